From an optimization exercise on the open Yosys and OpenROAD flow, aimed at small area and a short achievable clock period; shortcuts taken in it are not production practice.
At most, simulation tests tie the RTL to the original design; equivalence was not proved.
Order is by start time. A run may have started before the one above it ended, and the first run may already hold edits.
Some runs may be left out. An edit can pass the tests and still lose a function that they never use.
No functional check of the RTL was part of runs 4, 10, 11, 21 and 26.
The clock port is modelled as an ideal driver, which makes a skipped or thinned clock tree look cheaper than it is; a real chip needs a root buffer or a tree.
No activity file was given, so power comes from the tool's default toggle rates.

===== flow/run.sh =====
#!/bin/bash
# synth_recipe.tcl (not shown) runs the flow's synth.tcl, then flattens the netlist and writes it again
# the make line also repeats each setting of config.mk as NAME=value (left out here)
make -C /OpenROAD-flow-scripts/flow DESIGN_CONFIG=/design/flow/config.mk WORK_HOME=/design/flow/orfs CLKGATE_MAP_FILE= SYNTH_SCRIPT=/design/flow/synth_recipe.tcl finish

===== flow/config.mk =====
export PLATFORM = sky130hd
export DESIGN_NAME = ddr_port_mux
export DESIGN_NICKNAME = ddr_port_mux
export VERILOG_FILES = /design/flow/design.v
export SDC_FILE = /design/flow/constraint.sdc
export NUM_CORES = 4
export LEC_CHECK = 0
export CAP_MARGIN = 20
export CORE_MARGIN = 2
export CORE_UTILIZATION = 40
export SLEW_MARGIN = 20

===== flow/constraint.sdc =====
create_clock -name core_clock -period 8.0 [get_ports {afi_phy_clk}]
set_input_delay 1.6000 -clock core_clock [delete_from_list [all_inputs] [get_ports {afi_phy_clk}]]
set_output_delay 1.6000 -clock core_clock [all_outputs]
set_load 0.01 [all_outputs]

===== flow/design.v =====
package ddr_mux_pkg;
	localparam int addr_width    = 32;
	localparam int data_width    = 32;
	localparam int num_ports     = 4;
	localparam int req_depth     = 4;
	localparam int tag_depth     = 33;
	typedef logic [addr_width-1:0] ddr_addr_t;
	typedef logic [data_width-1:0] ddr_data_t;
endpackage
`timescale 1ns/100ps
module sync_fifo #(
	parameter int width = 32
)
(
	input  logic             rst,
	input  logic             afi_phy_clk,
	input  logic [width-1:0] data,
	input  logic             req,
	input  logic             pop,
	output logic [width-1:0] q,
	output logic             ready,
	output logic             pending
);
	logic [width-1:0] mem [4];
	logic [1:0]       wr_ptr;
	logic [1:0]       rd_ptr;
	logic [2:0]       cnt;
	logic [2:0]       cnt_next;
	logic             push;
	assign push     = req && ready;
	assign cnt_next = cnt + {2'b0, push} - {2'b0, pop};
	assign q        = mem[rd_ptr];
	always_ff @(posedge afi_phy_clk)
	begin
		for (int k = 0; k < 4; k++)
		begin
			if (ready && wr_ptr == 2'(k))
			begin
				mem[k] <= data;
			end
		end
	end
	always_ff @(posedge afi_phy_clk)
	begin
		if (rst)
		begin
			wr_ptr  <= '0;
			rd_ptr  <= '0;
			cnt     <= '0;
			ready   <= 1'b1;
			pending <= 1'b0;
		end
		else
		begin
			wr_ptr  <= wr_ptr + {1'b0, push};
			rd_ptr  <= rd_ptr + {1'b0, pop};
			cnt     <= cnt_next;
			ready   <= (cnt_next != 3'd4);
			pending <= (cnt_next != 3'd0);
		end
	end
endmodule
`timescale 1ns/100ps
module port_arbiter
(
	input  logic                   rst,
	input  logic                   afi_phy_clk,
	input  logic                   local_init_done,
	input  logic                   local_ready,
	input  logic [1:0][63:0]       wr_head,
	input  ddr_mux_pkg::ddr_addr_t [1:0] rd_head,
	input  logic [3:0]             pending,
	output logic [3:0]             pop,
	output logic                   tag_push,
	output logic                   tag_hi,
	output ddr_mux_pkg::ddr_addr_t local_address,
	output ddr_mux_pkg::ddr_data_t local_wdata,
	output logic                   local_write_req,
	output logic                   local_read_req
);
	logic       cmd_hi;
	logic [3:0] last_mask;
	logic [3:0] avail;
	logic [1:0] pick;
	logic       any;
	assign last_mask[0] = local_write_req && !cmd_hi;
	assign last_mask[1] = local_read_req  && !cmd_hi;
	assign last_mask[2] = local_write_req &&  cmd_hi;
	assign last_mask[3] = local_read_req  &&  cmd_hi;
	assign avail = pending & ~last_mask;
	assign any   = |avail;
	always_comb
	begin
		if (avail[0])      pick = 2'd0;
		else if (avail[1]) pick = 2'd1;
		else if (avail[2]) pick = 2'd2;
		else               pick = 2'd3;
	end
	always_ff @(posedge afi_phy_clk)
	begin
		if (rst || !local_init_done)
		begin
			local_write_req <= 1'b0;
			local_read_req  <= 1'b0;
			pop             <= '0;
			tag_push        <= 1'b0;
		end
		else
		begin
			pop      <= '0;
			tag_push <= 1'b0;
			if (local_ready)
			begin
				local_write_req <= any && !pick[0];
				local_read_req  <= any &&  pick[0];
				pop[pick]       <= any;
				tag_push        <= any && pick[0];
			end
		end
	end
	always_ff @(posedge afi_phy_clk)
	begin
		if (local_ready)
		begin
			cmd_hi        <= pick[1];
			local_address <= pick[0] ? rd_head[pick[1]] : wr_head[pick[1]][63:32];
			local_wdata   <= wr_head[pick[1]][31:0];
		end
	end
	assign tag_hi = cmd_hi;
endmodule
`timescale 1ns/100ps
module read_return_router
(
	input  logic                   rst,
	input  logic                   afi_phy_clk,
	input  logic                   tag_push,
	input  logic                   tag_hi,
	input  ddr_mux_pkg::ddr_data_t local_rdata,
	input  logic                   local_rdata_valid,
	output ddr_mux_pkg::ddr_data_t rdata,
	output logic [1:0]             rport_data_valid
);
	logic [ddr_mux_pkg::tag_depth-1:0] tags;
	logic [5:0]                        tag_last;
	logic                              tag_q;
	assign tag_q = tags[tag_last];
	always_ff @(posedge afi_phy_clk)
	begin
		if (tag_push)
		begin
			tags <= {tags[ddr_mux_pkg::tag_depth-2:0], tag_hi};
		end
	end
	always_ff @(posedge afi_phy_clk)
	begin
		if (rst)
		begin
			tag_last         <= '1;
			rport_data_valid <= '0;
		end
		else
		begin
			tag_last         <= tag_last + {5'b0, tag_push} - {5'b0, local_rdata_valid};
			rport_data_valid <= {local_rdata_valid && tag_q, local_rdata_valid && !tag_q};
		end
	end
	always_ff @(posedge afi_phy_clk)
	begin
		rdata <= local_rdata;
	end
endmodule
`timescale 1ns/100ps
module mux_ddr_access
(
	input  logic                   rst,
	input  logic                   afi_phy_clk,
	input  ddr_mux_pkg::ddr_addr_t [1:0] wport_addr,
	input  ddr_mux_pkg::ddr_data_t [1:0] wport_data,
	input  logic [1:0]             wport_req,
	output logic [1:0]             wport_ready,
	input  ddr_mux_pkg::ddr_addr_t [1:0] rport_addr,
	input  logic [1:0]             rport_req,
	output logic [1:0]             rport_ready,
	output ddr_mux_pkg::ddr_data_t rport_data,
	output logic [1:0]             rport_data_valid,
	input  logic                   local_init_done,
	input  logic                   local_ready,
	input  ddr_mux_pkg::ddr_data_t local_rdata,
	input  logic                   local_rdata_valid,
	output ddr_mux_pkg::ddr_addr_t local_address,
	output ddr_mux_pkg::ddr_data_t local_wdata,
	output logic                   local_write_req,
	output logic                   local_read_req
);
	logic [1:0][63:0]             wr_head;
	ddr_mux_pkg::ddr_addr_t [1:0] rd_head;
	logic [3:0]                   pending;
	logic [3:0]                   pop;
	logic                         tag_push;
	logic                         tag_hi;
	for (genvar i = 0; i < 2; i++)
	begin : g_req
		sync_fifo #(.width(64)) wr_fifo_i (
			.rst         (rst),
			.afi_phy_clk (afi_phy_clk),
			.data        ({wport_addr[i], wport_data[i]}),
			.req         (wport_req[i]),
			.pop         (pop[2*i]),
			.q           (wr_head[i]),
			.ready       (wport_ready[i]),
			.pending     (pending[2*i])
		);
		sync_fifo #(.width(32)) rd_fifo_i (
			.rst         (rst),
			.afi_phy_clk (afi_phy_clk),
			.data        (rport_addr[i]),
			.req         (rport_req[i]),
			.pop         (pop[2*i+1]),
			.q           (rd_head[i]),
			.ready       (rport_ready[i]),
			.pending     (pending[2*i+1])
		);
	end
	port_arbiter port_arbiter_i (
		.rst             (rst),
		.afi_phy_clk     (afi_phy_clk),
		.local_init_done (local_init_done),
		.local_ready     (local_ready),
		.wr_head         (wr_head),
		.rd_head         (rd_head),
		.pending         (pending),
		.pop             (pop),
		.tag_push        (tag_push),
		.tag_hi          (tag_hi),
		.local_address   (local_address),
		.local_wdata     (local_wdata),
		.local_write_req (local_write_req),
		.local_read_req  (local_read_req)
	);
	read_return_router read_return_router_i (
		.rst               (rst),
		.afi_phy_clk       (afi_phy_clk),
		.tag_push          (tag_push),
		.tag_hi            (tag_hi),
		.local_rdata       (local_rdata),
		.local_rdata_valid (local_rdata_valid),
		.rdata             (rport_data),
		.rport_data_valid  (rport_data_valid)
	);
endmodule
`timescale 1ns/100ps
module ddr_port_mux
(
	input  logic        afi_phy_clk,
	input  logic        rst,
	input  logic [31:0] wport0_addr,
	input  logic [31:0] wport0_data,
	input  logic [31:0] wport2_addr,
	input  logic [31:0] wport2_data,
	input  logic [1:0]  wport_req,
	output logic [1:0]  wport_ready,
	input  logic [31:0] rport1_addr,
	input  logic [31:0] rport3_addr,
	input  logic [1:0]  rport_req,
	output logic [1:0]  rport_ready,
	output logic [31:0] rport1_data,
	output logic [31:0] rport3_data,
	output logic [1:0]  rport_data_valid,
	input  logic        local_init_done,
	input  logic        local_ready,
	input  logic [31:0] local_rdata,
	input  logic        local_rdata_valid,
	output logic [31:0] local_address,
	output logic [31:0] local_wdata,
	output logic        local_write_req,
	output logic        local_read_req
);
	ddr_mux_pkg::ddr_addr_t [ddr_mux_pkg::num_ports/2-1:0] wport_addr;
	ddr_mux_pkg::ddr_data_t [ddr_mux_pkg::num_ports/2-1:0] wport_data;
	ddr_mux_pkg::ddr_addr_t [ddr_mux_pkg::num_ports/2-1:0] rport_addr;
	ddr_mux_pkg::ddr_data_t rport_data;
	assign wport_addr[0] = wport0_addr;
	assign wport_addr[1] = wport2_addr;
	assign wport_data[0] = wport0_data;
	assign wport_data[1] = wport2_data;
	assign rport_addr[0] = rport1_addr;
	assign rport_addr[1] = rport3_addr;
	assign rport1_data   = rport_data;
	assign rport3_data   = rport_data;
	mux_ddr_access mux_ddr_access_i (
		.rst               (rst),
		.afi_phy_clk       (afi_phy_clk),
		.wport_addr        (wport_addr),
		.wport_data        (wport_data),
		.wport_req         (wport_req),
		.wport_ready       (wport_ready),
		.rport_addr        (rport_addr),
		.rport_req         (rport_req),
		.rport_ready       (rport_ready),
		.rport_data        (rport_data),
		.rport_data_valid  (rport_data_valid),
		.local_init_done   (local_init_done),
		.local_ready       (local_ready),
		.local_rdata       (local_rdata),
		.local_rdata_valid (local_rdata_valid),
		.local_address     (local_address),
		.local_wdata       (local_wdata),
		.local_write_req   (local_write_req),
		.local_read_req    (local_read_req)
	);
endmodule

==> reports/qor.txt, run 1 <==
SETUP PATH
------------------------------------------------------------------------------
Critical-path cell list                                           clkdlybuf4s50_1
Worst path depth                                                             1
Reg2Reg Depth                                                                6
Kind of cell adding the most delay to the critical path           buffers and inverters
Crit Path Max Fanout                                                         6
Worst Path Buf+Inv                                                           1
Slowest cell on the critical path                                 clkdlybuf4s50_1
Crit end category                                                   output pin
Largest stage delay on the critical path                               0.59 ns
Destination of the worst register-to-register timing path         mux_ddr_access_i.port_arbiter_i.local_address[30]
Startpoint of the worst-slack reg-to-reg timing path              mux_ddr_access_i.port_arbiter_i.cmd_hi
Data arrival at the endpoint of the critical path                      1.69 ns
Minimum setup slack among reg-to-reg paths                             4.92 ns
Required time of the critical path                                     6.40 ns
Critical setup path kind                                               reg2out
Kind of start point of the critical path                             flip-flop
Worst setup startpoint                                            mux_ddr_access_i.g_req[1].wr_fifo_i.ready

ROUTE
------------------------------------------------------------------------------
Total via count after detailed routing                                  16,500
Antenna Nets Post-Route                                                      0
Routed WL per cell                                                     25.1 um
Pre-antenna DRT Iters                                                        9
Detailed Route WL                                                      81.1 mm
First DRT Iteration DRCs                                                 1,090
Detailed-route vias per instance                                          5.11
Remaining DRCs                                                               0

CTS
------------------------------------------------------------------------------
Number of post-CTS setup repair buffers                                      0
CTS Buf Count                                                              103
Number of hold buffers added after cts                                       0
Number of buffers between clock root and the deepest sink                    3
Buffer cell driving the clock tree root                              clkbuf_16
Number of resized instances in the post-cts repair step                      0
H-tree levels                                                                3
Clock-pin transition on the worst setup and hold timing paths          0.06 ns
Number of sinks driven by the clock tree                                   949
TritonCTS clock tree                                                     built
Clock latency reported for the late side of the worst-skew pair        0.65 ns

HOLD PATH
------------------------------------------------------------------------------
Worst min-delay path endpoint                                     mux_ddr_access_i.read_return_router_i.tags[15]
Type of the tightest min-delay check                                   reg2reg
Worst Hold Launch                                                 mux_ddr_access_i.read_return_router_i.tags[14]
Worst hold path stage count                                                  0

PLACE
------------------------------------------------------------------------------
Hpwl dp                                                                50.2 mm
Gpl congestion                                                           0.746
Cells after DPL                                                          3,032
Number of buffer cells added on primary ports                              368

LOGIC SYNTHESIS
------------------------------------------------------------------------------
Instance count of the mapped netlist                                     1,572
Post-synthesis sequential area ratio                                     78.1%
Synthesized area                                                    35,400 um2
Main synth FF type                                                    edfxtp_1
Count of synthesis-stage warnings from yosys                                 6
FF+latch count, synth                                                      949
Fraction of registers with async set or reset after synthesis               0%
Syn nets                                                                 1,834
Number of synthesized flops with an enable pin                             866
Post-Synthesis Mean Instance Area                                     22.5 um2
Netlist cell types                                                          42

FLOORPLANNING
------------------------------------------------------------------------------
Die span in y                                                           302 um
Starting utilization of the core area                                    40.2%
Die area                                                            91,000 um2
Area of the core region                                             88,100 um2
Floorplan die width                                                     302 um
Number of primary I/O pins                                                 369
Number of core rows                                                        109

TIMING
------------------------------------------------------------------------------
Setup violators final                                                        0
Worst Clk Skew                                                       0.0239 ns
Count of endpoints failing hold in the final timing report                   0
Max-slew violation count                                                     0
Slew of the pin with the lowest slew margin                            1.01 ns
Relative slew slack                                                      32.8%
Top achievable clock speed                                           0.304 GHz
Post-route minimum period                                              3.29 ns
Unrepaired setup endpoints after global routing                             no
Total negative slack                                                      0 ns
Final period utilization                                                 41.1%

GRT
------------------------------------------------------------------------------
Final global-route overflow total                                            0
Global-route wire length before repair                                  117 mm
Via count of the first global-routing pass                              17,700
GRT Overall Usage                                                        17.9%
Largest net degree at the start of global routing                           46
Antenna violations before repair                                            25

PWR
------------------------------------------------------------------------------
Switching fraction of total power                                        26.7%
Part of the total power dissipated in combinational logic                22.2%
Internal cell power                                                  11,300 uW
Part of the total power dissipated in the clock network                  31.4%
Static leakage                                                       0.0145 uW
Psw                                                                    4110 uW
Areal power density over the cells                                  350 nW/um2
Total power of the final layout                                      15,400 uW
Part of the power in registers                                           46.4%
Worst ir drop on vdd                                                  0.274 mV

FINAL LAYOUT
------------------------------------------------------------------------------
Net count, final                                                         2,234
Area taken by multi-input logic gates                                 7160 um2
Number of filler cells placed in the layout                              7,112
Share of cells above drive strength 1                                    21.6%
Non-filler instance count after layout                                   3,230
Register area                                                       27,700 um2
Synthesis-to-finish area growth                                          23.8%

FLOW RUN
------------------------------------------------------------------------------
Max-Cap Viols                                                                0

STATUS
------------------------------------------------------------------------------
Run status                                                        complete, no violations

==> placed cells by master, fill, tap and decap left out, types with 6 or more instances in the layout <==
cell	synthesis	routed
nor2b_1	18	18
ha_1	24	24
a21oi_1	8	8
clkinv_2	0	20
clkinv_1	0	17
clkdlybuf4s50_1	0	367
nor2_1	24	20
bufinv_16	0	9
buf_4	37	30
mux2_2	32	32
clkbuf_1	31	16
nand2_1	19	19
xnor2_1	17	17
mux2i_1	98	98
clkbuf_16	0	112
mux4_2	194	194
dfxtp_1	83	75
edfxtp_1	866	866
mux4_1	6	6
inv_1	27	27
clkbuf_8	0	11
==> layer usage <==
layer	wire length, um	track usage, %	part of all wire [%]	vias up
met2	40500	29.7	50	457
met3	5480	4.75	6.8	143
li1	-	-	-	7239
met4	1760	4.82	2.2	34
met1	33100	23.2	41	8634
met5	217	0	0.27	-
==> Yosys cell counts, types with 2 or more instances <==
cell | number | area share, %
xor2_1 | 3 | 0.074
nor3b_1 | 5 | 0.11
and3b_1 | 5 | 0.12
or2_2 | 2 | 0.035
mux2i_1 | 98 | 2.8
edfxtp_1 | 866 | 73
a2111oi_0 | 2 | 0.049
mux2_2 | 32 | 1.0
nor2_1 | 24 | 0.25
nand2b_1 | 5 | 0.088
ha_1 | 24 | 0.85
and3_1 | 8 | 0.14
o21ai_0 | 2 | 0.028
o21bai_1 | 2 | 0.042
clkbuf_1 | 31 | 0.33
fa_1 | 5 | 0.28
nor2b_1 | 18 | 0.32
mux4_2 | 194 | 12
inv_1 | 27 | 0.29
buf_4 | 37 | 0.78
a21oi_1 | 8 | 0.11
nand2_1 | 19 | 0.20
xnor2_1 | 17 | 0.42
buf_2 | 33 | 0.47
dfxtp_1 | 83 | 4.7
mux4_1 | 6 | 0.44
==> final cells by class <==
| type | instances | area share, % |
|---|---|---|
| sequential | 949 | 63.1 |
| antenna | 5 | 0.0285 |
| multi-input combinational | 493 | 16.3 |
| tap | 1165 | 3.32 |
| clock buffer | 139 | 6.87 |
| inverter | 28 | 0.240 |
| clock inverter | 54 | 1.20 |
| timing repair buffer | 397 | 8.89 |
==> state kept, by name (all words and copies together) (netlist names), 6 cells and up <==
register / flops
mux_ddr_access_i.g_req.wr_fifo_i.mem: 512
mux_ddr_access_i.port_arbiter_i.local_address: 32
mux_ddr_access_i.g_req.wr_fifo_i.cnt: 6
mux_ddr_access_i.read_return_router_i.tag_last: 6
mux_ddr_access_i.port_arbiter_i.local_wdata: 32
mux_ddr_access_i.g_req.rd_fifo_i.cnt: 6
mux_ddr_access_i.read_return_router_i.tags: 33
mux_ddr_access_i.read_return_router_i.rdata: 32
mux_ddr_access_i.g_req.rd_fifo_i.mem: 256
==> power groups by stage <==
stage,clock network (uW),registers (uW),logic (uW)
6_report,4830,7130,3410
5_1_grt,5150,7240,3690
4_1_cts,4960,7160,3510
3_5_place_dp,0,7250,3490
3_3_place_gp,0,7190,3450
2_1_floorplan,0,7230,2030
==> logic make-up (layout without fill, tap and decap cells) <==
group                    Yosys count  after routing  synth area share, %
flip-flops                       949            949                 78.1
AND/OR/NAND/NOR                   92             92                 1.39
AO/OA/AOI/OAI                     22             22                0.424
buffers and inverters            130            618                 1.91
adder cells (fa/ha/maj)           29             29                 1.13
XOR/XNOR                          20             20                0.494
other                              0              5                    0
multiplexers                     330            330                 16.6
==> how the worst max path moves through the flow <==
| stage | endpoint | slack [ns] |
|---|---|---|
| CTS | wport_ready[0] | 4.63 |
| global route | wport_ready[0] | 4.62 |
| floorplan | mux_ddr_access_i.g_req[0].wr_fifo_i.mem[0][0] | 2.34 |
| detailed placement | mux_ddr_access_i.g_req[0].rd_fifo_i.ready | 4.25 |
| global placement | mux_ddr_access_i.g_req[0].rd_fifo_i.ready | 4.33 |
| finish | wport_ready[1] | 4.71 |
==> stage by stage <==
step | hold WS, ns | worst slack [ns] | area [um2] | util (%)
finish | 0.435 | 4.71 | 43900 | 49.8
global route | 0.450 | 4.62 | 43900 | 49.8
CTS | 0.442 | 4.63 | 43900 | 49.8
detailed placement | 0.429 | 4.25 | 40300 | 45.8
global placement | 0.426 | 4.33 | 40300 | 45.8
floorplan | 0.417 | 2.34 | 35400 | -
==> run 2, diff against run 1 <==
--- a/flow/config.mk
+++ b/flow/config.mk
@@ -7,5 +7,5 @@
 export LEC_CHECK = 0
 export CAP_MARGIN = 20
 export CORE_MARGIN = 2
-export CORE_UTILIZATION = 40
+export CORE_UTILIZATION = 65
 export SLEW_MARGIN = 20
==> run 2 against run 1 <==
  * Still clean on timing, DRC and antenna
  * Hold slack improved by 0.0075 ns
  * Total power decreased by 5.8%
  * Combinational power decreased by 1%
  * Synthesized cell count unchanged
  * Fmax decreased by 0.57%
  * Global-route usage increased by 8.8 points
  * Non-clock buffer count increased by 1
  * Cell area decreased by 3.2%
  * Critical endpoint is now wport_ready[0]
  * Highest routed layer unchanged
==> reports/qor.txt, run 2 <==
SETUP PATH
------------------------------------------------------------------------------
Slowest cell on the critical path                                 clkdlybuf4s50_1
Kind of start point of the critical path                             flip-flop
Worst Path Buf+Inv                                                           1   unchanged
Crit end category                                                   output pin
Largest stage delay on the critical path                               0.60 ns   about the same
Kind of cell adding the most delay to the critical path           buffers and inverters
Required time of the critical path                                     6.40 ns   about the same
Crit Path Max Fanout                                                         6   unchanged
Data arrival at the endpoint of the critical path                      1.71 ns   +0.02 ns
Critical-path cell list                                           clkdlybuf4s50_1
Critical setup path kind                                               reg2out

FINAL LAYOUT
------------------------------------------------------------------------------
Largest registers                                                 mux_ddr_access_i.g_req.wr_fifo_i.mem: 512 flops, mux_ddr_access_i.g_req.rd_fifo_i.mem: 256 flops, mux_ddr_access_i.read_return_router_i.tags: 33 flops
Share of cells above drive strength 1                                    19.5%   -2.1 points
Net count, final                                                         2,223   -0.49%
Commonest cells after routing, fill and taps aside                edfxtp_1, clkdlybuf4s50_1, mux4_2, mux2i_1, clkbuf_16
Synthesis-to-finish area growth                                          19.9%
Register with the most flip-flops                                 mux_ddr_access_i.g_req.wr_fifo_i.mem
Utilization of the core after routing                                    78.9%   +29 points
Max reg flops                                                              512   unchanged
Commonest non-fill, non-tap cell in the layout                        edfxtp_1

FLOORPLANNING
------------------------------------------------------------------------------
Number of primary I/O pins                                                 369   unchanged
Number of core rows                                                         85   -22%
Floorplan die width                                                     237 um   -21%
Starting utilization of the core area                                    65.8%   +26 points
Area of the core region                                             53,800 um2   -39%
Die span in y                                                           237 um   -21%
Die area                                                            56,400 um2   -38%

LOGIC SYNTHESIS
------------------------------------------------------------------------------
Syn nets                                                                 1,834   unchanged
Main synth FF type                                                    edfxtp_1
Top cell types by occurrence after synthesis                      edfxtp_1, mux4_2, mux2i_1, dfxtp_1, buf_4
FF+latch count, synth                                                      949   unchanged
Post-synthesis sequential area ratio                                     78.1%   unchanged
Fraction of registers with async set or reset after synthesis               0%   unchanged
Cell accounting for the most synthesized area                         edfxtp_1
Top-count cell post-synth                                             edfxtp_1
Largest cells by area after synthesis                             edfxtp_1, mux4_2, dfxtp_1
Synthesized area                                                    35,400 um2   unchanged
Count of synthesis-stage warnings from yosys                                 6   unchanged
Post-Synthesis Mean Instance Area                                     22.5 um2   unchanged
Netlist cell types                                                          42   unchanged
Instance count of the mapped netlist                                     1,572   unchanged
Area fraction of the dominant cell type after synthesis                  73.4%   unchanged
Number of synthesized flops with an enable pin                             866   unchanged

ROUTE
------------------------------------------------------------------------------
First DRT Iteration DRCs                                                 1,589   +46%
Met2 routed WL                                                         35.9 mm   -11%
Detailed-route vias per instance                                          6.13   +20%
Routed WL per cell                                                     26.8 um   +6.7%
Total via count after detailed routing                                  16,800   +1.6%
Pre-antenna DRT Iters                                                        5   -4
Sum of routed wire segments on met1                                    29.9 mm   -9.6%
Uppermost metal layer occupied by signal nets                             met5
Detailed Route WL                                                      73.3 mm   -9.6%
Remaining DRCs                                                               0   unchanged
Antenna Nets Post-Route                                                      0   unchanged
Met3 routed WL                                                         5.85 mm   +6.6%

PLACE
------------------------------------------------------------------------------
Number of buffer cells added on primary ports                              368   unchanged
Setup slack after placement                                            4.30 ns   +0.0552 ns
Gpl congestion                                                           0.774   +3.8%
Hpwl dp                                                                44.7 mm   -11%

TIMING
------------------------------------------------------------------------------
Post-route minimum period                                              3.31 ns   +0.0189 ns
Final worst hold slack                                                0.443 ns   +0.00747 ns
Slew of the pin with the lowest slew margin                            1.13 ns   +0.121 ns
Top achievable clock speed                                           0.302 GHz   -0.57%
Max-slew violation count                                                     0   unchanged
Worst Clk Skew                                                       0.0197 ns   -0.00425 ns
Least setup slack across all paths after layout                        4.69 ns   -0.0189 ns
Setup violators final                                                        0   unchanged
Final period utilization                                                 41.3%   +0.24 points
Unrepaired setup endpoints after global routing                             no
Relative slew slack                                                      24.7%   -8.0 points
Count of endpoints failing hold in the final timing report                   0   unchanged
Total negative slack                                                      0 ns   unchanged

GRT
------------------------------------------------------------------------------
Global-route wire length before repair                                  108 mm   -7.6%
GRT Overall Usage                                                        26.6%   +8.8 points
Antenna violations before repair                                            19   -24%
Via count of the first global-routing pass                              17,000   -3.6%
Final global-route overflow total                                            0   unchanged
Largest net degree at the start of global routing                           66   +43%

CTS
------------------------------------------------------------------------------
Number of resized instances in the post-cts repair step                      0   unchanged
Number of hold buffers added after cts                                       0   unchanged
Number of buffers between clock root and the deepest sink                    3   unchanged
Number of sinks driven by the clock tree                                   949   unchanged
TritonCTS clock tree                                                     built
CTS Buf Count                                                               91   -12%
Number of post-CTS setup repair buffers                                      0   unchanged
H-tree levels                                                                3   unchanged
Clock latency reported for the late side of the worst-skew pair        0.64 ns   about the same
Clock-pin transition on the worst setup and hold timing paths          0.06 ns   about the same
Buffer cell driving the clock tree root                              clkbuf_16

STATUS
------------------------------------------------------------------------------
Run status                                                        complete, no violations

PWR
------------------------------------------------------------------------------
Total power of the final layout                                      14,500 uW   -5.8%
Static leakage                                                       0.0141 uW   -2.7%
Worst ir drop on vdd                                                  0.256 mV   -6.7%
Areal power density over the cells                                  341 nW/um2   -2.7%

HOLD PATH
------------------------------------------------------------------------------
Type of the tightest min-delay check                                   reg2reg

FLOW RUN
------------------------------------------------------------------------------
Max-Cap Viols                                                                0   unchanged

[run 2: cell counts after synthesis]
Identical to the previous run, type by type.
[run 2: routing by layer]
layer,global-route usage [%],vias to the layer above
li1,-,7211
met1,38.8,8796
met2,41.4,605
met3,6.81,140
met4,6.94,26
met5,0,-
[run 2: final cells by class]
| class | count | area (um2) |
|---|---|---|
| Multi-Input combinational cell | 493 | 7150 |
| Antenna cell | 7 | 17.5 |
| Sequential cell | 949 | 27700 |
| Clock buffer | 121 | 2450 |
| Tap cell | 696 | 871 |
| Fill cell | 2800 | 11300 |
| Clock inverter | 45 | 285 |
| Timing Repair Buffer | 398 | 3910 |
| Inverter | 28 | 105 |
[run 2: cell families (layout without fill, tap and decap cells)]
logic type | count (synthesis) | in the layout | share of synthesized area (%)
xor gates and xnor gates | 20 | 20 | 0.494
DFF | 949 | 949 | 78.1
and+or+nand+nor | 92 | 92 | 1.39
other | 0 | 7 | 0
buffers and inverters | 130 | 592 | 1.91
AOI/OAI and AO/OA | 22 | 22 | 0.424
muxes | 330 | 330 | 16.6
adders and majority gates | 29 | 29 | 1.13
[run 2: final timing paths]
kind / start / end / slack, ns / cells after the start
max: mux_ddr_access_i.g_req[0].wr_fifo_i.ready / wport_ready[0] / 4.69 / 1
min: mux_ddr_access_i.read_return_router_i.tags[4] / mux_ddr_access_i.read_return_router_i.tags[5] / 0.44 / 0
max reg2reg: mux_ddr_access_i.port_arbiter_i.cmd_hi / mux_ddr_access_i.port_arbiter_i.local_address[10] / 5.00 / 6
min reg2reg: mux_ddr_access_i.read_return_router_i.tags[4] / mux_ddr_access_i.read_return_router_i.tags[5] / 0.44 / 0
[run 2: power breakdown]
part	leakage [uW]	switching (uW)	internal [uW]
Sequential	0.00882	389	6780
Combinational	0.00396	1810	1560
Clock	0.00134	1730	2220
Total	0.0141	3920	10500
[run 2: metrics by stage]
stage	cells	cell area, um2
detailed placement	2564	39700
global placement	2564	39700
global route	2734	42500
floorplan	1572	35400
finish	2737	42500
CTS	2730	42500
==> run 3, diff against run 2 <==
--- a/flow/config.mk
+++ b/flow/config.mk
@@ -8,4 +8,5 @@
 export CAP_MARGIN = 20
 export CORE_MARGIN = 2
 export CORE_UTILIZATION = 65
+export SETUP_SLACK_MARGIN = 5
 export SLEW_MARGIN = 20
==> run 3 against run 2 <==
  * First-iteration DRC count fell by 11%
  * Clock skew is 0.0037 ns lower
  * Clock power rose by 3%
  * Register-to-register slack better by 0.25 ns
  * Fmax grew 12%
  * Worst setup slack gained 0.34 ns
  * Utilization up 0.17 points
  * Sequential power about the same
  * Wire length decreased by 1.0%
  * Cell area rose by 0.22%
  * Largest cell class unchanged
  * Sequential share of layout area fell by 0.13 points
==> reports/qor.txt, run 3 <==
GRT
------------------------------------------------------------------------------
GRT Overall Usage                                                        26.4%   -0.23 points
Via count of the first global-routing pass                              17,000   -0.24%
Antenna violations before repair                                            18   -1
Largest net degree at the start of global routing                           66   unchanged
Global-route wire length before repair                                  108 mm   -0.81%
Final global-route overflow total                                            0   unchanged

PLACE
------------------------------------------------------------------------------
Cells after DPL                                                          2,563   -0.039%
Hpwl dp                                                                44.5 mm   -0.44%
Number of buffer cells added on primary ports                              368   unchanged
Gpl congestion                                                           0.784   +1.3%

ROUTE
------------------------------------------------------------------------------
First DRT Iteration DRCs                                                 1,410   -11%
Detailed Route WL                                                      72.6 mm   -1.0%
Antenna Nets Post-Route                                                      0   unchanged
Remaining DRCs                                                               0   unchanged
Pre-antenna DRT Iters                                                        5   unchanged
Total via count after detailed routing                                  16,600   -0.77%
Routed WL per cell                                                     26.5 um   -1.1%
Detailed-route vias per instance                                          6.08   -0.84%

CTS
------------------------------------------------------------------------------
Number of sinks driven by the clock tree                                   949   unchanged
Number of buffers between clock root and the deepest sink                    3   unchanged
Buffer cell driving the clock tree root                              clkbuf_16
TritonCTS clock tree                                                     built
Number of post-CTS setup repair buffers                                      0   unchanged
Number of hold buffers added after cts                                       0   unchanged
CTS Buf Count                                                               90   -1.1%
H-tree levels                                                                3   unchanged
Clock-pin transition on the worst setup and hold timing paths          0.06 ns   about the same
Clock latency reported for the late side of the worst-skew pair        0.65 ns   about the same

STATUS
------------------------------------------------------------------------------
Run status                                                        complete, no violations

SETUP PATH
------------------------------------------------------------------------------
Worst Path Buf+Inv                                                           1   unchanged
Required time of the critical path                                     6.40 ns   about the same
Slowest cell on the critical path                                     edfxtp_1
Largest stage delay on the critical path                               0.44 ns   -0.16 ns
Worst setup startpoint                                            mux_ddr_access_i.port_arbiter_i.local_wdata[22]
Data arrival at the endpoint of the critical path                      1.36 ns   -0.35 ns
Crit Path Max Fanout                                                         1   -5
Minimum setup slack among reg-to-reg paths                             5.25 ns   +0.25 ns
Crit end category                                                   output pin
Critical-path cell list                                           clkdlybuf4s15_1
Startpoint of the worst-slack reg-to-reg timing path              mux_ddr_access_i.port_arbiter_i.cmd_hi
Kind of cell adding the most delay to the critical path             flip-flops
Critical setup path kind                                               reg2out
Kind of start point of the critical path                             flip-flop

TIMING
------------------------------------------------------------------------------
Count of endpoints failing hold in the final timing report                   0   unchanged
Final period utilization                                                 37.0%   -4.3 points
Top achievable clock speed                                           0.338 GHz   +12%
Total negative slack                                                      0 ns   unchanged
Slew of the pin with the lowest slew margin                            1.13 ns   -0.000764 ns
Setup violators final                                                        0   unchanged
Worst Clk Skew                                                       0.0160 ns   -0.00371 ns
Unrepaired setup endpoints after global routing                             no
Relative slew slack                                                      24.8%   +0.051 points
Post-route minimum period                                              2.96 ns   -0.345 ns
Max-slew violation count                                                     0   unchanged

LOGIC SYNTHESIS
------------------------------------------------------------------------------
Netlist cell types                                                          42   unchanged
Post-Synthesis Mean Instance Area                                     22.5 um2   unchanged
Area fraction of the dominant cell type after synthesis                  73.4%   unchanged
FF+latch count, synth                                                      949   unchanged
Main synth FF type                                                    edfxtp_1
Post-synthesis sequential area ratio                                     78.1%   unchanged
Synthesized area                                                    35,400 um2   unchanged
Instance count of the mapped netlist                                     1,572   unchanged
Top cell types by occurrence after synthesis                      edfxtp_1, mux4_2, mux2i_1, dfxtp_1, buf_4
Cell accounting for the most synthesized area                         edfxtp_1
Number of synthesized flops with an enable pin                             866   unchanged
Count of synthesis-stage warnings from yosys                                 6   unchanged
Largest cells by area after synthesis                             edfxtp_1, mux4_2, dfxtp_1
Syn nets                                                                 1,834   unchanged
Top-count cell post-synth                                             edfxtp_1
Fraction of registers with async set or reset after synthesis               0%   unchanged

FLOORPLANNING
------------------------------------------------------------------------------
Starting utilization of the core area                                    65.8%   unchanged
Floorplan die width                                                     237 um   unchanged
Die area                                                            56,400 um2   unchanged
Die span in y                                                           237 um   unchanged
Number of primary I/O pins                                                 369   unchanged
Area of the core region                                             53,800 um2   unchanged
Number of core rows                                                         85   unchanged

FINAL LAYOUT
------------------------------------------------------------------------------
Synthesis-to-finish area growth                                          20.1%
Commonest non-fill, non-tap cell in the layout                        edfxtp_1
Commonest cells after routing, fill and taps aside                edfxtp_1, clkdlybuf4s50_1, mux4_2, dlygate4sd2_1, mux2i_1
Number of filler cells placed in the layout                              2,827   +0.96%
Net count, final                                                         2,221   -0.090%
Register with the most flip-flops                                 mux_ddr_access_i.g_req.wr_fifo_i.mem
Non-filler instance count after layout                                   2,739   +0.073%
Share of cells above drive strength 1                                    21.6%   +2.1 points
Max reg flops                                                              512   unchanged
Largest registers                                                 mux_ddr_access_i.g_req.wr_fifo_i.mem: 512 flops, mux_ddr_access_i.g_req.rd_fifo_i.mem: 256 flops, mux_ddr_access_i.read_return_router_i.tags: 33 flops

PWR
------------------------------------------------------------------------------
Static leakage                                                       0.0144 uW   +1.8%
Internal cell power                                                  10,600 uW   about the same
Areal power density over the cells                                  342 nW/um2   +0.29%
Psw                                                                    3990 uW   +1.7%
Part of the power in registers                                           49.4%   about the same
Part of the total power dissipated in combinational logic                22.7%   -0.6 points
Switching fraction of total power                                        27.4%   +0.31 points
Part of the total power dissipated in the clock network                  27.9%   +0.7 points
Worst ir drop on vdd                                                  0.256 mV   +0.37%

HOLD PATH
------------------------------------------------------------------------------
Worst Hold Launch                                                 mux_ddr_access_i.read_return_router_i.tags[21]
Type of the tightest min-delay check                                   reg2reg

FLOW RUN
------------------------------------------------------------------------------
Max-Cap Viols                                                                0   unchanged

-- run 3: cell families (layout without fill, tap and decap cells) --
group	count (synthesis)	in the layout	share of synthesized area (%)
flops	949	949	78.1
mux	330	330	16.6
buf+inv	130	590	1.91
simple gates	92	92	1.39
fa+ha+maj	29	29	1.13
compound gates	22	22	0.424
xor+xnor	20	20	0.494
other cells	0	11	0
-- run 3: area by class of cell --
type,count,area [um2],share of cell area [%]
flip-flops and latches,949,27700,65.1
clock buffers,113,2380,5.59
well taps,696,871,2.05
clock inverters,52,457,1.07
multi-input cells,493,7250,17.0
diodes,11,27.5,0.0647
inverters,28,108,0.253
repair buffers,397,3780,8.89
-- run 3: per-layer routing --
metal | global-route usage, % | part of all wire (%) | vias up
li1 | - | - | 7207
met1 | 38.3 | 41 | 8658
met2 | 40.3 | 48 | 646
met3 | 7.35 | 8.8 | 116
met4 | 7.72 | 2.3 | 22
met5 | 0 | 0.20 | -
-- run 3: final timing paths --
path,endpoint,cells after the start
max,local_wdata[22],1
min,mux_ddr_access_i.read_return_router_i.tags[22],0
max reg2reg,mux_ddr_access_i.port_arbiter_i.local_address[23],5
min reg2reg,mux_ddr_access_i.read_return_router_i.tags[22],0
-- run 3: what timing repair did --
action | CTS | global route
gates resized for setup | 174 | 26
pin swaps | 1 | 4
setup endpoints to repair | 153 | 40
cloned | 0 | 0
-- run 3: stage by stage --
stage	hold slack (ns)	area, um2	total power, uW	setup WS (ns)	util (%)
5_1_grt	0.451	42600	15100	5.00	79.1
3_5_place_dp	0.430	39800	10700	4.29	73.9
3_3_place_gp	0.425	39800	10500	4.40	73.9
4_1_cts	0.442	42500	14600	4.75	78.9
6_report	0.439	42600	14500	5.04	79.1
2_1_floorplan	0.417	35500	9230	4.64	-
-- run 3: power groups by stage --
stage	clock, uW	sequential, uW	combinational, uW
2_1_floorplan	0	7190	2040
3_3_place_gp	0	7220	3320
3_5_place_dp	0	7290	3390
4_1_cts	4130	7200	3300
5_1_grt	4320	7290	3530
6_report	4060	7190	3300
==> run 4, diff against run 3 <==
--- a/flow/design.v
+++ b/flow/design.v
@@ -25,10 +25,12 @@
 	logic [1:0]       wr_ptr;
 	logic [1:0]       rd_ptr;
 	logic [2:0]       cnt;
-	logic [2:0]       cnt_next;
+	logic [2:0]       cnt_push;
+	logic [2:0]       cnt_hold;
 	logic             push;
 	assign push     = req && ready;
-	assign cnt_next = cnt + {2'b0, push} - {2'b0, pop};
+	assign cnt_push = pop ? cnt : cnt + 3'd1;
+	assign cnt_hold = pop ? cnt - 3'd1 : cnt;
 	assign q        = mem[rd_ptr];
 	always_ff @(posedge afi_phy_clk)
 	begin
@@ -52,11 +54,20 @@
 		end
 		else
 		begin
-			wr_ptr  <= wr_ptr + {1'b0, push};
-			rd_ptr  <= rd_ptr + {1'b0, pop};
-			cnt     <= cnt_next;
-			ready   <= (cnt_next != 3'd4);
-			pending <= (cnt_next != 3'd0);
+			rd_ptr <= rd_ptr + {1'b0, pop};
+			if (push)
+			begin
+				wr_ptr  <= wr_ptr + 2'd1;
+				cnt     <= cnt_push;
+				ready   <= (cnt_push != 3'd4);
+				pending <= 1'b1;
+			end
+			else
+			begin
+				cnt     <= cnt_hold;
+				ready   <= (cnt_hold != 3'd4);
+				pending <= (cnt_hold != 3'd0);
+			end
 		end
 	end
 endmodule
@@ -144,7 +155,11 @@
 	logic [ddr_mux_pkg::tag_depth-1:0] tags;
 	logic [5:0]                        tag_last;
 	logic                              tag_q;
+	logic [5:0]                        last_keep;
+	logic [5:0]                        last_pop;
 	assign tag_q = tags[tag_last];
+	assign last_keep = tag_push ? tag_last + 6'd1 : tag_last;
+	assign last_pop  = tag_push ? tag_last : tag_last - 6'd1;
 	always_ff @(posedge afi_phy_clk)
 	begin
 		if (tag_push)
@@ -161,7 +176,7 @@
 		end
 		else
 		begin
-			tag_last         <= tag_last + {5'b0, tag_push} - {5'b0, local_rdata_valid};
+			tag_last         <= local_rdata_valid ? last_pop : last_keep;
 			rport_data_valid <= {local_rdata_valid && tag_q, local_rdata_valid && !tag_q};
 		end
 	end
==> run 4 against run 3 <==
  * Synthesized cell count grew 5.3%
  * Critical path depth is the same
  * Cell count grew 3.2%
  * Flip-flop and latch count is the same
  * Global-route usage grew 0.15 points
  * Non-clock buffer count shrank 4
  * Combinational power shrank 61%
  * Die area grew 1.4%
  * Register-to-register slack lost 0.08 ns
  * Wire length grew 2.7%
  * Sequential power shrank 16%
  * Synthesized area grew 1.5%
  * Critical endpoint is now local_address[26]
  * Largest cell class unchanged
==> reports/qor.txt, run 4 <==
SETUP PATH
------------------------------------------------------------------------------
Critical-path cell list                                           clkdlybuf4s15_2
Kind of start point of the critical path                             flip-flop
Kind of cell adding the most delay to the critical path             flip-flops
Critical setup path kind                                               reg2out
Worst Path Buf+Inv                                                           1   unchanged
Largest stage delay on the critical path                               0.46 ns   +0.02 ns
Crit Path Max Fanout                                                         1   unchanged
Reg2Reg Depth                                                                7   +2
Data arrival at the endpoint of the critical path                      1.37 ns   about the same
Slowest cell on the critical path                                     edfxtp_1
Crit end category                                                   output pin
Minimum setup slack among reg-to-reg paths                             5.17 ns   -0.08 ns
Worst path depth                                                             1   unchanged
Required time of the critical path                                     6.40 ns   about the same

LOGIC SYNTHESIS
------------------------------------------------------------------------------
Synthesized area                                                    35,900 um2   +1.5%
Instance count of the mapped netlist                                     1,655   +5.3%
Number of synthesized flops with an enable pin                             866   unchanged
Main synth FF type                                                    edfxtp_1
Fraction of registers with async set or reset after synthesis               0%   unchanged
Post-Synthesis Mean Instance Area                                     21.7 um2   -3.6%
FF+latch count, synth                                                      949   unchanged
Netlist cell types                                                          54   +29%
Largest cells by area after synthesis                             edfxtp_1, mux4_2, dfxtp_1
Top-count cell post-synth                                             edfxtp_1
Top cell types by occurrence after synthesis                      edfxtp_1, mux4_2, mux2i_1, dfxtp_1, clkbuf_1
Post-synthesis sequential area ratio                                     77.0%   -1.1 points
Count of synthesis-stage warnings from yosys                                 6   unchanged
Area fraction of the dominant cell type after synthesis                  72.3%   -1.1 points
Syn nets                                                                 1,923   +4.9%
Cell accounting for the most synthesized area                         edfxtp_1

FINAL LAYOUT
------------------------------------------------------------------------------
Register area                                                       27,700 um2   unchanged
Commonest cells after routing, fill and taps aside                edfxtp_1, clkdlybuf4s50_1, mux4_2, dlygate4sd2_1, mux2i_1
Number of filler cells placed in the layout                              2,972   +5.1%
Max reg flops                                                              512   unchanged
Synthesis-to-finish area growth                                          19.4%
Area taken by multi-input logic gates                                 7620 um2   +5.0%
Share of cells above drive strength 1                                    19.5%   -2.1 points
Commonest non-fill, non-tap cell in the layout                        edfxtp_1
Net count, final                                                         2,303   +3.7%
Largest registers                                                 mux_ddr_access_i.g_req.wr_fifo_i.mem: 512 flops, mux_ddr_access_i.g_req.rd_fifo_i.mem: 256 flops, mux_ddr_access_i.read_return_router_i.tags: 33 flops
Register with the most flip-flops                                 mux_ddr_access_i.g_req.wr_fifo_i.mem

GRT
------------------------------------------------------------------------------
Global-route wire length before repair                                  110 mm   +2.1%
Largest net degree at the start of global routing                           66   unchanged
Final global-route overflow total                                            0   unchanged
Antenna violations before repair                                            15   -3
Via count of the first global-routing pass                              17,300   +2.1%
GRT Overall Usage                                                        26.5%   +0.15 points

TIMING
------------------------------------------------------------------------------
Top achievable clock speed                                           0.337 GHz   -0.14%
Relative slew slack                                                      25.8%   +0.99 points
Setup violators final                                                        0   unchanged
Total negative slack                                                      0 ns   unchanged
Final period utilization                                                 37.1%   +0.053 points
Post-route minimum period                                              2.97 ns   +0.00427 ns
Worst Clk Skew                                                       0.0230 ns   +0.00699 ns
Slew of the pin with the lowest slew margin                            1.11 ns   -0.0149 ns
Unrepaired setup endpoints after global routing                             no
Count of endpoints failing hold in the final timing report                   0   unchanged
Max-slew violation count                                                     0   unchanged

FLOORPLANNING
------------------------------------------------------------------------------
Number of primary I/O pins                                                 369   unchanged
Area of the core region                                             54,900 um2   +2.0%
Floorplan die width                                                     239 um   +0.71%
Die area                                                            57,200 um2   +1.4%
Number of core rows                                                         86   +1.2%
Die span in y                                                           239 um   +0.71%
Starting utilization of the core area                                    65.5%   -0.34 points

ROUTE
------------------------------------------------------------------------------
Total via count after detailed routing                                  17,200   +3.4%
Remaining DRCs                                                               0   unchanged
First DRT Iteration DRCs                                                 1,254   -11%
Detailed-route vias per instance                                          6.09   +0.15%
Routed WL per cell                                                     26.3 um   -0.56%
Pre-antenna DRT Iters                                                        5   unchanged
Antenna Nets Post-Route                                                      0   unchanged
Detailed Route WL                                                      74.5 mm   +2.7%

CTS
------------------------------------------------------------------------------
Number of hold buffers added after cts                                       0   unchanged
Clock-pin transition on the worst setup and hold timing paths          0.06 ns   about the same
CTS Buf Count                                                               92   +2.2%
Clock latency reported for the late side of the worst-skew pair        0.64 ns   about the same
Number of buffers between clock root and the deepest sink                    3   unchanged
Number of sinks driven by the clock tree                                   949   unchanged
Buffer cell driving the clock tree root                              clkbuf_16
TritonCTS clock tree                                                     built
H-tree levels                                                                3   unchanged

STATUS
------------------------------------------------------------------------------
Run status                                                        complete, no violations

HOLD PATH
------------------------------------------------------------------------------
Type of the tightest min-delay check                                   reg2reg
Worst hold path stage count                                                  0   unchanged

PWR
------------------------------------------------------------------------------
Areal power density over the cells                                  266 nW/um2   -22%
Total power of the final layout                                      11,400 uW   -22%
Static leakage                                                       0.0145 uW   +0.79%
Worst ir drop on vdd                                                  0.236 mV   -7.8%

PLACE
------------------------------------------------------------------------------
Hpwl dp                                                                45.1 mm   +1.3%
Gpl congestion                                                           0.771   -1.7%
Number of buffer cells added on primary ports                              368   unchanged

FLOW RUN
------------------------------------------------------------------------------
Max-Cap Viols                                                                0   unchanged

[run 4: routing by layer]
metal	GRT usage, %	vias up	routed length (um)
li1	-	7531	-
met5	0	-	122
met2	41.8	605	36900
met4	5.97	20	1230
met3	6.50	104	5950
met1	38.5	8956	30300
[run 4: timing repair]
item	in CTS	in global routing
setup buffers	1	0
setup endpoints to repair	145	12
gates resized for setup	169	10
[run 4: through the flow]
step	hold slack, ns	std cells	util (%)	worst slack [ns]	area [um2]
2_1_floorplan	0.417	1655	-	5.25	35900
3_3_place_gp	0.421	2642	73.1	4.52	40100
3_5_place_dp	0.423	2642	73.1	4.43	40100
4_1_cts	0.438	2815	78.1	5.00	42800
5_1_grt	0.444	2819	78.2	5.00	42900
6_report	0.437	2828	78.2	5.03	42900
[run 4: kinds of logic after synthesis]
group,Yosys count,synth area share [%]
muxes,332,16.4
and+or+nand+nor,119,1.73
buffers and inverters,136,1.91
DFF,949,77.0
AOI/OAI and AO/OA,59,1.11
xor gates and xnor gates,25,0.609
adders and majority gates,35,1.24
[run 4: worst reg2reg max path: stages, from the launching register on]
cell	delay, ns
edfxtp_1	0.47
o21ai_1	0.11
and3_2	0.18
buf_4	0.50
inv_2	0.57
o311a_1	0.55
and2_1	0.18
a31o_1	0.18
[run 4: path summary, 6_finish.rpt]
check	startpoint	end
max	mux_ddr_access_i.port_arbiter_i.local_address[26]	local_address[26]
min	mux_ddr_access_i.read_return_router_i.tags[10]	mux_ddr_access_i.read_return_router_i.tags[11]
max reg2reg	mux_ddr_access_i.port_arbiter_i.cmd_hi	mux_ddr_access_i.port_arbiter_i.local_read_req
min reg2reg	mux_ddr_access_i.read_return_router_i.tags[10]	mux_ddr_access_i.read_return_router_i.tags[11]
[run 4: power breakdown]
| group | switching, uW | total [uW] | internal, uW |
|---|---|---|---|
| Sequential | 160 | 6070 | 5910 |
| Combinational | 686 | 1290 | 600 |
| Clock | 1750 | 4040 | 2300 |
[run 4: area by class of cell]
cell class	instances	share of cell area, %
timing repair buffer	393	8.78
clock buffer	130	5.87
inverter	29	0.254
antenna	11	0.0641
sequential	949	64.5
multi-input combinational	570	17.7
tap	704	2.05
clock inverter	42	0.717
==> run 5, diff against run 4 <==
--- a/flow/design.v
+++ b/flow/design.v
@@ -12,33 +12,31 @@
 	parameter int width = 32
 )
 (
-	input  logic             rst,
-	input  logic             afi_phy_clk,
-	input  logic [width-1:0] data,
-	input  logic             req,
-	input  logic             pop,
-	output logic [width-1:0] q,
-	output logic             ready,
-	output logic             pending
+	input  logic                  rst,
+	input  logic                  afi_phy_clk,
+	input  logic [width-1:0]      data,
+	input  logic                  req,
+	input  logic                  pop,
+	output logic [3:0][width-1:0] slots,
+	output logic [3:0]            head,
+	output logic                  ready,
+	output logic                  pending
 );
-	logic [width-1:0] mem [4];
-	logic [1:0]       wr_ptr;
-	logic [1:0]       rd_ptr;
-	logic [2:0]       cnt;
-	logic [2:0]       cnt_push;
-	logic [2:0]       cnt_hold;
-	logic             push;
+	logic [3:0] wr_sel;
+	logic [2:0] cnt;
+	logic [2:0] cnt_push;
+	logic [2:0] cnt_hold;
+	logic       push;
 	assign push     = req && ready;
 	assign cnt_push = pop ? cnt : cnt + 3'd1;
 	assign cnt_hold = pop ? cnt - 3'd1 : cnt;
-	assign q        = mem[rd_ptr];
 	always_ff @(posedge afi_phy_clk)
 	begin
 		for (int k = 0; k < 4; k++)
 		begin
-			if (ready && wr_ptr == 2'(k))
+			if (ready && wr_sel[k])
 			begin
-				mem[k] <= data;
+				slots[k] <= data;
 			end
 		end
 	end
@@ -46,18 +44,21 @@
 	begin
 		if (rst)
 		begin
-			wr_ptr  <= '0;
-			rd_ptr  <= '0;
+			wr_sel  <= 4'b0001;
+			head    <= 4'b0001;
 			cnt     <= '0;
 			ready   <= 1'b1;
 			pending <= 1'b0;
 		end
 		else
 		begin
-			rd_ptr <= rd_ptr + {1'b0, pop};
+			if (pop)
+			begin
+				head <= {head[2:0], head[3]};
+			end
 			if (push)
 			begin
-				wr_ptr  <= wr_ptr + 2'd1;
+				wr_sel  <= {wr_sel[2:0], wr_sel[3]};
 				cnt     <= cnt_push;
 				ready   <= (cnt_push != 3'd4);
 				pending <= 1'b1;
@@ -78,8 +79,9 @@
 	input  logic                   afi_phy_clk,
 	input  logic                   local_init_done,
 	input  logic                   local_ready,
-	input  logic [1:0][63:0]       wr_head,
-	input  ddr_mux_pkg::ddr_addr_t [1:0] rd_head,
+	input  logic [1:0][3:0][63:0]  wr_slots,
+	input  logic [1:0][3:0][31:0]  rd_slots,
+	input  logic [3:0][3:0]        head,
 	input  logic [3:0]             pending,
 	output logic [3:0]             pop,
 	output logic                   tag_push,
@@ -94,6 +96,9 @@
 	logic [3:0] avail;
 	logic [1:0] pick;
 	logic       any;
+	logic [3:0] pick_oh;
+	ddr_mux_pkg::ddr_addr_t next_address;
+	ddr_mux_pkg::ddr_data_t next_wdata;
 	assign last_mask[0] = local_write_req && !cmd_hi;
 	assign last_mask[1] = local_read_req  && !cmd_hi;
 	assign last_mask[2] = local_write_req &&  cmd_hi;
@@ -107,6 +112,26 @@
 		else if (avail[2]) pick = 2'd2;
 		else               pick = 2'd3;
 	end
+	assign pick_oh[0] = avail[0];
+	assign pick_oh[1] = !avail[0] && avail[1];
+	assign pick_oh[2] = !avail[0] && !avail[1] && avail[2];
+	assign pick_oh[3] = !avail[0] && !avail[1] && !avail[2];
+	always_comb
+	begin
+		next_address = '0;
+		next_wdata   = '0;
+		for (int i = 0; i < 2; i++)
+		begin
+			for (int k = 0; k < 4; k++)
+			begin
+				next_address = next_address
+					| ({32{pick_oh[2*i]   && head[2*i][k]}}   & wr_slots[i][k][63:32])
+					| ({32{pick_oh[2*i+1] && head[2*i+1][k]}} & rd_slots[i][k]);
+				next_wdata   = next_wdata
+					| ({32{(pick[1] == 1'(i)) && head[2*i][k]}} & wr_slots[i][k][31:0]);
+			end
+		end
+	end
 	always_ff @(posedge afi_phy_clk)
 	begin
 		if (rst || !local_init_done)
@@ -134,8 +159,8 @@
 		if (local_ready)
 		begin
 			cmd_hi        <= pick[1];
-			local_address <= pick[0] ? rd_head[pick[1]] : wr_head[pick[1]][63:32];
-			local_wdata   <= wr_head[pick[1]][31:0];
+			local_address <= next_address;
+			local_wdata   <= next_wdata;
 		end
 	end
 	assign tag_hi = cmd_hi;
@@ -208,8 +233,9 @@
 	output logic                   local_write_req,
 	output logic                   local_read_req
 );
-	logic [1:0][63:0]             wr_head;
-	ddr_mux_pkg::ddr_addr_t [1:0] rd_head;
+	logic [1:0][3:0][63:0]        wr_slots;
+	logic [1:0][3:0][31:0]        rd_slots;
+	logic [3:0][3:0]              head;
 	logic [3:0]                   pending;
 	logic [3:0]                   pop;
 	logic                         tag_push;
@@ -222,7 +248,8 @@
 			.data        ({wport_addr[i], wport_data[i]}),
 			.req         (wport_req[i]),
 			.pop         (pop[2*i]),
-			.q           (wr_head[i]),
+			.slots       (wr_slots[i]),
+			.head        (head[2*i]),
 			.ready       (wport_ready[i]),
 			.pending     (pending[2*i])
 		);
@@ -232,7 +259,8 @@
 			.data        (rport_addr[i]),
 			.req         (rport_req[i]),
 			.pop         (pop[2*i+1]),
-			.q           (rd_head[i]),
+			.slots       (rd_slots[i]),
+			.head        (head[2*i+1]),
 			.ready       (rport_ready[i]),
 			.pending     (pending[2*i+1])
 		);
@@ -242,8 +270,9 @@
 		.afi_phy_clk     (afi_phy_clk),
 		.local_init_done (local_init_done),
 		.local_ready     (local_ready),
-		.wr_head         (wr_head),
-		.rd_head         (rd_head),
+		.wr_slots        (wr_slots),
+		.rd_slots        (rd_slots),
+		.head            (head),
 		.pending         (pending),
 		.pop             (pop),
 		.tag_push        (tag_push),
==> run 5 against run 4 <==
  * Still clean
  * Via count increased by 17%
  * Die area decreased by 3.4%
  * Utilization increased by 0.86 points
  * Hold slack improved by 0.0071 ns
  * Global-route usage increased by 4.4 points
  * Register-to-register slack got worse by 0.33 ns
  * Combinational power decreased by about 30%
  * Worst setup slack got worse by 0.19 ns
  * Sequential share of layout area increased by 2.7 points
==> reports/qor.txt, run 5 <==
LOGIC SYNTHESIS
--------------------------------------------------------------------------------------------
Xor-xnor portion of the synthesized cell area                                         0.505%   -0.10 points
Area fraction of the dominant cell type after synthesis                                74.9%   +2.6 points
Adder-cell area share of the yosys netlist                                            0.526%   -0.71 points
Combinational family with the most area after synthesis                         compound AO/OA/AOI/OAI gates
Top cell types by occurrence after synthesis                                    edfxtp_1, a22oi_1, clkbuf_1, dfxtp_1, nand2_1
FF+latch count, synth                                                                    965   +1.7%
Fraction of registers with async set or reset after synthesis                             0%   unchanged
Instance count of the mapped netlist                                                   1,963   +19%
Post-synthesis sequential area ratio                                                   80.6%   +3.7 points
Number of synthesized flops with an enable pin                                           866   unchanged
Compound-Gate Fraction of Synth Area                                                   11.1%   +10 points
Post-Synthesis Mean Instance Area                                                   17.7 um2   -19%
Synthesized area                                                                  34,700 um2   -3.4%
Count of synthesis-stage warnings from yosys                                               4   -2
Main synth FF type                                                                  edfxtp_1
Cell accounting for the most synthesized area                                       edfxtp_1
Netlist cell types                                                                        53   -1.9%
Basic-gate share of the synthesized area counting and, or, nand and nor cells          3.40%   +1.7 points
Top-count cell post-synth                                                           edfxtp_1
Largest cells by area after synthesis                                           edfxtp_1, dfxtp_1, a22oi_1
Syn nets                                                                               2,210   +15%
Share of synthesized area spent on multiplexers                                        1.24%   -15 points

GRT
--------------------------------------------------------------------------------------------
GRT Overall Usage                                                                      30.9%   +4.4 points
Via count of the first global-routing pass                                            20,100   +16%
Global-route wire length before repair                                                127 mm   +15%
Largest net degree at the start of global routing                                         65   -1.5%
Final global-route overflow total                                                          0   unchanged
Antenna violations before repair                                                          28   +13

FINAL LAYOUT
--------------------------------------------------------------------------------------------
Post-route cell area                                                              41,600 um2   -3.0%
Net count, final                                                                       2,532   +9.9%
Commonest non-fill, non-tap cell in the layout                                      edfxtp_1
Number of filler cells placed in the layout                                            2,874   -3.3%
Share of cells above drive strength 1                                                  9.37%   -10 points
Register with the most flip-flops                                               mux_ddr_access_i.g_req.wr_fifo_i.slots
Max reg flops                                                                            512   unchanged
Utilization of the core after routing                                                  79.1%   +0.86 points
Largest registers                                                               mux_ddr_access_i.g_req.wr_fifo_i.slots: 512 flops, mux_ddr_access_i.g_req.rd_fifo_i.slots: 256 flops, mux_ddr_access_i.read_return_router_i.tags: 33 flops
Synthesis-to-finish area growth                                                        19.9%
Commonest cells after routing, fill and taps aside                              edfxtp_1, clkdlybuf4s50_1, a22oi_1, dlygate4sd2_1, clkbuf_16

CTS
--------------------------------------------------------------------------------------------
Number of buffers between clock root and the deepest sink                                  3   unchanged
Number of hold buffers added after cts                                                     0   unchanged
Number of post-CTS setup repair buffers                                                    0   -1
TritonCTS clock tree                                                                   built
Buffer cell driving the clock tree root                                            clkbuf_16
Number of sinks driven by the clock tree                                                 965   +1.7%
Clock latency reported for the late side of the worst-skew pair                      0.64 ns   about the same
Clock-pin transition on the worst setup and hold timing paths                        0.06 ns   about the same
H-tree levels                                                                              3   unchanged
CTS Buf Count                                                                             90   -2.2%

TIMING
--------------------------------------------------------------------------------------------
Top achievable clock speed                                                         0.317 GHz   -6.1%
Total negative slack                                                                    0 ns   unchanged
Least setup slack across all paths after layout                                      4.84 ns   -0.192 ns
Setup violators final                                                                      0   unchanged
Unrepaired setup endpoints after global routing                                          yes
Count of endpoints failing hold in the final timing report                                 0   unchanged
Final worst hold slack                                                              0.444 ns   +0.00708 ns
Max-slew violation count                                                                   0   unchanged
Slew of the pin with the lowest slew margin                                          1.15 ns   +0.0319 ns
Relative slew slack                                                                    23.7%   -2.1 points
Worst Clk Skew                                                                     0.0288 ns   +0.00582 ns
Post-route minimum period                                                            3.16 ns   +0.192 ns
Final period utilization                                                               39.5%   +2.4 points

PWR
--------------------------------------------------------------------------------------------
Part of the power in registers                                                         53.4%   +0.2 points
Areal power density over the cells                                                266 nW/um2   +0.31%
Static leakage                                                                     0.0139 uW   -4.3%
Part of the total power dissipated in the clock network                                38.4%   +2.9 points
Worst ir drop on vdd                                                                0.220 mV   -7.2%
Switching fraction of total power                                                      21.9%   -0.84 points
Internal cell power                                                                  8660 uW   -1.6%
Psw                                                                                  2430 uW   -6.3%
Part of the total power dissipated in combinational logic                               8.2%   -3.1 points

ROUTE
--------------------------------------------------------------------------------------------
Antenna Nets Post-Route                                                                    0   unchanged
First DRT Iteration DRCs                                                               2,695   +110%
Pre-antenna DRT Iters                                                                      7   +2
Remaining DRCs                                                                             0   unchanged
Routed WL per cell                                                                   28.0 um   +6.3%
Detailed Route WL                                                                    85.9 mm   +15%
Detailed-route vias per instance                                                        6.55   +7.6%
Total via count after detailed routing                                                20,100   +17%

FLOW RUN
--------------------------------------------------------------------------------------------
Max-Cap Viols                                                                              0   unchanged

PLACE
--------------------------------------------------------------------------------------------
Gpl congestion                                                                         0.811   +5.1%
Number of buffer cells added on primary ports                                            368   unchanged
Placed Area                                                                       38,700 um2   -3.6%
Setup slack after placement                                                          4.27 ns   -0.152 ns
Hpwl dp                                                                              49.3 mm   +9.4%

FLOORPLANNING
--------------------------------------------------------------------------------------------
Floorplan die width                                                                   235 um   -1.7%
Area of the core region                                                           52,700 um2   -4.0%
Starting utilization of the core area                                                  65.9%   +0.42 points
Die span in y                                                                         235 um   -1.7%
Number of core rows                                                                       84   -2.3%
Number of primary I/O pins                                                               369   unchanged
Die area                                                                          55,300 um2   -3.4%

SETUP PATH
--------------------------------------------------------------------------------------------
Required time of the critical path                                                   8.32 ns   +1.92 ns
Kind of start point of the critical path                                           flip-flop
Largest stage delay on the critical path                                             0.77 ns   +0.31 ns
Crit Path Max Fanout                                                                      32   +31
Data arrival at the endpoint of the critical path                                    3.48 ns   +2.11 ns
Slowest cell on the critical path                                                    a21oi_1
Crit end category                                                                  flip-flop
Worst Path Buf+Inv                                                                         0   -1
Critical-path cell list                                                         nand2b_4, and3_2, a222oi_1, o21ai_0, a21oi_1, o2111ai_1
Kind of cell adding the most delay to the critical path                         compound AO/OA/AOI/OAI gates
Critical setup path kind                                                             reg2reg

STATUS
--------------------------------------------------------------------------------------------
Run status                                                                      complete, no violations

HOLD PATH
--------------------------------------------------------------------------------------------
Type of the tightest min-delay check                                                 reg2reg

## run 5: changes by cell type in the layout (fill, tap and decap cells not counted), sizes merged, moves of 26 or more
cell     delta
a221oi     +40
a222oi     +53
a22oi     +216
mux2       -32
mux2i      -79
mux4      -192
nand2      +40
nand4      +26
nor2       +27
o2111ai    +33
## run 5: logic make-up after synthesis
group,count (synthesis)
AND/OR/NAND/NOR,239
multiplexers,29
XOR/XNOR,20
adder cells (fa/ha/maj),14
flip-flops,965
AO/OA/AOI/OAI,506
buffers and inverters,190
## run 5: final timing paths
path | start | end | slack [ns] | cells after the start
worst max-delay path | mux_ddr_access_i.port_arbiter_i.cmd_hi | mux_ddr_access_i.port_arbiter_i.local_address[31] | 4.84 | 6
worst min-delay path | mux_ddr_access_i.read_return_router_i.tags[14] | mux_ddr_access_i.read_return_router_i.tags[15] | 0.44 | 0
worst max register to register | mux_ddr_access_i.port_arbiter_i.cmd_hi | mux_ddr_access_i.port_arbiter_i.local_address[31] | 4.84 | 6
worst min register to register | mux_ddr_access_i.read_return_router_i.tags[14] | mux_ddr_access_i.read_return_router_i.tags[15] | 0.44 | 0
## run 5: cell type report
cell class                 count  area [um2]  area share [%]
sequential                   965       28000            67.2
multi-input combinational    808        5960            14.3
timing repair buffer         399        3740            8.98
clock buffer                 119        2470            5.94
tap                          688         861            2.07
clock inverter                46         473            1.14
inverter                      21        78.8           0.189
antenna                       20        50.0           0.120
## run 5: power groups by stage
| stage | Combinational (uW) | Sequential [uW] | Clock (uW) |
|---|---|---|---|
| after global routing | 967 | 5940 | 4500 |
| after detailed placement | 929 | 6020 | 0 |
| after floorplan | 417 | 6020 | 0 |
| final | 907 | 5920 | 4260 |
| after CTS | 890 | 5920 | 4300 |
| after global placement | 910 | 6010 | 0 |
## run 5: repair_timing
item,CTS,global route
setup endpoints to repair,138,31
gates resized for setup,146,26
pin swaps,0,2
## run 5: per-stage QoR
stage	total power, uW	cells
final	11100	3066
after CTS	11100	3046
after detailed placement	6950	2881
after global routing	11400	3057
after global placement	6920	2881
after floorplan	6440	1963
## run 5: routing by layer
metal	global-route usage, %	vias up	routed length, um
met5	0	-	132
met4	10.2	20	2040
met3	9.56	147	9940
met2	48.0	1198	41000
met1	42.5	10000	32800
li1	-	8686	-
==> run 6, diff against run 5 <==
--- a/flow/config.mk
+++ b/flow/config.mk
@@ -8,5 +8,7 @@
 export CAP_MARGIN = 20
 export CORE_MARGIN = 2
 export CORE_UTILIZATION = 65
+export CTS_CLUSTER_DIAMETER = 60
+export CTS_CLUSTER_SIZE = 30
 export SETUP_SLACK_MARGIN = 5
 export SLEW_MARGIN = 20
==> run 6 against run 5 <==
  * Critical path depth down 5
  * Register-to-register slack better by 0.32 ns
  * Cell count down 2.7%
  * Clock skew down 0.0025 ns
  * Count of clock-buffer cells in the layout down 65
  * Flip-flop and latch count unchanged
  * Die area unchanged
  * Sequential share of layout area up 2.1 points
==> reports/qor.txt, run 6 <==
STATUS
------------------------------------------------------------------------------
Run status                                                        complete, no violations

GRT
------------------------------------------------------------------------------
GRT Overall Usage                                                        30.1%   -0.79 points
Via count of the first global-routing pass                              19,300   -3.8%
Largest net degree at the start of global routing                           65   unchanged
Antenna violations before repair                                            25   -11%
Final global-route overflow total                                            0   unchanged
Global-route wire length before repair                                  124 mm   -2.5%

CTS
------------------------------------------------------------------------------
Clock latency reported for the late side of the worst-skew pair        0.64 ns   about the same
H-tree levels                                                                2   -1
Buffer cell driving the clock tree root                              clkbuf_16
Clock-pin transition on the worst setup and hold timing paths          0.11 ns   +0.05 ns
CTS Buf Count                                                               49   -46%
Number of hold buffers added after cts                                       0   unchanged
Number of sinks driven by the clock tree                                   965   unchanged
Number of buffers between clock root and the deepest sink                    3   unchanged
Number of post-CTS setup repair buffers                                      0   unchanged
TritonCTS clock tree                                                     built

ROUTE
------------------------------------------------------------------------------
Routed WL per cell                                                     28.2 um   +0.52%
Total via count after detailed routing                                  19,600   -2.4%
Detailed-route vias per instance                                          6.57   +0.26%
Remaining DRCs                                                               0   unchanged
Pre-antenna DRT Iters                                                        9   +2
Antenna Nets Post-Route                                                      0   unchanged
Detailed Route WL                                                      84.0 mm   -2.2%
First DRT Iteration DRCs                                                 2,589   -3.9%

LOGIC SYNTHESIS
------------------------------------------------------------------------------
Post-Synthesis Mean Instance Area                                     17.7 um2   unchanged
Largest cells by area after synthesis                             edfxtp_1, dfxtp_1, a22oi_1
FF+latch count, synth                                                      965   unchanged
Number of synthesized flops with an enable pin                             866   unchanged
Post-synthesis sequential area ratio                                     80.6%   unchanged
Syn nets                                                                 2,210   unchanged
Instance count of the mapped netlist                                     1,963   unchanged
Count of synthesis-stage warnings from yosys                                 4   unchanged
Fraction of registers with async set or reset after synthesis               0%   unchanged
Synthesized area                                                    34,700 um2   unchanged
Top cell types by occurrence after synthesis                      edfxtp_1, a22oi_1, clkbuf_1, dfxtp_1, nand2_1
Top-count cell post-synth                                             edfxtp_1
Area fraction of the dominant cell type after synthesis                  74.9%   unchanged
Main synth FF type                                                    edfxtp_1
Cell accounting for the most synthesized area                         edfxtp_1
Netlist cell types                                                          53   unchanged

FINAL LAYOUT
------------------------------------------------------------------------------
Register with the most flip-flops                                 mux_ddr_access_i.g_req.wr_fifo_i.slots
Commonest non-fill, non-tap cell in the layout                        edfxtp_1
Number of filler cells placed in the layout                              3,049   +6.1%
Max reg flops                                                              512   unchanged
Largest registers                                                 mux_ddr_access_i.g_req.wr_fifo_i.slots: 512 flops, mux_ddr_access_i.g_req.rd_fifo_i.slots: 256 flops, mux_ddr_access_i.read_return_router_i.tags: 33 flops
Commonest cells after routing, fill and taps aside                edfxtp_1, clkdlybuf4s50_1, a22oi_1, dlygate4sd2_1, dfxtp_1
Synthesis-to-finish area growth                                          16.3%
Register area                                                       28,000 um2   unchanged
Area taken by multi-input logic gates                                 5910 um2   -0.80%
Post-route cell area                                                40,400 um2   -3.1%
Net count, final                                                         2,491   -1.6%
Share of cells above drive strength 1                                    7.15%   -2.2 points

SETUP PATH
------------------------------------------------------------------------------
Critical-path cell list                                           dlygate4sd2_1
Data arrival at the endpoint of the critical path                      1.37 ns   -2.11 ns
Required time of the critical path                                     6.40 ns   -1.92 ns
Startpoint of the worst-slack reg-to-reg timing path              mux_ddr_access_i.port_arbiter_i.cmd_hi
Kind of cell adding the most delay to the critical path             flip-flops
Minimum setup slack among reg-to-reg paths                             5.16 ns   +0.32 ns
Reg2Reg Depth                                                                6   unchanged
Destination of the worst register-to-register timing path         mux_ddr_access_i.port_arbiter_i.local_address[0]
Largest stage delay on the critical path                               0.43 ns   -0.34 ns
Slowest cell on the critical path                                     edfxtp_1
Crit end category                                                   output pin
Critical setup path kind                                               reg2out
Kind of start point of the critical path                             flip-flop
Worst Path Buf+Inv                                                           1   +1
Crit Path Max Fanout                                                         1   -97%

HOLD PATH
------------------------------------------------------------------------------
Worst Hold Launch                                                 mux_ddr_access_i.read_return_router_i.tags[13]
Worst hold path stage count                                                  0   unchanged
Type of the tightest min-delay check                                   reg2reg
Worst min-delay path endpoint                                     mux_ddr_access_i.read_return_router_i.tags[14]

PWR
------------------------------------------------------------------------------
Internal cell power                                                    7450 uW   -14%
Psw                                                                    2340 uW   -3.7%
Switching fraction of total power                                        23.9%   +2.0 points
Static leakage                                                       0.0132 uW   -4.6%
Areal power density over the cells                                  243 nW/um2   -8.9%
Part of the power in registers                                           60.3%   +6.9 points
Part of the total power dissipated in combinational logic                 9.2%   +1.0 points
Worst ir drop on vdd                                                  0.251 mV   +15%
Part of the total power dissipated in the clock network                  30.5%   -7.9 points

FLOORPLANNING
------------------------------------------------------------------------------
Number of core rows                                                         84   unchanged
Number of primary I/O pins                                                 369   unchanged
Starting utilization of the core area                                    65.9%   unchanged
Die span in y                                                           235 um   unchanged
Floorplan die width                                                     235 um   unchanged
Die area                                                            55,300 um2   unchanged
Area of the core region                                             52,700 um2   unchanged

FLOW RUN
------------------------------------------------------------------------------
Max-Cap Viols                                                                0   unchanged

PLACE
------------------------------------------------------------------------------
Number of buffer cells added on primary ports                              368   unchanged
Hpwl dp                                                                49.3 mm   unchanged
Placed Area                                                         38,700 um2   unchanged
Gpl congestion                                                           0.811   unchanged

TIMING
------------------------------------------------------------------------------
Post-route minimum period                                              2.97 ns   -0.188 ns
Count of endpoints failing hold in the final timing report                   0   unchanged
Relative slew slack                                                      22.7%   -0.95 points
Top achievable clock speed                                           0.337 GHz   +6.3%
Final period utilization                                                 37.1%   -2.4 points
Unrepaired setup endpoints after global routing                            yes
Setup violators final                                                        0   unchanged
Slew of the pin with the lowest slew margin                            1.16 ns   +0.0143 ns
Total negative slack                                                      0 ns   unchanged
Worst Clk Skew                                                       0.0263 ns   -0.00246 ns
Max-slew violation count                                                     0   unchanged

## run 6: cell counts after synthesis
Identical to the previous run, type by type.
## run 6: worst max path at each step
| stage | from | end | depth (start not counted) | slack [ns] |
|---|---|---|---|---|
| after floorplan | local_rdata_valid | flip-flop | 7 | 5.03 |
| after global routing | mux_ddr_access_i.port_arbiter_i.cmd_hi | mux_ddr_access_i.port_arbiter_i.local_address[23] | 7 | 4.97 |
| after CTS | mux_ddr_access_i.port_arbiter_i.local_write_req | local_write_req | 1 | 4.93 |
| after detailed placement | local_rdata_valid | flip-flop | 8 | 4.27 |
| final | mux_ddr_access_i.port_arbiter_i.local_wdata[5] | local_wdata[5] | 1 | 5.03 |
| after global placement | local_rdata_valid | flip-flop | 8 | 4.31 |
## run 6: repair_timing
item / CTS / global route
setup endpoints to repair: 138 / 26
resized for setup: 152 / 11
hold endpoints to repair: 0 / 0
pin swaps: 0 / 1
## run 6: cells by family after synthesis
logic type      Yosys count  share of synthesized area, %
compound gates          506                          11.1
xor+xnor                 20                         0.505
fa+ha+maj                14                         0.526
buf+inv                 190                          2.58
flops                   965                          80.6
mux                      29                          1.24
simple gates            239                          3.40
## run 6: area by class of cell
cell class	count	share of cell area, %
antenna	16	0.0992
clock buffer	54	3.11
clock inverter	33	1.15
inverter	21	0.195
multi-input combinational	808	14.7
sequential	965	69.4
tap	688	2.13
timing repair buffer	399	9.28
## run 6: per-layer routing
| metal | global-route usage (%) | share of wire, % |
|---|---|---|
| met5 | 0 | 0.14 |
| met3 | 7.81 | 9.9 |
| met2 | 47.7 | 48 |
| met1 | 42.1 | 40 |
| met4 | 8.86 | 2.4 |
## run 6: power groups by stage
stage	Clock (uW)	Combinational [uW]	Sequential (uW)
6_report	2990	898	5910
5_1_grt	3190	962	5940
4_1_cts	3020	889	5910
3_5_place_dp	0	929	6020
3_3_place_gp	0	910	6010
2_1_floorplan	0	417	6020
## run 6: per-stage QoR
| stage | worst slack [ns] | utilization [%] | std cells | hold slack (ns) | power, uW |
|---|---|---|---|---|---|
| 2_1_floorplan | 5.03 | - | 1963 | 0.417 | 6440 |
| 6_report | 5.03 | 76.6 | 2984 | 0.451 | 9800 |
| 4_1_cts | 4.93 | 76.5 | 2968 | 0.452 | 9820 |
| 3_3_place_gp | 4.31 | 73.5 | 2881 | 0.422 | 6920 |
| 5_1_grt | 4.97 | 76.6 | 2978 | 0.461 | 10100 |
| 3_5_place_dp | 4.27 | 73.5 | 2881 | 0.428 | 6950 |
==> run 7, diff against run 6 <==
==> flow/flow/run.sh (new file) <==
#!/bin/bash
# standard layout with a tighter setup margin for repair_timing, small port buffers and free resizing
set -euo pipefail
bash standard.sh SETUP_SLACK_MARGIN=5.7 "BUFFER_PORTS_ARGS=-buffer_cell sky130_fd_sc_hd__buf_1" MATCH_CELL_FOOTPRINT=0 finish > standard_flow.log 2>&1
==> flow/standard.sh (new file) <==
#!/bin/bash
# synth_recipe.tcl (not shown) runs the flow's synth.tcl, then flattens the netlist and writes it again
# the make line also repeats each setting of config.mk as NAME=value (left out here)
make -C /OpenROAD-flow-scripts/flow DESIGN_CONFIG=/design/flow/config.mk WORK_HOME=/design/flow/orfs CLKGATE_MAP_FILE= SYNTH_SCRIPT=/design/flow/synth_recipe.tcl "${@:-finish}"
removed: flow/run.sh
==> run 7 against run 6 <==
  * Hold slack got worse by 0.0082 ns
  * Clock skew increased by 0.015 ns
  * Sequential power about the same
  * Largest cell class unchanged
  * Highest routed layer unchanged
==> reports/qor.txt, run 7 <==
STATUS
--------------------------------------------------------------------------------------------
Run status                                                                      complete, no violations

GRT
--------------------------------------------------------------------------------------------
Final global-route overflow total                                                          0   unchanged
Via count of the first global-routing pass                                            19,500   +0.91%
Largest net degree at the start of global routing                                         61   -6.2%
Antenna violations before repair                                                          22   -12%
Global-route wire length before repair                                                129 mm   +4.8%
GRT Overall Usage                                                                      31.7%   +1.6 points

FLOW RUN
--------------------------------------------------------------------------------------------
Max-Cap Viols                                                                              0   unchanged

LOGIC SYNTHESIS
--------------------------------------------------------------------------------------------
Top-count cell post-synth                                                           edfxtp_1
Post-synthesis sequential area ratio                                                   80.6%   unchanged
Number of synthesized flops with an enable pin                                           866   unchanged
Main synth FF type                                                                  edfxtp_1
Post-Synthesis Mean Instance Area                                                   17.7 um2   unchanged
Cell accounting for the most synthesized area                                       edfxtp_1
Xor-xnor portion of the synthesized cell area                                         0.505%   unchanged
Basic-gate share of the synthesized area counting and, or, nand and nor cells          3.40%   unchanged
Synthesized area                                                                  34,700 um2   unchanged
Compound-Gate Fraction of Synth Area                                                   11.1%   unchanged
Largest cells by area after synthesis                                           edfxtp_1, dfxtp_1, a22oi_1
Area fraction of the dominant cell type after synthesis                                74.9%   unchanged
Adder-cell area share of the yosys netlist                                            0.526%   unchanged
Instance count of the mapped netlist                                                   1,963   unchanged
FF+latch count, synth                                                                    965   unchanged
Combinational family with the most area after synthesis                         compound AO/OA/AOI/OAI gates
Count of synthesis-stage warnings from yosys                                               4   unchanged
Netlist cell types                                                                        53   unchanged
Fraction of registers with async set or reset after synthesis                             0%   unchanged
Share of synthesized area spent on multiplexers                                        1.24%   unchanged
Top cell types by occurrence after synthesis                                    edfxtp_1, a22oi_1, clkbuf_1, dfxtp_1, nand2_1
Syn nets                                                                               2,210   unchanged

CTS
--------------------------------------------------------------------------------------------
CTS Buf Count                                                                             48   -2.0%
Number of buffers between clock root and the deepest sink                                  3   unchanged
Clock-pin transition on the worst setup and hold timing paths                        0.09 ns   -0.02 ns
Clock latency reported for the late side of the worst-skew pair                      0.65 ns   about the same
H-tree levels                                                                              2   unchanged
TritonCTS clock tree                                                                   built
Number of sinks driven by the clock tree                                                 965   unchanged
Number of hold buffers added after cts                                                     0   unchanged
Buffer cell driving the clock tree root                                            clkbuf_16

SETUP PATH
--------------------------------------------------------------------------------------------
Kind of start point of the critical path                                           flip-flop
Largest stage delay on the critical path                                             0.47 ns   +0.04 ns
Slowest cell on the critical path                                                   edfxtp_1
Crit end category                                                                 output pin
Data arrival at the endpoint of the critical path                                    1.28 ns   -0.09 ns
Worst Path Buf+Inv                                                                         1   unchanged
Crit Path Max Fanout                                                                       1   unchanged
Critical setup path kind                                                             reg2out
Critical-path cell list                                                             clkbuf_2
Kind of cell adding the most delay to the critical path                           flip-flops
Required time of the critical path                                                   6.40 ns   about the same

ROUTE
--------------------------------------------------------------------------------------------
Detailed-route vias per instance                                                        6.67   +1.6%
Met2 routed WL                                                                       44.0 mm   +9.5%
Remaining DRCs                                                                             0   unchanged
First DRT Iteration DRCs                                                               2,691   +3.9%
Detailed Route WL                                                                    91.3 mm   +8.6%
Antenna Nets Post-Route                                                                    0   unchanged
Sum of routed wire segments on met1                                                  35.0 mm   +4.8%
Met3 routed WL                                                                       9.86 mm   +18%
Total via count after detailed routing                                                20,300   +3.4%
Routed WL per cell                                                                   30.1 um   +6.8%
Pre-antenna DRT Iters                                                                      6   -3
Uppermost metal layer occupied by signal nets                                           met5

FLOORPLANNING
--------------------------------------------------------------------------------------------
Starting utilization of the core area                                                  65.9%   unchanged
Area of the core region                                                           52,700 um2   unchanged
Floorplan die width                                                                   235 um   unchanged
Number of core rows                                                                       84   unchanged
Number of primary I/O pins                                                               369   unchanged
Die span in y                                                                         235 um   unchanged
Die area                                                                          55,300 um2   unchanged

TIMING
--------------------------------------------------------------------------------------------
Post-route minimum period                                                            2.88 ns   -0.0935 ns
Setup violators final                                                                      0   unchanged
Max-slew violation count                                                                   0   unchanged
Count of endpoints failing hold in the final timing report                                 0   unchanged
Final period utilization                                                               36.0%   -1.2 points
Least setup slack across all paths after layout                                      5.12 ns   +0.0935 ns
Unrepaired setup endpoints after global routing                                          yes
Total negative slack                                                                    0 ns   unchanged
Worst Clk Skew                                                                     0.0417 ns   +0.0154 ns
Relative slew slack                                                                    27.3%   +4.6 points
Top achievable clock speed                                                         0.348 GHz   +3.3%
Slew of the pin with the lowest slew margin                                          1.09 ns   -0.0688 ns

PWR
--------------------------------------------------------------------------------------------
Worst ir drop on vdd                                                                0.268 mV   +6.5%
Areal power density over the cells                                                247 nW/um2   +1.6%
Static leakage                                                                     0.0130 uW   -1.8%

FINAL LAYOUT
--------------------------------------------------------------------------------------------
Net count, final                                                                       2,534   +1.7%
Commonest non-fill, non-tap cell in the layout                                      edfxtp_1
Register with the most flip-flops                                               mux_ddr_access_i.g_req.wr_fifo_i.slots
Share of cells above drive strength 1                                                  19.6%   +12 points
Max reg flops                                                                            512   unchanged
Synthesis-to-finish area growth                                                        15.3%
Largest registers                                                               mux_ddr_access_i.g_req.wr_fifo_i.slots: 512 flops, mux_ddr_access_i.g_req.rd_fifo_i.slots: 256 flops, mux_ddr_access_i.read_return_router_i.tags: 33 flops
Post-route cell area                                                              40,000 um2   -0.80%
Commonest cells after routing, fill and taps aside                              edfxtp_1, buf_1, a22oi_1, buf_6, nand2_1

PLACE
--------------------------------------------------------------------------------------------
Placed Area                                                                       36,500 um2   -5.7%
Number of buffer cells added on primary ports                                            368   unchanged
Gpl congestion                                                                         0.807   -0.47%
Setup slack after placement                                                          4.56 ns   +0.284 ns
Hpwl dp                                                                              49.3 mm   about the same

HOLD PATH
--------------------------------------------------------------------------------------------
Type of the tightest min-delay check                                                 reg2reg

## run 7: cell counts after synthesis
Identical to the previous run, type by type.
## run 7: final timing paths
path                                                                          end  cells past startpoint  slack, ns                                         startpoint
worst max-delay path                                            local_address[30]                      1       5.12  mux_ddr_access_i.port_arbiter_i.local_address[30]
worst min-delay path               mux_ddr_access_i.read_return_router_i.tags[28]                      0       0.44     mux_ddr_access_i.read_return_router_i.tags[27]
worst max register to register  mux_ddr_access_i.port_arbiter_i.local_address[30]                      8       5.52             mux_ddr_access_i.port_arbiter_i.cmd_hi
worst min register to register     mux_ddr_access_i.read_return_router_i.tags[28]                      0       0.44     mux_ddr_access_i.read_return_router_i.tags[27]
## run 7: repair_timing
action,in CTS,in global routing
pin swaps,20,55
gates cloned,10,8
setup buffers,21,8
setup endpoints to repair,256,208
resized for setup,412,107
## run 7: area by class of cell
cell class              instances  area [um2]
repair buffers                425        2590
multi-input cells             826        6650
flip-flops and latches        965       28100
well taps                     688         861
fillers                      3095       12600
inverters                      21        90.1
clock buffers                  53        1270
diodes                         21        52.6
clock inverters                36         447
## run 7: per-stage QoR
stage,hold slack (ns),std cells,total power (uW),util [%]
CTS,0.445,2998,9820,75.1
floorplan,0.417,1963,6440,-
global placement,0.425,2878,6770,69.3
detailed placement,0.423,2878,6810,69.3
global route,0.460,3025,10100,76.0
finish,0.443,3035,9880,76.0
## run 7: per-layer routing
layer	up-vias	global-route usage [%]
met2	1206	49.7
met3	147	6.65
met4	12	9.01
met1	10200	46.1
met5	-	0
li1	8694	-
## run 7: where the power goes
part           switching (uW)  total (uW)  internal (uW)
combinational             597         940            343
sequential                133        5940           5800
clock                    1680        3000           1320
total                    2400        9880           7470
## run 7: cell families (layout without fill, tap and decap cells)
kind of cell               count (synthesis)  count (layout)
other                                      0              21
muxes                                     29              29
adders and majority gates                 14              14
and+or+nand+nor                          239             256
xor gates and xnor gates                  20              20
buffers and inverters                    190             535
DFF                                      965             965
AOI/OAI and AO/OA                        506             507
==> run 8, diff against run 7 <==
==> flow/flow/run.sh (replaced) <==
#!/bin/bash
# standard layout with a tighter setup margin for repair_timing, small port
# buffers, free resizing, and the clock tree's root buffer dropped after CTS
set -euo pipefail
export POST_CTS_TCL=$PWD/flow/noroot.tcl
bash standard.sh SETUP_SLACK_MARGIN=5.4 "BUFFER_PORTS_ARGS=-buffer_cell sky130_fd_sc_hd__buf_1" MATCH_CELL_FOOTPRINT=0 POST_CTS_TCL=$PWD/flow/noroot.tcl finish > standard_flow.log 2>&1
==> flow/flow/noroot.tcl (new file) <==
set block [ord::get_db_block]
proc sink_iterms {net} {
  set l {}
  foreach it [$net getITerms] { if {[$it isInputSignal]} { lappend l $it } }
  return $l
}
set pnet [[$block findBTerm afi_phy_clk] getNet]
set roots [sink_iterms $pnet]
if {[llength $roots] == 1} {
  set root [[lindex $roots 0] getInst]
  set rnet [[$root findITerm X] getNet]
  set loads [sink_iterms $rnet]
  set ok [expr {[llength $loads] >= 1 && [llength $loads] <= 4}]
  foreach l $loads {
    if {![string match sky130_fd_sc_hd__clkbuf_* [[[$l getInst] getMaster] getName]]} { set ok 0 }
  }
  if {$ok} {
    puts "noroot: removing [$root getName], port now drives [llength $loads] buffers"
    [lindex $roots 0] disconnect
    foreach l $loads { $l disconnect; $l connect $pnet }
    [$root findITerm X] disconnect
    odb::dbInst_destroy $root
    odb::dbNet_destroy $rnet
  } else {
    puts "noroot: tree shape not as expected, left unchanged"
  }
}
estimate_parasitics -placement
==> run 8 against run 7 <==
  * Synthesized cell count unchanged
  * Global-route usage down 1.1 points
  * Via count down 2.4%
  * Hold slack better by 0.011 ns
  * Highest routed layer unchanged
  * Register-to-register slack worse by 0.06 ns
  * Critical endpoint is now local_address[12]
  * Fmax up 7.3%
  * Sequential share of layout area up 1.6 points
  * Synthesized area unchanged
  * Clock skew down 0.016 ns
  * First-iteration DRC count down 7.8%
==> reports/qor.txt, run 8 <==
SETUP PATH
------------------------------------------------------------------------------
Slowest cell on the critical path                                     edfxtp_1
Worst Path Buf+Inv                                                           1   unchanged
Data arrival at the endpoint of the critical path                      1.08 ns   -0.20 ns
Kind of cell adding the most delay to the critical path             flip-flops
Critical-path cell list                                               clkbuf_2
Crit end category                                                   output pin
Worst path depth                                                             1   unchanged
Reg2Reg Depth                                                                5   -3
Crit Path Max Fanout                                                         1   unchanged
Destination of the worst register-to-register timing path         mux_ddr_access_i.port_arbiter_i.local_address[24]
Required time of the critical path                                     6.40 ns   about the same
Startpoint of the worst-slack reg-to-reg timing path              mux_ddr_access_i.port_arbiter_i.cmd_hi
Worst setup startpoint                                            mux_ddr_access_i.port_arbiter_i.local_address[12]
Critical setup path kind                                               reg2out
Minimum setup slack among reg-to-reg paths                             5.46 ns   -0.06 ns
Largest stage delay on the critical path                               0.47 ns   about the same
Kind of start point of the critical path                             flip-flop
Crit path to                                                      local_address[12]

GRT
------------------------------------------------------------------------------
Largest net degree at the start of global routing                           59   -3.3%
Via count of the first global-routing pass                              19,400   -0.46%
Global-route wire length before repair                                  126 mm   -2.8%
Final global-route overflow total                                            0   unchanged
Antenna violations before repair                                            25   +14%
GRT Overall Usage                                                        30.7%   -1.1 points

TIMING
------------------------------------------------------------------------------
Total negative slack                                                      0 ns   unchanged
Setup violators final                                                        0   unchanged
Count of endpoints failing hold in the final timing report                   0   unchanged
Relative slew slack                                                      29.3%   +2.0 points
Max-slew violation count                                                     0   unchanged
Slew of the pin with the lowest slew margin                            1.06 ns   -0.0304 ns
Post-route minimum period                                              2.68 ns   -0.194 ns
Top achievable clock speed                                           0.373 GHz   +7.3%
Worst Clk Skew                                                       0.0261 ns   -0.0156 ns
Final worst hold slack                                                0.454 ns   +0.0111 ns
Unrepaired setup endpoints after global routing                            yes
Final period utilization                                                 33.5%   -2.4 points

FLOORPLANNING
------------------------------------------------------------------------------
Die span in y                                                           235 um   unchanged
Floorplan die width                                                     235 um   unchanged
Number of primary I/O pins                                                 369   unchanged
Starting utilization of the core area                                    65.9%   unchanged
Die area                                                            55,300 um2   unchanged
Number of core rows                                                         84   unchanged
Area of the core region                                             52,700 um2   unchanged

HOLD PATH
------------------------------------------------------------------------------
Type of the tightest min-delay check                                   reg2reg

PWR
------------------------------------------------------------------------------
Total power of the final layout                                        9670 uW   -2.1%
Static leakage                                                       0.0126 uW   -2.8%
Worst ir drop on vdd                                                  0.269 mV   +0.65%
Areal power density over the cells                                  247 nW/um2   +0.24%

PLACE
------------------------------------------------------------------------------
Cells after DPL                                                          2,877   -0.035%
Gpl congestion                                                           0.806   -0.16%
Hpwl dp                                                                48.8 mm   -1.0%
Number of buffer cells added on primary ports                              368   unchanged

LOGIC SYNTHESIS
------------------------------------------------------------------------------
Instance count of the mapped netlist                                     1,963   unchanged
Synthesized area                                                    34,700 um2   unchanged
Number of synthesized flops with an enable pin                             866   unchanged
Fraction of registers with async set or reset after synthesis               0%   unchanged
Area fraction of the dominant cell type after synthesis                  74.9%   unchanged
Main synth FF type                                                    edfxtp_1
Largest cells by area after synthesis                             edfxtp_1, dfxtp_1, a22oi_1
Top-count cell post-synth                                             edfxtp_1
Cell accounting for the most synthesized area                         edfxtp_1
Post-synthesis sequential area ratio                                     80.6%   unchanged
Count of synthesis-stage warnings from yosys                                 4   unchanged
Netlist cell types                                                          53   unchanged
FF+latch count, synth                                                      965   unchanged
Post-Synthesis Mean Instance Area                                     17.7 um2   unchanged
Syn nets                                                                 2,210   unchanged
Top cell types by occurrence after synthesis                      edfxtp_1, a22oi_1, clkbuf_1, dfxtp_1, nand2_1

CTS
------------------------------------------------------------------------------
Clock latency reported for the late side of the worst-skew pair        0.45 ns   -0.20 ns
TritonCTS clock tree                                                     built
Clock-pin transition on the worst setup and hold timing paths          0.11 ns   +0.02 ns
Number of sinks driven by the clock tree                                   965   unchanged

ROUTE
------------------------------------------------------------------------------
Antenna Nets Post-Route                                                      0   unchanged
Detailed Route WL                                                      86.4 mm   -5.3%
First DRT Iteration DRCs                                                 2,480   -7.8%
Remaining DRCs                                                               0   unchanged
Routed WL per cell                                                     28.9 um   -4.0%
Total via count after detailed routing                                  19,800   -2.4%
Pre-antenna DRT Iters                                                        8   +2
Detailed-route vias per instance                                          6.61   -0.97%

STATUS
------------------------------------------------------------------------------
Run status                                                        complete, no violations

FINAL LAYOUT
------------------------------------------------------------------------------
Register with the most flip-flops                                 mux_ddr_access_i.g_req.wr_fifo_i.slots
Largest registers                                                 mux_ddr_access_i.g_req.wr_fifo_i.slots: 512 flops, mux_ddr_access_i.g_req.rd_fifo_i.slots: 256 flops, mux_ddr_access_i.read_return_router_i.tags: 33 flops
Net count, final                                                         2,498   -1.4%
Commonest cells after routing, fill and taps aside                edfxtp_1, buf_1, a22oi_1, buf_6, nand2_1
Share of cells above drive strength 1                                    15.9%   -3.7 points
Commonest non-fill, non-tap cell in the layout                        edfxtp_1
Non-filler instance count after layout                                   2,991   -1.4%
Synthesis-to-finish area growth                                          12.6%
Max reg flops                                                              512   unchanged

FLOW RUN
------------------------------------------------------------------------------
Max-Cap Viols                                                                0   unchanged

run 8: logic make-up after synthesis:
group | synth area share, %
flip-flops | 80.6
AO/OA/AOI/OAI | 11.1
AND/OR/NAND/NOR | 3.40
buffers and inverters | 2.58
multiplexers | 1.24
XOR/XNOR | 0.505
adder cells (fa/ha/maj) | 0.526
run 8: power breakdown:
| group | leakage, uW | switching [uW] | internal [uW] | total [uW] |
|---|---|---|---|---|
| logic | 0.00289 | 549 | 299 | 848 |
| clock network | 0.000797 | 1660 | 1240 | 2890 |
| registers | 0.00895 | 125 | 5800 | 5930 |
run 8: stage by stage:
| step | setup slack, ns | instance area (um2) | utilization, % |
|---|---|---|---|
| after floorplan | 5.19 | 34700 | - |
| after global placement | 4.67 | 36400 | 69.2 |
| after detailed placement | 4.64 | 36400 | 69.2 |
| after global routing | 5.29 | 39100 | 74.2 |
| final | 5.32 | 39100 | 74.2 |
run 8: how the worst min path moves through the flow:
stage | start | end | cells after the start
floorplan | mux_ddr_access_i.read_return_router_i.tags[9] | mux_ddr_access_i.read_return_router_i.tags[10] | 0
global placement | mux_ddr_access_i.read_return_router_i.tags[20] | mux_ddr_access_i.read_return_router_i.tags[21] | 0
detailed placement | mux_ddr_access_i.read_return_router_i.tags[17] | mux_ddr_access_i.read_return_router_i.tags[18] | 0
global route | mux_ddr_access_i.read_return_router_i.tags[17] | mux_ddr_access_i.read_return_router_i.tags[18] | 0
finish | mux_ddr_access_i.read_return_router_i.tags[8] | mux_ddr_access_i.read_return_router_i.tags[9] | 0
run 8: routing by layer:
layer  global-route usage (%)  wire, um
met1                     43.3     33000
met2                     48.6     41500
met3                     8.34      9980
met4                     7.19      1790
met5                        0       142
run 8: layout make-up:
cell class                 instances  area [um2]
clock buffer                      53        1220
tap                              688         861
antenna                           13        32.5
timing repair buffer             407        2330
sequential                       965       28000
inverter                          21        82.6
clock inverter                    35         428
fill                            3210       13600
multi-input combinational        809        6090
==> run 9, diff against run 8 <==
==> flow/flow/run.sh (replaced) <==
#!/bin/bash
# standard layout with a tighter setup margin for repair_timing, small port buffers and free resizing
set -euo pipefail
bash standard.sh SETUP_SLACK_MARGIN=5.4 "BUFFER_PORTS_ARGS=-buffer_cell sky130_fd_sc_hd__buf_1" MATCH_CELL_FOOTPRINT=0 finish > standard_flow.log 2>&1
removed: flow/flow/noroot.tcl
==> run 9 against run 8 <==
  * Cell count is essentially flat
  * Flip-flop and latch count did not move
  * Still clean
  * Register-to-register slack worse by 0.02 ns
  * Synthesized area is the same
  * First-iteration DRC count increased by 1.2%
  * Wire length grew 0.57%
  * Utilization hardly changed
  * Largest cell class unchanged
  * Clock power increased by 2%
==> reports/qor.txt, run 9 <==
STATUS
--------------------------------------------------------------------------------------------
Run status                                                                      complete, no violations

LOGIC SYNTHESIS
--------------------------------------------------------------------------------------------
Main synth FF type                                                                  edfxtp_1
Top cell types by occurrence after synthesis                                    edfxtp_1, a22oi_1, clkbuf_1, dfxtp_1, nand2_1
Adder-cell area share of the yosys netlist                                            0.526%   unchanged
Netlist cell types                                                                        53   unchanged
Post-synthesis sequential area ratio                                                   80.6%   unchanged
FF+latch count, synth                                                                    965   unchanged
Basic-gate share of the synthesized area counting and, or, nand and nor cells          3.40%   unchanged
Area fraction of the dominant cell type after synthesis                                74.9%   unchanged
Instance count of the mapped netlist                                                   1,963   unchanged
Fraction of registers with async set or reset after synthesis                             0%   unchanged
Top-count cell post-synth                                                           edfxtp_1
Compound-Gate Fraction of Synth Area                                                   11.1%   unchanged
Share of synthesized area spent on multiplexers                                        1.24%   unchanged
Largest cells by area after synthesis                                           edfxtp_1, dfxtp_1, a22oi_1
Synthesized area                                                                  34,700 um2   unchanged
Cell accounting for the most synthesized area                                       edfxtp_1
Combinational family with the most area after synthesis                         compound AO/OA/AOI/OAI gates
Xor-xnor portion of the synthesized cell area                                         0.505%   unchanged
Count of synthesis-stage warnings from yosys                                               4   unchanged
Number of synthesized flops with an enable pin                                           866   unchanged
Post-Synthesis Mean Instance Area                                                   17.7 um2   unchanged
Syn nets                                                                               2,210   unchanged

FLOORPLANNING
--------------------------------------------------------------------------------------------
Number of primary I/O pins                                                               369   unchanged
Number of core rows                                                                       84   unchanged
Die span in y                                                                         235 um   unchanged
Die area                                                                          55,300 um2   unchanged
Area of the core region                                                           52,700 um2   unchanged
Starting utilization of the core area                                                  65.9%   unchanged
Floorplan die width                                                                   235 um   unchanged

FINAL LAYOUT
--------------------------------------------------------------------------------------------
Commonest non-fill, non-tap cell in the layout                                      edfxtp_1
Register with the most flip-flops                                               mux_ddr_access_i.g_req.wr_fifo_i.slots
Commonest cells after routing, fill and taps aside                              edfxtp_1, buf_1, a22oi_1, buf_6, nand2_1
Synthesis-to-finish area growth                                                        12.6%   about the same
Share of cells above drive strength 1                                                  15.9%   -0.073 points
Largest registers                                                               mux_ddr_access_i.g_req.wr_fifo_i.slots: 512 flops, mux_ddr_access_i.g_req.rd_fifo_i.slots: 256 flops, mux_ddr_access_i.read_return_router_i.tags: 33 flops
Max reg flops                                                                            512   unchanged
Number of filler cells placed in the layout                                            3,209   -0.031%
Utilization of the core after routing                                                  74.2%   about the same
Non-filler instance count after layout                                                 2,990   -0.033%
Net count, final                                                                       2,496   -0.080%

PLACE
--------------------------------------------------------------------------------------------
Hpwl dp                                                                              48.8 mm   unchanged
Gpl congestion                                                                         0.806   unchanged
Cells after DPL                                                                        2,877   unchanged
Number of buffer cells added on primary ports                                            368   unchanged

TIMING
--------------------------------------------------------------------------------------------
Relative slew slack                                                                    27.4%   -1.9 points
Final period utilization                                                               36.2%   +2.7 points
Final worst hold slack                                                              0.452 ns   -0.00149 ns
Post-route minimum period                                                            2.90 ns   +0.216 ns
Setup violators final                                                                      0   unchanged
Total negative slack                                                                    0 ns   unchanged
Worst Clk Skew                                                                     0.0245 ns   -0.00163 ns
Unrepaired setup endpoints after global routing                                          yes
Max-slew violation count                                                                   0   unchanged
Top achievable clock speed                                                         0.345 GHz   -7.5%
Slew of the pin with the lowest slew margin                                          1.09 ns   +0.0281 ns
Count of endpoints failing hold in the final timing report                                 0   unchanged

CTS
--------------------------------------------------------------------------------------------
H-tree levels                                                                              2
Buffer cell driving the clock tree root                                            clkbuf_16
TritonCTS clock tree                                                                   built
Clock latency reported for the late side of the worst-skew pair                      0.64 ns   +0.19 ns
Clock-pin transition on the worst setup and hold timing paths                        0.10 ns   about the same
Number of sinks driven by the clock tree                                                 965   unchanged
Number of buffers between clock root and the deepest sink                                  3
CTS Buf Count                                                                             48

GRT
--------------------------------------------------------------------------------------------
GRT Overall Usage                                                                      30.8%   +0.11 points
Largest net degree at the start of global routing                                         59   unchanged
Antenna violations before repair                                                          25   unchanged
Via count of the first global-routing pass                                            19,400   -0.19%
Global-route wire length before repair                                                125 mm   -0.30%
Final global-route overflow total                                                          0   unchanged

ROUTE
--------------------------------------------------------------------------------------------
Remaining DRCs                                                                             0   unchanged
Detailed Route WL                                                                    86.9 mm   +0.57%
Antenna Nets Post-Route                                                                    0   unchanged
Pre-antenna DRT Iters                                                                      8   unchanged
Total via count after detailed routing                                                19,800   +0.29%
Routed WL per cell                                                                   29.1 um   +0.60%
Detailed-route vias per instance                                                        6.63   +0.33%
First DRT Iteration DRCs                                                               2,509   +1.2%

SETUP PATH
--------------------------------------------------------------------------------------------
Critical setup path kind                                                             reg2out
Largest stage delay on the critical path                                             0.49 ns   +0.02 ns
Kind of cell adding the most delay to the critical path                           flip-flops
Crit end category                                                                 output pin
Crit Path Max Fanout                                                                       1   unchanged
Kind of start point of the critical path                                           flip-flop
Data arrival at the endpoint of the critical path                                    1.30 ns   +0.22 ns
Worst Path Buf+Inv                                                                         1   unchanged
Slowest cell on the critical path                                                   edfxtp_1
Required time of the critical path                                                   6.40 ns   about the same
Critical-path cell list                                                             clkbuf_2

HOLD PATH
--------------------------------------------------------------------------------------------
Type of the tightest min-delay check                                                 reg2reg

PWR
--------------------------------------------------------------------------------------------
Areal power density over the cells                                                249 nW/um2   +0.63%
Static leakage                                                                     0.0126 uW   about the same
Worst ir drop on vdd                                                                0.269 mV   about the same

FLOW RUN
--------------------------------------------------------------------------------------------
Max-Cap Viols                                                                              0   unchanged

[run 9: cells by family after synthesis]
kind of cell,count (synthesis)
flops,965
compound gates,506
fa+ha+maj,14
mux,29
simple gates,239
xor+xnor,20
buf+inv,190
[run 9: final cells by class]
type	count	area [um2]	share of cell area (%)
Sequential cell	965	28100	71.8
Multi-Input combinational cell	809	6080	15.6
Timing Repair Buffer	404	2300	5.87
Clock buffer	54	1240	3.19
Tap cell	688	861	2.20
Clock inverter	35	428	1.09
Inverter	21	78.8	0.202
Antenna cell	14	35.0	0.0896
[run 9: worst paths after layout]
kind	endpoint	slack [ns]	start	cells past startpoint
setup / recovery	local_address[0]	5.10	mux_ddr_access_i.port_arbiter_i.local_address[0]	1
hold / removal	mux_ddr_access_i.read_return_router_i.tags[22]	0.45	mux_ddr_access_i.read_return_router_i.tags[21]	0
setup reg to reg	mux_ddr_access_i.port_arbiter_i.local_address[16]	5.44	mux_ddr_access_i.port_arbiter_i.cmd_hi	7
hold reg to reg	mux_ddr_access_i.read_return_router_i.tags[22]	0.45	mux_ddr_access_i.read_return_router_i.tags[21]	0
[run 9: routing by layer]
metal | vias up | share of wire (%) | wire (um) | track usage (%)
met5 | - | 0.17 | 147 | 0
met4 | 24 | 2.2 | 1900 | 8.07
met3 | 157 | 12 | 10200 | 9.35
met2 | 1033 | 48 | 41800 | 48.3
met1 | 10000 | 38 | 32800 | 42.8
li1 | 8568 | - | - | -
[run 9: what timing repair did]
action / in CTS / in global routing
pin swaps: 1 / 4
gates cloned: 0 / 1
setup endpoints to repair: 204 / 201
hold buffers: 0 / 0
setup buffers: 5 / 4
gates resized for setup: 351 / 30
[run 9: where the power goes]
part	internal (uW)	leakage (uW)	total, uW	switching [uW]
Clock	1260	0.000810	2950	1690
Combinational	295	0.00287	846	551
Sequential	5800	0.00895	5930	126
[run 9: per-stage QoR]
stage,setup WS (ns),area (um2),total power (uW)
after floorplan,5.19,34700,6440
after global placement,4.67,36400,6770
after detailed placement,4.64,36400,6800
after CTS,5.10,38900,9730
after global routing,5.07,39100,10000
final,5.10,39100,9730
==> run 10, diff against run 9 <==
--- a/flow/design.v
+++ b/flow/design.v
@@ -23,13 +23,16 @@
 	output logic                  pending
 );
 	logic [3:0] wr_sel;
-	logic [2:0] cnt;
-	logic [2:0] cnt_push;
-	logic [2:0] cnt_hold;
+	logic [3:0] wr_next;
+	logic [3:0] head_next;
 	logic       push;
-	assign push     = req && ready;
-	assign cnt_push = pop ? cnt : cnt + 3'd1;
-	assign cnt_hold = pop ? cnt - 3'd1 : cnt;
+	logic       fills;
+	logic       drains;
+	assign push      = req && ready;
+	assign wr_next   = {wr_sel[2:0], wr_sel[3]};
+	assign head_next = {head[2:0], head[3]};
+	assign fills     = |(wr_next & head);
+	assign drains    = |(head_next & wr_sel);
 	always_ff @(posedge afi_phy_clk)
 	begin
 		for (int k = 0; k < 4; k++)
@@ -46,7 +49,6 @@
 		begin
 			wr_sel  <= 4'b0001;
 			head    <= 4'b0001;
-			cnt     <= '0;
 			ready   <= 1'b1;
 			pending <= 1'b0;
 		end
@@ -54,20 +56,21 @@
 		begin
 			if (pop)
 			begin
-				head <= {head[2:0], head[3]};
+				head <= head_next;
 			end
 			if (push)
 			begin
-				wr_sel  <= {wr_sel[2:0], wr_sel[3]};
-				cnt     <= cnt_push;
-				ready   <= (cnt_push != 3'd4);
+				wr_sel <= wr_next;
+			end
+			if (push && !pop)
+			begin
+				ready   <= !fills;
 				pending <= 1'b1;
 			end
-			else
+			else if (pop && !push)
 			begin
-				cnt     <= cnt_hold;
-				ready   <= (cnt_hold != 3'd4);
-				pending <= (cnt_hold != 3'd0);
+				ready   <= 1'b1;
+				pending <= !drains;
 			end
 		end
 	end
@@ -158,7 +161,18 @@
 	begin
 		if (local_ready)
 		begin
-			cmd_hi        <= pick[1];
+			cmd_hi <= pick[1];
+		end
+	end
+	always_ff @(posedge afi_phy_clk)
+	begin
+		if (rst)
+		begin
+			local_address <= '0;
+			local_wdata   <= '0;
+		end
+		else if (local_ready)
+		begin
 			local_address <= next_address;
 			local_wdata   <= next_wdata;
 		end
@@ -180,11 +194,8 @@
 	logic [ddr_mux_pkg::tag_depth-1:0] tags;
 	logic [5:0]                        tag_last;
 	logic                              tag_q;
-	logic [5:0]                        last_keep;
-	logic [5:0]                        last_pop;
-	assign tag_q = tags[tag_last];
-	assign last_keep = tag_push ? tag_last + 6'd1 : tag_last;
-	assign last_pop  = tag_push ? tag_last : tag_last - 6'd1;
+	logic                              popped;
+	assign tag_q = tags[tag_last - {5'b0, popped}];
 	always_ff @(posedge afi_phy_clk)
 	begin
 		if (tag_push)
@@ -197,11 +208,13 @@
 		if (rst)
 		begin
 			tag_last         <= '1;
+			popped           <= 1'b0;
 			rport_data_valid <= '0;
 		end
 		else
 		begin
-			tag_last         <= local_rdata_valid ? last_pop : last_keep;
+			tag_last         <= tag_last + {5'b0, tag_push} - {5'b0, popped};
+			popped           <= local_rdata_valid;
 			rport_data_valid <= {local_rdata_valid && tag_q, local_rdata_valid && !tag_q};
 		end
 	end
==> flow/flow/run.sh (replaced) <==
#!/bin/bash
# standard layout with a tighter setup margin for repair_timing, small port
# buffers, free resizing, and the clock tree's root buffer dropped after CTS
set -euo pipefail
export POST_CTS_TCL=$PWD/flow/noroot.tcl
bash standard.sh SETUP_SLACK_MARGIN=5.4 "BUFFER_PORTS_ARGS=-buffer_cell sky130_fd_sc_hd__buf_1" MATCH_CELL_FOOTPRINT=0 POST_CTS_TCL=$PWD/flow/noroot.tcl finish > standard_flow.log 2>&1
==> flow/flow/noroot.tcl (new file) <==
set block [ord::get_db_block]
proc sink_iterms {net} {
  set l {}
  foreach it [$net getITerms] { if {[$it isInputSignal]} { lappend l $it } }
  return $l
}
set pnet [[$block findBTerm afi_phy_clk] getNet]
set roots [sink_iterms $pnet]
if {[llength $roots] == 1} {
  set root [[lindex $roots 0] getInst]
  set rnet [[$root findITerm X] getNet]
  set loads [sink_iterms $rnet]
  set ok [expr {[llength $loads] >= 1 && [llength $loads] <= 4}]
  foreach l $loads {
    if {![string match sky130_fd_sc_hd__clkbuf_* [[[$l getInst] getMaster] getName]]} { set ok 0 }
  }
  if {$ok} {
    puts "noroot: removing [$root getName], port now drives [llength $loads] buffers"
    [lindex $roots 0] disconnect
    foreach l $loads { $l disconnect; $l connect $pnet }
    [$root findITerm X] disconnect
    odb::dbInst_destroy $root
    odb::dbNet_destroy $rnet
  } else {
    puts "noroot: tree shape not as expected, left unchanged"
  }
}
estimate_parasitics -placement
==> run 10 against run 9 <==
  * Still clean
  * Register-to-register slack barely moved
  * Synthesized cell count is 1.6% higher
  * Count of clock-buffer cells in the layout down 4
  * Utilization is 2.0 points higher
  * Global-route usage grew 1.2 points
  * Flip-flop and latch count shrank 11
  * Clock skew is 0.013 ns higher
  * Total power about the same
  * First-iteration DRC count decreased by 10%
  * Fmax up 10%
  * Combinational power increased by 9.7%
  * Non-clock buffer count is 49 higher
==> reports/qor.txt, run 10 <==
ROUTE
------------------------------------------------------------------------------
Detailed-route vias per instance                                          6.74   +1.6%
Pre-antenna DRT Iters                                                        6   -2
Remaining DRCs                                                               0   unchanged
First DRT Iteration DRCs                                                 2,257   -10%
Routed WL per cell                                                     29.1 um   about the same
Detailed Route WL                                                      89.6 mm   +3.2%
Total via count after detailed routing                                  20,800   +4.8%
Antenna Nets Post-Route                                                      0   unchanged

FLOORPLANNING
------------------------------------------------------------------------------
Number of core rows                                                         84   unchanged
Number of primary I/O pins                                                 369   unchanged
Die span in y                                                           234 um   -0.53%
Floorplan die width                                                     234 um   -0.53%
Area of the core region                                             52,400 um2   -0.40%
Die area                                                            54,700 um2   -1.1%
Starting utilization of the core area                                    65.5%   -0.45 points

PLACE
------------------------------------------------------------------------------
Hpwl dp                                                                50.9 mm   +4.3%
Placed Area                                                         36,400 um2   -0.15%
Number of buffer cells added on primary ports                              368   unchanged
Cells after DPL                                                          2,934   +2.0%
Gpl congestion                                                           0.801   -0.57%

PWR
------------------------------------------------------------------------------
Static leakage                                                       0.0132 uW   +4.3%
Total power of the final layout                                        9730 uW   about the same
Worst ir drop on vdd                                                  0.272 mV   +1.0%
Areal power density over the cells                                  243 nW/um2   -2.2%

GRT
------------------------------------------------------------------------------
Via count of the first global-routing pass                              19,800   +2.2%
GRT Overall Usage                                                        32.0%   +1.2 points
Global-route wire length before repair                                  127 mm   +0.95%
Largest net degree at the start of global routing                           65   +10%
Antenna violations before repair                                            23   -8.0%
Final global-route overflow total                                            0   unchanged

TIMING
------------------------------------------------------------------------------
Count of endpoints failing hold in the final timing report                   0   unchanged
Max-slew violation count                                                     0   unchanged
Total negative slack                                                      0 ns   unchanged
Setup violators final                                                        0   unchanged
Final period utilization                                                 32.8%   -3.4 points
Top achievable clock speed                                           0.381 GHz   +10%
Slew of the pin with the lowest slew margin                            1.16 ns   +0.0712 ns
Post-route minimum period                                              2.63 ns   -0.271 ns
Relative slew slack                                                      22.7%   -4.7 points
Worst Clk Skew                                                       0.0377 ns   +0.0132 ns
Unrepaired setup endpoints after global routing                            yes

FINAL LAYOUT
------------------------------------------------------------------------------
Number of filler cells placed in the layout                              3,037   -5.4%
Synthesis-to-finish area growth                                          16.4%
Commonest non-fill, non-tap cell in the layout                        edfxtp_1
Utilization of the core after routing                                    76.2%   +2.0 points
Max reg flops                                                              512   unchanged
Largest registers                                                 mux_ddr_access_i.g_req.wr_fifo_i.slots: 512 flops, mux_ddr_access_i.g_req.rd_fifo_i.slots: 256 flops, mux_ddr_access_i.read_return_router_i.tags: 33 flops
Non-filler instance count after layout                                   3,084   +3.1%
Share of cells above drive strength 1                                    21.5%   +5.7 points
Register with the most flip-flops                                 mux_ddr_access_i.g_req.wr_fifo_i.slots
Commonest cells after routing, fill and taps aside                edfxtp_1, buf_1, buf_6, a22oi_1, dfxtp_2
Net count, final                                                         2,592   +3.8%
Post-route cell area                                                40,000 um2   +2.3%

CTS
------------------------------------------------------------------------------
Clock-pin transition on the worst setup and hold timing paths          0.10 ns   about the same
TritonCTS clock tree                                                     built
Clock latency reported for the late side of the worst-skew pair        0.45 ns   -0.19 ns
Number of sinks driven by the clock tree                                   954   -1.1%

SETUP PATH
------------------------------------------------------------------------------
Data arrival at the endpoint of the critical path                      3.01 ns   +1.71 ns
Required time of the critical path                                     8.38 ns   +1.98 ns
Crit end category                                                    flip-flop
Kind of start point of the critical path                             input pin
Crit Path Max Fanout                                                        50   +49
Critical setup path kind                                                in2reg

LOGIC SYNTHESIS
------------------------------------------------------------------------------
Area fraction of the dominant cell type after synthesis                  70.1%   -4.8 points
Main synth FF type                                                    edfxtp_1
Top cell types by occurrence after synthesis                      edfxtp_1, dfxtp_1, a22oi_1, a222oi_1, clkbuf_1
Instance count of the mapped netlist                                     1,995   +1.6%
Count of synthesis-stage warnings from yosys                                 4   unchanged
Post-synthesis sequential area ratio                                     79.0%   -1.6 points
Fraction of registers with async set or reset after synthesis               0%   unchanged
Netlist cell types                                                          55   +3.8%
Top-count cell post-synth                                             edfxtp_1
FF+latch count, synth                                                      954   -1.1%
Syn nets                                                                 2,244   +1.5%
Cell accounting for the most synthesized area                         edfxtp_1
Post-Synthesis Mean Instance Area                                     17.2 um2   -2.7%
Number of synthesized flops with an enable pin                             802   -7.4%
Synthesized area                                                    34,300 um2   -1.1%
Largest cells by area after synthesis                             edfxtp_1, dfxtp_1, a222oi_1

FLOW RUN
------------------------------------------------------------------------------
Max-Cap Viols                                                                0   unchanged

STATUS
------------------------------------------------------------------------------
Run status                                                        complete, no violations

HOLD PATH
------------------------------------------------------------------------------
Type of the tightest min-delay check                                   reg2reg

==> run 10: cell types whose count changed after synthesis, sizes merged, moves of 32 or more <==
cell / previous run / this run
nand4: 32 / 0
edfxtp: 866 / 802
a222oi: 54 / 92
o2111ai: 33 / 0
a22oi: 216 / 109
a22o: 18 / 61
nor3b: 0 / 32
or3: 0 / 33
dfxtp: 99 / 152
a221oi: 42 / 75
==> run 10: cells by family after synthesis <==
family,share of synthesized area (%)
AND/OR/NAND/NOR,3.83
multiplexers,1.15
AO/OA/AOI/OAI,12.7
XOR/XNOR,0.128
adder cells (fa/ha/maj),0.605
flip-flops,79.0
buffers and inverters,2.62
==> run 10: through the flow <==
step | hold WS [ns] | setup WS (ns)
finish | 0.457 | 5.37
global route | 0.473 | 5.32
detailed placement | 0.428 | 4.45
global placement | 0.425 | 4.48
floorplan | 0.421 | 5.40
==> run 10: power breakdown <==
part           leakage, uW  total, uW  switching, uW  internal [uW]
Clock             0.000850       3010           1660           1360
Sequential         0.00878       5780            125           5660
Combinational      0.00355        928            545            383
==> run 10: area by class of cell <==
| cell class | count | area (um2) | area share, % |
|---|---|---|---|
| timing repair buffer | 453 | 3150 | 7.88 |
| sequential | 954 | 27300 | 68.3 |
| clock inverter | 40 | 546 | 1.36 |
| antenna | 13 | 32.5 | 0.0814 |
| clock buffer | 50 | 1230 | 3.08 |
| inverter | 32 | 123 | 0.307 |
| multi-input combinational | 854 | 6740 | 16.9 |
| tap | 688 | 861 | 2.15 |
==> run 10: worst paths after layout <==
kind,slack (ns),start,end,cells past startpoint
min,0.46,mux_ddr_access_i.read_return_router_i.tags[0],mux_ddr_access_i.read_return_router_i.tags[1],0
max,5.37,rst,flip-flop,7
min reg2reg,0.46,mux_ddr_access_i.read_return_router_i.tags[0],mux_ddr_access_i.read_return_router_i.tags[1],0
max reg2reg,5.43,mux_ddr_access_i.port_arbiter_i.cmd_hi,flip-flop,7
==> run 10: metal layers <==
metal,track usage [%],share of wire [%],vias up
li1,-,-,8901
met2,51.5,48,1124
met3,7.45,11,181
met1,44.5,38,10500
met4,8.70,2.5,32
met5,0,0.22,-
==> run 10: critical path, cell delays in order <==
cell and delay, ns:
clkbuf_2 0.10, buf_12 0.17, inv_2 0.08, buf_12 0.34, o21ai_2 0.17, a211oi_1 0.36, or3_1 0.16
==> run 11, diff against run 10 <==
--- a/flow/config.mk
+++ b/flow/config.mk
@@ -7,7 +7,7 @@
 export LEC_CHECK = 0
 export CAP_MARGIN = 20
 export CORE_MARGIN = 2
-export CORE_UTILIZATION = 65
+export CORE_UTILIZATION = 78
 export CTS_CLUSTER_DIAMETER = 60
 export CTS_CLUSTER_SIZE = 30
 export SETUP_SLACK_MARGIN = 5
==> run 11 against run 10 <==
  * Still clean
  * Flip-flop and latch count is the same
  * Sequential power grew 0.7%
  * Fmax shrank 7.3%
  * Cell area is essentially flat
  * Count of clock-buffer cells in the layout grew 1
  * Clock skew grew 0.011 ns
  * Synthesized area is the same
  * Sequential share of layout area is essentially flat
  * Cell count shrank 2.6%
  * Total power shrank 0.74%
  * Hold slack lost 0.0079 ns
  * Die area shrank 16%
  * Largest power group unchanged
==> reports/qor.txt, run 11 <==
LOGIC SYNTHESIS
------------------------------------------------------------------------------
Largest cells by area after synthesis                             edfxtp_1, dfxtp_1, a222oi_1
Top-count cell post-synth                                             edfxtp_1
Instance count of the mapped netlist                                     1,995   unchanged
Top cell types by occurrence after synthesis                      edfxtp_1, dfxtp_1, a22oi_1, a222oi_1, clkbuf_1
Cell accounting for the most synthesized area                         edfxtp_1
Count of synthesis-stage warnings from yosys                                 4   unchanged
Number of synthesized flops with an enable pin                             802   unchanged
Post-synthesis sequential area ratio                                     79.0%   unchanged
Syn nets                                                                 2,244   unchanged
Area fraction of the dominant cell type after synthesis                  70.1%   unchanged
Main synth FF type                                                    edfxtp_1
Fraction of registers with async set or reset after synthesis               0%   unchanged
FF+latch count, synth                                                      954   unchanged
Post-Synthesis Mean Instance Area                                     17.2 um2   unchanged
Synthesized area                                                    34,300 um2   unchanged
Netlist cell types                                                          55   unchanged

ROUTE
------------------------------------------------------------------------------
First DRT Iteration DRCs                                                 5,654   +150%
Antenna Nets Post-Route                                                      0   unchanged
Detailed Route WL                                                       110 mm   +22%
Routed WL per cell                                                     36.5 um   +26%
Detailed-route vias per instance                                          7.88   +17%
Pre-antenna DRT Iters                                                       12   +6
Total via count after detailed routing                                  23,700   +14%
Remaining DRCs                                                               0   unchanged

TIMING
------------------------------------------------------------------------------
Slew of the pin with the lowest slew margin                            1.17 ns   +0.0147 ns
Worst Clk Skew                                                       0.0489 ns   +0.0112 ns
Final period utilization                                                 35.4%   +2.6 points
Total negative slack                                                      0 ns   unchanged
Relative slew slack                                                      21.7%   -0.98 points
Setup violators final                                                        0   unchanged
Max-slew violation count                                                     0   unchanged
Count of endpoints failing hold in the final timing report                   0   unchanged
Post-route minimum period                                              2.84 ns   +0.208 ns
Top achievable clock speed                                           0.353 GHz   -7.3%
Unrepaired setup endpoints after global routing                            yes
Least setup slack across all paths after layout                        5.16 ns   -0.208 ns

SETUP PATH
------------------------------------------------------------------------------
Kind of start point of the critical path                             input pin
Data arrival at the endpoint of the critical path                      3.20 ns   +0.19 ns
Critical setup path kind                                                in2reg
Crit Path Max Fanout                                                        19   -62%
Crit end category                                                    flip-flop
Required time of the critical path                                     8.37 ns   about the same

GRT
------------------------------------------------------------------------------
Largest net degree at the start of global routing                           65   unchanged
Global-route wire length before repair                                  144 mm   +14%
GRT Overall Usage                                                        44.4%   +12 points
Final global-route overflow total                                            0   unchanged
Via count of the first global-routing pass                              22,800   +15%
Antenna violations before repair                                            27   +17%

CTS
------------------------------------------------------------------------------
Number of sinks driven by the clock tree                                   954   unchanged
Clock latency reported for the late side of the worst-skew pair        0.44 ns   about the same
Clock-pin transition on the worst setup and hold timing paths          0.11 ns   about the same
TritonCTS clock tree                                                     built

FINAL LAYOUT
------------------------------------------------------------------------------
Commonest cells after routing, fill and taps aside                edfxtp_1, buf_1, buf_6, a22oi_1, a222oi_1
Net count, final                                                         2,612   +0.77%
Max reg flops                                                              512   unchanged
Register with the most flip-flops                                 mux_ddr_access_i.g_req.wr_fifo_i.slots
Synthesis-to-finish area growth                                          16.4%   about the same
Post-route cell area                                                40,000 um2   about the same
Commonest non-fill, non-tap cell in the layout                        edfxtp_1
Largest registers                                                 mux_ddr_access_i.g_req.wr_fifo_i.slots: 512 flops, mux_ddr_access_i.g_req.rd_fifo_i.slots: 256 flops, mux_ddr_access_i.read_return_router_i.tags: 33 flops
Number of filler cells placed in the layout                              1,280   -58%
Share of cells above drive strength 1                                    21.5%   -0.033 points

FLOORPLANNING
------------------------------------------------------------------------------
Number of primary I/O pins                                                 369   unchanged
Die span in y                                                           214 um   -8.6%
Number of core rows                                                         76   -9.5%
Area of the core region                                             43,300 um2   -18%
Floorplan die width                                                     214 um   -8.6%
Starting utilization of the core area                                    79.4%   +14 points
Die area                                                            45,700 um2   -16%

PLACE
------------------------------------------------------------------------------
Setup slack after placement                                            4.20 ns   -0.249 ns
Hpwl dp                                                                52.2 mm   +2.5%
Number of buffer cells added on primary ports                              368   unchanged
Gpl congestion                                                           0.814   +1.6%
Placed Area                                                         36,200 um2   -0.52%

PWR
------------------------------------------------------------------------------
Static leakage                                                       0.0132 uW   +0.39%
Areal power density over the cells                                  242 nW/um2   -0.73%
Worst ir drop on vdd                                                  0.245 mV   -9.9%

FLOW RUN
------------------------------------------------------------------------------
Max-Cap Viols                                                                0   unchanged

HOLD PATH
------------------------------------------------------------------------------
Type of the tightest min-delay check                                   reg2reg

STATUS
------------------------------------------------------------------------------
Run status                                                        complete, no violations

[run 11: changes by cell type in the layout (fill, tap and decap cells not counted), sizes merged, moves of 3 or more]
cell | previous run | this run
buf | 451 | 470
clkbuf | 52 | 60
clkinv | 9 | 13
clkinvlp | 5 | 2
diode | 13 | 24
inv | 54 | 43
[run 11: critical path: stages]
cell	delay (ns)
clkbuf_4	0.16
buf_12	0.17
inv_12	0.17
buf_16	0.23
o21ai_2	0.11
nor3b_1	0.51
or3_1	0.22
[run 11: through the flow]
step	hold slack [ns]	total power [uW]	util (%)	std cells
5_1_grt	0.462	9800	92.3	2992
3_5_place_dp	0.432	6650	83.7	2826
3_3_place_gp	0.428	6590	83.7	2826
2_1_floorplan	0.421	6300	-	1995
6_report	0.449	9650	92.4	3005
[run 11: path summary, 6_finish.rpt]
check        slack [ns]                                            end  cells past startpoint                                           from
max                5.16                                      flip-flop                      7                                            rst
min                0.45  mux_ddr_access_i.read_return_router_i.tags[4]                      0  mux_ddr_access_i.read_return_router_i.tags[3]
max reg2reg        5.26                                      flip-flop                      5    mux_ddr_access_i.g_req[1].rd_fifo_i.head[2]
min reg2reg        0.45  mux_ddr_access_i.read_return_router_i.tags[4]                      0  mux_ddr_access_i.read_return_router_i.tags[3]
[run 11: cell type report]
class	instances	area (um2)	share of cell area [%]
sequential	954	27300	68.3
multi-input combinational	852	6700	16.8
timing repair buffer	479	3560	8.90
clock buffer	51	1130	2.82
tap	585	732	1.83
clock inverter	28	350	0.877
inverter	32	140	0.351
antenna	24	60.1	0.150
[run 11: layer usage]
layer,vias up,global-route usage (%),routed length [um]
met5,-,0,151
met4,22,23.5,7760
met3,686,14.4,18200
met2,2857,71.4,51600
met1,11200,54.6,32000
li1,8931,-,-
[run 11: report_power, final]
group          internal [uW]  leakage, uW  switching [uW]
registers               5660      0.00878             155
logic                    402      0.00374             636
clock network           1160     0.000709            1640
[run 11: logic make-up (layout without fill, tap and decap cells)]
logic type / count (synthesis) / after routing / share of synthesized area, %
xor+xnor: 5 / 5 / 0.128
mux: 28 / 28 / 1.15
other cells: 0 / 24 / 0
buf+inv: 191 / 590 / 2.62
compound gates: 551 / 551 / 12.7
flops: 954 / 954 / 79.0
simple gates: 250 / 252 / 3.83
fa+ha+maj: 16 / 16 / 0.605
==> run 12, diff against run 11 <==
--- a/flow/design.v
+++ b/flow/design.v
@@ -161,18 +161,7 @@
 	begin
 		if (local_ready)
 		begin
-			cmd_hi <= pick[1];
-		end
-	end
-	always_ff @(posedge afi_phy_clk)
-	begin
-		if (rst)
-		begin
-			local_address <= '0;
-			local_wdata   <= '0;
-		end
-		else if (local_ready)
-		begin
+			cmd_hi        <= pick[1];
 			local_address <= next_address;
 			local_wdata   <= next_wdata;
 		end
@@ -194,8 +183,11 @@
 	logic [ddr_mux_pkg::tag_depth-1:0] tags;
 	logic [5:0]                        tag_last;
 	logic                              tag_q;
-	logic                              popped;
-	assign tag_q = tags[tag_last - {5'b0, popped}];
+	logic [5:0]                        last_keep;
+	logic [5:0]                        last_pop;
+	assign tag_q = tags[tag_last];
+	assign last_keep = tag_push ? tag_last + 6'd1 : tag_last;
+	assign last_pop  = tag_push ? tag_last : tag_last - 6'd1;
 	always_ff @(posedge afi_phy_clk)
 	begin
 		if (tag_push)
@@ -208,13 +200,11 @@
 		if (rst)
 		begin
 			tag_last         <= '1;
-			popped           <= 1'b0;
 			rport_data_valid <= '0;
 		end
 		else
 		begin
-			tag_last         <= tag_last + {5'b0, tag_push} - {5'b0, popped};
-			popped           <= local_rdata_valid;
+			tag_last         <= local_rdata_valid ? last_pop : last_keep;
 			rport_data_valid <= {local_rdata_valid && tag_q, local_rdata_valid && !tag_q};
 		end
 	end
--- a/flow/config.mk
+++ b/flow/config.mk
@@ -7,7 +7,7 @@
 export LEC_CHECK = 0
 export CAP_MARGIN = 20
 export CORE_MARGIN = 2
-export CORE_UTILIZATION = 78
+export CORE_UTILIZATION = 65
 export CTS_CLUSTER_DIAMETER = 60
 export CTS_CLUSTER_SIZE = 30
 export SETUP_SLACK_MARGIN = 5
==> run 12 against run 11 <==
  * Still clean on timing, DRC and antenna
  * Cell count shrank 2.1%
  * Non-clock buffer count is 62 lower
  * Combinational power down 33%
  * Flip-flop and latch count is 1 lower
  * Wire length decreased by 20%
  * Via count shrank 17%
  * Synthesized area is 0.48% lower
  * Hold slack better by 0.0047 ns
  * Largest power group unchanged
==> reports/qor.txt, run 12 <==
LOGIC SYNTHESIS
--------------------------------------------------------------------------------------------
Basic-gate share of the synthesized area counting and, or, nand and nor cells          3.42%   -0.41 points
Netlist cell types                                                                        50   -9.1%
Xor-xnor portion of the synthesized cell area                                         0.103%   -0.025 points
Compound-Gate Fraction of Synth Area                                                   11.0%   -1.7 points
Number of synthesized flops with an enable pin                                           866   +8.0%
Cell accounting for the most synthesized area                                       edfxtp_1
Post-synthesis sequential area ratio                                                   81.2%   +2.2 points
Adder-cell area share of the yosys netlist                                            0.351%   -0.25 points
Main synth FF type                                                                  edfxtp_1
Syn nets                                                                               2,138   -4.7%
Instance count of the mapped netlist                                                   1,896   -5.0%
Synthesized area                                                                  34,200 um2   -0.48%
Count of synthesis-stage warnings from yosys                                               4   unchanged
Area fraction of the dominant cell type after synthesis                                76.1%   +6.0 points
Largest cells by area after synthesis                                           edfxtp_1, dfxtp_1, a22oi_1
Top cell types by occurrence after synthesis                                    edfxtp_1, a22oi_1, clkbuf_1, dfxtp_1, a222oi_1
Fraction of registers with async set or reset after synthesis                             0%   unchanged
Share of synthesized area spent on multiplexers                                        1.33%   +0.18 points
Top-count cell post-synth                                                           edfxtp_1
FF+latch count, synth                                                                    953   -0.10%
Post-Synthesis Mean Instance Area                                                   18.0 um2   +4.7%
Combinational family with the most area after synthesis                         compound AO/OA/AOI/OAI gates

HOLD PATH
--------------------------------------------------------------------------------------------
Worst min-delay path endpoint                                                   mux_ddr_access_i.read_return_router_i.tags[9]
Type of the tightest min-delay check                                                 reg2reg
Worst hold path stage count                                                                0   unchanged
Worst Hold Launch                                                               mux_ddr_access_i.read_return_router_i.tags[8]

FLOORPLANNING
--------------------------------------------------------------------------------------------
Starting utilization of the core area                                                  65.4%   -14 points
Number of primary I/O pins                                                               369   unchanged
Area of the core region                                                           52,200 um2   +21%
Floorplan die width                                                                   233 um   +9.1%
Number of core rows                                                                       84   +11%
Die area                                                                          54,400 um2   +19%
Die span in y                                                                         233 um   +9.1%

PWR
--------------------------------------------------------------------------------------------
Static leakage                                                                     0.0126 uW   -4.9%
Areal power density over the cells                                                244 nW/um2   +0.93%
Worst ir drop on vdd                                                                0.282 mV   +15%

GRT
--------------------------------------------------------------------------------------------
Final global-route overflow total                                                          0   unchanged
GRT Overall Usage                                                                      31.3%   -13 points
Largest net degree at the start of global routing                                         65   unchanged
Antenna violations before repair                                                          14   -48%
Via count of the first global-routing pass                                            19,100   -16%
Global-route wire length before repair                                                123 mm   -15%

ROUTE
--------------------------------------------------------------------------------------------
Uppermost metal layer occupied by signal nets                                           met5
First DRT Iteration DRCs                                                               2,500   -56%
Pre-antenna DRT Iters                                                                      7   -5
Remaining DRCs                                                                             0   unchanged
Detailed Route WL                                                                    87.9 mm   -20%
Sum of routed wire segments on met1                                                  32.7 mm   +2.0%
Antenna Nets Post-Route                                                                    0   unchanged
Routed WL per cell                                                                   29.9 um   -18%
Detailed-route vias per instance                                                        6.72   -15%
Met3 routed WL                                                                       8.50 mm   -53%
Met2 routed WL                                                                       44.5 mm   -14%
Total via count after detailed routing                                                19,800   -17%

FINAL LAYOUT
--------------------------------------------------------------------------------------------
Non-filler instance count after layout                                                 2,941   -2.1%
Commonest cells after routing, fill and taps aside                              edfxtp_1, buf_1, a22oi_1, a222oi_1, buf_6
Commonest non-fill, non-tap cell in the layout                                      edfxtp_1
Largest registers                                                               mux_ddr_access_i.g_req.wr_fifo_i.slots: 512 flops, mux_ddr_access_i.g_req.rd_fifo_i.slots: 256 flops, mux_ddr_access_i.read_return_router_i.tags: 33 flops
Max reg flops                                                                            512   unchanged
Share of cells above drive strength 1                                                  15.7%   -5.8 points
Synthesis-to-finish area growth                                                        13.2%
Register with the most flip-flops                                               mux_ddr_access_i.g_req.wr_fifo_i.slots
Net count, final                                                                       2,451   -6.2%

TIMING
--------------------------------------------------------------------------------------------
Total negative slack                                                                    0 ns   unchanged
Final period utilization                                                               33.2%   -2.2 points
Unrepaired setup endpoints after global routing                                          yes
Least setup slack across all paths after layout                                      5.34 ns   +0.176 ns
Max-slew violation count                                                                   0   unchanged
Slew of the pin with the lowest slew margin                                          1.10 ns   -0.0787 ns
Post-route minimum period                                                            2.66 ns   -0.176 ns
Setup violators final                                                                      0   unchanged
Relative slew slack                                                                    27.0%   +5.2 points
Worst Clk Skew                                                                     0.0233 ns   -0.0256 ns
Top achievable clock speed                                                         0.376 GHz   +6.6%
Count of endpoints failing hold in the final timing report                                 0   unchanged

PLACE
--------------------------------------------------------------------------------------------
Hpwl dp                                                                              49.1 mm   -5.9%
Gpl congestion                                                                         0.817   +0.45%
Number of buffer cells added on primary ports                                            368   unchanged
Setup slack after placement                                                          4.41 ns   +0.217 ns
Cells after DPL                                                                        2,828   +0.071%

SETUP PATH
--------------------------------------------------------------------------------------------
Largest stage delay on the critical path                                             0.46 ns   -0.05 ns
Slowest cell on the critical path                                                   edfxtp_1
Kind of cell adding the most delay to the critical path                           flip-flops
Destination of the worst register-to-register timing path                       mux_ddr_access_i.port_arbiter_i.local_address[12]
Critical-path cell list                                                             clkbuf_2
Critical setup path kind                                                             reg2out
Crit end category                                                                 output pin
Required time of the critical path                                                   6.40 ns   -1.97 ns
Data arrival at the endpoint of the critical path                                    1.06 ns   -2.14 ns
Reg2Reg Depth                                                                              8   +3
Kind of start point of the critical path                                           flip-flop
Minimum setup slack among reg-to-reg paths                                           5.38 ns   +0.12 ns
Crit Path Max Fanout                                                                       1   -18
Worst setup startpoint                                                          mux_ddr_access_i.port_arbiter_i.local_address[4]
Worst Path Buf+Inv                                                                         1   -3
Startpoint of the worst-slack reg-to-reg timing path                            mux_ddr_access_i.port_arbiter_i.local_write_req

CTS
--------------------------------------------------------------------------------------------
Clock-pin transition on the worst setup and hold timing paths                        0.10 ns   about the same
Number of sinks driven by the clock tree                                                 953   -0.10%
Clock latency reported for the late side of the worst-skew pair                      0.45 ns   about the same
TritonCTS clock tree                                                                   built

STATUS
--------------------------------------------------------------------------------------------
Run status                                                                      complete, no violations

FLOW RUN
--------------------------------------------------------------------------------------------
Max-Cap Viols                                                                              0   unchanged

-- run 12: where the power goes --
part	leakage [uW]	switching (uW)	internal, uW	total [uW]
Clock	0.000822	1670	1260	2930
Sequential	0.00886	97.9	5710	5810
Combinational	0.00291	461	239	700
Total	0.0126	2230	7200	9430
-- run 12: cell families after synthesis --
group | Yosys count
AND/OR/NAND/NOR | 240
AO/OA/AOI/OAI | 477
flip-flops | 953
buffers and inverters | 180
XOR/XNOR | 4
adder cells (fa/ha/maj) | 9
multiplexers | 33
-- run 12: stage by stage --
stage	power, uW	utilization [%]	hold slack (ns)	instance area [um2]
floorplan	6230	-	0.417	34200
detailed placement	6540	68.8	0.427	36000
finish	9430	74.1	0.453	38700
global placement	6520	68.8	0.421	36000
global route	9690	74.0	0.467	38700
-- run 12: how the worst max path moves through the flow --
stage	to	depth (start not counted)
floorplan	flip-flop	7
global placement	mux_ddr_access_i.port_arbiter_i.pop[1]	4
detailed placement	mux_ddr_access_i.port_arbiter_i.pop[1]	4
global route	local_address[4]	1
finish	local_address[4]	1
-- run 12: layout make-up --
| type | instances | area, um2 |
|---|---|---|
| antenna | 7 | 17.5 |
| clock buffer | 51 | 1250 |
| clock inverter | 36 | 459 |
| fill | 3193 | 13600 |
| inverter | 20 | 78.8 |
| multi-input combinational | 769 | 5790 |
| sequential | 953 | 27800 |
| tap | 688 | 861 |
| timing repair buffer | 417 | 2410 |
-- run 12: layer usage --
layer / vias up / track usage (%)
li1: 8427 / -
met2: 1061 / 52.6
met4: 20 / 7.84
met3: 139 / 5.75
met5: - / 0
met1: 10100 / 43.0
==> run 13, diff against run 12 <==
--- a/flow/config.mk
+++ b/flow/config.mk
@@ -8,7 +8,8 @@
 export CAP_MARGIN = 20
 export CORE_MARGIN = 2
 export CORE_UTILIZATION = 65
-export CTS_CLUSTER_DIAMETER = 60
-export CTS_CLUSTER_SIZE = 30
+export CTS_BUF_LIST = sky130_fd_sc_hd__clkbuf_8
+export CTS_CLUSTER_DIAMETER = 50
+export CTS_CLUSTER_SIZE = 20
 export SETUP_SLACK_MARGIN = 5
 export SLEW_MARGIN = 20
==> run 13 against run 12 <==
  * Still clean
  * First-iteration DRC count is 6.7% higher
  * Combinational power is 2% lower
  * Hold slack better by 0.0016 ns
  * Register-to-register slack better by 0.04 ns
  * Cell area is 0.35% lower
  * Global-route usage is 0.32 points higher
  * Total power is 0.55% lower
  * Fmax is 9.3% lower
  * Count of clock-buffer cells in the layout is 24 higher
  * Utilization is 0.26 points lower
  * Wire length is 1.5% lower
  * Critical path type unchanged
  * Largest cell class unchanged
  * Largest power group unchanged
==> reports/qor.txt, run 13 <==
GRT
------------------------------------------------------------------------------
Met2 Usage GRT                                                           51.8%   -0.79 points
Largest net degree at the start of global routing                           65   unchanged
Via count of the first global-routing pass                              19,300   +0.78%
Met1 Track Usage GR                                                      43.6%   +0.55 points
Met3 track utilization from global routing                               6.20%   +0.45 points
Final global-route overflow total                                            0   unchanged
Global route hottest layer                                                met2
Global-route wire length before repair                                  124 mm   +0.44%
Antenna violations before repair                                            16   +2
GRT Overall Usage                                                        31.6%   +0.32 points

TIMING
------------------------------------------------------------------------------
Least setup slack across all paths after layout                        5.07 ns   -0.271 ns
Worst Clk Skew                                                       0.0365 ns   +0.0132 ns
Slew of the pin with the lowest slew margin                            1.09 ns   -0.00519 ns
Post-route minimum period                                              2.93 ns   +0.271 ns
Unrepaired setup endpoints after global routing                            yes
Setup violators final                                                        0   unchanged
Total negative slack                                                      0 ns   unchanged
Count of endpoints failing hold in the final timing report                   0   unchanged
Top achievable clock speed                                           0.341 GHz   -9.3%
Relative slew slack                                                      27.3%   +0.35 points
Max-slew violation count                                                     0   unchanged
Final worst hold slack                                                0.455 ns   +0.00156 ns
Final period utilization                                                 36.6%   +3.4 points

SETUP PATH
------------------------------------------------------------------------------
Slowest cell on the critical path                                     edfxtp_1
Worst path depth                                                             1   unchanged
Minimum setup slack among reg-to-reg paths                             5.42 ns   +0.04 ns
Critical setup path kind                                               reg2out
Required time of the critical path                                     6.40 ns   about the same
Data arrival at the endpoint of the critical path                      1.33 ns   +0.27 ns
Worst Path Buf+Inv                                                           1   unchanged
Destination of the worst register-to-register timing path         mux_ddr_access_i.port_arbiter_i.local_address[20]
Crit end category                                                   output pin
Crit Path Max Fanout                                                         1   unchanged
Reg2Reg Depth                                                                7   -1
Startpoint of the worst-slack reg-to-reg timing path              mux_ddr_access_i.port_arbiter_i.cmd_hi
Kind of cell adding the most delay to the critical path             flip-flops
Largest stage delay on the critical path                               0.46 ns   about the same
Worst setup startpoint                                            mux_ddr_access_i.port_arbiter_i.local_address[4]
Critical-path cell list                                               clkbuf_2
Kind of start point of the critical path                             flip-flop

LOGIC SYNTHESIS
------------------------------------------------------------------------------
Post-Synthesis Mean Instance Area                                     18.0 um2   unchanged
Post-synthesis sequential area ratio                                     81.2%   unchanged
Main synth FF type                                                    edfxtp_1
Top cell types by occurrence after synthesis                      edfxtp_1, a22oi_1, clkbuf_1, dfxtp_1, a222oi_1
Instance count of the mapped netlist                                     1,896   unchanged
Fraction of registers with async set or reset after synthesis               0%   unchanged
Synthesized area                                                    34,200 um2   unchanged
Largest cells by area after synthesis                             edfxtp_1, dfxtp_1, a22oi_1
Cell accounting for the most synthesized area                         edfxtp_1
Syn nets                                                                 2,138   unchanged
Number of synthesized flops with an enable pin                             866   unchanged
Netlist cell types                                                          50   unchanged
Area fraction of the dominant cell type after synthesis                  76.1%   unchanged
FF+latch count, synth                                                      953   unchanged
Count of synthesis-stage warnings from yosys                                 4   unchanged
Top-count cell post-synth                                             edfxtp_1

ROUTE
------------------------------------------------------------------------------
Pre-antenna DRT Iters                                                        8   +1
First DRT Iteration DRCs                                                 2,668   +6.7%
Detailed Route WL                                                      86.6 mm   -1.5%
Remaining DRCs                                                               0   unchanged
Total via count after detailed routing                                  19,700   -0.37%
Routed WL per cell                                                     29.1 um   -2.7%
Antenna Nets Post-Route                                                      0   unchanged
Detailed-route vias per instance                                          6.62   -1.6%

FINAL LAYOUT
------------------------------------------------------------------------------
Commonest cells after routing, fill and taps aside                edfxtp_1, buf_1, a22oi_1, a222oi_1
Number of filler cells placed in the layout                              3,201   +0.25%
Register with the most flip-flops                                 mux_ddr_access_i.g_req.wr_fifo_i.slots
Synthesis-to-finish area growth                                          12.8%
Area taken by multi-input logic gates                                 5710 um2   -1.4%
Post-route cell area                                                38,500 um2   -0.35%
Register area                                                       27,800 um2   about the same
Commonest non-fill, non-tap cell in the layout                        edfxtp_1
Largest registers                                                 mux_ddr_access_i.g_req.wr_fifo_i.slots: 512 flops, mux_ddr_access_i.g_req.rd_fifo_i.slots: 256 flops, mux_ddr_access_i.read_return_router_i.tags: 33 flops
Utilization of the core after routing                                    73.8%   -0.26 points
Share of cells above drive strength 1                                    17.2%   +1.4 points
Net count, final                                                         2,468   +0.69%
Max reg flops                                                              512   unchanged

PWR
------------------------------------------------------------------------------
Worst ir drop on vdd                                                  0.202 mV   -28%
Part of the total power dissipated in the clock network                  30.8%   -0.2 points
Switching fraction of total power                                        23.9%   +0.27 points
Areal power density over the cells                                  243 nW/um2   -0.20%
Part of the power in registers                                           61.9%   +0.3 points
Part of the total power dissipated in combinational logic                 7.3%   about the same
Static leakage                                                       0.0126 uW   -0.14%
Psw                                                                    2240 uW   +0.60%
Internal cell power                                                    7140 uW   -0.91%

HOLD PATH
------------------------------------------------------------------------------
Worst hold path stage count                                                  0   unchanged
Worst min-delay path endpoint                                     mux_ddr_access_i.read_return_router_i.tags[7]
Worst Hold Launch                                                 mux_ddr_access_i.read_return_router_i.tags[6]
Type of the tightest min-delay check                                   reg2reg

CTS
------------------------------------------------------------------------------
Clock-pin transition on the worst setup and hold timing paths          0.11 ns   about the same
Number of sinks driven by the clock tree                                   953   unchanged
TritonCTS clock tree                                                     built
Clock latency reported for the late side of the worst-skew pair        0.71 ns   +0.26 ns

STATUS
------------------------------------------------------------------------------
Run status                                                        complete, no violations

PLACE
------------------------------------------------------------------------------
Number of buffer cells added on primary ports                              368   unchanged
Placed Area                                                         36,000 um2   unchanged
Setup slack after placement                                            4.41 ns   unchanged
Hpwl dp                                                                49.1 mm   unchanged
Gpl congestion                                                           0.817   unchanged

FLOORPLANNING
------------------------------------------------------------------------------
Die area                                                            54,400 um2   unchanged
Floorplan die width                                                     233 um   unchanged
Starting utilization of the core area                                    65.4%   unchanged
Number of primary I/O pins                                                 369   unchanged
Area of the core region                                             52,200 um2   unchanged
Die span in y                                                           233 um   unchanged
Number of core rows                                                         84   unchanged

FLOW RUN
------------------------------------------------------------------------------
Max-Cap Viols                                                                0   unchanged

## run 13: power groups by stage
stage / registers [uW] / logic [uW] / clock network (uW)
floorplan: 5910 / 318 / 0
global placement: 5900 / 616 / 0
detailed placement: 5910 / 628 / 0
global route: 5820 / 734 / 3100
finish: 5800 / 685 / 2890
## run 13: how the worst max path moves through the flow
stage	endpoint	slack (ns)
after floorplan	flip-flop	5.19
after global placement	mux_ddr_access_i.port_arbiter_i.pop[1]	4.51
after detailed placement	mux_ddr_access_i.port_arbiter_i.pop[1]	4.41
after global routing	local_address[4]	5.04
final	local_address[4]	5.07
## run 13: logic make-up (layout without fill, tap and decap cells)
family	count (synthesis)	count (layout)	share of synthesized area, %
other	0	10	0
DFF	953	953	81.2
adders and majority gates	9	9	0.351
muxes	33	33	1.33
and+or+nand+nor	240	241	3.42
buffers and inverters	180	562	2.61
xor gates and xnor gates	4	4	0.103
AOI/OAI and AO/OA	477	477	11.0
## run 13: stage by stage
step                power (uW)  instances
floorplan                 6230       1896
global placement          6520       2828
detailed placement        6540       2828
global route              9650       2969
finish                    9380       2977
## run 13: cell type report
| type | instances | share of cell area, % |
|---|---|---|
| Clock inverter | 54 | 1.69 |
| Clock buffer | 75 | 2.68 |
| Inverter | 20 | 0.204 |
| Sequential cell | 953 | 72.2 |
| Tap cell | 688 | 2.23 |
| Multi-Input combinational cell | 764 | 14.8 |
| Timing Repair Buffer | 413 | 6.16 |
| Antenna cell | 10 | 0.0649 |
## run 13: metal layers
metal / share of wire [%] / wire, um
met1: 38 / 32500
met3: 9.2 / 7940
met5: 0.15 / 128
met2: 50 / 43600
met4: 2.8 / 2460
==> run 14, diff against run 13 <==
--- a/flow/config.mk
+++ b/flow/config.mk
@@ -8,8 +8,8 @@
 export CAP_MARGIN = 20
 export CORE_MARGIN = 2
 export CORE_UTILIZATION = 65
-export CTS_BUF_LIST = sky130_fd_sc_hd__clkbuf_8
-export CTS_CLUSTER_DIAMETER = 50
-export CTS_CLUSTER_SIZE = 20
+export CTS_CLUSTER_DIAMETER = 60
+export CTS_CLUSTER_SIZE = 30
+export PLACE_DENSITY = 0.8
 export SETUP_SLACK_MARGIN = 5
 export SLEW_MARGIN = 20
==> run 14 against run 13 <==
  * Synthesized cell count is the same
  * Largest power group unchanged
  * Combinational power is essentially flat
  * Highest routed layer unchanged
  * First-iteration DRC count grew 3.6%
  * Critical endpoint is now local_address[9]
  * Clock skew grew 0.0068 ns
==> reports/qor.txt, run 14 <==
ROUTE
------------------------------------------------------------------------------
Detailed Route WL                                                      84.1 mm   -2.8%
Antenna Nets Post-Route                                                      0   unchanged
Routed WL per cell                                                     28.5 um   -1.8%
Detailed-route vias per instance                                          6.80   +2.8%
Remaining DRCs                                                               0   unchanged
Pre-antenna DRT Iters                                                        7   -1
First DRT Iteration DRCs                                                 2,763   +3.6%
Total via count after detailed routing                                  20,000   +1.8%

LOGIC SYNTHESIS
------------------------------------------------------------------------------
Top-count cell post-synth                                             edfxtp_1
Post-synthesis sequential area ratio                                     81.2%   unchanged
Area fraction of the dominant cell type after synthesis                  76.1%   unchanged
FF+latch count, synth                                                      953   unchanged
Count of synthesis-stage warnings from yosys                                 4   unchanged
Top cell types by occurrence after synthesis                      edfxtp_1, a22oi_1, clkbuf_1, dfxtp_1, a222oi_1
Synthesized area                                                    34,200 um2   unchanged
Instance count of the mapped netlist                                     1,896   unchanged
Main synth FF type                                                    edfxtp_1
Syn nets                                                                 2,138   unchanged
Cell accounting for the most synthesized area                         edfxtp_1
Netlist cell types                                                          50   unchanged
Fraction of registers with async set or reset after synthesis               0%   unchanged
Largest cells by area after synthesis                             edfxtp_1, dfxtp_1, a22oi_1
Post-Synthesis Mean Instance Area                                     18.0 um2   unchanged
Number of synthesized flops with an enable pin                             866   unchanged

GRT
------------------------------------------------------------------------------
Largest net degree at the start of global routing                           65   unchanged
Final global-route overflow total                                            0   unchanged
GRT Overall Usage                                                        30.0%   -1.6 points
Antenna violations before repair                                            22   +6
Via count of the first global-routing pass                              19,600   +1.6%
Global-route wire length before repair                                  120 mm   -2.7%

SETUP PATH
------------------------------------------------------------------------------
Critical-path cell list                                               clkbuf_2
Slowest cell on the critical path                                     edfxtp_1
Crit Path Max Fanout                                                         1   unchanged
Destination of the worst register-to-register timing path         mux_ddr_access_i.port_arbiter_i.local_address[24]
Required time of the critical path                                     6.40 ns   about the same
Kind of cell adding the most delay to the critical path             flip-flops
Reg2Reg Depth                                                                7   unchanged
Data arrival at the endpoint of the critical path                      1.05 ns   -0.28 ns
Critical setup path kind                                               reg2out
Worst Path Buf+Inv                                                           1   unchanged
Crit end category                                                   output pin
Kind of start point of the critical path                             flip-flop
Largest stage delay on the critical path                               0.44 ns   -0.02 ns
Startpoint of the worst-slack reg-to-reg timing path              mux_ddr_access_i.port_arbiter_i.cmd_hi
Worst path depth                                                             1   unchanged
Minimum setup slack among reg-to-reg paths                             5.39 ns   -0.03 ns

HOLD PATH
------------------------------------------------------------------------------
Worst hold path stage count                                                  0   unchanged
Worst min-delay path endpoint                                     mux_ddr_access_i.read_return_router_i.tags[16]
Worst Hold Launch                                                 mux_ddr_access_i.read_return_router_i.tags[15]
Type of the tightest min-delay check                                   reg2reg

PLACE
------------------------------------------------------------------------------
Placed Area                                                         35,900 um2   about the same
Gpl congestion                                                           0.829   +1.4%
Number of buffer cells added on primary ports                              368   unchanged
Hpwl dp                                                                48.4 mm   -1.4%

FLOORPLANNING
------------------------------------------------------------------------------
Area of the core region                                             52,200 um2   unchanged
Number of primary I/O pins                                                 369   unchanged
Floorplan die width                                                     233 um   unchanged
Die span in y                                                           233 um   unchanged
Number of core rows                                                         84   unchanged
Starting utilization of the core area                                    65.4%   unchanged
Die area                                                            54,400 um2   unchanged

FLOW RUN
------------------------------------------------------------------------------
Max-Cap Viols                                                                0   unchanged

PWR
------------------------------------------------------------------------------
Worst ir drop on vdd                                                  0.255 mV   +26%
Switching fraction of total power                                        23.4%   -0.53 points
Part of the total power dissipated in the clock network                  31.6%   +0.8 points
Internal cell power                                                    7270 uW   +1.9%
Static leakage                                                       0.0126 uW   +0.53%
Psw                                                                    2220 uW   -1.1%
Part of the power in registers                                           61.2%   -0.7 points
Part of the total power dissipated in combinational logic                 7.2%   about the same
Areal power density over the cells                                  244 nW/um2   +0.43%

FINAL LAYOUT
------------------------------------------------------------------------------
Max reg flops                                                              512   unchanged
Register with the most flip-flops                                 mux_ddr_access_i.g_req.wr_fifo_i.slots
Largest registers                                                 mux_ddr_access_i.g_req.wr_fifo_i.slots: 512 flops, mux_ddr_access_i.g_req.rd_fifo_i.slots: 256 flops, mux_ddr_access_i.read_return_router_i.tags: 33 flops
Post-route cell area                                                38,800 um2   +0.75%
Commonest cells after routing, fill and taps aside                edfxtp_1, buf_1, a22oi_1, a222oi_1, buf_6
Commonest non-fill, non-tap cell in the layout                        edfxtp_1
Share of cells above drive strength 1                                    16.2%   -0.94 points
Synthesis-to-finish area growth                                          13.6%
Net count, final                                                         2,447   -0.85%

TIMING
------------------------------------------------------------------------------
Relative slew slack                                                      21.3%   -6.0 points
Top achievable clock speed                                           0.377 GHz   +10%
Unrepaired setup endpoints after global routing                            yes
Post-route minimum period                                              2.65 ns   -0.276 ns
Setup violators final                                                        0   unchanged
Max-slew violation count                                                     0   unchanged
Count of endpoints failing hold in the final timing report                   0   unchanged
Final period utilization                                                 33.2%   -3.5 points
Worst Clk Skew                                                       0.0433 ns   +0.00680 ns
Slew of the pin with the lowest slew margin                            1.18 ns   +0.0894 ns
Total negative slack                                                      0 ns   unchanged

CTS
------------------------------------------------------------------------------
TritonCTS clock tree                                                     built
Clock-pin transition on the worst setup and hold timing paths          0.10 ns   about the same
Number of sinks driven by the clock tree                                   953   unchanged
Clock latency reported for the late side of the worst-skew pair        0.46 ns   -0.25 ns

STATUS
------------------------------------------------------------------------------
Run status                                                        complete, no violations

run 14: cell families (layout without fill, tap and decap cells):
| logic type | count (synthesis) | after routing | synth area share [%] |
|---|---|---|---|
| AOI/OAI and AO/OA | 477 | 477 | 11.0 |
| xor gates and xnor gates | 4 | 4 | 0.103 |
| adders and majority gates | 9 | 9 | 0.351 |
| buffers and inverters | 180 | 528 | 2.61 |
| DFF | 953 | 953 | 81.2 |
| muxes | 33 | 33 | 1.33 |
| other | 0 | 16 | 0 |
| and+or+nand+nor | 240 | 240 | 3.42 |
run 14: cell type report:
class	count	area [um2]
Sequential cell	953	27800
Timing Repair Buffer	419	2520
Multi-Input combinational cell	763	5740
Clock buffer	52	1260
Clock inverter	37	520
Fill cell	2971	13400
Antenna cell	16	40.0
Inverter	20	78.8
Tap cell	688	861
run 14: worst max-delay path by stage:
stage	startpoint	end	slack [ns]
after floorplan	local_rdata_valid	flip-flop	5.19
after global placement	local_ready	mux_ddr_access_i.port_arbiter_i.pop[3]	4.65
after detailed placement	local_ready	mux_ddr_access_i.port_arbiter_i.pop[3]	4.59
after global routing	mux_ddr_access_i.port_arbiter_i.local_wdata[29]	local_wdata[29]	5.34
final	mux_ddr_access_i.port_arbiter_i.local_address[9]	local_address[9]	5.35
run 14: routing by layer:
layer	global-route usage [%]	share of wire (%)	up-vias
met3	5.75	10	247
met1	39.3	35	10000
met4	11.7	4.3	20
met5	0	0.15	-
li1	-	-	8418
met2	50.3	50	1332
run 14: through the flow:
step / cells / worst slack, ns / utilization (%) / hold slack, ns / total power (uW)
after floorplan: 1896 / 5.19 / - / 0.417 / 6230
after global placement: 2826 / 4.65 / 68.8 / 0.424 / 6500
after detailed placement: 2826 / 4.59 / 68.8 / 0.431 / 6530
after global routing: 2940 / 5.34 / 74.3 / 0.464 / 9750
final: 2948 / 5.35 / 74.4 / 0.455 / 9490
run 14: power by group through the flow:
stage	clock, uW	sequential [uW]	combinational, uW
after global routing	3200	5830	725
final	3000	5810	682
after global placement	0	5910	589
after detailed placement	0	5920	609
after floorplan	0	5910	318
run 14: worst register-to-register path: cells and delay by family (launching register included):
kind	cells	cell delay [ns]
AO/OA/AOI/OAI	4	1.18
flip-flops	1	0.53
AND/OR/NAND/NOR	2	0.44
buffers and inverters	1	0.16
==> run 15, diff against run 14 <==
==> flow/flow/run.sh (replaced) <==
#!/bin/bash
# standard layout with a tighter setup margin for repair_timing, small port
# buffers, free resizing, and the clock tree's root buffer dropped after CTS
set -euo pipefail
export POST_CTS_TCL=$PWD/flow/noroot.tcl
bash standard.sh SETUP_SLACK_MARGIN=5.2 "BUFFER_PORTS_ARGS=-buffer_cell sky130_fd_sc_hd__buf_1" MATCH_CELL_FOOTPRINT=0 POST_CTS_TCL=$PWD/flow/noroot.tcl finish > standard_flow.log 2>&1
--- a/flow/config.mk
+++ b/flow/config.mk
@@ -9,7 +9,6 @@
 export CORE_MARGIN = 2
 export CORE_UTILIZATION = 65
 export CTS_CLUSTER_DIAMETER = 60
-export CTS_CLUSTER_SIZE = 30
-export PLACE_DENSITY = 0.8
+export CTS_CLUSTER_SIZE = 35
 export SETUP_SLACK_MARGIN = 5
 export SLEW_MARGIN = 20
==> run 15 against run 14 <==
  * Count of clock-buffer cells in the layout is 4 lower
  * First-iteration DRC count is 7.2% lower
  * Sequential share of layout area rose by 1.7 points
  * Fmax fell by 1.6%
  * Clock skew fell by 0.012 ns
  * Synthesized cell count did not move
  * Worst setup slack got worse by 0.044 ns
  * Utilization is 1.8 points lower
  * Combinational power is 7.6% lower
  * Synthesized area unchanged
  * Critical path depth unchanged
  * Critical path type unchanged
==> reports/qor.txt, run 15 <==
FINAL LAYOUT
------------------------------------------------------------------------------
Largest registers                                                 mux_ddr_access_i.g_req.wr_fifo_i.slots: 512 flops, mux_ddr_access_i.g_req.rd_fifo_i.slots: 256 flops, mux_ddr_access_i.read_return_router_i.tags: 33 flops
Max reg flops                                                              512   unchanged
Net count, final                                                         2,429   -0.74%
Share of cells above drive strength 1                                    9.40%   -6.8 points
Utilization of the core after routing                                    72.5%   -1.8 points
Commonest cells after routing, fill and taps aside                edfxtp_1, buf_1, a22oi_1, a222oi_1, dfxtp_1
Commonest non-fill, non-tap cell in the layout                        edfxtp_1
Register with the most flip-flops                                 mux_ddr_access_i.g_req.wr_fifo_i.slots
Post-route cell area                                                37,900 um2   -2.5%
Synthesis-to-finish area growth                                          10.8%

PLACE
------------------------------------------------------------------------------
Placed Area                                                         35,900 um2   about the same
Hpwl dp                                                                50.6 mm   +4.6%
Number of buffer cells added on primary ports                              368   unchanged
Gpl congestion                                                           0.806   -2.7%

LOGIC SYNTHESIS
------------------------------------------------------------------------------
Main synth FF type                                                    edfxtp_1
Post-synthesis sequential area ratio                                     81.2%   unchanged
Count of synthesis-stage warnings from yosys                                 4   unchanged
Top-count cell post-synth                                             edfxtp_1
Syn nets                                                                 2,138   unchanged
Area fraction of the dominant cell type after synthesis                  76.1%   unchanged
Cell accounting for the most synthesized area                         edfxtp_1
Fraction of registers with async set or reset after synthesis               0%   unchanged
FF+latch count, synth                                                      953   unchanged
Number of synthesized flops with an enable pin                             866   unchanged
Instance count of the mapped netlist                                     1,896   unchanged
Post-Synthesis Mean Instance Area                                     18.0 um2   unchanged
Synthesized area                                                    34,200 um2   unchanged
Largest cells by area after synthesis                             edfxtp_1, dfxtp_1, a22oi_1
Netlist cell types                                                          50   unchanged
Top cell types by occurrence after synthesis                      edfxtp_1, a22oi_1, clkbuf_1, dfxtp_1, a222oi_1

ROUTE
------------------------------------------------------------------------------
Detailed Route WL                                                      85.7 mm   +1.8%
Detailed-route vias per instance                                          6.63   -2.5%
First DRT Iteration DRCs                                                 2,565   -7.2%
Pre-antenna DRT Iters                                                        7   unchanged
Routed WL per cell                                                     29.3 um   +2.8%
Total via count after detailed routing                                  19,400   -3.4%
Antenna Nets Post-Route                                                      0   unchanged
Remaining DRCs                                                               0   unchanged

SETUP PATH
------------------------------------------------------------------------------
Crit end category                                                   output pin
Kind of start point of the critical path                             flip-flop
Required time of the critical path                                     6.40 ns   about the same
Largest stage delay on the critical path                               0.49 ns   +0.05 ns
Critical-path cell list                                                  buf_1
Worst Path Buf+Inv                                                           1   unchanged
Kind of cell adding the most delay to the critical path             flip-flops
Data arrival at the endpoint of the critical path                      1.10 ns   +0.05 ns
Critical setup path kind                                               reg2out
Crit Path Max Fanout                                                         1   unchanged
Slowest cell on the critical path                                     edfxtp_1

TIMING
------------------------------------------------------------------------------
Count of endpoints failing hold in the final timing report                   0   unchanged
Unrepaired setup endpoints after global routing                             no
Setup violators final                                                        0   unchanged
Max-slew violation count                                                     0   unchanged
Final worst hold slack                                                0.438 ns   -0.0163 ns
Final period utilization                                                 33.7%   +0.55 points
Worst Clk Skew                                                       0.0309 ns   -0.0123 ns
Relative slew slack                                                      25.6%   +4.3 points
Slew of the pin with the lowest slew margin                            1.12 ns   -0.0642 ns
Top achievable clock speed                                           0.371 GHz   -1.6%
Post-route minimum period                                              2.70 ns   +0.0438 ns
Total negative slack                                                      0 ns   unchanged

PWR
------------------------------------------------------------------------------
Static leakage                                                       0.0121 uW   -4.0%
Areal power density over the cells                                  250 nW/um2   +2.2%
Worst ir drop on vdd                                                  0.286 mV   +12%

HOLD PATH
------------------------------------------------------------------------------
Type of the tightest min-delay check                                   reg2reg

FLOORPLANNING
------------------------------------------------------------------------------
Number of primary I/O pins                                                 369   unchanged
Die area                                                            54,400 um2   unchanged
Die span in y                                                           233 um   unchanged
Number of core rows                                                         84   unchanged
Floorplan die width                                                     233 um   unchanged
Area of the core region                                             52,200 um2   unchanged
Starting utilization of the core area                                    65.4%   unchanged

GRT
------------------------------------------------------------------------------
Final global-route overflow total                                            0   unchanged
Antenna violations before repair                                            23   +4.5%
Via count of the first global-routing pass                              18,700   -4.5%
Global-route wire length before repair                                  122 mm   +1.2%
Largest net degree at the start of global routing                           65   unchanged
GRT Overall Usage                                                        31.1%   +1.1 points

FLOW RUN
------------------------------------------------------------------------------
Max-Cap Viols                                                                0   unchanged

CTS
------------------------------------------------------------------------------
TritonCTS clock tree                                                     built
Number of sinks driven by the clock tree                                   953   unchanged
Clock latency reported for the late side of the worst-skew pair        0.45 ns   about the same
Clock-pin transition on the worst setup and hold timing paths          0.12 ns   +0.02 ns

STATUS
------------------------------------------------------------------------------
Run status                                                        complete, no violations

[run 15: cell counts after synthesis]
Identical to the previous run, type by type.
[run 15: logic make-up after synthesis]
family / share of synthesized area, %
DFF: 81.2
AOI/OAI and AO/OA: 11.0
and+or+nand+nor: 3.42
buffers and inverters: 2.61
muxes: 1.33
adders and majority gates: 0.351
xor gates and xnor gates: 0.103
[run 15: layout make-up]
| class | count | area, um2 |
|---|---|---|
| repair buffers | 402 | 1720 |
| well taps | 688 | 861 |
| inverters | 20 | 78.8 |
| clock buffers | 48 | 1200 |
| diodes | 7 | 17.5 |
| clock inverters | 38 | 592 |
| fillers | 3252 | 14400 |
| multi-input cells | 763 | 5630 |
| flip-flops and latches | 953 | 27800 |
[run 15: per-stage QoR]
step | total power (uW) | instances | worst slack (ns)
floorplan | 6230 | 1896 | 5.19
global placement | 6520 | 2823 | 4.57
detailed placement | 6540 | 2823 | 4.48
global route | 9720 | 2917 | 5.21
finish | 9460 | 2919 | 5.30
[run 15: power breakdown]
group / total, uW / switching (uW) / internal, uW
Sequential: 5810 / 98.7 / 5710
Clock: 3030 / 1710 / 1310
Combinational: 630 / 434 / 196
Total: 9460 / 2250 / 7210
[run 15: path summary, 6_finish.rpt]
kind	from	to	slack [ns]	cells after the start
setup / recovery	mux_ddr_access_i.port_arbiter_i.local_address[9]	local_address[9]	5.30	1
setup reg to reg	mux_ddr_access_i.port_arbiter_i.local_write_req	mux_ddr_access_i.port_arbiter_i.local_wdata[7]	5.32	9
hold reg to reg	mux_ddr_access_i.read_return_router_i.tags[12]	mux_ddr_access_i.read_return_router_i.tags[13]	0.44	0
hold / removal	mux_ddr_access_i.read_return_router_i.tags[12]	mux_ddr_access_i.read_return_router_i.tags[13]	0.44	0
[run 15: layer usage]
| metal | wire (um) | track usage (%) |
|---|---|---|
| met1 | 32000 | 42.4 |
| met2 | 43600 | 51.6 |
| met3 | 7230 | 5.46 |
| met4 | 2680 | 10.5 |
| met5 | 192 | 0 |
==> run 16, diff against run 15 <==
==> flow/flow/run.sh (replaced) <==
#!/bin/bash
# standard layout with a tighter setup margin for repair_timing, small port
# buffers, free resizing, and the clock tree's root buffer dropped after CTS
set -euo pipefail
export POST_CTS_TCL=$PWD/flow/noroot.tcl
bash standard.sh SETUP_SLACK_MARGIN=5.6 "BUFFER_PORTS_ARGS=-buffer_cell sky130_fd_sc_hd__buf_1" MATCH_CELL_FOOTPRINT=0 POST_CTS_TCL=$PWD/flow/noroot.tcl finish > standard_flow.log 2>&1
==> run 16 against run 15 <==
  * Cell count increased by 2.8%
  * Via count increased by 4.7%
  * Critical endpoint is now local_address[6]
  * Non-clock buffer count increased by 55
  * Flip-flop and latch count unchanged
  * Register-to-register slack improved by 0.18 ns
  * Global-route usage decreased by 0.31 points
  * Clock skew increased by 0.0064 ns
  * Synthesized area unchanged
  * Cell area increased by 5.1%
  * Combinational power increased by 24%
  * Fmax increased by 1.3%
==> reports/qor.txt, run 16 <==
FINAL LAYOUT
--------------------------------------------------------------------------------------------
Register with the most flip-flops                                               mux_ddr_access_i.g_req.wr_fifo_i.slots
Largest registers                                                               mux_ddr_access_i.g_req.wr_fifo_i.slots: 512 flops, mux_ddr_access_i.g_req.rd_fifo_i.slots: 256 flops, mux_ddr_access_i.read_return_router_i.tags: 33 flops
Utilization of the core after routing                                                  76.2%   +3.7 points
Area taken by multi-input logic gates                                               6230 um2   +11%
Commonest non-fill, non-tap cell in the layout                                      edfxtp_1
Max reg flops                                                                            512   unchanged
Net count, final                                                                       2,499   +2.9%
Number of filler cells placed in the layout                                            3,021   -7.1%
Commonest cells after routing, fill and taps aside                              edfxtp_1, buf_1, a22oi_1, a222oi_1, buf_6
Post-route cell area                                                              39,800 um2   +5.1%
Register area                                                                     27,800 um2   +0.18%
Synthesis-to-finish area growth                                                        16.4%
Share of cells above drive strength 1                                                  21.0%   +12 points

SETUP PATH
--------------------------------------------------------------------------------------------
Crit Path Max Fanout                                                                       1   unchanged
Minimum setup slack among reg-to-reg paths                                           5.50 ns   +0.18 ns
Reg2Reg Depth                                                                              8   -1
Data arrival at the endpoint of the critical path                                    1.06 ns   -0.04 ns
Largest stage delay on the critical path                                             0.46 ns   -0.03 ns
Critical-path cell list                                                             clkbuf_2
Kind of cell adding the most delay to the critical path                           flip-flops
Destination of the worst register-to-register timing path                       mux_ddr_access_i.port_arbiter_i.local_address[18]
Required time of the critical path                                                   6.40 ns   about the same
Worst Path Buf+Inv                                                                         1   unchanged
Critical setup path kind                                                             reg2out
Kind of start point of the critical path                                           flip-flop
Crit end category                                                                 output pin
Slowest cell on the critical path                                                   edfxtp_1
Startpoint of the worst-slack reg-to-reg timing path                            mux_ddr_access_i.port_arbiter_i.cmd_hi

TIMING
--------------------------------------------------------------------------------------------
Slew of the pin with the lowest slew margin                                          1.14 ns   +0.0229 ns
Unrepaired setup endpoints after global routing                                          yes
Top achievable clock speed                                                         0.375 GHz   +1.3%
Least setup slack across all paths after layout                                      5.34 ns   +0.0338 ns
Max-slew violation count                                                                   0   unchanged
Post-route minimum period                                                            2.66 ns   -0.0338 ns
Final period utilization                                                               33.3%   -0.42 points
Total negative slack                                                                    0 ns   unchanged
Setup violators final                                                                      0   unchanged
Count of endpoints failing hold in the final timing report                                 0   unchanged
Relative slew slack                                                                    24.1%   -1.5 points
Worst Clk Skew                                                                     0.0373 ns   +0.00636 ns

LOGIC SYNTHESIS
--------------------------------------------------------------------------------------------
Post-Synthesis Mean Instance Area                                                   18.0 um2   unchanged
Combinational family with the most area after synthesis                         compound AO/OA/AOI/OAI gates
Top-count cell post-synth                                                           edfxtp_1
Syn nets                                                                               2,138   unchanged
Instance count of the mapped netlist                                                   1,896   unchanged
Cell accounting for the most synthesized area                                       edfxtp_1
Largest cells by area after synthesis                                           edfxtp_1, dfxtp_1, a22oi_1
Basic-gate share of the synthesized area counting and, or, nand and nor cells          3.42%   unchanged
Top cell types by occurrence after synthesis                                    edfxtp_1, a22oi_1, clkbuf_1, dfxtp_1, a222oi_1
Share of synthesized area spent on multiplexers                                        1.33%   unchanged
Number of synthesized flops with an enable pin                                           866   unchanged
Xor-xnor portion of the synthesized cell area                                         0.103%   unchanged
Count of synthesis-stage warnings from yosys                                               4   unchanged
Netlist cell types                                                                        50   unchanged
Main synth FF type                                                                  edfxtp_1
Synthesized area                                                                  34,200 um2   unchanged
Compound-Gate Fraction of Synth Area                                                   11.0%   unchanged
Post-synthesis sequential area ratio                                                   81.2%   unchanged
Adder-cell area share of the yosys netlist                                            0.351%   unchanged
FF+latch count, synth                                                                    953   unchanged
Area fraction of the dominant cell type after synthesis                                76.1%   unchanged
Fraction of registers with async set or reset after synthesis                             0%   unchanged

CTS
--------------------------------------------------------------------------------------------
Number of sinks driven by the clock tree                                                 953   unchanged
Clock-pin transition on the worst setup and hold timing paths                        0.12 ns   about the same
Clock latency reported for the late side of the worst-skew pair                      0.45 ns   about the same
TritonCTS clock tree                                                                   built

GRT
--------------------------------------------------------------------------------------------
GRT Overall Usage                                                                      30.8%   -0.31 points
Largest net degree at the start of global routing                                         65   unchanged
Via count of the first global-routing pass                                            19,300   +3.4%
Final global-route overflow total                                                          0   unchanged
Global-route wire length before repair                                                121 mm   -0.23%
Antenna violations before repair                                                          25   +8.7%

ROUTE
--------------------------------------------------------------------------------------------
Detailed-route vias per instance                                                        6.76   +1.9%
First DRT Iteration DRCs                                                               3,008   +17%
Detailed Route WL                                                                    90.9 mm   +6.1%
Pre-antenna DRT Iters                                                                      6   -1
Routed WL per cell                                                                   30.3 um   +3.2%
Total via count after detailed routing                                                20,300   +4.7%
Remaining DRCs                                                                             0   unchanged
Antenna Nets Post-Route                                                                    0   unchanged

PWR
--------------------------------------------------------------------------------------------
Static leakage                                                                     0.0130 uW   +7.5%
Total power of the final layout                                                      9510 uW   +0.55%
Worst ir drop on vdd                                                                0.285 mV   -0.32%
Areal power density over the cells                                                239 nW/um2   -4.3%

PLACE
--------------------------------------------------------------------------------------------
Number of buffer cells added on primary ports                                            368   unchanged
Setup slack after placement                                                          4.52 ns   +0.0357 ns
Gpl congestion                                                                         0.860   +6.7%
Hpwl dp                                                                              48.5 mm   -4.2%
Placed Area                                                                       36,000 um2   +0.32%

HOLD PATH
--------------------------------------------------------------------------------------------
Type of the tightest min-delay check                                                 reg2reg
Worst Hold Launch                                                               mux_ddr_access_i.read_return_router_i.tags[22]
Worst min-delay path endpoint                                                   mux_ddr_access_i.read_return_router_i.tags[23]
Worst hold path stage count                                                                0   unchanged

FLOORPLANNING
--------------------------------------------------------------------------------------------
Starting utilization of the core area                                                  65.4%   unchanged
Number of primary I/O pins                                                               369   unchanged
Number of core rows                                                                       84   unchanged
Area of the core region                                                           52,200 um2   unchanged
Die span in y                                                                         233 um   unchanged
Floorplan die width                                                                   233 um   unchanged
Die area                                                                          54,400 um2   unchanged

STATUS
--------------------------------------------------------------------------------------------
Run status                                                                      complete, no violations

FLOW RUN
--------------------------------------------------------------------------------------------
Max-Cap Viols                                                                              0   unchanged

## run 16: per-stage QoR
step	hold WS [ns]	cells
3_5_place_dp	0.427	2827
2_1_floorplan	0.417	1896
3_3_place_gp	0.423	2827
6_report	0.447	3000
5_1_grt	0.459	2991
## run 16: cell families (layout without fill, tap and decap cells)
logic type | Yosys count | count (layout)
other | 0 | 17
multiplexers | 33 | 33
XOR/XNOR | 4 | 4
AND/OR/NAND/NOR | 240 | 256
AO/OA/AOI/OAI | 477 | 478
adder cells (fa/ha/maj) | 9 | 9
flip-flops | 953 | 953
buffers and inverters | 180 | 562
## run 16: area by class of cell
type | count | area share (%)
repair buffers | 457 | 7.68
clock inverters | 37 | 1.25
clock buffers | 48 | 3.02
inverters | 20 | 0.226
diodes | 17 | 0.107
well taps | 688 | 2.16
flip-flops and latches | 953 | 69.9
multi-input cells | 780 | 15.6
## run 16: how the worst max path moves through the flow
stage / start / to / depth (start not counted)
final: mux_ddr_access_i.port_arbiter_i.local_address[6] / local_address[6] / 1
after global routing: mux_ddr_access_i.port_arbiter_i.local_address[6] / local_address[6] / 1
after detailed placement: local_ready / mux_ddr_access_i.port_arbiter_i.pop[1] / 4
after global placement: local_rdata_valid / flip-flop / 8
after floorplan: local_rdata_valid / flip-flop / 7
## run 16: metal layers
| metal | GRT usage [%] | wire [um] | up-vias |
|---|---|---|---|
| met4 | 9.97 | 2430 | 32 |
| met1 | 41.9 | 33300 | 10300 |
| met3 | 6.05 | 9760 | 186 |
| met5 | 0 | 236 | - |
| met2 | 50.8 | 45200 | 1153 |
| li1 | - | - | 8561 |
## run 16: power breakdown
group | switching [uW] | internal, uW | leakage (uW) | total [uW]
clock network | 1670 | 1250 | 0.000816 | 2920
registers | 105 | 5710 | 0.00886 | 5810
logic | 483 | 297 | 0.00336 | 780
total | 2250 | 7260 | 0.0130 | 9510
==> run 17, diff against run 16 <==
==> flow/flow/run.sh (replaced) <==
#!/bin/bash
# standard layout with a tighter setup margin for repair_timing, small port
# buffers, free resizing, and the clock tree's root buffer dropped after CTS
set -euo pipefail
export POST_CTS_TCL=$PWD/flow/noroot.tcl
bash standard.sh SETUP_SLACK_MARGIN=5.3 "BUFFER_PORTS_ARGS=-buffer_cell sky130_fd_sc_hd__buf_1" MATCH_CELL_FOOTPRINT=0 POST_CTS_TCL=$PWD/flow/noroot.tcl finish > standard_flow.log 2>&1
==> run 17 against run 16 <==
  * Still clean on timing, DRC and antenna
  * Die area unchanged
  * Clock skew down 0.013 ns
  * Total power barely moved
  * Via count fell by 3.9%
  * First-iteration DRC count fell by 18%
  * Global-route usage grew 0.87 points
  * Sequential power is essentially flat
  * Utilization is 2.3 points lower
  * Combinational power down 14%
  * Hold slack lost 0.012 ns
  * Flip-flop and latch count unchanged
  * Cell area decreased by 3.0%
  * Largest power group unchanged
==> reports/qor.txt, run 17 <==
TIMING
--------------------------------------------------------------------------------------------
Total negative slack                                                                    0 ns   unchanged
Setup violators final                                                                      0   unchanged
Final period utilization                                                               33.8%   +0.46 points
Worst Clk Skew                                                                     0.0243 ns   -0.0130 ns
Top achievable clock speed                                                         0.370 GHz   -1.4%
Max-slew violation count                                                                   0   unchanged
Post-route minimum period                                                            2.70 ns   +0.0369 ns
Relative slew slack                                                                    24.9%   +0.81 points
Slew of the pin with the lowest slew margin                                          1.13 ns   -0.0122 ns
Unrepaired setup endpoints after global routing                                          yes
Count of endpoints failing hold in the final timing report                                 0   unchanged

SETUP PATH
--------------------------------------------------------------------------------------------
Startpoint of the worst-slack reg-to-reg timing path                            mux_ddr_access_i.port_arbiter_i.cmd_hi
Largest stage delay on the critical path                                             0.49 ns   +0.03 ns
Crit Path Max Fanout                                                                       1   unchanged
Kind of start point of the critical path                                           flip-flop
Worst setup startpoint                                                          mux_ddr_access_i.port_arbiter_i.local_address[8]
Minimum setup slack among reg-to-reg paths                                           5.39 ns   -0.11 ns
Kind of cell adding the most delay to the critical path                           flip-flops
Critical-path cell list                                                             clkbuf_2
Worst Path Buf+Inv                                                                         1   unchanged
Data arrival at the endpoint of the critical path                                    1.10 ns   +0.04 ns
Crit end category                                                                 output pin
Critical setup path kind                                                             reg2out
Required time of the critical path                                                   6.40 ns   about the same
Slowest cell on the critical path                                                   edfxtp_1

LOGIC SYNTHESIS
--------------------------------------------------------------------------------------------
Count of synthesis-stage warnings from yosys                                               4   unchanged
Compound-Gate Fraction of Synth Area                                                   11.0%   unchanged
Xor-xnor portion of the synthesized cell area                                         0.103%   unchanged
Top-count cell post-synth                                                           edfxtp_1
Combinational family with the most area after synthesis                         compound AO/OA/AOI/OAI gates
Largest cells by area after synthesis                                           edfxtp_1, dfxtp_1, a22oi_1
Fraction of registers with async set or reset after synthesis                             0%   unchanged
Basic-gate share of the synthesized area counting and, or, nand and nor cells          3.42%   unchanged
Syn nets                                                                               2,138   unchanged
FF+latch count, synth                                                                    953   unchanged
Main synth FF type                                                                  edfxtp_1
Netlist cell types                                                                        50   unchanged
Area fraction of the dominant cell type after synthesis                                76.1%   unchanged
Synthesized area                                                                  34,200 um2   unchanged
Post-synthesis sequential area ratio                                                   81.2%   unchanged
Adder-cell area share of the yosys netlist                                            0.351%   unchanged
Cell accounting for the most synthesized area                                       edfxtp_1
Number of synthesized flops with an enable pin                                           866   unchanged
Share of synthesized area spent on multiplexers                                        1.33%   unchanged
Post-Synthesis Mean Instance Area                                                   18.0 um2   unchanged
Top cell types by occurrence after synthesis                                    edfxtp_1, a22oi_1, clkbuf_1, dfxtp_1, a222oi_1
Instance count of the mapped netlist                                                   1,896   unchanged

CTS
--------------------------------------------------------------------------------------------
TritonCTS clock tree                                                                   built
Clock latency reported for the late side of the worst-skew pair                      0.44 ns   about the same
Clock-pin transition on the worst setup and hold timing paths                        0.11 ns   about the same
Number of sinks driven by the clock tree                                                 953   unchanged

FINAL LAYOUT
--------------------------------------------------------------------------------------------
Utilization of the core after routing                                                  73.9%   -2.3 points
Post-route cell area                                                              38,600 um2   -3.0%
Commonest non-fill, non-tap cell in the layout                                      edfxtp_1
Number of filler cells placed in the layout                                            3,166   +4.8%
Register area                                                                     27,800 um2   about the same
Synthesis-to-finish area growth                                                        12.9%
Register with the most flip-flops                                               mux_ddr_access_i.g_req.wr_fifo_i.slots
Area taken by multi-input logic gates                                               5670 um2   -9.0%
Max reg flops                                                                            512   unchanged
Share of cells above drive strength 1                                                  14.9%   -6.1 points
Commonest cells after routing, fill and taps aside                              edfxtp_1, buf_1, a22oi_1, a222oi_1, buf_6
Largest registers                                                               mux_ddr_access_i.g_req.wr_fifo_i.slots: 512 flops, mux_ddr_access_i.g_req.rd_fifo_i.slots: 256 flops, mux_ddr_access_i.read_return_router_i.tags: 33 flops
Net count, final                                                                       2,441   -2.3%

ROUTE
--------------------------------------------------------------------------------------------
Detailed Route WL                                                                    87.7 mm   -3.5%
Antenna Nets Post-Route                                                                    0   unchanged
Pre-antenna DRT Iters                                                                      6   unchanged
First DRT Iteration DRCs                                                               2,469   -18%
Detailed-route vias per instance                                                        6.63   -1.8%
Routed WL per cell                                                                   29.9 um   -1.4%
Total via count after detailed routing                                                19,500   -3.9%
Remaining DRCs                                                                             0   unchanged

FLOORPLANNING
--------------------------------------------------------------------------------------------
Floorplan die width                                                                   233 um   unchanged
Number of primary I/O pins                                                               369   unchanged
Die area                                                                          54,400 um2   unchanged
Starting utilization of the core area                                                  65.4%   unchanged
Area of the core region                                                           52,200 um2   unchanged
Number of core rows                                                                       84   unchanged
Die span in y                                                                         233 um   unchanged

HOLD PATH
--------------------------------------------------------------------------------------------
Type of the tightest min-delay check                                                 reg2reg
Worst Hold Launch                                                               mux_ddr_access_i.read_return_router_i.tags[12]

PLACE
--------------------------------------------------------------------------------------------
Gpl congestion                                                                         0.806   -6.3%
Placed Area                                                                       35,900 um2   -0.32%
Number of buffer cells added on primary ports                                            368   unchanged
Hpwl dp                                                                              50.6 mm   +4.4%

PWR
--------------------------------------------------------------------------------------------
Worst ir drop on vdd                                                                0.285 mV   about the same
Areal power density over the cells                                                246 nW/um2   +3.1%
Static leakage                                                                     0.0125 uW   -3.7%
Total power of the final layout                                                      9510 uW   about the same

GRT
--------------------------------------------------------------------------------------------
Antenna violations before repair                                                          25   unchanged
Largest net degree at the start of global routing                                         65   unchanged
Via count of the first global-routing pass                                            19,000   -2.0%
Final global-route overflow total                                                          0   unchanged
Global-route wire length before repair                                                124 mm   +1.8%
GRT Overall Usage                                                                      31.7%   +0.87 points

FLOW RUN
--------------------------------------------------------------------------------------------
Max-Cap Viols                                                                              0   unchanged

STATUS
--------------------------------------------------------------------------------------------
Run status                                                                      complete, no violations

## run 17: cell types whose count changed in the layout (fill, tap and decap cells not counted), sizes merged, moves of 3 or more
cell | previous run | this run
buf | 395 | 368
clkbuf | 110 | 93
and3 | 43 | 35
and2 | 29 | 22
diode | 17 | 12
inv | 39 | 43
clkinvlp | 5 | 2
## run 17: power by group
part           internal [uW]  switching [uW]
combinational            229             443
sequential              5710             103
clock                   1310            1720
## run 17: area by class of cell
| cell class | instances | share of cell area [%] |
|---|---|---|
| diodes | 12 | 0.0778 |
| clock buffers | 48 | 3.11 |
| clock inverters | 38 | 1.53 |
| inverters | 20 | 0.204 |
| multi-input cells | 764 | 14.7 |
| flip-flops and latches | 953 | 72.1 |
| well taps | 688 | 2.23 |
| repair buffers | 413 | 6.10 |
## run 17: final timing paths
| kind | endpoint | cells past startpoint |
|---|---|---|
| setup / recovery | local_address[8] | 1 |
| hold / removal | mux_ddr_access_i.read_return_router_i.tags[13] | 0 |
| setup reg to reg | mux_ddr_access_i.port_arbiter_i.local_address[25] | 7 |
| hold reg to reg | mux_ddr_access_i.read_return_router_i.tags[13] | 0 |
## run 17: cells by family (layout without fill, tap and decap cells)
family / Yosys count / in the layout
AOI/OAI and AO/OA: 477 / 477
xor gates and xnor gates: 4 / 4
adders and majority gates: 9 / 9
buffers and inverters: 180 / 519
DFF: 953 / 953
muxes: 33 / 33
other: 0 / 12
and+or+nand+nor: 240 / 241
## run 17: routing by layer
metal / vias up / global-route usage [%] / share of wire, %
met1: 9924 / 42.7 / 37
met3: 176 / 5.36 / 8.7
met4: 30 / 10.8 / 3.1
met5: - / 0 / 0.22
li1: 8388 / - / -
met2: 961 / 53.2 / 51
## run 17: metrics by stage
step                worst slack, ns  hold WS, ns  cells
finish                         5.30        0.435   2936
floorplan                      5.19        0.417   1896
global route                   5.28        0.463   2929
global placement               4.57        0.420   2823
detailed placement             4.48        0.424   2823
==> run 18, diff against run 17 <==
==> flow/flow/run.sh (replaced) <==
#!/bin/bash
# standard layout with a tighter setup margin for repair_timing, small port
# buffers, free resizing, smaller clock-tree leaf buffers, and the clock
# tree's root buffer dropped after CTS
set -euo pipefail
export POST_CTS_TCL=$PWD/flow/noroot.tcl
export CTS_ARGS="-sink_clustering_enable -sink_clustering_size 18 -sink_clustering_max_diameter 60 -repair_clock_nets -sink_clustering_buffer sky130_fd_sc_hd__clkbuf_8"
bash standard.sh SETUP_SLACK_MARGIN=5.4 "BUFFER_PORTS_ARGS=-buffer_cell sky130_fd_sc_hd__buf_1" MATCH_CELL_FOOTPRINT=0 POST_CTS_TCL=$PWD/flow/noroot.tcl "CTS_ARGS=$CTS_ARGS" finish > standard_flow.log 2>&1
--- a/flow/config.mk
+++ b/flow/config.mk
@@ -9,6 +9,6 @@
 export CORE_MARGIN = 2
 export CORE_UTILIZATION = 65
 export CTS_CLUSTER_DIAMETER = 60
-export CTS_CLUSTER_SIZE = 35
+export CTS_CLUSTER_SIZE = 30
 export SETUP_SLACK_MARGIN = 5
 export SLEW_MARGIN = 20
==> run 18 against run 17 <==
  * Still clean
  * Hold slack gained 0.026 ns
  * Global-route usage shrank 0.41 points
  * Combinational power up 4.2%
  * Synthesized cell count unchanged
  * Cell area shrank 1.3%
  * Sequential share of layout area increased by 0.98 points
  * Non-clock buffer count grew 8
  * Die area unchanged
  * Total power decreased by 8.2%
  * Critical path depth rose by 7
  * First-iteration DRC count is 5.0% lower
  * Worst setup slack gained 0.068 ns
  * Critical path type is now in2reg
==> reports/qor.txt, run 18 <==
STATUS
------------------------------------------------------------------------------
Run status                                                        complete, no violations

TIMING
------------------------------------------------------------------------------
Max-slew violation count                                                     0   unchanged
Relative slew slack                                                      26.0%   +1.1 points
Top achievable clock speed                                           0.380 GHz   +2.6%
Total negative slack                                                      0 ns   unchanged
Post-route minimum period                                              2.63 ns   -0.0676 ns
Worst Clk Skew                                                       0.0316 ns   +0.00731 ns
Unrepaired setup endpoints after global routing                            yes
Least setup slack across all paths after layout                        5.37 ns   +0.0676 ns
Count of endpoints failing hold in the final timing report                   0   unchanged
Setup violators final                                                        0   unchanged
Slew of the pin with the lowest slew margin                            1.11 ns   -0.0170 ns
Final period utilization                                                 32.9%   -0.85 points

FINAL LAYOUT
------------------------------------------------------------------------------
Post-route cell area                                                38,100 um2   -1.3%
Largest registers                                                 mux_ddr_access_i.g_req.wr_fifo_i.slots: 512 flops, mux_ddr_access_i.g_req.rd_fifo_i.slots: 256 flops, mux_ddr_access_i.read_return_router_i.tags: 33 flops
Share of cells above drive strength 1                                    15.1%   +0.22 points
Commonest non-fill, non-tap cell in the layout                        edfxtp_1
Utilization of the core after routing                                    72.9%   -0.99 points
Number of filler cells placed in the layout                              3,274   +3.4%
Non-filler instance count after layout                                   2,947   +0.37%
Synthesis-to-finish area growth                                          11.4%
Net count, final                                                         2,466   +1.0%
Max reg flops                                                              512   unchanged
Commonest cells after routing, fill and taps aside                edfxtp_1, buf_1, a22oi_1, a222oi_1, buf_6
Register with the most flip-flops                                 mux_ddr_access_i.g_req.wr_fifo_i.slots

FLOORPLANNING
------------------------------------------------------------------------------
Die area                                                            54,400 um2   unchanged
Floorplan die width                                                     233 um   unchanged
Starting utilization of the core area                                    65.4%   unchanged
Number of core rows                                                         84   unchanged
Die span in y                                                           233 um   unchanged
Area of the core region                                             52,200 um2   unchanged
Number of primary I/O pins                                                 369   unchanged

PLACE
------------------------------------------------------------------------------
Placed Area                                                         36,000 um2   +0.13%
Cells after DPL                                                          2,828   +0.18%
Hpwl dp                                                                49.1 mm   -3.1%
Setup slack after placement                                            4.41 ns   -0.0698 ns
Gpl congestion                                                           0.817   +1.4%
Number of buffer cells added on primary ports                              368   unchanged

HOLD PATH
------------------------------------------------------------------------------
Type of the tightest min-delay check                                   reg2reg
Worst hold path stage count                                                  0   unchanged

SETUP PATH
------------------------------------------------------------------------------
Required time of the critical path                                     8.33 ns   +1.93 ns
Reg2Reg Depth                                                                6   -1
Crit Path Max Fanout                                                         7   +6
Data arrival at the endpoint of the critical path                      2.97 ns   +1.87 ns
Crit end category                                                    flip-flop
Kind of start point of the critical path                             input pin
Critical setup path kind                                                in2reg

GRT
------------------------------------------------------------------------------
Largest net degree at the start of global routing                           65   unchanged
Via count of the first global-routing pass                              19,100   +0.92%
Antenna violations before repair                                            15   -40%
Global-route wire length before repair                                  122 mm   -0.95%
GRT Overall Usage                                                        31.3%   -0.41 points
Final global-route overflow total                                            0   unchanged

CTS
------------------------------------------------------------------------------
Clock latency reported for the late side of the worst-skew pair        0.42 ns   -0.02 ns
Number of sinks driven by the clock tree                                   953   unchanged
TritonCTS clock tree                                                     built
Clock-pin transition on the worst setup and hold timing paths          0.11 ns   about the same

LOGIC SYNTHESIS
------------------------------------------------------------------------------
Post-Synthesis Mean Instance Area                                     18.0 um2   unchanged
Number of synthesized flops with an enable pin                             866   unchanged
Top cell types by occurrence after synthesis                      edfxtp_1, a22oi_1, clkbuf_1, dfxtp_1, a222oi_1
Largest cells by area after synthesis                             edfxtp_1, dfxtp_1, a22oi_1
FF+latch count, synth                                                      953   unchanged
Top-count cell post-synth                                             edfxtp_1
Netlist cell types                                                          50   unchanged
Syn nets                                                                 2,138   unchanged
Count of synthesis-stage warnings from yosys                                 4   unchanged
Post-synthesis sequential area ratio                                     81.2%   unchanged
Main synth FF type                                                    edfxtp_1
Fraction of registers with async set or reset after synthesis               0%   unchanged
Area fraction of the dominant cell type after synthesis                  76.1%   unchanged
Instance count of the mapped netlist                                     1,896   unchanged
Synthesized area                                                    34,200 um2   unchanged
Cell accounting for the most synthesized area                         edfxtp_1

ROUTE
------------------------------------------------------------------------------
Remaining DRCs                                                               0   unchanged
Detailed Route WL                                                      87.9 mm   +0.20%
First DRT Iteration DRCs                                                 2,345   -5.0%
Detailed-route vias per instance                                          6.67   +0.49%
Total via count after detailed routing                                  19,600   +0.87%
Antenna Nets Post-Route                                                      0   unchanged
Routed WL per cell                                                     29.8 um   -0.17%
Pre-antenna DRT Iters                                                        7   +1

FLOW RUN
------------------------------------------------------------------------------
Max-Cap Viols                                                                0   unchanged

PWR
------------------------------------------------------------------------------
Areal power density over the cells                                  229 nW/um2   -7.0%
Worst ir drop on vdd                                                  0.174 mV   -39%
Static leakage                                                       0.0123 uW   -1.8%

==> run 18: cell counts after synthesis <==
Identical to the previous run, type by type.
==> run 18: layout make-up <==
type | instances | area, um2 | area share [%]
Sequential cell | 953 | 27800 | 73.0
Multi-Input combinational cell | 769 | 5790 | 15.2
Timing Repair Buffer | 421 | 2470 | 6.50
Clock buffer | 79 | 995 | 2.61
Tap cell | 688 | 861 | 2.26
Inverter | 20 | 78.8 | 0.207
Clock inverter | 8 | 48.8 | 0.128
Antenna cell | 9 | 22.5 | 0.0591
==> run 18: worst max-delay path: stages <==
cell and delay [ns]:
buf_12 0.12, ha_4 0.20, a21o_4 0.20, a21oi_4 0.15, o21bai_1 0.08, a21oi_1 0.19, mux2i_1 0.24, mux2i_1 0.19
==> run 18: worst paths after layout <==
path,startpoint,end,slack [ns]
setup reg to reg,mux_ddr_access_i.port_arbiter_i.cmd_hi,mux_ddr_access_i.port_arbiter_i.local_address[0],5.38
hold reg to reg,mux_ddr_access_i.read_return_router_i.tags[6],mux_ddr_access_i.read_return_router_i.tags[7],0.46
hold / removal,mux_ddr_access_i.read_return_router_i.tags[6],mux_ddr_access_i.read_return_router_i.tags[7],0.46
setup / recovery,local_rdata_valid,flip-flop,5.37
==> run 18: per-stage QoR <==
| step | hold WS, ns | power (uW) |
|---|---|---|
| 3_3_place_gp | 0.421 | 6520 |
| 5_1_grt | 0.469 | 8980 |
| 3_5_place_dp | 0.427 | 6540 |
| 6_report | 0.462 | 8730 |
| 2_1_floorplan | 0.417 | 6230 |
==> run 18: cells by family after synthesis <==
family          Yosys count  synth area share [%]
buf+inv                 180                  2.61
compound gates          477                  11.0
fa+ha+maj                 9                 0.351
xor+xnor                  4                 0.103
mux                      33                  1.33
flops                   953                  81.2
simple gates            240                  3.42
==> run 18: routing by layer <==
| metal | part of all wire [%] | global-route usage [%] | vias up |
|---|---|---|---|
| met3 | 9.3 | 4.69 | 171 |
| met5 | 0.15 | 0 | - |
| met2 | 50 | 52.2 | 1020 |
| met1 | 37 | 43.3 | 10000 |
| li1 | - | - | 8406 |
| met4 | 2.8 | 9.61 | 22 |
==> run 18: power by group <==
group | leakage, uW | switching (uW) | internal, uW
combinational | 0.00293 | 457 | 242
clock | 0.000531 | 1400 | 819
sequential | 0.00886 | 97.7 | 5710
==> run 19, diff against run 18 <==
==> flow/flow/run.sh (replaced) <==
#!/bin/bash
# standard layout with a tighter setup margin for repair_timing, small port
# buffers, free resizing, smaller clock-tree leaf buffers, and the clock
# tree's root buffer dropped after CTS, before its timing repair
set -euo pipefail
export SKIP_CTS_REPAIR_TIMING=1
export POST_CTS_TCL=$PWD/flow/noroot.tcl
export CTS_ARGS="-sink_clustering_enable -sink_clustering_size 18 -sink_clustering_max_diameter 60 -repair_clock_nets -sink_clustering_buffer sky130_fd_sc_hd__clkbuf_8"
bash standard.sh SETUP_SLACK_MARGIN=5.4 "BUFFER_PORTS_ARGS=-buffer_cell sky130_fd_sc_hd__buf_1" MATCH_CELL_FOOTPRINT=0 SKIP_CTS_REPAIR_TIMING=1 POST_CTS_TCL=$PWD/flow/noroot.tcl "CTS_ARGS=$CTS_ARGS" finish > standard_flow.log 2>&1
--- a/flow/flow/noroot.tcl
+++ b/flow/flow/noroot.tcl
@@ -26,3 +26,10 @@
   }
 }
 estimate_parasitics -placement
+repair_timing_helper
+set result [catch { detailed_placement } msg]
+if { $result != 0 } {
+  error "Detailed placement failed after CTS repair: $msg"
+}
+check_placement -verbose
+estimate_parasitics -placement
==> run 19 against run 18 <==
  * Hold slack lost 0.011 ns
  * Highest routed layer unchanged
  * Register-to-register slack gained 0.04 ns
  * Non-clock buffer count shrank 7
  * Clock skew down 0.0066 ns
  * Via count is 0.96% lower
  * Sequential power about the same
  * Largest power group unchanged
  * Die area unchanged
  * Largest cell class unchanged
  * Synthesized cell count stayed put
  * Critical path type is now reg2out
==> reports/qor.txt, run 19 <==
SETUP PATH
------------------------------------------------------------------------------
Required time of the critical path                                     6.40 ns   -1.93 ns
Worst Path Buf+Inv                                                           1   unchanged
Kind of start point of the critical path                             flip-flop
Data arrival at the endpoint of the critical path                      1.04 ns   -1.93 ns
Reg2Reg Depth                                                                7   +1
Kind of cell adding the most delay to the critical path             flip-flops
Largest stage delay on the critical path                               0.46 ns   +0.22 ns
Slowest cell on the critical path                                     edfxtp_1
Minimum setup slack among reg-to-reg paths                             5.42 ns   +0.04 ns
Critical setup path kind                                               reg2out
Destination of the worst register-to-register timing path         mux_ddr_access_i.port_arbiter_i.local_address[20]
Critical-path cell list                                               clkbuf_2
Startpoint of the worst-slack reg-to-reg timing path              mux_ddr_access_i.port_arbiter_i.cmd_hi
Crit Path Max Fanout                                                         1   -6
Crit end category                                                   output pin

FINAL LAYOUT
------------------------------------------------------------------------------
Share of cells above drive strength 1                                    8.79%   -6.3 points
Commonest non-fill, non-tap cell in the layout                        edfxtp_1
Max reg flops                                                              512   unchanged
Commonest cells after routing, fill and taps aside                edfxtp_1, buf_1, a22oi_1, a222oi_1, dfxtp_1
Largest registers                                                 mux_ddr_access_i.g_req.wr_fifo_i.slots: 512 flops, mux_ddr_access_i.g_req.rd_fifo_i.slots: 256 flops, mux_ddr_access_i.read_return_router_i.tags: 33 flops
Register with the most flip-flops                                 mux_ddr_access_i.g_req.wr_fifo_i.slots
Synthesis-to-finish area growth                                          9.22%
Utilization of the core after routing                                    71.5%   -1.4 points
Net count, final                                                         2,456   -0.41%

LOGIC SYNTHESIS
------------------------------------------------------------------------------
Syn nets                                                                 2,138   unchanged
Largest cells by area after synthesis                             edfxtp_1, dfxtp_1, a22oi_1
Post-synthesis sequential area ratio                                     81.2%   unchanged
Synthesized area                                                    34,200 um2   unchanged
Main synth FF type                                                    edfxtp_1
Cell accounting for the most synthesized area                         edfxtp_1
Instance count of the mapped netlist                                     1,896   unchanged
Fraction of registers with async set or reset after synthesis               0%   unchanged
Netlist cell types                                                          50   unchanged
Post-Synthesis Mean Instance Area                                     18.0 um2   unchanged
Number of synthesized flops with an enable pin                             866   unchanged
Area fraction of the dominant cell type after synthesis                  76.1%   unchanged
FF+latch count, synth                                                      953   unchanged
Top cell types by occurrence after synthesis                      edfxtp_1, a22oi_1, clkbuf_1, dfxtp_1, a222oi_1
Top-count cell post-synth                                             edfxtp_1
Count of synthesis-stage warnings from yosys                                 4   unchanged

GRT
------------------------------------------------------------------------------
Final global-route overflow total                                            0   unchanged
Global-route wire length before repair                                  120 mm   -1.8%
Largest net degree at the start of global routing                           65   unchanged
Antenna violations before repair                                            15   unchanged
Via count of the first global-routing pass                              18,900   -1.4%
GRT Overall Usage                                                        30.7%   -0.62 points

PWR
------------------------------------------------------------------------------
Psw                                                                    1940 uW   -0.94%
Areal power density over the cells                                  232 nW/um2   +1.3%
Total power of the final layout                                        8670 uW   -0.66%
Part of the total power dissipated in the clock network                  25.6%   about the same
Part of the power in registers                                           66.8%   +0.3 points
Worst ir drop on vdd                                                  0.174 mV   -0.25%
Switching fraction of total power                                        22.4%   -0.064 points
Part of the total power dissipated in combinational logic                 7.5%   -0.5 points
Static leakage                                                       0.0118 uW   -4.0%
Internal cell power                                                    6730 uW   -0.57%

TIMING
------------------------------------------------------------------------------
Slew of the pin with the lowest slew margin                            1.10 ns   -0.00483 ns
Unrepaired setup endpoints after global routing                            yes
Relative slew slack                                                      26.4%   +0.32 points
Worst Clk Skew                                                       0.0250 ns   -0.00663 ns
Post-route minimum period                                              2.64 ns   +0.00643 ns
Setup violators final                                                        0   unchanged
Final period utilization                                                 33.0%   +0.080 points
Least setup slack across all paths after layout                        5.36 ns   -0.00643 ns
Count of endpoints failing hold in the final timing report                   0   unchanged
Total negative slack                                                      0 ns   unchanged
Max-slew violation count                                                     0   unchanged
Top achievable clock speed                                           0.379 GHz   -0.24%

FLOORPLANNING
------------------------------------------------------------------------------
Die area                                                            54,400 um2   unchanged
Area of the core region                                             52,200 um2   unchanged
Die span in y                                                           233 um   unchanged
Starting utilization of the core area                                    65.4%   unchanged
Number of core rows                                                         84   unchanged
Floorplan die width                                                     233 um   unchanged
Number of primary I/O pins                                                 369   unchanged

PLACE
------------------------------------------------------------------------------
Hpwl dp                                                                49.1 mm   unchanged
Gpl congestion                                                           0.817   unchanged
Number of buffer cells added on primary ports                              368   unchanged
Setup slack after placement                                            4.41 ns   unchanged

ROUTE
------------------------------------------------------------------------------
Detailed Route WL                                                      85.3 mm   -2.9%
Pre-antenna DRT Iters                                                        6   -1
Total via count after detailed routing                                  19,500   -0.96%
Remaining DRCs                                                               0   unchanged
Antenna Nets Post-Route                                                      0   unchanged
Detailed-route vias per instance                                          6.62   -0.69%
Routed WL per cell                                                     29.0 um   -2.6%
First DRT Iteration DRCs                                                 2,463   +5.0%

HOLD PATH
------------------------------------------------------------------------------
Worst Hold Launch                                                 mux_ddr_access_i.read_return_router_i.tags[17]
Type of the tightest min-delay check                                   reg2reg
Worst min-delay path endpoint                                     mux_ddr_access_i.read_return_router_i.tags[18]
Worst hold path stage count                                                  0   unchanged

CTS
------------------------------------------------------------------------------
Clock latency reported for the late side of the worst-skew pair        0.42 ns   about the same
Clock-pin transition on the worst setup and hold timing paths          0.11 ns   about the same
Number of sinks driven by the clock tree                                   953   unchanged
TritonCTS clock tree                                                     built

FLOW RUN
------------------------------------------------------------------------------
Max-Cap Viols                                                                0   unchanged

STATUS
------------------------------------------------------------------------------
Run status                                                        complete, no violations

-- run 19: how the worst max path moves through the flow --
stage / start / to / cells after the start
after floorplan: local_rdata_valid / flip-flop / 7
after detailed placement: local_ready / mux_ddr_access_i.port_arbiter_i.pop[1] / 4
after global routing: mux_ddr_access_i.port_arbiter_i.cmd_hi / mux_ddr_access_i.port_arbiter_i.local_wdata[15] / 9
final: mux_ddr_access_i.port_arbiter_i.local_address[4] / local_address[4] / 1
after global placement: local_ready / mux_ddr_access_i.port_arbiter_i.pop[1] / 4
-- run 19: power groups by stage --
| stage | clock (uW) | sequential, uW | combinational, uW |
|---|---|---|---|
| 3_5_place_dp | 0 | 5910 | 628 |
| 3_3_place_gp | 0 | 5900 | 616 |
| 6_report | 2220 | 5800 | 654 |
| 2_1_floorplan | 0 | 5910 | 318 |
| 5_1_grt | 2400 | 5820 | 704 |
-- run 19: stage by stage --
step	cells	hold WS (ns)	instance area, um2
finish	2939	0.451	37300
global route	2930	0.466	37300
detailed placement	2828	0.427	36000
global placement	2828	0.421	36000
floorplan	1896	0.417	34200
-- run 19: kinds of logic after synthesis --
logic type	after synthesis	synth area share, %
and+or+nand+nor	240	3.42
muxes	33	1.33
adders and majority gates	9	0.351
DFF	953	81.2
buffers and inverters	180	2.61
xor gates and xnor gates	4	0.103
AOI/OAI and AO/OA	477	11.0
-- run 19: layout make-up --
| cell class | instances | area, um2 |
|---|---|---|
| clock inverter | 8 | 48.8 |
| inverter | 20 | 78.8 |
| tap | 688 | 861 |
| multi-input combinational | 766 | 5720 |
| timing repair buffer | 414 | 1820 |
| sequential | 953 | 27800 |
| antenna | 11 | 27.5 |
| fill | 3348 | 14900 |
| clock buffer | 79 | 995 |
-- run 19: layer usage --
layer | up-vias | GRT usage (%) | wire, um
met5 | - | 0 | 133
met4 | 22 | 10.2 | 2570
met3 | 169 | 4.65 | 7750
met2 | 955 | 50.1 | 42500
met1 | 9927 | 43.1 | 32400
li1 | 8386 | - | -
==> run 20, diff against run 19 <==
==> flow/flow/run.sh (replaced) <==
#!/bin/bash
# standard layout with a tighter setup margin for repair_timing, small port
# buffers, free resizing, smaller clock-tree leaf buffers, and the clock
# tree's root buffer dropped after CTS, before its timing repair
set -euo pipefail
export SKIP_CTS_REPAIR_TIMING=1
export POST_CTS_TCL=$PWD/flow/noroot.tcl
export CTS_ARGS="-sink_clustering_enable -sink_clustering_size 18 -sink_clustering_max_diameter 60 -repair_clock_nets -sink_clustering_buffer sky130_fd_sc_hd__clkbuf_8"
bash standard.sh SETUP_SLACK_MARGIN=5.5 "BUFFER_PORTS_ARGS=-buffer_cell sky130_fd_sc_hd__buf_1" MATCH_CELL_FOOTPRINT=0 SKIP_CTS_REPAIR_TIMING=1 POST_CTS_TCL=$PWD/flow/noroot.tcl "CTS_ARGS=$CTS_ARGS" finish > standard_flow.log 2>&1
==> run 20 against run 19 <==
  * Clock power is essentially flat
  * Register-to-register slack barely moved
  * Cell area up 2.3%
  * Die area unchanged
  * Wire length is 5.7% higher
  * Combinational power up about 10%
  * Hold slack improved by 0.0067 ns
  * First-iteration DRC count up 1.8%
  * Clock skew grew 0.0013 ns
  * Largest power group unchanged
==> reports/qor.txt, run 20 <==
STATUS
------------------------------------------------------------------------------
Run status                                                        complete, no violations

FINAL LAYOUT
------------------------------------------------------------------------------
Net count, final                                                         2,468   +0.49%
Share of cells above drive strength 1                                    16.5%   +7.7 points
Commonest non-fill, non-tap cell in the layout                        edfxtp_1
Register area                                                       27,800 um2   +0.19%
Number of filler cells placed in the layout                              3,215   -4.0%
Commonest cells after routing, fill and taps aside                edfxtp_1, buf_1, a22oi_1, a222oi_1, buf_6
Register with the most flip-flops                                 mux_ddr_access_i.g_req.wr_fifo_i.slots
Largest registers                                                 mux_ddr_access_i.g_req.wr_fifo_i.slots: 512 flops, mux_ddr_access_i.g_req.rd_fifo_i.slots: 256 flops, mux_ddr_access_i.read_return_router_i.tags: 33 flops
Area taken by multi-input logic gates                                 5870 um2   +2.5%
Max reg flops                                                              512   unchanged
Synthesis-to-finish area growth                                          11.7%
Post-route cell area                                                38,200 um2   +2.3%

GRT
------------------------------------------------------------------------------
Global-route wire length before repair                                  123 mm   +2.4%
Antenna violations before repair                                            23   +8
Final global-route overflow total                                            0   unchanged
Via count of the first global-routing pass                              19,400   +2.7%
Largest net degree at the start of global routing                           65   unchanged
GRT Overall Usage                                                        31.5%   +0.86 points

HOLD PATH
------------------------------------------------------------------------------
Type of the tightest min-delay check                                   reg2reg
Worst Hold Launch                                                 mux_ddr_access_i.read_return_router_i.tags[19]
Worst hold path stage count                                                  0   unchanged

TIMING
------------------------------------------------------------------------------
Count of endpoints failing hold in the final timing report                   0   unchanged
Slew of the pin with the lowest slew margin                            1.17 ns   +0.0645 ns
Total negative slack                                                      0 ns   unchanged
Final period utilization                                                 33.3%   +0.26 points
Least setup slack across all paths after layout                        5.34 ns   -0.0205 ns
Setup violators final                                                        0   unchanged
Max-slew violation count                                                     0   unchanged
Top achievable clock speed                                           0.376 GHz   -0.77%
Post-route minimum period                                              2.66 ns   +0.0205 ns
Final worst hold slack                                                0.458 ns   +0.00672 ns
Unrepaired setup endpoints after global routing                            yes
Worst Clk Skew                                                       0.0262 ns   +0.00128 ns
Relative slew slack                                                      22.1%   -4.3 points

PLACE
------------------------------------------------------------------------------
Placed Area                                                         36,000 um2   about the same
Setup slack after placement                                            4.46 ns   +0.0511 ns
Hpwl dp                                                                49.9 mm   +1.7%
Gpl congestion                                                           0.834   +2.1%
Number of buffer cells added on primary ports                              368   unchanged

LOGIC SYNTHESIS
------------------------------------------------------------------------------
Number of synthesized flops with an enable pin                             866   unchanged
FF+latch count, synth                                                      953   unchanged
Instance count of the mapped netlist                                     1,896   unchanged
Synthesized area                                                    34,200 um2   unchanged
Main synth FF type                                                    edfxtp_1
Top-count cell post-synth                                             edfxtp_1
Count of synthesis-stage warnings from yosys                                 4   unchanged
Post-Synthesis Mean Instance Area                                     18.0 um2   unchanged
Cell accounting for the most synthesized area                         edfxtp_1
Largest cells by area after synthesis                             edfxtp_1, dfxtp_1, a22oi_1
Area fraction of the dominant cell type after synthesis                  76.1%   unchanged
Netlist cell types                                                          50   unchanged
Post-synthesis sequential area ratio                                     81.2%   unchanged
Fraction of registers with async set or reset after synthesis               0%   unchanged
Top cell types by occurrence after synthesis                      edfxtp_1, a22oi_1, clkbuf_1, dfxtp_1, a222oi_1
Syn nets                                                                 2,138   unchanged

SETUP PATH
------------------------------------------------------------------------------
Kind of cell adding the most delay to the critical path             flip-flops
Crit end category                                                   output pin
Critical-path cell list                                               clkbuf_2
Crit Path Max Fanout                                                         1   unchanged
Largest stage delay on the critical path                               0.47 ns   about the same
Reg2Reg Depth                                                                7   unchanged
Startpoint of the worst-slack reg-to-reg timing path              mux_ddr_access_i.port_arbiter_i.cmd_hi
Worst setup startpoint                                            mux_ddr_access_i.port_arbiter_i.local_address[4]
Slowest cell on the critical path                                     edfxtp_1
Critical setup path kind                                               reg2out
Kind of start point of the critical path                             flip-flop
Required time of the critical path                                     6.40 ns   about the same
Data arrival at the endpoint of the critical path                      1.06 ns   +0.02 ns
Worst path depth                                                             1   unchanged
Worst Path Buf+Inv                                                           1   unchanged

ROUTE
------------------------------------------------------------------------------
Routed WL per cell                                                     30.6 um   +5.3%
Detailed-route vias per instance                                          6.73   +1.6%
Antenna Nets Post-Route                                                      0   unchanged
Detailed Route WL                                                      90.2 mm   +5.7%
Pre-antenna DRT Iters                                                        8   +2
First DRT Iteration DRCs                                                 2,508   +1.8%
Remaining DRCs                                                               0   unchanged
Total via count after detailed routing                                  19,800   +1.9%

PWR
------------------------------------------------------------------------------
Internal cell power                                                    6760 uW   +0.50%
Psw                                                                    1980 uW   +1.9%
Part of the total power dissipated in the clock network                  25.3%   -0.3 points
Part of the total power dissipated in combinational logic                 8.2%   +0.7 points
Areal power density over the cells                                  229 nW/um2   -1.4%
Worst ir drop on vdd                                                  0.202 mV   +16%
Part of the power in registers                                           66.4%   -0.4 points
Switching fraction of total power                                        22.6%   +0.24 points
Static leakage                                                       0.0124 uW   +4.6%
Total power of the final layout                                        8740 uW   +0.81%

CTS
------------------------------------------------------------------------------
Clock-pin transition on the worst setup and hold timing paths          0.11 ns   about the same
Clock latency reported for the late side of the worst-skew pair        0.43 ns   about the same
TritonCTS clock tree                                                     built
Number of sinks driven by the clock tree                                   953   unchanged

FLOORPLANNING
------------------------------------------------------------------------------
Die area                                                            54,400 um2   unchanged
Area of the core region                                             52,200 um2   unchanged
Number of primary I/O pins                                                 369   unchanged
Starting utilization of the core area                                    65.4%   unchanged
Floorplan die width                                                     233 um   unchanged
Number of core rows                                                         84   unchanged
Die span in y                                                           233 um   unchanged

FLOW RUN
------------------------------------------------------------------------------
Max-Cap Viols                                                                0   unchanged

[run 20: final cells by class]
| class | instances | share of cell area [%] |
|---|---|---|
| tap | 688 | 2.25 |
| sequential | 953 | 72.9 |
| clock buffer | 82 | 2.57 |
| inverter | 20 | 0.226 |
| antenna | 8 | 0.0524 |
| clock inverter | 6 | 0.161 |
| multi-input combinational | 771 | 15.4 |
| timing repair buffer | 421 | 6.49 |
[run 20: stage by stage]
step | utilization, % | instances
2_1_floorplan | - | 1896
3_3_place_gp | 68.9 | 2829
3_5_place_dp | 68.9 | 2829
5_1_grt | 73.1 | 2944
6_report | 73.1 | 2949
[run 20: power groups by stage]
stage	Clock [uW]	Sequential (uW)	Combinational, uW
after floorplan	0	5910	319
after global placement	0	5900	618
after detailed placement	0	5910	634
after global routing	2400	5820	765
final	2210	5810	721
[run 20: logic make-up after synthesis]
logic type      after synthesis  synth area share (%)
buf+inv                     180                  2.61
flops                       953                  81.2
fa+ha+maj                     9                 0.351
xor+xnor                      4                 0.103
compound gates              477                  11.0
mux                          33                  1.33
simple gates                240                  3.42
[run 20: routing by layer]
| metal | global-route usage (%) | wire (um) |
|---|---|---|
| met5 | 0 | 192 |
| met4 | 12.3 | 3520 |
| met3 | 7.52 | 10100 |
| met2 | 51.0 | 44200 |
| met1 | 41.9 | 32200 |
[run 20: final timing paths]
kind / endpoint / slack, ns
worst max-delay path: local_address[4] / 5.34
worst max register to register: mux_ddr_access_i.port_arbiter_i.local_address[14] / 5.42
worst min-delay path: mux_ddr_access_i.read_return_router_i.tags[20] / 0.46
worst min register to register: mux_ddr_access_i.read_return_router_i.tags[20] / 0.46
[run 20: worst register-to-register path: stages (launching register included)]
cell	delay [ns]
edfxtp_1	0.37
buf_4	0.20
nand2b_2	0.32
and3_4	0.34
a222oi_1	0.41
o21ai_0	0.21
a211oi_2	0.26
o2111ai_1	0.19
==> run 21, diff against run 20 <==
--- a/flow/design.v
+++ b/flow/design.v
@@ -22,22 +22,30 @@
 	output logic                  ready,
 	output logic                  pending
 );
-	logic [3:0] wr_sel;
-	logic [3:0] wr_next;
-	logic [3:0] head_next;
+	logic [1:0] wr_ptr;
+	logic [1:0] rd_ptr;
+	logic [1:0] wr_next;
+	logic [1:0] rd_next;
 	logic       push;
 	logic       fills;
 	logic       drains;
-	assign push      = req && ready;
-	assign wr_next   = {wr_sel[2:0], wr_sel[3]};
-	assign head_next = {head[2:0], head[3]};
-	assign fills     = |(wr_next & head);
-	assign drains    = |(head_next & wr_sel);
+	assign push    = req && ready;
+	assign wr_next = wr_ptr + 2'd1;
+	assign rd_next = rd_ptr + 2'd1;
+	assign fills   = (wr_next == rd_ptr);
+	assign drains  = (rd_next == wr_ptr);
+	always_comb
+	begin
+		for (int k = 0; k < 4; k++)
+		begin
+			head[k] = (rd_ptr == 2'(k));
+		end
+	end
 	always_ff @(posedge afi_phy_clk)
 	begin
 		for (int k = 0; k < 4; k++)
 		begin
-			if (ready && wr_sel[k])
+			if (ready && wr_ptr == 2'(k))
 			begin
 				slots[k] <= data;
 			end
@@ -47,8 +55,8 @@
 	begin
 		if (rst)
 		begin
-			wr_sel  <= 4'b0001;
-			head    <= 4'b0001;
+			wr_ptr  <= '0;
+			rd_ptr  <= '0;
 			ready   <= 1'b1;
 			pending <= 1'b0;
 		end
@@ -56,11 +64,11 @@
 		begin
 			if (pop)
 			begin
-				head <= head_next;
+				rd_ptr <= rd_next;
 			end
 			if (push)
 			begin
-				wr_sel <= wr_next;
+				wr_ptr <= wr_next;
 			end
 			if (push && !pop)
 			begin
==> flow/flow/run.sh (replaced) <==
#!/bin/bash
# standard layout with a tighter setup margin for repair_timing, small port
# buffers, free resizing, smaller clock-tree leaf buffers, and the clock
# tree's root buffer dropped after CTS, before its timing repair
set -euo pipefail
export SKIP_CTS_REPAIR_TIMING=1
export POST_CTS_TCL=$PWD/flow/noroot.tcl
export CTS_ARGS="-sink_clustering_enable -sink_clustering_size 18 -sink_clustering_max_diameter 60 -repair_clock_nets -sink_clustering_buffer sky130_fd_sc_hd__clkbuf_8"
bash standard.sh SETUP_SLACK_MARGIN=5.4 "BUFFER_PORTS_ARGS=-buffer_cell sky130_fd_sc_hd__buf_1" MATCH_CELL_FOOTPRINT=0 SKIP_CTS_REPAIR_TIMING=1 POST_CTS_TCL=$PWD/flow/noroot.tcl "CTS_ARGS=$CTS_ARGS" finish > standard_flow.log 2>&1
==> run 21 against run 20 <==
  * Register-to-register slack gained 0.03 ns
  * Synthesized area shrank 1.3%
  * Clock power grew 3%
  * Cell area shrank 2.4%
  * Critical endpoint is now local_address[23]
==> reports/qor.txt, run 21 <==
STATUS
------------------------------------------------------------------------------
Run status                                                        complete, no violations

CTS
------------------------------------------------------------------------------
Clock-pin transition on the worst setup and hold timing paths          0.11 ns   about the same
TritonCTS clock tree                                                     built
Number of sinks driven by the clock tree                                   937   -1.7%
Clock latency reported for the late side of the worst-skew pair        0.41 ns   -0.02 ns

LOGIC SYNTHESIS
------------------------------------------------------------------------------
Top cell types by occurrence after synthesis                      edfxtp_1, a22oi_1, a221oi_1, clkbuf_1, dfxtp_1
Post-synthesis sequential area ratio                                     81.3%   +0.095 points
Area fraction of the dominant cell type after synthesis                  77.1%   +0.98 points
FF+latch count, synth                                                      937   -1.7%
Instance count of the mapped netlist                                     1,794   -5.4%
Count of synthesis-stage warnings from yosys                                 4   unchanged
Main synth FF type                                                    edfxtp_1
Syn nets                                                                 2,069   -3.2%
Top-count cell post-synth                                             edfxtp_1
Cell accounting for the most synthesized area                         edfxtp_1
Number of synthesized flops with an enable pin                             866   unchanged
Largest cells by area after synthesis                             edfxtp_1, dfxtp_1, a22oi_1
Synthesized area                                                    33,700 um2   -1.3%
Netlist cell types                                                          50   unchanged
Post-Synthesis Mean Instance Area                                     18.8 um2   +4.3%
Fraction of registers with async set or reset after synthesis               0%   unchanged

HOLD PATH
------------------------------------------------------------------------------
Type of the tightest min-delay check                                   reg2reg
Worst Hold Launch                                                 mux_ddr_access_i.read_return_router_i.tags[12]
Worst min-delay path endpoint                                     mux_ddr_access_i.read_return_router_i.tags[13]
Worst hold path stage count                                                  0   unchanged

ROUTE
------------------------------------------------------------------------------
Pre-antenna DRT Iters                                                        7   -1
Remaining DRCs                                                               0   unchanged
Routed WL per cell                                                     26.9 um   -12%
Total via count after detailed routing                                  18,300   -7.9%
Detailed Route WL                                                      76.9 mm   -15%
Antenna Nets Post-Route                                                      0   unchanged
Detailed-route vias per instance                                          6.39   -4.9%
First DRT Iteration DRCs                                                 2,285   -8.9%

FINAL LAYOUT
------------------------------------------------------------------------------
Synthesis-to-finish area growth                                          10.4%
Area taken by multi-input logic gates                                 5900 um2   +0.49%
Register with the most flip-flops                                 mux_ddr_access_i.g_req.wr_fifo_i.slots
Commonest cells after routing, fill and taps aside                edfxtp_1, buf_1, a22oi_1, dfxtp_1, a222oi_1
Max reg flops                                                              512   unchanged
Number of filler cells placed in the layout                              3,199   -0.50%
Largest registers                                                 mux_ddr_access_i.g_req.wr_fifo_i.slots: 512 flops, mux_ddr_access_i.g_req.rd_fifo_i.slots: 256 flops, mux_ddr_access_i.read_return_router_i.tags: 33 flops
Register area                                                       27,500 um2   -1.3%
Commonest non-fill, non-tap cell in the layout                        edfxtp_1
Net count, final                                                         2,394   -3.0%
Share of cells above drive strength 1                                    10.4%   -6.1 points
Non-filler instance count after layout                                   2,856   -3.2%

SETUP PATH
------------------------------------------------------------------------------
Kind of start point of the critical path                             flip-flop
Minimum setup slack among reg-to-reg paths                             5.45 ns   +0.03 ns
Crit Path Max Fanout                                                         1   unchanged
Crit end category                                                   output pin
Worst Path Buf+Inv                                                           1   unchanged
Kind of cell adding the most delay to the critical path             flip-flops
Data arrival at the endpoint of the critical path                      1.04 ns   -0.02 ns
Largest stage delay on the critical path                               0.47 ns   about the same
Critical setup path kind                                               reg2out
Reg2Reg Depth                                                                8   +1
Destination of the worst register-to-register timing path         mux_ddr_access_i.port_arbiter_i.local_address[18]
Critical-path cell list                                               clkbuf_2
Slowest cell on the critical path                                     edfxtp_1
Required time of the critical path                                     6.40 ns   about the same
Startpoint of the worst-slack reg-to-reg timing path              mux_ddr_access_i.g_req[1].wr_fifo_i.rd_ptr[1]

GRT
------------------------------------------------------------------------------
Largest net degree at the start of global routing                           65   unchanged
Global-route wire length before repair                                  112 mm   -9.5%
GRT Overall Usage                                                        28.3%   -3.2 points
Antenna violations before repair                                            22   -4.3%
Via count of the first global-routing pass                              17,200   -11%
Final global-route overflow total                                            0   unchanged

TIMING
------------------------------------------------------------------------------
Slew of the pin with the lowest slew margin                            1.12 ns   -0.0483 ns
Relative slew slack                                                      25.3%   +3.2 points
Worst Clk Skew                                                       0.0158 ns   -0.0104 ns
Top achievable clock speed                                           0.379 GHz   +0.72%
Unrepaired setup endpoints after global routing                            yes
Count of endpoints failing hold in the final timing report                   0   unchanged
Max-slew violation count                                                     0   unchanged
Total negative slack                                                      0 ns   unchanged
Final period utilization                                                 33.0%   -0.24 points
Post-route minimum period                                              2.64 ns   -0.0190 ns
Setup violators final                                                        0   unchanged

PWR
------------------------------------------------------------------------------
Worst ir drop on vdd                                                  0.168 mV   -17%
Static leakage                                                       0.0120 uW   -3.2%
Areal power density over the cells                                  246 nW/um2   +7.3%

PLACE
------------------------------------------------------------------------------
Number of buffer cells added on primary ports                              368   unchanged
Gpl congestion                                                           0.807   -3.2%
Hpwl dp                                                                45.6 mm   -8.6%
Cells after DPL                                                          2,734   -3.4%

FLOORPLANNING
------------------------------------------------------------------------------
Number of primary I/O pins                                                 369   unchanged
Die area                                                            53,700 um2   -1.3%
Floorplan die width                                                     232 um   -0.63%
Die span in y                                                           232 um   -0.63%
Number of core rows                                                         83   -1.2%
Starting utilization of the core area                                    65.8%   +0.34 points
Area of the core region                                             51,300 um2   -1.8%

FLOW RUN
------------------------------------------------------------------------------
Max-Cap Viols                                                                0   unchanged

[run 21: cell count changes after synthesis, moves of 23 or more]
cell       change
ha_1          +33
a221oi_1      +58
a22oi_1       -23
and3_1        -25
a31oi_1       -26
nand2_1       -35
a22o_1        +30
nor2_1        -29
o2111ai_1     -26
o211ai_1      +24
a211oi_1      -27
a222oi_1      -25
[run 21: area by class of cell]
class,count,area share (%)
flip-flops and latches,937,73.7
repair buffers,404,4.69
diodes,6,0.0403
multi-input cells,683,15.8
well taps,680,2.28
clock buffers,106,2.97
clock inverters,5,0.114
inverters,35,0.373
[run 21: how the worst max path moves through the flow]
stage                                                      start                                           endpoint  slack [ns]  cells after the start
6_report       mux_ddr_access_i.port_arbiter_i.local_address[23]                                  local_address[23]        5.36                      1
5_1_grt            mux_ddr_access_i.g_req[0].wr_fifo_i.rd_ptr[0]  mux_ddr_access_i.port_arbiter_i.local_address[18]        5.28                      7
3_5_place_dp                                   local_rdata_valid                                          flip-flop        4.52                      8
3_3_place_gp                                   local_rdata_valid                                          flip-flop        4.57                      8
2_1_floorplan                                  local_rdata_valid                                          flip-flop        5.19                      7
[run 21: power breakdown]
group	switching, uW	total, uW	internal [uW]	leakage [uW]
Clock	1390	2270	876	0.000558
Combinational	617	920	302	0.00267
Sequential	139	5960	5820	0.00874
Total	2150	9150	7000	0.0120
[run 21: cells by family after synthesis]
logic type	after synthesis	share of synthesized area, %
flops	937	81.3
compound gates	451	10.7
buf+inv	174	2.48
simple gates	147	2.31
fa+ha+maj	42	1.58
xor+xnor	24	0.623
mux	19	0.975
[run 21: metal layers]
| metal | GRT usage [%] | vias up | routed length, um |
|---|---|---|---|
| met2 | 41.7 | 890 | 35700 |
| met3 | 5.98 | 118 | 7620 |
| li1 | - | 8041 | - |
| met4 | 6.63 | 32 | 1450 |
| met1 | 44.1 | 9177 | 32000 |
| met5 | 0 | - | 194 |
[run 21: stage by stage]
stage	hold WS, ns	util (%)	setup WS (ns)	area (um2)	power, uW
2_1_floorplan	0.417	-	5.19	33800	6550
3_3_place_gp	0.427	69.4	4.57	35600	6920
3_5_place_dp	0.430	69.4	4.52	35600	6950
5_1_grt	0.460	72.6	5.28	37200	9470
6_report	0.450	72.6	5.36	37200	9150
==> run 22, diff against run 21 <==
--- a/flow/design.v
+++ b/flow/design.v
@@ -22,30 +22,22 @@
 	output logic                  ready,
 	output logic                  pending
 );
-	logic [1:0] wr_ptr;
-	logic [1:0] rd_ptr;
-	logic [1:0] wr_next;
-	logic [1:0] rd_next;
+	logic [3:0] wr_sel;
+	logic [3:0] wr_next;
+	logic [3:0] head_next;
 	logic       push;
 	logic       fills;
 	logic       drains;
-	assign push    = req && ready;
-	assign wr_next = wr_ptr + 2'd1;
-	assign rd_next = rd_ptr + 2'd1;
-	assign fills   = (wr_next == rd_ptr);
-	assign drains  = (rd_next == wr_ptr);
-	always_comb
-	begin
-		for (int k = 0; k < 4; k++)
-		begin
-			head[k] = (rd_ptr == 2'(k));
-		end
-	end
+	assign push      = req && ready;
+	assign wr_next   = {wr_sel[2:0], wr_sel[3]};
+	assign head_next = {head[2:0], head[3]};
+	assign fills     = |(wr_next & head);
+	assign drains    = |(head_next & wr_sel);
 	always_ff @(posedge afi_phy_clk)
 	begin
 		for (int k = 0; k < 4; k++)
 		begin
-			if (ready && wr_ptr == 2'(k))
+			if (ready && wr_sel[k])
 			begin
 				slots[k] <= data;
 			end
@@ -55,8 +47,8 @@
 	begin
 		if (rst)
 		begin
-			wr_ptr  <= '0;
-			rd_ptr  <= '0;
+			wr_sel  <= 4'b0001;
+			head    <= 4'b0001;
 			ready   <= 1'b1;
 			pending <= 1'b0;
 		end
@@ -64,11 +56,11 @@
 		begin
 			if (pop)
 			begin
-				rd_ptr <= rd_next;
+				head <= head_next;
 			end
 			if (push)
 			begin
-				wr_ptr <= wr_next;
+				wr_sel <= wr_next;
 			end
 			if (push && !pop)
 			begin
--- a/flow/config.mk
+++ b/flow/config.mk
@@ -7,7 +7,7 @@
 export LEC_CHECK = 0
 export CAP_MARGIN = 20
 export CORE_MARGIN = 2
-export CORE_UTILIZATION = 65
+export CORE_UTILIZATION = 58
 export CTS_CLUSTER_DIAMETER = 60
 export CTS_CLUSTER_SIZE = 30
 export SETUP_SLACK_MARGIN = 5
==> run 22 against run 21 <==
  * Still clean
  * Global-route usage grew 0.50 points
  * Sequential power shrank 3%
  * Register-to-register slack gained 0.04 ns
  * Combinational power shrank 28%
  * First-iteration DRC count shrank 0.35%
  * Critical path depth is the same
  * Clock skew is essentially flat
  * Worst setup slack lost 0.039 ns
  * Largest cell class unchanged
  * Largest power group unchanged
==> reports/qor.txt, run 22 <==
TIMING
------------------------------------------------------------------------------
Count of endpoints failing hold in the final timing report                   0   unchanged
Max-slew violation count                                                     0   unchanged
Worst Clk Skew                                                       0.0156 ns   -0.000226 ns
Post-route minimum period                                              2.68 ns   +0.0389 ns
Relative slew slack                                                      29.8%   +4.5 points
Unrepaired setup endpoints after global routing                            yes
Top achievable clock speed                                           0.373 GHz   -1.4%
Final period utilization                                                 33.5%   +0.49 points
Slew of the pin with the lowest slew margin                            1.05 ns   -0.0672 ns
Total negative slack                                                      0 ns   unchanged
Setup violators final                                                        0   unchanged

LOGIC SYNTHESIS
------------------------------------------------------------------------------
Post-synthesis sequential area ratio                                     81.2%   -0.095 points
Post-Synthesis Mean Instance Area                                     18.0 um2   -4.2%
Netlist cell types                                                          50   unchanged
Syn nets                                                                 2,138   +3.3%
Cell accounting for the most synthesized area                         edfxtp_1
Instance count of the mapped netlist                                     1,896   +5.7%
Main synth FF type                                                    edfxtp_1
FF+latch count, synth                                                      953   +1.7%
Top-count cell post-synth                                             edfxtp_1
Synthesized area                                                    34,200 um2   +1.3%
Area fraction of the dominant cell type after synthesis                  76.1%   -0.98 points
Number of synthesized flops with an enable pin                             866   unchanged
Top cell types by occurrence after synthesis                      edfxtp_1, a22oi_1, clkbuf_1, dfxtp_1, a222oi_1
Fraction of registers with async set or reset after synthesis               0%   unchanged
Count of synthesis-stage warnings from yosys                                 4   unchanged
Largest cells by area after synthesis                             edfxtp_1, dfxtp_1, a22oi_1

SETUP PATH
------------------------------------------------------------------------------
Crit Path Max Fanout                                                         1   unchanged
Slowest cell on the critical path                                     edfxtp_1
Kind of start point of the critical path                             flip-flop
Critical-path cell list                                               clkbuf_2
Data arrival at the endpoint of the critical path                      1.08 ns   +0.04 ns
Worst Path Buf+Inv                                                           1   unchanged
Required time of the critical path                                     6.40 ns   about the same
Largest stage delay on the critical path                               0.49 ns   +0.02 ns
Kind of cell adding the most delay to the critical path             flip-flops
Crit end category                                                   output pin
Critical setup path kind                                               reg2out

ROUTE
------------------------------------------------------------------------------
Detailed-route vias per instance                                          6.44   +0.69%
First DRT Iteration DRCs                                                 2,277   -0.35%
Remaining DRCs                                                               0   unchanged
Total via count after detailed routing                                  19,600   +7.1%
Detailed Route WL                                                      90.1 mm   +17%
Antenna Nets Post-Route                                                      0   unchanged
Routed WL per cell                                                     29.7 um   +10%
Pre-antenna DRT Iters                                                        6   -1

FLOORPLANNING
------------------------------------------------------------------------------
Number of primary I/O pins                                                 369   unchanged
Number of core rows                                                         88   +6.0%
Die area                                                            60,900 um2   +13%
Die span in y                                                           247 um   +6.4%
Area of the core region                                             58,000 um2   +13%
Starting utilization of the core area                                    58.9%   -6.9 points
Floorplan die width                                                     247 um   +6.4%

PWR
------------------------------------------------------------------------------
Part of the power in registers                                           66.4%   +1.2 points
Part of the total power dissipated in combinational logic                 7.6%   -2.4 points
Internal cell power                                                    6740 uW   -3.7%
Switching fraction of total power                                        22.8%   -0.66 points
Part of the total power dissipated in the clock network                  26.0%   +1.2 points
Static leakage                                                       0.0119 uW   -0.39%
Areal power density over the cells                                  233 nW/um2   -5.3%
Worst ir drop on vdd                                                  0.185 mV   +10%
Psw                                                                    1990 uW   -7.2%

GRT
------------------------------------------------------------------------------
GRT Overall Usage                                                        28.8%   +0.50 points
Largest net degree at the start of global routing                           65   unchanged
Final global-route overflow total                                            0   unchanged
Via count of the first global-routing pass                              19,000   +11%
Global-route wire length before repair                                  126 mm   +13%
Antenna violations before repair                                            28   +27%

STATUS
------------------------------------------------------------------------------
Run status                                                        complete, no violations

FINAL LAYOUT
------------------------------------------------------------------------------
Net count, final                                                         2,461   +2.8%
Commonest cells after routing, fill and taps aside                edfxtp_1, buf_1, a22oi_1, a222oi_1, dfxtp_1
Number of filler cells placed in the layout                              4,075   +27%
Commonest non-fill, non-tap cell in the layout                        edfxtp_1
Post-route cell area                                                37,600 um2   +0.87%
Max reg flops                                                              512   unchanged
Share of cells above drive strength 1                                    10.2%   -0.24 points
Largest registers                                                 mux_ddr_access_i.g_req.wr_fifo_i.slots: 512 flops, mux_ddr_access_i.g_req.rd_fifo_i.slots: 256 flops, mux_ddr_access_i.read_return_router_i.tags: 33 flops
Synthesis-to-finish area growth                                          9.94%
Register with the most flip-flops                                 mux_ddr_access_i.g_req.wr_fifo_i.slots

CTS
------------------------------------------------------------------------------
Clock-pin transition on the worst setup and hold timing paths          0.11 ns   about the same
TritonCTS clock tree                                                     built
Clock latency reported for the late side of the worst-skew pair        0.42 ns   about the same
Number of sinks driven by the clock tree                                   953   +1.7%

PLACE
------------------------------------------------------------------------------
Placed Area                                                         36,100 um2   +1.3%
Hpwl dp                                                                51.9 mm   +14%
Gpl congestion                                                           0.804   -0.42%
Number of buffer cells added on primary ports                              368   unchanged

FLOW RUN
------------------------------------------------------------------------------
Max-Cap Viols                                                                0   unchanged

HOLD PATH
------------------------------------------------------------------------------
Type of the tightest min-delay check                                   reg2reg

==> run 22: cell types whose count changed after synthesis, moves of 25 or more <==
cell / delta
a221oi_1: -58
nand2_1: +35
ha_1: -33
a22o_1: -30
nor2_1: +29
a211oi_1: +27
a31oi_1: +26
o2111ai_1: +26
a222oi_1: +25
and3_1: +25
==> run 22: kinds of logic after synthesis <==
group | share of synthesized area, %
xor+xnor | 0.103
fa+ha+maj | 0.351
buf+inv | 2.61
mux | 1.33
flops | 81.2
simple gates | 3.42
compound gates | 11.0
==> run 22: final timing paths <==
kind | start | to | slack [ns] | cells past startpoint
max | mux_ddr_access_i.port_arbiter_i.local_address[4] | local_address[4] | 5.32 | 1
min | mux_ddr_access_i.read_return_router_i.tags[11] | mux_ddr_access_i.read_return_router_i.tags[12] | 0.45 | 0
max reg2reg | mux_ddr_access_i.port_arbiter_i.cmd_hi | mux_ddr_access_i.port_arbiter_i.local_address[5] | 5.49 | 6
min reg2reg | mux_ddr_access_i.read_return_router_i.tags[11] | mux_ddr_access_i.read_return_router_i.tags[12] | 0.45 | 0
==> run 22: routing by layer <==
layer,track usage [%],vias to the layer above,wire [um]
li1,-,8425,-
met1,39.4,9976,34200
met2,46.3,957,44600
met3,5.43,171,8040
met4,11.4,26,3090
met5,0,-,153
==> run 22: final cells by class <==
class / count / area (um2) / area share, %
Sequential cell: 953 / 27800 / 73.9
Clock buffer: 84 / 1010 / 2.68
Tap cell: 765 / 957 / 2.55
Antenna cell: 23 / 57.6 / 0.153
Clock inverter: 9 / 68.8 / 0.183
Timing Repair Buffer: 419 / 1900 / 5.05
Multi-Input combinational cell: 765 / 5740 / 15.3
Inverter: 20 / 78.8 / 0.210
==> run 22: stage by stage <==
step | hold slack [ns] | setup slack (ns) | utilization, % | cells | total power (uW)
after floorplan | 0.417 | 5.19 | - | 1896 | 6230
after global placement | 0.425 | 4.55 | 62.1 | 2904 | 6530
after detailed placement | 0.429 | 4.53 | 62.1 | 2904 | 6550
after global routing | 0.464 | 5.32 | 64.7 | 3025 | 9010
final | 0.453 | 5.32 | 64.8 | 3038 | 8740
==> run 22: power by group through the flow <==
stage | logic, uW | registers, uW | clock network [uW]
final | 664 | 5800 | 2270
after global routing | 711 | 5820 | 2480
after detailed placement | 629 | 5920 | 0
after global placement | 617 | 5910 | 0
after floorplan | 318 | 5910 | 0
==> run 23, diff against run 22 <==
==> flow/flow/run.sh (replaced) <==
#!/bin/bash
# standard layout with a tighter setup margin for repair_timing, small port
# buffers, free resizing, smaller clock-tree leaf buffers, and the clock
# tree's root buffer dropped after CTS, before its timing repair
set -euo pipefail
export SKIP_CTS_REPAIR_TIMING=1
export POST_CTS_TCL=$PWD/flow/noroot.tcl
export CTS_ARGS="-sink_clustering_enable -sink_clustering_size 18 -sink_clustering_max_diameter 60 -repair_clock_nets -sink_clustering_buffer sky130_fd_sc_hd__clkbuf_8 -dont_use_dummy_load"
bash standard.sh SETUP_SLACK_MARGIN=5.4 "BUFFER_PORTS_ARGS=-buffer_cell sky130_fd_sc_hd__buf_1" MATCH_CELL_FOOTPRINT=0 SKIP_CTS_REPAIR_TIMING=1 POST_CTS_TCL=$PWD/flow/noroot.tcl "CTS_ARGS=$CTS_ARGS" finish > standard_flow.log 2>&1
--- a/flow/config.mk
+++ b/flow/config.mk
@@ -7,7 +7,7 @@
 export LEC_CHECK = 0
 export CAP_MARGIN = 20
 export CORE_MARGIN = 2
-export CORE_UTILIZATION = 58
+export CORE_UTILIZATION = 65
 export CTS_CLUSTER_DIAMETER = 60
 export CTS_CLUSTER_SIZE = 30
 export SETUP_SLACK_MARGIN = 5
==> run 23 against run 22 <==
  * Worst setup slack improved by 0.050 ns
  * Cell count fell by 3.8%
  * Combinational power barely moved
  * Die area fell by 11%
  * Count of clock-buffer cells in the layout fell by 25
  * Total power fell by 2.4%
  * Critical endpoint unchanged
==> reports/qor.txt, run 23 <==
SETUP PATH
------------------------------------------------------------------------------
Critical-path cell list                                               clkbuf_2
Crit end category                                                   output pin
Data arrival at the endpoint of the critical path                      1.03 ns   -0.05 ns
Required time of the critical path                                     6.40 ns   about the same
Worst Path Buf+Inv                                                           1   unchanged
Slowest cell on the critical path                                     edfxtp_1
Largest stage delay on the critical path                               0.45 ns   -0.04 ns
Critical setup path kind                                               reg2out
Kind of cell adding the most delay to the critical path             flip-flops
Minimum setup slack among reg-to-reg paths                             5.43 ns   -0.06 ns
Kind of start point of the critical path                             flip-flop
Crit Path Max Fanout                                                         1   unchanged

PWR
------------------------------------------------------------------------------
Part of the power in registers                                           68.0%   +1.6 points
Internal cell power                                                    6630 uW   -1.6%
Psw                                                                    1890 uW   -5.1%
Static leakage                                                       0.0118 uW   -1.1%
Worst ir drop on vdd                                                  0.174 mV   -6.0%
Total power of the final layout                                        8530 uW   -2.4%
Part of the total power dissipated in combinational logic                 7.8%   +0.2 points
Areal power density over the cells                                  229 nW/um2   -1.6%
Switching fraction of total power                                        22.2%   -0.62 points
Part of the total power dissipated in the clock network                  24.2%   -1.8 points

TIMING
------------------------------------------------------------------------------
Count of endpoints failing hold in the final timing report                   0   unchanged
Slew of the pin with the lowest slew margin                            1.14 ns   +0.0904 ns
Worst Clk Skew                                                       0.0514 ns   +0.0358 ns
Final period utilization                                                 32.9%   -0.63 points
Post-route minimum period                                              2.63 ns   -0.0501 ns
Unrepaired setup endpoints after global routing                            yes
Relative slew slack                                                      23.3%   -6.5 points
Total negative slack                                                      0 ns   unchanged
Max-slew violation count                                                     0   unchanged
Top achievable clock speed                                           0.380 GHz   +1.9%
Setup violators final                                                        0   unchanged

STATUS
------------------------------------------------------------------------------
Run status                                                        complete, no violations

PLACE
------------------------------------------------------------------------------
Number of buffer cells added on primary ports                              368   unchanged
Gpl congestion                                                           0.817   +1.7%
Hpwl dp                                                                49.1 mm   -5.4%

LOGIC SYNTHESIS
------------------------------------------------------------------------------
Netlist cell types                                                          50   unchanged
Post-Synthesis Mean Instance Area                                     18.0 um2   unchanged
Top-count cell post-synth                                             edfxtp_1
Top cell types by occurrence after synthesis                      edfxtp_1, a22oi_1, clkbuf_1, dfxtp_1, a222oi_1
Main synth FF type                                                    edfxtp_1
Cell accounting for the most synthesized area                         edfxtp_1
Fraction of registers with async set or reset after synthesis               0%   unchanged
Synthesized area                                                    34,200 um2   unchanged
Instance count of the mapped netlist                                     1,896   unchanged
FF+latch count, synth                                                      953   unchanged
Largest cells by area after synthesis                             edfxtp_1, dfxtp_1, a22oi_1
Count of synthesis-stage warnings from yosys                                 4   unchanged
Syn nets                                                                 2,138   unchanged
Post-synthesis sequential area ratio                                     81.2%   unchanged
Number of synthesized flops with an enable pin                             866   unchanged
Area fraction of the dominant cell type after synthesis                  76.1%   unchanged

FLOORPLANNING
------------------------------------------------------------------------------
Area of the core region                                             52,200 um2   -10%
Die span in y                                                           233 um   -5.4%
Number of primary I/O pins                                                 369   unchanged
Starting utilization of the core area                                    65.4%   +6.5 points
Floorplan die width                                                     233 um   -5.4%
Number of core rows                                                         84   -4.5%
Die area                                                            54,400 um2   -11%

GRT
------------------------------------------------------------------------------
Final global-route overflow total                                            0   unchanged
Largest net degree at the start of global routing                           65   unchanged
Antenna violations before repair                                            15   -46%
Global-route wire length before repair                                  120 mm   -4.0%
GRT Overall Usage                                                        30.7%   +1.9 points
Via count of the first global-routing pass                              18,900   -0.81%

ROUTE
------------------------------------------------------------------------------
Antenna Nets Post-Route                                                      0   unchanged
Pre-antenna DRT Iters                                                        6   unchanged
Remaining DRCs                                                               0   unchanged
Detailed-route vias per instance                                          6.69   +4.0%
Detailed Route WL                                                      86.1 mm   -4.5%
First DRT Iteration DRCs                                                 2,452   +7.7%
Total via count after detailed routing                                  19,600   +0.051%
Routed WL per cell                                                     29.4 um   -0.76%

FINAL LAYOUT
------------------------------------------------------------------------------
Share of cells above drive strength 1                                    8.81%   -1.4 points
Net count, final                                                         2,469   +0.33%
Commonest non-fill, non-tap cell in the layout                        edfxtp_1
Register with the most flip-flops                                 mux_ddr_access_i.g_req.wr_fifo_i.slots
Max reg flops                                                              512   unchanged
Largest registers                                                 mux_ddr_access_i.g_req.wr_fifo_i.slots: 512 flops, mux_ddr_access_i.g_req.rd_fifo_i.slots: 256 flops, mux_ddr_access_i.read_return_router_i.tags: 33 flops
Commonest cells after routing, fill and taps aside                edfxtp_1, buf_1, a22oi_1, a222oi_1, dfxtp_1
Number of filler cells placed in the layout                              3,350   -18%
Synthesis-to-finish area growth                                          9.04%

HOLD PATH
------------------------------------------------------------------------------
Type of the tightest min-delay check                                   reg2reg

CTS
------------------------------------------------------------------------------
Clock latency reported for the late side of the worst-skew pair        0.42 ns   about the same
Clock-pin transition on the worst setup and hold timing paths          0.11 ns   about the same
Number of sinks driven by the clock tree                                   953   unchanged

FLOW RUN
------------------------------------------------------------------------------
Max-Cap Viols                                                                0   unchanged

## run 23: cell type report
type	count	area, um2	area share [%]
timing repair buffer	426	1930	5.17
clock buffer	59	857	2.30
antenna	10	25.0	0.0672
inverter	20	78.8	0.212
tap	688	861	2.31
sequential	953	27800	74.5
multi-input combinational	767	5750	15.4
## run 23: cell families (layout without fill, tap and decap cells)
group / count (synthesis) / after routing / share of synthesized area [%]
compound gates: 477 / 478 / 11.0
xor+xnor: 4 / 4 / 0.103
fa+ha+maj: 9 / 9 / 0.351
buf+inv: 180 / 505 / 2.61
flops: 953 / 953 / 81.2
mux: 33 / 33 / 1.33
other cells: 0 / 10 / 0
simple gates: 240 / 243 / 3.42
## run 23: routing by layer
| layer | vias to the layer above | GRT usage, % | wire length (um) |
|---|---|---|---|
| met5 | - | 0 | 150 |
| met4 | 24 | 10.1 | 2620 |
| met3 | 170 | 4.76 | 7870 |
| met2 | 995 | 50.3 | 42900 |
| met1 | 9986 | 43.0 | 32600 |
| li1 | 8390 | - | - |
## run 23: power by group through the flow
stage          registers, uW  clock network [uW]  logic, uW
2_1_floorplan           5910                   0        318
3_3_place_gp            5900                   0        616
3_5_place_dp            5910                   0        628
5_1_grt                 5820                2240        717
6_report                5800                2060        667
## run 23: through the flow
stage	cell area (um2)	hold slack, ns	instances	setup slack (ns)	utilization, %
2_1_floorplan	34200	0.417	1896	5.19	-
3_3_place_gp	36000	0.421	2828	4.51	68.8
3_5_place_dp	36000	0.427	2828	4.41	68.8
5_1_grt	37200	0.462	2915	5.34	71.3
6_report	37300	0.451	2923	5.37	71.3
## run 23: worst paths after layout
kind,start,to,cells after the start
setup reg to reg,mux_ddr_access_i.port_arbiter_i.cmd_hi,mux_ddr_access_i.port_arbiter_i.local_address[22],7
setup / recovery,mux_ddr_access_i.port_arbiter_i.local_address[4],local_address[4],1
hold reg to reg,mux_ddr_access_i.read_return_router_i.tags[17],mux_ddr_access_i.read_return_router_i.tags[18],0
hold / removal,mux_ddr_access_i.read_return_router_i.tags[17],mux_ddr_access_i.read_return_router_i.tags[18],0
==> run 24, diff against run 23 <==
==> flow/flow/run.sh (replaced) <==
#!/bin/bash
# standard layout with a tighter setup margin for repair_timing, small port
# buffers, free resizing, smaller clock-tree leaf buffers, and the clock
# tree's root buffer dropped after CTS, before its timing repair
set -euo pipefail
export SKIP_CTS_REPAIR_TIMING=1
export POST_CTS_TCL=$PWD/flow/noroot.tcl
export CTS_ARGS="-sink_clustering_enable -sink_clustering_size 18 -sink_clustering_max_diameter 60 -repair_clock_nets -sink_clustering_buffer sky130_fd_sc_hd__clkbuf_8"
bash standard.sh SETUP_SLACK_MARGIN=5.4 "BUFFER_PORTS_ARGS=-buffer_cell sky130_fd_sc_hd__buf_1" MATCH_CELL_FOOTPRINT=0 SKIP_CTS_REPAIR_TIMING=1 POST_CTS_TCL=$PWD/flow/noroot.tcl "CTS_ARGS=$CTS_ARGS" finish > standard_flow.log 2>&1
--- a/flow/config.mk
+++ b/flow/config.mk
@@ -10,5 +10,6 @@
 export CORE_UTILIZATION = 65
 export CTS_CLUSTER_DIAMETER = 60
 export CTS_CLUSTER_SIZE = 30
+export GPL_ROUTABILITY_DRIVEN = 0
 export SETUP_SLACK_MARGIN = 5
 export SLEW_MARGIN = 20
==> run 24 against run 23 <==
  * Still clean
  * Largest cell class unchanged
  * Cell count rose by 0.55%
  * Hold slack barely moved
  * Flip-flop and latch count did not move
  * Global-route usage fell by 0.069 points
  * Non-clock buffer count fell by 12
  * Register-to-register slack barely moved
==> reports/qor.txt, run 24 <==
FINAL LAYOUT
------------------------------------------------------------------------------
Register area                                                       27,800 um2   about the same
Share of cells above drive strength 1                                    8.79%   -0.014 points
Number of filler cells placed in the layout                              3,348   -0.060%
Area taken by multi-input logic gates                                 5720 um2   -0.44%
Max reg flops                                                              512   unchanged
Commonest cells after routing, fill and taps aside                edfxtp_1, buf_1, a22oi_1, a222oi_1, dfxtp_1
Utilization of the core after routing                                    71.5%   +0.12 points
Register with the most flip-flops                                 mux_ddr_access_i.g_req.wr_fifo_i.slots
Largest registers                                                 mux_ddr_access_i.g_req.wr_fifo_i.slots: 512 flops, mux_ddr_access_i.g_req.rd_fifo_i.slots: 256 flops, mux_ddr_access_i.read_return_router_i.tags: 33 flops
Net count, final                                                         2,456   -0.53%
Synthesis-to-finish area growth                                          9.22%
Commonest non-fill, non-tap cell in the layout                        edfxtp_1
Post-route cell area                                                37,300 um2   +0.16%

GRT
------------------------------------------------------------------------------
Via count of the first global-routing pass                              18,900   -0.079%
GRT Overall Usage                                                        30.7%   -0.069 points
Largest net degree at the start of global routing                           65   unchanged
Antenna violations before repair                                            15   unchanged
Final global-route overflow total                                            0   unchanged
Global-route wire length before repair                                  120 mm   -0.15%

TIMING
------------------------------------------------------------------------------
Post-route minimum period                                              2.64 ns   +0.00979 ns
Slew of the pin with the lowest slew margin                            1.10 ns   -0.0394 ns
Unrepaired setup endpoints after global routing                            yes
Max-slew violation count                                                     0   unchanged
Count of endpoints failing hold in the final timing report                   0   unchanged
Total negative slack                                                      0 ns   unchanged
Relative slew slack                                                      26.4%   +3.1 points
Top achievable clock speed                                           0.379 GHz   -0.37%
Worst Clk Skew                                                       0.0250 ns   -0.0264 ns
Final period utilization                                                 33.0%   +0.12 points
Setup violators final                                                        0   unchanged
Final worst hold slack                                                0.451 ns   -0.0000170 ns

ROUTE
------------------------------------------------------------------------------
Detailed-route vias per instance                                          6.62   -1.1%
Routed WL per cell                                                     29.0 um   -1.4%
Remaining DRCs                                                               0   unchanged
Antenna Nets Post-Route                                                      0   unchanged
Pre-antenna DRT Iters                                                        6   unchanged
Total via count after detailed routing                                  19,500   -0.54%
First DRT Iteration DRCs                                                 2,463   +0.45%
Detailed Route WL                                                      85.3 mm   -0.89%

SETUP PATH
------------------------------------------------------------------------------
Required time of the critical path                                     6.40 ns   about the same
Slowest cell on the critical path                                     edfxtp_1
Kind of cell adding the most delay to the critical path             flip-flops
Critical-path cell list                                               clkbuf_2
Worst Path Buf+Inv                                                           1   unchanged
Crit end category                                                   output pin
Critical setup path kind                                               reg2out
Largest stage delay on the critical path                               0.46 ns   about the same
Worst path depth                                                             1   unchanged
Crit Path Max Fanout                                                         1   unchanged
Kind of start point of the critical path                             flip-flop
Reg2Reg Depth                                                                7   unchanged
Data arrival at the endpoint of the critical path                      1.04 ns   about the same

LOGIC SYNTHESIS
------------------------------------------------------------------------------
Top cell types by occurrence after synthesis                      edfxtp_1, a22oi_1, clkbuf_1, dfxtp_1, a222oi_1
Largest cells by area after synthesis                             edfxtp_1, dfxtp_1, a22oi_1
Synthesized area                                                    34,200 um2   unchanged
FF+latch count, synth                                                      953   unchanged
Post-Synthesis Mean Instance Area                                     18.0 um2   unchanged
Post-synthesis sequential area ratio                                     81.2%   unchanged
Number of synthesized flops with an enable pin                             866   unchanged
Fraction of registers with async set or reset after synthesis               0%   unchanged
Area fraction of the dominant cell type after synthesis                  76.1%   unchanged
Main synth FF type                                                    edfxtp_1
Syn nets                                                                 2,138   unchanged
Netlist cell types                                                          50   unchanged
Instance count of the mapped netlist                                     1,896   unchanged
Top-count cell post-synth                                             edfxtp_1
Count of synthesis-stage warnings from yosys                                 4   unchanged
Cell accounting for the most synthesized area                         edfxtp_1

CTS
------------------------------------------------------------------------------
Clock latency reported for the late side of the worst-skew pair        0.42 ns   about the same
Number of sinks driven by the clock tree                                   953   unchanged
TritonCTS clock tree                                                     built
Clock-pin transition on the worst setup and hold timing paths          0.11 ns   about the same

FLOORPLANNING
------------------------------------------------------------------------------
Floorplan die width                                                     233 um   unchanged
Die area                                                            54,400 um2   unchanged
Starting utilization of the core area                                    65.4%   unchanged
Die span in y                                                           233 um   unchanged
Area of the core region                                             52,200 um2   unchanged
Number of core rows                                                         84   unchanged
Number of primary I/O pins                                                 369   unchanged

STATUS
------------------------------------------------------------------------------
Run status                                                        complete, no violations

PWR
------------------------------------------------------------------------------
Total power of the final layout                                        8670 uW   +1.7%
Areal power density over the cells                                  232 nW/um2   +1.5%
Worst ir drop on vdd                                                  0.174 mV   -0.23%
Static leakage                                                       0.0118 uW   +0.35%

FLOW RUN
------------------------------------------------------------------------------
Max-Cap Viols                                                                0   unchanged

PLACE
------------------------------------------------------------------------------
Number of buffer cells added on primary ports                              368   unchanged
Placed Area                                                         36,000 um2   unchanged
Hpwl dp                                                                49.1 mm   unchanged

HOLD PATH
------------------------------------------------------------------------------
Type of the tightest min-delay check                                   reg2reg
Worst hold path stage count                                                  0   unchanged

==> run 24: cell types whose count changed in the layout (fill, tap and decap cells not counted), sizes merged <==
cell    delta
buf       -19
diode      +1
a21boi     -1
clkinv     +5
inv        +3
clkbuf    +27
==> run 24: path summary, 6_finish.rpt <==
path | from | endpoint | slack, ns
setup / recovery | mux_ddr_access_i.port_arbiter_i.local_address[4] | local_address[4] | 5.36
hold / removal | mux_ddr_access_i.read_return_router_i.tags[17] | mux_ddr_access_i.read_return_router_i.tags[18] | 0.45
setup reg to reg | mux_ddr_access_i.port_arbiter_i.cmd_hi | mux_ddr_access_i.port_arbiter_i.local_address[20] | 5.42
hold reg to reg | mux_ddr_access_i.read_return_router_i.tags[17] | mux_ddr_access_i.read_return_router_i.tags[18] | 0.45
==> run 24: stage by stage <==
step,worst slack [ns],instances
finish,5.36,2939
global route,5.35,2930
detailed placement,4.41,2828
global placement,4.51,2828
floorplan,5.19,1896
==> run 24: per-layer routing <==
layer | vias up | global-route usage (%) | share of wire, %
met5 | - | 0 | 0.16
met4 | 22 | 10.2 | 3.0
met3 | 169 | 4.65 | 9.1
met2 | 955 | 50.1 | 50
met1 | 9927 | 43.1 | 38
li1 | 8386 | - | -
==> run 24: kinds of logic after synthesis <==
| family | Yosys count | share of synthesized area (%) |
|---|---|---|
| flip-flops | 953 | 81.2 |
| AO/OA/AOI/OAI | 477 | 11.0 |
| AND/OR/NAND/NOR | 240 | 3.42 |
| buffers and inverters | 180 | 2.61 |
| multiplexers | 33 | 1.33 |
| adder cells (fa/ha/maj) | 9 | 0.351 |
| XOR/XNOR | 4 | 0.103 |
==> run 24: power breakdown <==
group / switching (uW) / internal (uW)
logic: 449 / 205
clock network: 1400 / 819
registers: 90.2 / 5710
total: 1940 / 6730
==> run 24: area by class of cell <==
class	instances	area share, %
flip-flops and latches	953	74.4
multi-input cells	766	15.3
repair buffers	414	4.88
clock buffers	79	2.67
well taps	688	2.31
inverters	20	0.211
clock inverters	8	0.131
diodes	11	0.0737
==> run 25, diff against run 24 <==
--- a/flow/config.mk
+++ b/flow/config.mk
@@ -10,6 +10,6 @@
 export CORE_UTILIZATION = 65
 export CTS_CLUSTER_DIAMETER = 60
 export CTS_CLUSTER_SIZE = 30
-export GPL_ROUTABILITY_DRIVEN = 0
+export GPL_TIMING_DRIVEN = 0
 export SETUP_SLACK_MARGIN = 5
 export SLEW_MARGIN = 20
==> run 25 against run 24 <==
  * Still clean
  * Flip-flop and latch count stayed put
  * Sequential power hardly changed
  * Sequential share of layout area is 2.7 points lower
  * Critical path depth is 8 higher
  * Die area stayed put
  * Clock power hardly changed
  * Cell count is 4.7% higher
  * First-iteration DRC count is 3.5% higher
  * Worst setup slack worse by 0.028 ns
  * Fmax is 1.1% lower
  * Critical endpoint is now mux_ddr_access_i.port_arbiter_i.local_address[28]
  * Largest cell class unchanged
==> reports/qor.txt, run 25 <==
STATUS
------------------------------------------------------------------------------
Run status                                                        complete, no violations

ROUTE
------------------------------------------------------------------------------
Routed WL per cell                                                     28.3 um   -2.4%
Remaining DRCs                                                               0   unchanged
Pre-antenna DRT Iters                                                        9   +3
Detailed Route WL                                                      87.2 mm   +2.3%
Detailed-route vias per instance                                          6.58   -0.56%
Antenna Nets Post-Route                                                      0   unchanged
First DRT Iteration DRCs                                                 2,549   +3.5%
Total via count after detailed routing                                  20,300   +4.1%

LOGIC SYNTHESIS
------------------------------------------------------------------------------
Synthesized area                                                    34,200 um2   unchanged
Instance count of the mapped netlist                                     1,896   unchanged
Syn nets                                                                 2,138   unchanged
Largest cells by area after synthesis                             edfxtp_1, dfxtp_1, a22oi_1
Fraction of registers with async set or reset after synthesis               0%   unchanged
Count of synthesis-stage warnings from yosys                                 4   unchanged
Number of synthesized flops with an enable pin                             866   unchanged
Post-Synthesis Mean Instance Area                                     18.0 um2   unchanged
Top-count cell post-synth                                             edfxtp_1
Cell accounting for the most synthesized area                         edfxtp_1
Main synth FF type                                                    edfxtp_1
FF+latch count, synth                                                      953   unchanged
Netlist cell types                                                          50   unchanged
Area fraction of the dominant cell type after synthesis                  76.1%   unchanged
Top cell types by occurrence after synthesis                      edfxtp_1, a22oi_1, clkbuf_1, dfxtp_1, a222oi_1
Post-synthesis sequential area ratio                                     81.2%   unchanged

PWR
------------------------------------------------------------------------------
Internal cell power                                                    6770 uW   +0.54%
Part of the total power dissipated in the clock network                  25.3%   -0.3 points
Total power of the final layout                                        8740 uW   +0.76%
Worst ir drop on vdd                                                  0.227 mV   +31%
Switching fraction of total power                                        22.5%   +0.17 points
Static leakage                                                       0.0126 uW   +6.3%
Areal power density over the cells                                  225 nW/um2   -3.1%
Psw                                                                    1970 uW   +1.5%
Part of the total power dissipated in combinational logic                 8.4%   +0.9 points
Part of the power in registers                                           66.3%   -0.5 points

TIMING
------------------------------------------------------------------------------
Total negative slack                                                      0 ns   unchanged
Final period utilization                                                 33.4%   +0.35 points
Post-route minimum period                                              2.67 ns   +0.0282 ns
Slew of the pin with the lowest slew margin                           0.967 ns   -0.138 ns
Max-slew violation count                                                     0   unchanged
Relative slew slack                                                      35.6%   +9.2 points
Worst Clk Skew                                                       0.0261 ns   +0.00110 ns
Top achievable clock speed                                           0.375 GHz   -1.1%
Count of endpoints failing hold in the final timing report                   0   unchanged
Unrepaired setup endpoints after global routing                            yes
Setup violators final                                                        0   unchanged

FLOORPLANNING
------------------------------------------------------------------------------
Number of primary I/O pins                                                 369   unchanged
Number of core rows                                                         84   unchanged
Area of the core region                                             52,200 um2   unchanged
Die area                                                            54,400 um2   unchanged
Starting utilization of the core area                                    65.4%   unchanged
Floorplan die width                                                     233 um   unchanged
Die span in y                                                           233 um   unchanged

SETUP PATH
------------------------------------------------------------------------------
Required time of the critical path                                     8.14 ns   +1.74 ns
Data arrival at the endpoint of the critical path                      2.81 ns   +1.77 ns
Crit end category                                                    flip-flop
Critical setup path kind                                               reg2reg
Crit Path Max Fanout                                                        10   +9
Kind of start point of the critical path                             flip-flop

FINAL LAYOUT
------------------------------------------------------------------------------
Synthesis-to-finish area growth                                          13.5%
Share of cells above drive strength 1                                    15.2%   +6.4 points
Commonest cells after routing, fill and taps aside                edfxtp_1, buf_1, a22oi_1, a222oi_1, clkbuf_1
Register with the most flip-flops                                 mux_ddr_access_i.g_req.wr_fifo_i.slots
Max reg flops                                                              512   unchanged
Largest registers                                                 mux_ddr_access_i.g_req.wr_fifo_i.slots: 512 flops, mux_ddr_access_i.g_req.rd_fifo_i.slots: 256 flops, mux_ddr_access_i.read_return_router_i.tags: 33 flops
Commonest non-fill, non-tap cell in the layout                        edfxtp_1
Net count, final                                                         2,592   +5.5%

PLACE
------------------------------------------------------------------------------
Number of buffer cells added on primary ports                              367   -0.27%
Gpl congestion                                                           0.822
Hpwl dp                                                                57.9 mm   +18%

GRT
------------------------------------------------------------------------------
Via count of the first global-routing pass                              19,200   +1.9%
GRT Overall Usage                                                        31.3%   +0.61 points
Global-route wire length before repair                                  122 mm   +1.7%
Largest net degree at the start of global routing                           42   -35%
Final global-route overflow total                                            0   unchanged
Antenna violations before repair                                            20   +5

CTS
------------------------------------------------------------------------------
Number of sinks driven by the clock tree                                   953   unchanged
TritonCTS clock tree                                                     built
Clock-pin transition on the worst setup and hold timing paths          0.11 ns   about the same
Clock latency reported for the late side of the worst-skew pair        0.43 ns   about the same

HOLD PATH
------------------------------------------------------------------------------
Type of the tightest min-delay check                                   reg2reg

FLOW RUN
------------------------------------------------------------------------------
Max-Cap Viols                                                                0   unchanged

-- run 25: changes by cell type in the layout (fill, tap and decap cells not counted), sizes merged --
cell | previous run | this run
clkbuf | 100 | 185
buf | 393 | 447
diode | 11 | 14
and3 | 37 | 35
clkinv | 5 | 6
inv | 22 | 21
or3 | 3 | 2
-- run 25: kinds of logic after synthesis --
| family | after synthesis | synth area share [%] |
|---|---|---|
| flops | 953 | 81.2 |
| compound gates | 477 | 11.0 |
| simple gates | 240 | 3.42 |
| buf+inv | 180 | 2.61 |
| mux | 33 | 1.33 |
| fa+ha+maj | 9 | 0.351 |
| xor+xnor | 4 | 0.103 |
-- run 25: critical path: stages, from the launching register on --
cell and delay (ns):
edfxtp_1 0.48, buf_6 0.17, nor2b_2 0.06, nor2_2 0.27
or3_1 0.19, clkbuf_2 0.24, clkbuf_4 0.30, nor2_1 0.09
a211oi_2 0.37, o2111ai_1 0.22
-- run 25: power by group through the flow --
stage	Combinational, uW	Sequential, uW	Clock (uW)
6_report	734	5800	2210
3_3_place_gp	632	5910	0
2_1_floorplan	318	5910	0
5_1_grt	783	5810	2390
3_5_place_dp	674	5900	0
-- run 25: area by class of cell --
cell class | count | area [um2]
inverters | 20 | 75.1
clock buffers | 79 | 973
clock inverters | 8 | 56.3
flip-flops and latches | 953 | 27800
fillers | 3234 | 13400
repair buffers | 393 | 2100
diodes | 14 | 35.0
plain buffers | 160 | 1050
well taps | 688 | 861
multi-input cells | 763 | 5840
-- run 25: final timing paths --
path	start	endpoint	slack [ns]	cells after the start
max	mux_ddr_access_i.port_arbiter_i.cmd_hi	mux_ddr_access_i.port_arbiter_i.local_address[28]	5.33	9
min	mux_ddr_access_i.read_return_router_i.tags[2]	mux_ddr_access_i.read_return_router_i.tags[3]	0.46	0
max reg2reg	mux_ddr_access_i.port_arbiter_i.cmd_hi	mux_ddr_access_i.port_arbiter_i.local_address[28]	5.33	9
min reg2reg	mux_ddr_access_i.read_return_router_i.tags[2]	mux_ddr_access_i.read_return_router_i.tags[3]	0.46	0
-- run 25: per-layer routing --
layer / global-route usage, % / up-vias / share of wire, % / wire, um
li1: - / 8680 / - / -
met1: 44.5 / 10300 / 38 / 33300
met2: 50.0 / 1111 / 49 / 43100
met3: 6.03 / 165 / 9.4 / 8240
met4: 9.43 / 20 / 2.9 / 2510
met5: 0 / - / 0.13 / 115
-- run 25: stage by stage --
stage                     cells  area (um2)  hold WS, ns  setup WS [ns]  util [%]
after floorplan            1896       34200        0.417           5.19         -
after global placement     2951       36400        0.426           1.35      69.8
after detailed placement   2968       36900        0.429           4.58      70.6
after global routing       3071       38800        0.470           5.27      74.2
final                      3078       38800        0.461           5.33      74.3
==> run 26, diff against run 25 <==
--- a/flow/design.v
+++ b/flow/design.v
@@ -22,32 +22,37 @@
 	output logic                  ready,
 	output logic                  pending
 );
+	logic [3:0] wr_en;
+	logic [3:0] wr_hold;
 	logic [3:0] wr_sel;
 	logic [3:0] wr_next;
+	logic [3:0] wr_sel_next;
 	logic [3:0] head_next;
+	logic       ready_next;
 	logic       push;
 	logic       fills;
 	logic       drains;
-	assign push      = req && ready;
-	assign wr_next   = {wr_sel[2:0], wr_sel[3]};
-	assign head_next = {head[2:0], head[3]};
-	assign fills     = |(wr_next & head);
-	assign drains    = |(head_next & wr_sel);
+	assign push        = req && ready;
+	assign wr_sel      = ready ? wr_en : head;
+	assign wr_next     = {wr_sel[2:0], wr_sel[3]};
+	assign head_next   = {head[2:0], head[3]};
+	assign fills       = |(wr_next & head);
+	assign drains      = |(head_next & wr_sel);
+	assign wr_sel_next = push ? wr_next : wr_sel;
+	assign ready_next  = (push && !pop) ? !fills : ((pop && !push) ? 1'b1 : ready);
 	always_ff @(posedge afi_phy_clk)
 	begin
 		for (int k = 0; k < 4; k++)
 		begin
-			if (ready && wr_sel[k])
-			begin
-				slots[k] <= data;
-			end
+			slots[k] <= ({width{wr_en[k]}} & data) | ({width{wr_hold[k]}} & slots[k]);
 		end
 	end
 	always_ff @(posedge afi_phy_clk)
 	begin
 		if (rst)
 		begin
-			wr_sel  <= 4'b0001;
+			wr_en   <= 4'b0001;
+			wr_hold <= 4'b1110;
 			head    <= 4'b0001;
 			ready   <= 1'b1;
 			pending <= 1'b0;
@@ -58,18 +63,15 @@
 			begin
 				head <= head_next;
 			end
-			if (push)
-			begin
-				wr_sel <= wr_next;
-			end
+			wr_en   <= wr_sel_next & {4{ready_next}};
+			wr_hold <= ~(wr_sel_next & {4{ready_next}});
+			ready   <= ready_next;
 			if (push && !pop)
 			begin
-				ready   <= !fills;
 				pending <= 1'b1;
 			end
 			else if (pop && !push)
 			begin
-				ready   <= 1'b1;
 				pending <= !drains;
 			end
 		end
--- a/flow/config.mk
+++ b/flow/config.mk
@@ -10,6 +10,5 @@
 export CORE_UTILIZATION = 65
 export CTS_CLUSTER_DIAMETER = 60
 export CTS_CLUSTER_SIZE = 30
-export GPL_TIMING_DRIVEN = 0
 export SETUP_SLACK_MARGIN = 5
 export SLEW_MARGIN = 20
==> run 26 against run 25 <==
  * Synthesized area increased by 1.1%
  * Worst setup slack got worse by 0.015 ns
  * Synthesized cell count increased by 54%
  * Fmax decreased by 0.55%
  * Flip-flop and latch count increased by 16
  * Clock power increased by 9%
  * Cell area decreased by 3.6%
  * Sequential power increased by about 20%
  * Register-to-register slack improved by 0.14 ns
  * Total power increased by 29%
  * Non-clock buffer count decreased by 127
  * First-iteration DRC count increased by 34%
  * Critical endpoint is now local_address[31]
  * Largest cell class unchanged
==> reports/qor.txt, run 26 <==
STATUS
------------------------------------------------------------------------------
Run status                                                        complete, no violations

FINAL LAYOUT
------------------------------------------------------------------------------
Commonest cells after routing, fill and taps aside                dfxtp_1, a22o_1, buf_1, a22oi_1, edfxtp_1
Largest registers                                                 mux_ddr_access_i.g_req.wr_fifo_i.slots: 512 flops, mux_ddr_access_i.g_req.rd_fifo_i.slots: 256 flops, mux_ddr_access_i.read_return_router_i.tags: 33 flops
Utilization of the core after routing                                    71.2%   -3.1 points
Net count, final                                                         3,320   +28%
Synthesis-to-finish area growth                                          8.22%
Post-route cell area                                                37,400 um2   -3.6%
Register with the most flip-flops                                 mux_ddr_access_i.g_req.wr_fifo_i.slots
Max reg flops                                                              512   unchanged
Commonest non-fill, non-tap cell in the layout                         dfxtp_1
Share of cells above drive strength 1                                    8.28%   -7.0 points

TIMING
------------------------------------------------------------------------------
Count of endpoints failing hold in the final timing report                   0   unchanged
Least setup slack across all paths after layout                        5.32 ns   -0.0149 ns
Top achievable clock speed                                           0.373 GHz   -0.55%
Post-route minimum period                                              2.68 ns   +0.0149 ns
Total negative slack                                                      0 ns   unchanged
Relative slew slack                                                      31.9%   -3.6 points
Final period utilization                                                 33.5%   +0.19 points
Max-slew violation count                                                     0   unchanged
Setup violators final                                                        0   unchanged
Slew of the pin with the lowest slew margin                            1.02 ns   +0.0545 ns
Unrepaired setup endpoints after global routing                            yes
Worst Clk Skew                                                       0.0216 ns   -0.00448 ns

GRT
------------------------------------------------------------------------------
Via count of the first global-routing pass                              26,600   +38%
Met2 Usage GRT                                                           55.7%   +5.7 points
Final global-route overflow total                                            0   unchanged
Met3 track utilization from global routing                               8.29%   +2.3 points
Largest net degree at the start of global routing                           68   +62%
GRT Overall Usage                                                        37.7%   +6.4 points
Global-route wire length before repair                                  164 mm   +34%
Antenna violations before repair                                            21   +5.0%
Met1 Track Usage GR                                                      52.9%   +8.4 points
Global route hottest layer                                                met2

ROUTE
------------------------------------------------------------------------------
Detailed Route WL                                                       109 mm   +25%
Detailed-route vias per instance                                          7.19   +9.2%
Total via count after detailed routing                                  27,500   +36%
Routed WL per cell                                                     28.5 um   +0.45%
Pre-antenna DRT Iters                                                        9   unchanged
Antenna Nets Post-Route                                                      0   unchanged
First DRT Iteration DRCs                                                 3,409   +34%
Remaining DRCs                                                               0   unchanged

PLACE
------------------------------------------------------------------------------
Hpwl dp                                                                64.5 mm   +11%
Gpl congestion                                                           0.901   +9.6%
Setup slack after placement                                            4.56 ns   -0.0125 ns
Number of buffer cells added on primary ports                              368   +0.27%
Placed Area                                                         35,900 um2   -2.5%

SETUP PATH
------------------------------------------------------------------------------
Crit path to                                                      local_address[31]
Startpoint of the worst-slack reg-to-reg timing path              mux_ddr_access_i.port_arbiter_i.cmd_hi
Required time of the critical path                                     6.40 ns   -1.74 ns
Kind of start point of the critical path                             flip-flop
Destination of the worst register-to-register timing path         mux_ddr_access_i.port_arbiter_i.local_address[30]
Kind of cell adding the most delay to the critical path             flip-flops
Reg2Reg Depth                                                                7   -2
Critical setup path kind                                               reg2out
Data arrival at the endpoint of the critical path                      1.08 ns   -1.73 ns
Largest stage delay on the critical path                               0.49 ns   about the same
Crit end category                                                   output pin
Worst Path Buf+Inv                                                           1   -2
Minimum setup slack among reg-to-reg paths                             5.47 ns   +0.14 ns
Crit Path Max Fanout                                                         1   -9
Slowest cell on the critical path                                     edfxtp_1
Worst path depth                                                             1   -8
Critical-path cell list                                                  buf_1
Worst setup startpoint                                            mux_ddr_access_i.port_arbiter_i.local_address[31]

LOGIC SYNTHESIS
------------------------------------------------------------------------------
Netlist cell types                                                          56   +12%
Syn nets                                                                 3,165   +48%
Post-synthesis sequential area ratio                                     59.0%   -22 points
Fraction of registers with async set or reset after synthesis               0%   unchanged
Top-count cell post-synth                                              dfxtp_1
Number of synthesized flops with an enable pin                              98   -89%
Synthesized area                                                    34,600 um2   +1.1%
Instance count of the mapped netlist                                     2,919   +54%
Post-Synthesis Mean Instance Area                                     11.8 um2   -34%
Top cell types by occurrence after synthesis                      dfxtp_1, a22o_1, clkbuf_1, a22oi_1, edfxtp_1
Main synth FF type                                                     dfxtp_1
FF+latch count, synth                                                      969   +1.7%
Area fraction of the dominant cell type after synthesis                  50.4%   -26 points
Cell accounting for the most synthesized area                          dfxtp_1
Count of synthesis-stage warnings from yosys                                 4   unchanged
Largest cells by area after synthesis                             dfxtp_1, a22o_1, edfxtp_1

FLOORPLANNING
------------------------------------------------------------------------------
Die area                                                            55,000 um2   +1.1%
Starting utilization of the core area                                    65.8%   +0.36 points
Floorplan die width                                                     235 um   +0.56%
Number of primary I/O pins                                                 369   unchanged
Area of the core region                                             52,600 um2   +0.60%
Number of core rows                                                         84   unchanged
Die span in y                                                           235 um   +0.56%

PWR
------------------------------------------------------------------------------
Switching fraction of total power                                        27.6%   +5.1 points
Part of the total power dissipated in the clock network                  21.3%   -4.0 points
Part of the power in registers                                           61.7%   -4.6 points
Areal power density over the cells                                  301 nW/um2   +34%
Psw                                                                    3110 uW   +58%
Worst ir drop on vdd                                                  0.189 mV   -17%
Internal cell power                                                    8140 uW   +20%
Static leakage                                                       0.0145 uW   +15%
Part of the total power dissipated in combinational logic                16.9%   +8.5 points
Total power of the final layout                                      11,300 uW   +29%

CTS
------------------------------------------------------------------------------
TritonCTS clock tree                                                     built
Number of sinks driven by the clock tree                                   969   +1.7%
Clock-pin transition on the worst setup and hold timing paths          0.11 ns   about the same
Clock latency reported for the late side of the worst-skew pair        0.43 ns   about the same

FLOW RUN
------------------------------------------------------------------------------
Max-Cap Viols                                                                0   unchanged

HOLD PATH
------------------------------------------------------------------------------
Type of the tightest min-delay check                                   reg2reg

==> run 26: cell types whose count changed after synthesis, sizes merged, moves of 35 or more <==
cell    previous run  this run
edfxtp           866        98
a22o              30       781
a222oi            86        27
a221oi            32        76
dfxtp             87       871
and3              35         0
a21oi             23        85
clkbuf            98       250
a22oi            165       226
==> run 26: kinds of logic (layout without fill, tap and decap cells) <==
family	after synthesis	count (layout)	share of synthesized area, %
AO/OA/AOI/OAI	1278	1278	30.5
XOR/XNOR	6	6	0.152
adder cells (fa/ha/maj)	13	13	0.492
buffers and inverters	368	564	4.43
flip-flops	969	969	59.0
multiplexers	58	58	2.03
other	0	18	0
AND/OR/NAND/NOR	227	227	3.42
==> run 26: how the worst min path moves through the flow <==
stage                                                              start  slack [ns]                                              to  cells past startpoint
after global placement    mux_ddr_access_i.read_return_router_i.tags[25]        0.43  mux_ddr_access_i.read_return_router_i.tags[26]                      0
after global routing      mux_ddr_access_i.read_return_router_i.tags[20]        0.47  mux_ddr_access_i.read_return_router_i.tags[21]                      0
after detailed placement  mux_ddr_access_i.read_return_router_i.tags[23]        0.43  mux_ddr_access_i.read_return_router_i.tags[24]                      0
final                     mux_ddr_access_i.read_return_router_i.tags[10]        0.46  mux_ddr_access_i.read_return_router_i.tags[11]                      0
after floorplan           mux_ddr_access_i.read_return_router_i.tags[12]        0.42  mux_ddr_access_i.read_return_router_i.tags[13]                      0
==> run 26: metal layers <==
metal / part of all wire [%] / up-vias / wire length, um
li1: - / 11800 / -
met1: 40 / 13500 / 43000
met2: 44 / 1849 / 47600
met3: 12 / 294 / 12700
met4: 4.9 / 14 / 5360
met5: 0.093 / - / 101
==> run 26: layout make-up <==
type,count,area (um2)
inverter,35,135
clock inverter,2,35.0
antenna,18,45.0
timing repair inverter,1,7.51
multi-input combinational,1582,12800
sequential,969,20400
tap,688,861
timing repair buffer,426,1940
clock buffer,100,1120
fill,3812,15100
==> run 26: power by group through the flow <==
| stage | combinational [uW] | clock [uW] | sequential (uW) |
|---|---|---|---|
| after detailed placement | 1840 | 0 | 7000 |
| final | 1910 | 2400 | 6940 |
| after global placement | 1770 | 0 | 6950 |
| after floorplan | 1400 | 0 | 6750 |
| after global routing | 2050 | 2590 | 7060 |
==> run 26: stage by stage <==
step	std cells	hold WS (ns)
finish	3821	0.459
floorplan	2919	0.421
global route	3814	0.474
global placement	3691	0.429
detailed placement	3691	0.433

-- port drivers added, routing unchanged --
The flow's constraints put no driver on any port. The routed layouts listed below were extracted and timed again, unchanged, in two steps. Step 1 (the two cells are an assumption about what drives the block):
set clk [get_ports {afi_phy_clk}]
set_driving_cell -lib_cell sky130_fd_sc_hd__clkbuf_16 $clk
set_driving_cell -lib_cell sky130_fd_sc_hd__buf_2 [delete_from_list [all_inputs] $clk]
Step 2 times the ports against the registers' clock, not the clock port: input delays grow and output delays shrink by t, the midpoint of the rising clock arrivals with the driver on. Three values: no drivers, after step 1, after step 2; two values: the first two.
run	shift t [ns]	setup slack, ns	worst hold slack (ns)	latest minus earliest clock arrival (ns)	worst slew at a driven data input, ns
run 1	0.692	4.713 / 4.653 / 4.264	0.435 / 0.435 / 0.435	0.028 / 0.028	0.13
run 2	0.693	4.694 / 4.632 / 4.285	0.443 / 0.443 / 0.443	0.026 / 0.025	0.13
run 3	0.701	5.038 / 4.977 / 4.397	0.439 / 0.439 / 0.439	0.020 / 0.020	0.13
run 4	0.692	5.034 / 4.971 / 4.643	0.437 / 0.437 / 0.437	0.028 / 0.027	0.11
run 5	0.686	4.842 / 4.842 / 4.520	0.444 / 0.444 / 0.444	0.030 / 0.030	0.12
run 6	0.680	5.030 / 4.968 / 4.529	0.451 / 0.451 / 0.451	0.034 / 0.033	0.11
run 7	0.695	5.123 / 5.058 / 4.925	0.443 / 0.443 / 0.443	0.049 / 0.049	0.12
run 8	0.564	5.318 / 5.190 / 4.948	0.454 / 0.454 / 0.454	0.029 / 0.030	0.12
run 9	0.697	5.101 / 5.037 / 4.776	0.452 / 0.452 / 0.452	0.025 / 0.025	0.11
run 10	0.558	5.372 / 5.319 / 4.916	0.457 / 0.457 / 0.457	0.039 / 0.039	0.15
run 11	0.551	5.165 / 5.250 / 4.699	0.449 / 0.449 / 0.449	0.053 / 0.054	0.23
run 12	0.558	5.341 / 5.213 / 4.924	0.453 / 0.453 / 0.453	0.027 / 0.027	0.12
run 13	0.752	5.070 / 5.010 / 4.848	0.455 / 0.455 / 0.455	0.045 / 0.045	0.12
run 14	0.555	5.346 / 5.226 / 4.924	0.455 / 0.455 / 0.455	0.051 / 0.052	0.12
run 15	0.559	5.302 / 5.172 / 4.868	0.438 / 0.438 / 0.438	0.035 / 0.035	0.11
run 16	0.552	5.336 / 5.213 / 4.945	0.447 / 0.447 / 0.447	0.042 / 0.042	0.12
run 17	0.554	5.299 / 5.170 / 4.866	0.435 / 0.435 / 0.435	0.028 / 0.029	0.13
run 18	0.534	5.367 / 5.248 / 4.912	0.462 / 0.462 / 0.462	0.032 / 0.032	0.11
run 19	0.532	5.360 / 5.232 / 4.961	0.451 / 0.451 / 0.451	0.025 / 0.025	0.12
run 20	0.546	5.340 / 5.208 / 4.918	0.458 / 0.458 / 0.458	0.026 / 0.027	0.13
run 21	0.534	5.359 / 5.231 / 4.932	0.450 / 0.450 / 0.450	0.020 / 0.021	0.11
run 22	0.542	5.320 / 5.190 / 4.974	0.453 / 0.453 / 0.453	0.016 / 0.016	0.13
run 23	0.520	5.370 / 5.243 / 4.958	0.451 / 0.451 / 0.451	0.052 / 0.051	0.13
run 24	0.532	5.360 / 5.232 / 4.961	0.451 / 0.451 / 0.451	0.025 / 0.025	0.12
run 25	0.541	5.332 / 5.239 / 4.963	0.461 / 0.461 / 0.461	0.028 / 0.028	0.12
run 26	0.547	5.317 / 5.189 / 5.057	0.459 / 0.459 / 0.459	0.024 / 0.024	0.12
After both steps every run listed still meets setup and hold. The setup slack of run 3, which loses most, moves by -0.061 ns with the drivers and by -0.641 ns with both steps.
